This is an optimization exercise on Yosys and OpenROAD, whose aim is small area and a short achievable clock period, not a production implementation. Only simulation tests tie the RTL to the original design; equivalence was not proved. Runs are listed by start time; runs that overlapped did not see each other's results, and the first one shown may already differ from the original design. Some runs may be left out. An edit can pass the tests and still lose a function that they never use. Power is estimated from default activity; no workload was simulated.

===== flow/design.v =====
module audio_ice40_fc_mac_array #(
    parameter int DW         = 16,
    parameter int WW         = 16,
    parameter int AW         = 40,
    parameter int LANES      = 4,
    parameter int BIAS_DEPTH = 64,
    parameter int BIAS_SHIFT = 15
) (
    input  logic                          clk,
    input  logic                          reset,
    input  logic                          i_bias_we,
    input  logic [$clog2(BIAS_DEPTH)-1:0] i_bias_waddr,
    input  logic [LANES*16-1:0]           i_bias_wdata,
    input  logic [$clog2(BIAS_DEPTH)-1:0] i_bias_addr,
    input  logic                          i_init_bias,
    input  logic                          i_run,
    input  logic [DW-1:0]                 i_din,
    input  logic                          i_din_val,
    input  logic [LANES*WW-1:0]           i_weight,
    input  logic                          i_relu,
    input  logic [5:0]                    i_out_shift,
    input  logic                          i_shift,
    input  logic [15:0]                   i_cascade_in,
    output logic [15:0]                   o_cascade_out,
    output logic [LANES*16-1:0]           o_result,
    output logic                          o_done,
    output logic [LANES-1:0]              o_sat
);
    localparam int PW = DW + WW;
    localparam logic signed [AW-1:0] MAXV = AW'(32767);
    localparam logic signed [AW-1:0] MINV = {{(AW-15){1'b1}}, 15'd0};   
    logic [DW-1:0]              din_q;
    logic [LANES*WW-1:0]        w_q;
    logic                       v_q, v1_q;
    logic signed [PW-1:0]       prod_q [LANES];
    logic signed [AW-1:0]       acc_q [LANES];
    logic signed [AW-1:0]       r [LANES];
    logic [LANES*16-1:0]        mem [BIAS_DEPTH];
    logic [LANES*16-1:0]        bias_q;
    logic                       init_q;
    logic [2:0]                 run_q;
    logic                       done_q;
    logic                       cap;
    logic [LANES-1:0][15:0]     res_q, res_d, chain_q;
    logic [LANES-1:0]           sat_q, sat_d;
    assign cap = run_q[2] & ~run_q[1];
    always_ff @(posedge clk) begin
        if (i_bias_we) mem[i_bias_waddr] <= i_bias_wdata;
    end
    always_ff @(posedge clk or posedge reset) begin
        if (reset) begin
            din_q <= '0;
            w_q   <= '0;
            v_q   <= 1'b0;
        end else begin
            din_q <= (i_run && i_din_val) ? i_din : '0;
            w_q   <= i_run ? i_weight : '0;
            v_q   <= i_run & i_din_val;
        end
    end
    always_ff @(posedge clk or posedge reset) begin
        if (reset) begin
            v1_q   <= 1'b0;
            bias_q <= '0;
            init_q <= 1'b0;
            for (int n = 0; n < LANES; n++) begin
                prod_q[n] <= '0;
                acc_q[n]  <= '0;
            end
        end else begin
            v1_q   <= v_q;
            bias_q <= mem[i_bias_addr];
            init_q <= i_init_bias;
            for (int n = 0; n < LANES; n++) begin
                prod_q[n] <= $signed(din_q) * $signed(w_q[WW*n +: WW]);
                acc_q[n]  <= init_q ? ({{(AW-16){bias_q[16*n+15]}}, bias_q[16*n +: 16]} << BIAS_SHIFT)
                           : v1_q ? acc_q[n] + {{(AW-PW){prod_q[n][PW-1]}}, prod_q[n]}
                           : acc_q[n];
            end
        end
    end
    always_comb begin
        res_d = '0;
        sat_d = '0;
        for (int n = 0; n < LANES; n++) begin
            r[n]     = acc_q[n] >>> i_out_shift;
            sat_d[n] = !(i_relu && r[n] < 0) && (r[n] > MAXV || r[n] < MINV);
            res_d[n] = (i_relu && r[n] < 0) ? 16'h0000
                     : (r[n] > MAXV) ? 16'h7FFF
                     : (r[n] < MINV) ? 16'h8000
                     : r[n][15:0];
        end
    end
    always_ff @(posedge clk or posedge reset) begin
        if (reset) begin
            run_q   <= '0;
            done_q  <= 1'b0;
            res_q   <= '0;
            chain_q <= '0;
            sat_q   <= '0;
        end else begin
            run_q  <= {run_q[1:0], i_run};
            done_q <= cap;
            sat_q  <= cap ? (sat_q | sat_d) : i_init_bias ? '0 : sat_q;
            if (cap) begin
                res_q   <= res_d;
                chain_q <= res_d;
            end else if (i_shift) begin
                chain_q <= {chain_q[LANES-2:0], i_cascade_in};
            end
        end
    end
    assign o_result      = res_q;
    assign o_cascade_out = chain_q[LANES-1];
    assign o_done        = done_q;
    assign o_sat         = sat_q;
endmodule

===== flow/run.sh =====
#!/bin/bash
# synth_recipe.tcl (not shown) runs the flow's synth.tcl, then flattens the netlist and writes it again
# the make line also repeats each setting of config.mk as NAME=value (left out here)
make -C /OpenROAD-flow-scripts/flow DESIGN_CONFIG=/design/flow/config.mk WORK_HOME=/design/flow/orfs CLKGATE_MAP_FILE= SYNTH_SCRIPT=/design/flow/synth_recipe.tcl finish

===== flow/config.mk =====
export PLATFORM = sky130hd
export DESIGN_NAME = audio_ice40_fc_mac_array
export DESIGN_NICKNAME = audio_ice40_fc_mac_array
export VERILOG_FILES = /design/flow/design.v
export SDC_FILE = /design/flow/constraint.sdc
export NUM_CORES = 4
export LEC_CHECK = 0
export CAP_MARGIN = 20
export CORE_MARGIN = 2
export CORE_UTILIZATION = 30
export SLEW_MARGIN = 20

===== flow/constraint.sdc =====
create_clock -name core_clock -period 7.5 [get_ports {clk}]
set_input_delay 1.5000 -clock core_clock [delete_from_list [all_inputs] [get_ports {clk}]]
set_output_delay 1.5000 -clock core_clock [all_outputs]
set_load 0.01 [all_outputs]

==> results of run 1 <==
==> state kept, by name, indices dropped and copies added, names as in the netlist <==
register	flops
v_q	1
run_q	3
done_q	1
din_q	16
chain_q	64
w_q	64
res_q	64
v1_q	1
bias_q	64
acc_q	160
prod_q	128
mem	4096
init_q	1
sat_q	4
==> cells in the mapped netlist, types with 39 or more instances <==
master / number / area (um^2)
and3_1: 46 / 288
nor2_1: 513 / 1930
nand2b_1: 55 / 344
clkbuf_1: 560 / 2100
mux4_2: 1438 / 32400
nand3_1: 77 / 385
dfrtp_1: 571 / 14300
o21ai_0: 373 / 1870
mux2_2: 53 / 597
a21oi_1: 455 / 2280
o211ai_1: 48 / 360
buf_2: 39 / 195
buf_1: 115 / 432
xor2_1: 63 / 552
ha_1: 484 / 6060
edfxtp_1: 4096 / 123000
o21a_1: 67 / 503
xnor2_1: 202 / 1770
nand2_1: 1072 / 4020
fa_1: 1052 / 21100
a211oi_1: 81 / 608
nor3_1: 73 / 365
o21bai_1: 58 / 435
inv_1: 1238 / 4650
a31oi_1: 40 / 250
mux2i_1: 210 / 2100
a21o_1: 142 / 1070
and2_1: 578 / 3620
==> logic make-up (layout without fill, tap and decap cells) <==
logic type / count (synthesis) / count (layout) / synth area share [%]
simple gates: 2579 / 2579 / 5.22
compound gates: 1482 / 1482 / 4.02
mux: 1718 / 1718 / 15.3
xor+xnor: 265 / 265 / 1.00
flops: 4667 / 4667 / 59.3
buf+inv: 2011 / 2741 / 3.43
fa+ha+maj: 1536 / 1536 / 11.7
other cells: 0 / 51 / 0
==> area by class of cell <==
class                      count  area [um^2]  share of cell area (%)
multi-input combinational   7580        86800                    33.1
antenna                       51          128                  0.0486
clock inverter               259         2380                   0.905
inverter                    1240         4660                    1.78
timing repair buffer         646         6250                    2.38
sequential                  4667       137000                    52.3
clock buffer                 596        12200                    4.66
tap                        10200        12800                    4.86
==> critical path, stage by stage, from the launching register on <==
cell	delay, ns
dfrtp_2	0.78
buf_4	0.43
nand2_1	0.13
fa_1	0.49
fa_1	0.48
fa_1	0.54
inv_1	0.05
fa_1	0.51
fa_1	0.50
inv_1	0.05
fa_1	0.47
inv_1	0.04
ha_1	0.23
a2111o_1	0.42
o221a_2	0.24
o21ai_0	0.43
a211oi_1	0.20
nor4_1	0.55
o21ai_0	0.18
a21oi_1	0.20
xnor2_1	0.14
==> stage by stage <==
step           power [mW]  TNS [ns]  utilization, %  cell area (um^2)
3_3_place_gp         42.9         0            32.2            248000
3_5_place_dp         43.0         0            32.2            248000
5_1_grt              67.9         0            34.1            262000
6_report             65.2         0            34.1            263000
2_1_floorplan        38.5  -1015.00               -            232000
4_1_cts              65.7         0            34.1            262000
==> worst min path at each step <==
stage	start	depth (start not counted)	slack, ns	endpoint
final	run_q[0]	0	0.35	run_q[1]
after global routing	run_q[0]	0	0.37	run_q[1]
after CTS	run_q[0]	0	0.35	run_q[1]
after detailed placement	run_q[0]	0	0.33	run_q[1]
after global placement	run_q[0]	0	0.33	run_q[1]
after floorplan	run_q[0]	0	0.33	run_q[1]
==> power breakdown <==
group	internal (mW)	total [mW]	switching, mW
Sequential	29.2	30.4	1.27
Combinational	5.06	12.0	6.95
Clock	12.5	22.8	10.3
Total	46.7	65.2	18.5
==> metal layers <==
metal	wire (um)	part of all wire (%)	vias up	GRT usage (%)
met5	322	0.047	-	0
met2	341000	50	4655	29.4
met4	20000	2.9	52	4.50
met3	48500	7.1	983	2.91
met1	273000	40	69500	22.8
li1	-	-	53800	-
==> timing repair <==
| item | CTS | global route |
|---|---|---|
| hold endpoints to repair | 0 | 0 |
| gates resized for setup | 0 | 11 |
| setup endpoints to repair | 0 | 5 |
==> run notes, run 1 <==
run status=complete, no violations; WL per Instance=27.1 um; vias per cell=5.11; sequential share of the synthesized area=59.3%; yosys warns=4; FILL cells=72900; Post-Syn Area=232000 um^2; number of synthesized register bits=4667; crit end category=register; GRT Resource Usage Total=17.2%; share of flip-flops with an asynchronous set or reset=12.2%; Max Freq=0.140 GHz; setup violators final=0; Syn Inst Count=14300; clock sinks=4667; Max Clock Skew=0.105 ns; Area Overhead vs Synth=13.4%; clock latency at the later pin of the worst-skew pair=1.08 ns; min Tclk post-route=7.14 ns; Critical Path Fanout Max=20; Max clock buf depth=4; crit path launch=din_q[12]; startpoint types=register; root buf cell=clkbuf_16; Core ar.=769000 um^2; most common cell after layout, fill and taps aside=edfxtp_1; H-Tree Depth=5; placed insts=24300; IO Pins=271; CP Data Arrival Time=8.10 ns; Final Cycle Share=95.3%; post-synth cell types=100; DRT antenna net count=0; share of cells above drive strength 1=18.2%; crit path kind=register to register; Initial Util=30.1%; Max Slew Vio Count=0; die width=883 um; P per Cell Area=248 nW/um^2; Crit Reg-Reg Startpoint=din_q[12]; final hold violation count=0; Slew headroom=21.3%; NumNets Final=16300; Detailed Route WL=683000 um; initial antenna violation count=85; first-pass GRT wire length=976000 um; DRC Markers=0; Primary FF master, synth=edfxtp_1; Max-Cap Viols=0; Worst-Margin Slew=1.18 ns; DR vias=129000; leakage power=94.0 nW; synthesized area per cell=16.2 um^2; Placement Setup Slack=0.316 ns; Die Height=883 um; reg2reg end=prod_q[0][31]; vias in the first global route=131000; hold buffers post-CTS=0; Detailed Place HPWL=435000 um; Final Worst Setup Slack=0.356 ns; first-pass detailed-route iteration total=5; IO buf count=270; CP endpoint=prod_q[0][31]; GRT Residual Overflow=0; Post-synth EDFFs=4096; die area=779000 um^2; CTS buffer count=463; min-delay worst type=register to register; reg2reg path depth=20; clock-pin slew on the worst setup and hold paths=0.06 ns; RSZ-0062 raised after global routing=no; Reg2Reg Setup Slack=0.36 ns; initial drt markers=14200; Worst VDD drop=0.253 mV; CTS tree=built; Final GP Congestion=0.867; most frequent cells in the layout=4096 x edfxtp_1, 1438 x mux4_2, 1230 x inv_1, 1071 x nand2_1, 1052 x fa_1; Layout Cells excl Fill=25200; worst hold slack=0.347 ns; Setup Fix Bufs, Post-CTS=0; largest net degree at the start of global routing=150; num rows=322; Req. time, crit path=8.46 ns
==> run 2: too many edits to list; what changed since run 1 <==
flow/design.v: 117 -> 1135 lines; modules unchanged: 0
  audio_ice40_fc_mac_array: edited, 117 -> 1135 lines, shown in part
==> module audio_ice40_fc_mac_array, changes in run 2, first 45 of 1140 lines <==
@@ -28,32 +28,1029 @@
 );
-    localparam int PW = DW + WW;
-    localparam logic signed [AW-1:0] MAXV = AW'(32767);
-    localparam logic signed [AW-1:0] MINV = {{(AW-15){1'b1}}, 15'd0};   
-    logic [DW-1:0]              din_q;
-    logic [LANES*WW-1:0]        w_q;
-    logic                       v_q, v1_q;
-    logic signed [PW-1:0]       prod_q [LANES];
-    logic signed [AW-1:0]       acc_q [LANES];
-    logic signed [AW-1:0]       r [LANES];
-    logic [LANES*16-1:0]        mem [BIAS_DEPTH];
-    logic [LANES*16-1:0]        bias_q;
-    logic                       init_q;
-    logic [2:0]                 run_q;
-    logic                       done_q;
-    logic                       cap;
-    logic [LANES-1:0][15:0]     res_q, res_d, chain_q;
-    logic [LANES-1:0]           sat_q, sat_d;
+    logic [64*64-1:0]    mem_q;
+    logic [63:0]         rsel;
+    logic [63:0]         rdata;
+    logic [63:0]         bias_q;
+    logic                init_q;
+    logic [7:0]          bone_q, btwo_q, bneg_q;
+    logic [63:0]         w_q;
+    logic                v_q, v1_q;
+    logic [39:0]         pa_d [4], pb_d [4];    
+    logic [39:0]         pa_q [4], pb_q [4];
+    logic [39:0]         cs_s [4], cs_c [4];
+    logic [39:0]         acc_q [4];
+    logic [2:0]          run_q;
+    logic                done_q;
+    logic                cap;
+    logic [3:0][15:0]    res_q, res_d, chain_q;
+    logic [3:0]          sat_q, sat_d;
     assign cap = run_q[2] & ~run_q[1];
+    for (genvar k = 0; k < 64; k++) begin : g_mem
+        always_ff @(posedge clk) begin
+            if (i_bias_we && i_bias_waddr == 6'(k)) mem_q[64*k +: 64] <= i_bias_wdata;
+        end
+    end
+    always_comb begin
+        rdata = '0;
+        for (int k = 0; k < 64; k++) begin
--- a/flow/config.mk
+++ b/flow/config.mk
@@ -7,5 +7,7 @@
 export LEC_CHECK = 0
+export ABC_CLOCK_PERIOD_IN_PS = 3500
 export CAP_MARGIN = 20
 export CORE_MARGIN = 2
-export CORE_UTILIZATION = 30
+export CORE_UTILIZATION = 40
+export SETUP_SLACK_MARGIN = 4.0
 export SLEW_MARGIN = 20
==> run 2 against run 1 <==
Highest routed layer unchanged. Largest cell class unchanged. Setup slack improved by 3.4 ns. Critical path depth decreased by 8. Flip-flop and latch count is 118 higher. Critical endpoint is now acc_q[1][34].
==> run notes, run 2 <==
NumNets Final=14900; Crit Reg-Reg Startpoint=acc_q[1][3]; IO Pins=271; die area=513000 um^2; RSZ-0062 raised after global routing=yes; Detailed Place HPWL=488000 um; Initial Util=40.2%; most frequent cells in the layout=4096 x edfxtp_1, 1014 x a221oi_1, 977 x a22o_1, 615 x a22oi_1, 519 x buf_4; Crit-path slowest cell=dfrtp_1; Syn Inst Count=13400; share of flip-flops with an asynchronous set or reset=6.25%; H-Tree Depth=5; Post-synth EDFFs=4096; first-pass GRT wire length=1190000 um; switching power=26.6 mW; run status=complete, no violations; Max Freq=0.269 GHz; DRC Markers=0; largest net degree at the start of global routing=149; initial drt markers=28500; Slew headroom=18.4%; reg2reg end=acc_q[1][34]; vias per cell=6.85; IO buf count=270; most common cell after layout, fill and taps aside=edfxtp_1; Worst VDD drop=0.440 mV; number of synthesized register bits=4785; first-pass detailed-route iteration total=7; Worst-Margin Slew=1.22 ns; critical-path cell list=fa_1 -> ha_1 -> o211ai_1 -> a2111o_1 -> a211oi_2 -> o211ai_1 -> a211o_2 -> o21ai_4 -> buf_4 -> nor2_2 -> xor2_1 -> a21oi_1; clock power share=29.5%; switching share of power=33.3%; Primary FF master, synth=edfxtp_1; reg2reg path depth=12; Comb pwr share=29.7%; post-synthesis cell type with the largest combined area=edfxtp_1; setup TNS=0 ns; crit end category=register; Max clock buf depth=4; share of cells above drive strength 1=15.5%; Post-Syn Area=203000 um^2; sequential share of the synthesized area=68.1%; Critical Path Fanout Max=4; min Tclk post-route=3.72 ns; Final Cycle Share=49.6%; clock sinks=4785; startpoint types=register; flip-flop and latch area=139000 um^2; clock latency at the later pin of the worst-skew pair=1.10 ns; Die Height=716 um; final hold violation count=0; post-synth cell types=97; P per Cell Area=336 nW/um^2; CTS tree=built; Hold Path Sink=v1_q; max reg flops=4096; Post-synth top cells=4096 x edfxtp_1, 1035 x a221oi_1, 978 x a22o_1; synthesized area per cell=15.1 um^2; Final GP Congestion=0.938; most frequent CP cell=o211ai_1; Reg2Reg Setup Slack=3.78 ns; crit path kind=register to register; Reg with most FFs=mem_q; sequential share of power=40.8%; Min-Delay Path Depth=0; Max Slew Vio Count=0; min-delay src=v_q; WL per Instance=42.3 um; FILL cells=43300; root buf cell=clkbuf_16; num rows=261; Yosys top cell area share=60.6%; DRT antenna net count=0; Req. time, crit path=8.40 ns; total power=79.9 mW; Area Overhead vs Synth=17.0%; clock-pin slew on the worst setup and hold paths=0.06 ns; Core ar.=506000 um^2; die width=716 um; Top Registers=mem_q: 4096 flops, acc_q: 160 flops, pa_q: 124 flops; CP Data Arrival Time=4.62 ns; hold buffers post-CTS=0; min-delay worst type=register to register; Detailed Route WL=895000 um; initial antenna violation count=99; multi-input logic area=62000 um^2; setup violators final=0; GRT Resource Usage Total=33.8%; yosys warns=8; GRT Residual Overflow=0; Max-Cap Viols=0; CTS buffer count=464; most common cell in the netlist=edfxtp_1; Crit path largest cell delay=0.57 ns; Pint=53.3 mW; Max Clock Skew=0.122 ns; ranking of synthesized cells by area=edfxtp_1 61%, fa_1 4.5%, a221oi_1 4.5%; DR vias=145000; leakage power=80.8 nW; vias in the first global route=134000
==> run 2: worst max-delay path by stage <==
| stage | start | endpoint | depth (start not counted) |
|---|---|---|---|
| 6_report | acc_q[1][3] | acc_q[1][34] | 12 |
| 5_1_grt | acc_q[3][29] | acc_q[3][39] | 11 |
| 4_1_cts | pb_q[0][2] | acc_q[1][38] | 13 |
| 3_5_place_dp | i_out_shift[0] | chain_q[50] | 13 |
| 3_3_place_gp | i_out_shift[0] | chain_q[48] | 13 |
| 2_1_floorplan | reset | acc_q[0][0] | 1 |
==> run 2: cells by family after synthesis <==
kind of cell               Yosys count  synth area share (%)
AOI/OAI and AO/OA                 3975                  15.2
xor gates and xnor gates           660                  2.85
adders and majority gates          704                  6.02
buffers and inverters             1460                  2.80
DFF                               4785                  68.1
muxes                              181                 0.952
and+or+nand+nor                   1662                  4.05
==> run 2: per-layer routing <==
layer  vias to the layer above  GRT usage, %  part of all wire, %
met1                     73900          42.6                   34
met3                      3158          9.17                   15
met4                        42          20.8                  7.8
met5                         -             0                0.032
met2                     13000          51.8                   44
li1                      54700             -                    -
==> run 2: layout make-up <==
type | count | area share, %
antenna | 64 | 0.0674
clock inverter | 219 | 0.913
inverter | 478 | 0.763
clock buffer | 640 | 5.40
timing repair buffer | 1072 | 4.87
multi-input combinational | 7185 | 26.1
tap | 6706 | 3.53
sequential | 4785 | 58.3
timing repair inverter | 1 | 0.00211
==> run 2: power groups by stage <==
stage,Combinational (mW),Sequential [mW],Clock [mW]
6_report,23.7,32.6,23.5
3_3_place_gp,19.8,33.3,0
4_1_cts,21.9,32.6,23.4
5_1_grt,25.8,32.7,24.5
3_5_place_dp,19.9,33.3,0
2_1_floorplan,14.0,31.7,0
==> run 2: stage by stage <==
stage	hold slack [ns]	utilization (%)	area (um^2)	setup WS [ns]	instances
floorplan	0.329	-	203000	2.03	13400
CTS	0.351	46.5	235000	3.74	21000
detailed placement	0.336	42.7	216000	1.88	19900
global route	0.361	47.0	237000	3.68	21100
finish	0.349	47.0	238000	3.78	21200
global placement	0.349	42.7	216000	1.89	19800
==> run 2: what timing repair did <==
action / CTS / global route
resized for setup: 554 / 325
cloned: 5 / 7
pin swaps: 120 / 152
setup buffers: 261 / 98
setup endpoints to repair: 994 / 444
==> run 2: worst max-delay path: cells and delay by family, from the launching register on <==
kind	cells	cell delay [ns]
AO/OA/AOI/OAI	7	1.85
adder cells (fa/ha/maj)	2	0.84
flip-flops	1	0.57
buffers and inverters	1	0.15
XOR/XNOR	1	0.15
AND/OR/NAND/NOR	1	0.03
==> inputs of run 3 (changes only) <==
--- a/flow/design.v
+++ b/flow/design.v
@@ -31,3 +31,2 @@
     logic [63:0]         rdata;
-    logic [63:0]         bias_q;
     logic                init_q;
@@ -46,5 +45,14 @@
     assign cap = run_q[2] & ~run_q[1];
+    logic                wr_q;
+    logic [5:0]          wa_q, ra_q;
+    logic [63:0]         wd_q;
+    always_ff @(posedge clk) begin
+        wr_q <= i_bias_we;
+        wa_q <= i_bias_waddr;
+        wd_q <= i_bias_wdata;
+        ra_q <= i_bias_addr;
+    end
     for (genvar k = 0; k < 64; k++) begin : g_mem
         always_ff @(posedge clk) begin
-            if (i_bias_we && i_bias_waddr == 6'(k)) mem_q[64*k +: 64] <= i_bias_wdata;
+            if (wr_q && wa_q == 6'(k)) mem_q[64*k +: 64] <= wd_q;
         end
@@ -54,3 +62,3 @@
         for (int k = 0; k < 64; k++) begin
-            rsel[k] = (i_bias_addr == 6'(k));
+            rsel[k] = (ra_q == 6'(k));
             rdata   = rdata | ({64{rsel[k]}} & mem_q[64*k +: 64]);
@@ -59,3 +67,2 @@
     always_ff @(posedge clk) begin
-        bias_q <= rdata;
         w_q    <= i_weight;
@@ -1057,2 +1064,24 @@
     end
+    logic [39:0] acc_sum [4];
+    always_comb begin
+        for (int n = 0; n < 4; n++) begin
+            logic [39:0] g [7];
+            logic [39:0] p [7];
+            g[0] = cs_s[n] & cs_c[n];
+            p[0] = cs_s[n] ^ cs_c[n];
+            for (int l = 0; l < 6; l++) begin
+                for (int i = 0; i < 40; i++) begin
+                    if (i >= (1 << l)) begin
+                        g[l+1][i] = g[l][i] | (p[l][i] & g[l][i - (1 << l)]);
+                        p[l+1][i] = p[l][i] & p[l][i - (1 << l)];
+                    end else begin
+                        g[l+1][i] = g[l][i];
+                        p[l+1][i] = p[l][i];
+                    end
+                end
+            end
+            acc_sum[n][0] = p[0][0];
+            for (int i = 1; i < 40; i++) acc_sum[n][i] = p[0][i] ^ g[6][i-1];
+        end
+    end
     always_ff @(posedge clk or posedge reset) begin
@@ -1069,5 +1098,5 @@
                 if (init_q)
-                    acc_q[n] <= {{9{bias_q[16*n+15]}}, bias_q[16*n +: 16], 15'd0};
+                    acc_q[n] <= {{9{rdata[16*n+15]}}, rdata[16*n +: 16], 15'd0};
                 else if (v1_q)
-                    acc_q[n] <= cs_s[n] + cs_c[n];
+                    acc_q[n] <= acc_sum[n];
             end
--- a/flow/config.mk
+++ b/flow/config.mk
@@ -7,6 +7,7 @@
 export LEC_CHECK = 0
-export ABC_CLOCK_PERIOD_IN_PS = 3500
 export CAP_MARGIN = 20
 export CORE_MARGIN = 2
-export CORE_UTILIZATION = 40
+export CORE_UTILIZATION = 30
+export CTS_CLUSTER_DIAMETER = 80
+export CTS_CLUSTER_SIZE = 24
 export SETUP_SLACK_MARGIN = 4.0
==> run 3 against run 2 <==
Flip-flop and latch count rose by 13. Via count is 5.5% higher. Register-to-register slack worse by 0.19 ns. Die area increased by 33%. Largest power group is now combinational cells. Critical endpoint is now acc_q[1][22]. Critical path type unchanged. Utilization is 11 points lower. Fmax is 4.9% lower. Worst hold slack better by 0.028 ns.
==> run notes, run 3 <==
leakage power=80.4 nW; switching power=33.2 mW; min-delay worst type=register to register; Layout Cells excl Fill=23900; IO Pins=271; Worst-Margin Slew=1.31 ns; Yosys top cell area share=60.4%; combinational family with the most area after synthesis=compound AO/OA/AOI/OAI gates; crit path kind=register to register; Max Slew Vio Count=0; WL per Instance=41.4 um; Area Overhead vs Synth=19.3%; initial drt markers=32100; mux contribution to synthesized area=1.14%; FILL cells=63800; Comb pwr share=42.8%; Adder-Cell Fraction of Synth Area=6.01%; sequential share of power=38.4%; DRT antenna net count=0; min Tclk post-route=3.91 ns; CTS buffer count=245; clock latency at the later pin of the worst-skew pair=1.10 ns; Post-Syn Area=204000 um^2; NumNets Final=15400; largest net degree at the start of global routing=140; most common cell after layout, fill and taps aside=edfxtp_1; Reg with most FFs=mem_q; CP Data Arrival Time=4.78 ns; Max clock buf depth=4; Detailed Route WL=988000 um; Critical Path Fanout Max=4; DRC Markers=0; startpoint types=register; Pint=51.6 mW; vias in the first global route=136000; max reg flops=4096; root buf cell=clkbuf_16; Core ar.=676000 um^2; placed insts=22500; xor and xnor area share after synthesis=2.91%; initial antenna violation count=146; die area=685000 um^2; setup violators final=0; Syn Inst Count=13700; Post-synth top cells=4096 x edfxtp_1, 1486 x a22oi_1, 718 x clkbuf_1; most common cell in the netlist=edfxtp_1; first-pass GRT wire length=1270000 um; Worst VDD drop=0.709 mV; final hold violation count=0; Final Cycle Share=52.2%; GRT Resource Usage Total=27.1%; final core occ=35.9%; clock sinks=4798; Slew headroom=12.8%; share of cells above drive strength 1=18.1%; most frequent cells in the layout=4096 x edfxtp_1, 1466 x a22oi_1, 796 x buf_4, 499 x a221oi_1, 479 x a22o_1; ranking of synthesized cells by area=edfxtp_1 60%, a22oi_1 5.5%, fa_1 4.5%; CTS tree=built; clock-pin slew on the worst setup and hold paths=0.10 ns; share of flip-flops with an asynchronous set or reset=6.23%; GRT Residual Overflow=0; clock power share=18.8%; P per Cell Area=349 nW/um^2; RSZ-0062 raised after global routing=yes; synthesized area per cell=14.8 um^2; switching share of power=39.1%; vias per cell=6.40; Primary FF master, synth=edfxtp_1; post-synth cell types=95; Die Height=828 um; Simple-Gate Fraction of Synth Area=4.51%; Max-Cap Viols=0; Max Freq=0.256 GHz; Final Worst Setup Slack=3.59 ns; Max Clock Skew=0.134 ns; Detailed Place HPWL=507000 um; number of synthesized register bits=4798; Initial Util=30.1%; num rows=302; yosys warns=17; DR vias=153000; run status=complete, no violations; setup TNS=0 ns; Post-synth EDFFs=4096; compound-cell area share of the yosys netlist=14.6%; Final GP Congestion=0.908; crit end category=register; H-Tree Depth=4; Top Registers=mem_q: 4096 flops, acc_q: 160 flops, pa_q: 124 flops; IO buf count=270; first-pass detailed-route iteration total=9; Req. time, crit path=8.37 ns; Placement Setup Slack=1.64 ns; post-synthesis cell type with the largest combined area=edfxtp_1; sequential share of the synthesized area=68.1%; die width=828 um
## run 3: cell types whose count changed after synthesis, sizes merged, moves of 65 or more
cell,change
a21oi,+129
a221oi,-481
a222oi,+65
a22o,-496
a22oi,+867
nand3,+107
## run 3: cells by family after synthesis
| family | Yosys count |
|---|---|
| xor+xnor | 677 |
| simple gates | 1872 |
| buf+inv | 1455 |
| fa+ha+maj | 704 |
| compound gates | 4013 |
| flops | 4798 |
| mux | 215 |
## run 3: what timing repair did
action | in CTS | in global routing
setup buffers | 440 | 263
pin swaps | 240 | 291
hold buffers | 0 | 0
cloned | 51 | 26
setup endpoints to repair | 654 | 318
gates resized for setup | 1047 | 557
## run 3: final cells by class
cell class              count  area (um^2)  share of cell area [%]
diodes                    149          373                   0.154
inverters                 475         1800                   0.740
clock inverters            50          978                   0.403
clock buffers             407         6820                    2.81
well taps                8968        11200                    4.62
flip-flops and latches   4798       139000                    57.3
repair buffers           1535        17400                    7.15
multi-input cells        7485        65200                    26.8
## run 3: layer usage
metal  track usage [%]  up-vias  wire length [um]
li1                  -    55800                 -
met1              34.0    77400            328000
met2              39.7    15800            415000
met3              10.5     3588            167000
met4              16.2       98             76700
met5                 0        -              1280
## run 3: stage by stage
stage	total power, mW	area, um^2	hold slack (ns)
final	84.7	243000	0.377
after global routing	87.6	243000	0.385
after CTS	80.8	237000	0.376
after detailed placement	60.4	220000	0.335
after global placement	60.2	220000	0.346
after floorplan	48.4	204000	0.329
## run 3: final timing paths
check / startpoint / endpoint / slack [ns] / cells after the start
worst min register to register: run_q[1] / run_q[2] / 0.38 / 0
min in group asynchronous: reset / res_q[31] / 1.00 / 3
worst max register to register: pb_q[0][2] / acc_q[1][22] / 3.59 / 13
worst min-delay path: run_q[1] / run_q[2] / 0.38 / 0
max in group asynchronous: reset / acc_q[0][20] / 4.89 / 4
worst max-delay path: pb_q[0][2] / acc_q[1][22] / 3.59 / 13
## run 3: power groups by stage
stage          Combinational, mW  Sequential (mW)  Clock (mW)
2_1_floorplan               16.3             32.0           0
3_3_place_gp                26.7             33.5           0
3_5_place_dp                26.9             33.5           0
4_1_cts                     32.5             32.6        15.8
5_1_grt                     38.3             32.7        16.6
6_report                    36.3             32.6        15.9
## run 3: worst max-delay path: stages (launching register included)
cell and delay [ns]:
dfxtp_4 0.41, fa_1 0.57, ha_1 0.23, a21o_1 0.18
a21o_1 0.19, a21o_1 0.21, o311a_4 0.34, o21ai_4 0.20
nand2b_4 0.10, a31oi_4 0.20, xor2_2 0.23, nor2_4 0.15
nor4_4 0.69, a21oi_1 0.08
==> inputs of run 4 (changes only) <==
--- a/flow/design.v
+++ b/flow/design.v
@@ -31,2 +31,3 @@
     logic [63:0]         rdata;
+    logic [63:0]         bias_q;
     logic                init_q;
@@ -35,4 +36,5 @@
     logic                v_q, v1_q;
-    logic [39:0]         pa_d [4], pb_d [4];    
-    logic [39:0]         pa_q [4], pb_q [4];
+    logic [39:0]         pa_d [4], pb_d [4], pc_d [4];    
+    logic [39:0]         pa_q [4], pb_q [4], pc_q [4];
+    logic [39:0]         cs1_s [4], cs1_c [4];
     logic [39:0]         cs_s [4], cs_c [4];
@@ -45,14 +47,5 @@
     assign cap = run_q[2] & ~run_q[1];
-    logic                wr_q;
-    logic [5:0]          wa_q, ra_q;
-    logic [63:0]         wd_q;
-    always_ff @(posedge clk) begin
-        wr_q <= i_bias_we;
-        wa_q <= i_bias_waddr;
-        wd_q <= i_bias_wdata;
-        ra_q <= i_bias_addr;
-    end
     for (genvar k = 0; k < 64; k++) begin : g_mem
         always_ff @(posedge clk) begin
-            if (wr_q && wa_q == 6'(k)) mem_q[64*k +: 64] <= wd_q;
+            if (i_bias_we && i_bias_waddr == 6'(k)) mem_q[64*k +: 64] <= i_bias_wdata;
         end
@@ -62,3 +55,3 @@
         for (int k = 0; k < 64; k++) begin
-            rsel[k] = (ra_q == 6'(k));
+            rsel[k] = (i_bias_addr == 6'(k));
             rdata   = rdata | ({64{rsel[k]}} & mem_q[64*k +: 64]);
@@ -67,2 +60,3 @@
     always_ff @(posedge clk) begin
+        bias_q <= rdata;
         w_q    <= i_weight;
@@ -80,2 +74,3 @@
             pb_q[n] <= pb_d[n];
+            pc_q[n] <= pc_d[n];
         end
@@ -266,61 +261,7 @@
     wire m0_c168 = pp0_6[15] & pp0_7[13];
-    wire m0_s169 = pp0_0[2] ^ pp0_1[0];
-    wire m0_c170 = pp0_0[2] & pp0_1[0];
-    wire m0_s171 = pp0_0[3] ^ pp0_1[1];
-    wire m0_c172 = pp0_0[3] & pp0_1[1];
-    wire m0_s173 = m0_s121 ^ pp0_2[0] ^ bneg_q[2];
-    wire m0_c174 = (m0_s121 & pp0_2[0]) | (m0_s121 & bneg_q[2]) | (pp0_2[0] & bneg_q[2]);
-    wire m0_s175 = m0_s123 ^ pp0_2[1] ^ m0_c122;
-    wire m0_c176 = (m0_s123 & pp0_2[1]) | (m0_s123 & m0_c122) | (pp0_2[1] & m0_c122);
-    wire m0_s177 = m0_s125 ^ bneg_q[3] ^ m0_c124;
-    wire m0_c178 = (m0_s125 & bneg_q[3]) | (m0_s125 & m0_c124) | (bneg_q[3] & m0_c124);
-    wire m0_s179 = m0_s127 ^ m0_c50 ^ m0_c126;
-    wire m0_c180 = (m0_s127 & m0_c50) | (m0_s127 & m0_c126) | (m0_c50 & m0_c126);
-    wire m0_s181 = m0_s129 ^ m0_c52 ^ m0_c128;
-    wire m0_c182 = (m0_s129 & m0_c52) | (m0_s129 & m0_c128) | (m0_c52 & m0_c128);
-    wire m0_s183 = m0_s131 ^ m0_c56 ^ m0_c130;
-    wire m0_c184 = (m0_s131 & m0_c56) | (m0_s131 & m0_c130) | (m0_c56 & m0_c130);
-    wire m0_s185 = m0_s133 ^ m0_c60 ^ m0_c132;
-    wire m0_c186 = (m0_s133 & m0_c60) | (m0_s133 & m0_c132) | (m0_c60 & m0_c132);
-    wire m0_s187 = m0_s135 ^ m0_c64 ^ m0_c134;
-    wire m0_c188 = (m0_s135 & m0_c64) | (m0_s135 & m0_c134) | (m0_c64 & m0_c134);
-    wire m0_s189 = m0_s137 ^ m0_c68 ^ m0_c136;
-    wire m0_c190 = (m0_s137 & m0_c68) | (m0_s137 & m0_c136) | (m0_c68 & m0_c136);
-    wire m0_s191 = m0_s139 ^ m0_c72 ^ m0_c138;
-    wire m0_c192 = (m0_s139 & m0_c72) | (m0_s139 & m0_c138) | (m0_c72 & m0_c138);
-    wire m0_s193 = m0_s141 ^ m0_c76 ^ m0_c140;
-    wire m0_c194 = (m0_s141 & m0_c76) | (m0_s141 & m0_c140) | (m0_c76 & m0_c140);
-    wire m0_s195 = m0_s143 ^ m0_c80 ^ m0_c142;
-    wire m0_c196 = (m0_s143 & m0_c80) | (m0_s143 & m0_c142) | (m0_c80 & m0_c142);
-    wire m0_s197 = m0_s145 ^ m0_c84 ^ m0_c144;
-    wire m0_c198 = (m0_s145 & m0_c84) | (m0_s145 & m0_c144) | (m0_c84 & m0_c144);
-    wire m0_s199 = m0_s147 ^ m0_c88 ^ m0_c146;
-    wire m0_c200 = (m0_s147 & m0_c88) | (m0_s147 & m0_c146) | (m0_c88 & m0_c146);
-    wire m0_s201 = m0_s149 ^ m0_c92 ^ m0_c148;
-    wire m0_c202 = (m0_s149 & m0_c92) | (m0_s149 & m0_c148) | (m0_c92 & m0_c148);
-    wire m0_s203 = m0_s151 ^ m0_c96 ^ m0_c150;
-    wire m0_c204 = (m0_s151 & m0_c96) | (m0_s151 & m0_c150) | (m0_c96 & m0_c150);
-    wire m0_s205 = m0_s153 ^ m0_c100 ^ m0_c152;
-    wire m0_c206 = (m0_s153 & m0_c100) | (m0_s153 & m0_c152) | (m0_c100 & m0_c152);
-    wire m0_s207 = m0_s155 ^ m0_c104 ^ m0_c154;
-    wire m0_c208 = (m0_s155 & m0_c104) | (m0_s155 & m0_c154) | (m0_c104 & m0_c154);
-    wire m0_s209 = m0_s157 ^ m0_c108 ^ m0_c156;
-    wire m0_c210 = (m0_s157 & m0_c108) | (m0_s157 & m0_c156) | (m0_c108 & m0_c156);
-    wire m0_s211 = m0_s159 ^ m0_c112 ^ m0_c158;
-    wire m0_c212 = (m0_s159 & m0_c112) | (m0_s159 & m0_c158) | (m0_c112 & m0_c158);
-    wire m0_s213 = m0_s161 ^ m0_c116 ^ m0_c160;
-    wire m0_c214 = (m0_s161 & m0_c116) | (m0_s161 & m0_c160) | (m0_c116 & m0_c160);
-    wire m0_s215 = m0_s163 ^ m0_c118 ^ m0_c162;
-    wire m0_c216 = (m0_s163 & m0_c118) | (m0_s163 & m0_c162) | (m0_c118 & m0_c162);
-    wire m0_s217 = m0_s165 ^ m0_c120 ^ m0_c164;
-    wire m0_c218 = (m0_s165 & m0_c120) | (m0_s165 & m0_c164) | (m0_c120 & m0_c164);
-    wire m0_s219 = m0_s167 ^ 1'b1 ^ m0_c166;
-    wire m0_c220 = (m0_s167 & 1'b1) | (m0_s167 & m0_c166) | (1'b1 & m0_c166);
-    wire m0_s221 = ~pp0_6[16] ^ pp0_7[14] ^ m0_c168;
-    wire m0_c222 = (~pp0_6[16] & pp0_7[14]) | (~pp0_6[16] & m0_c168) | (pp0_7[14] & m0_c168);
-    wire m0_s223 = pp0_7[15] ^ 1'b1;
-    wire m0_c224 = pp0_7[15] & 1'b1;
-    wire [39:0] ra0 = {1'b1, 1'b1, 1'b1, 1'b1, 1'b1, 1'b1, 1'b1, 1'b1, 1'b1, ~pp0_7[16], m0_s223, m0_s221, m0_s219, m0_s217, m0_s215, m0_s213, m0_s211, m0_s209, m0_s207, m0_s205, m0_s203, m0_s201, m0_s199, m0_s197, m0_s195, m0_s193, m0_s191, m0_s189, m0_s187, m0_s185, m0_s183, m0_s181, m0_s179, m0_s177, m0_s175, m0_s173, m0_s171, m0_s169, pp0_0[1], pp0_0[0]};
-    wire [39:0] rb0 = {1'b0, 1'b0, 1'b0, 1'b0, 1'b0, 1'b0, 1'b0, 1'b0, 1'b0, m0_c224, m0_c222, m0_c220, m0_c218, m0_c216, m0_c214, m0_c212, m0_c210, m0_c208, m0_c206, m0_c204, m0_c202, m0_c200, m0_c198, m0_c196, m0_c194, m0_c192, m0_c190, m0_c188, m0_c186, m0_c184, m0_c182, m0_c180, m0_c178, m0_c176, m0_c174, m0_c172, m0_c170, bneg_q[1], 1'b0, bneg_q[0]};
+    wire [39:0] ra0 = {1'b1, 1'b1, 1'b1, 1'b1, 1'b1, 1'b1, 1'b1, 1'b1, 1'b1, ~pp0_7[16], pp0_7[15], ~pp0_6[16], m0_s167, m0_s165, m0_s163, m0_s161, m0_s159, m0_s157, m0_s155, m0_s153, m0_s151, m0_s149, m0_s147, m0_s145, m0_s143, m0_s141, m0_s139, m0_s137, m0_s135, m0_s133, m0_s131, m0_s129, m0_s127, m0_s125, m0_s123, m0_s121, pp0_0[3], pp0_0[2], pp0_0[1], pp0_0[0]};
+    wire [39:0] rb0 = {1'b0, 1'b0, 1'b0, 1'b0, 1'b0, 1'b0, 1'b0, 1'b0, 1'b0, 1'b0, 1'b1, pp0_7[14], 1'b1, m0_c120, m0_c118, m0_c116, m0_c112, m0_c108, m0_c104, m0_c100, m0_c96, m0_c92, m0_c88, m0_c84, m0_c80, m0_c76, m0_c72, m0_c68, m0_c64, m0_c60, m0_c56, m0_c52, m0_c50, bneg_q[3], pp0_2[1], pp0_2[0], pp0_1[1], pp0_1[0], 1'b0, bneg_q[0]};
+    wire [39:0] rc0 = {1'b0, 1'b0, 1'b0, 1'b0, 1'b0, 1'b0, 1'b0, 1'b0, 1'b0, 1'b0, 1'b0, m0_c168, m0_c166, m0_c164, m0_c162, m0_c160, m0_c158, m0_c156, m0_c154, m0_c152, m0_c150, m0_c148, m0_c146, m0_c144, m0_c142, m0_c140, m0_c138, m0_c136, m0_c134, m0_c132, m0_c130, m0_c128, m0_c126, m0_c124, m0_c122, bneg_q[2], 1'b0, bneg_q[1], 1'b0, 1'b0};
     assign pa_d[0] = ra0;
+    assign pc_d[0] = rc0;
     assign pb_d[0] = rb0;
@@ -510,61 +451,7 @@
     wire m1_c168 = pp1_6[15] & pp1_7[13];
-    wire m1_s169 = pp1_0[2] ^ pp1_1[0];
-    wire m1_c170 = pp1_0[2] & pp1_1[0];
-    wire m1_s171 = pp1_0[3] ^ pp1_1[1];
-    wire m1_c172 = pp1_0[3] & pp1_1[1];
-    wire m1_s173 = m1_s121 ^ pp1_2[0] ^ bneg_q[2];
-    wire m1_c174 = (m1_s121 & pp1_2[0]) | (m1_s121 & bneg_q[2]) | (pp1_2[0] & bneg_q[2]);
-    wire m1_s175 = m1_s123 ^ pp1_2[1] ^ m1_c122;
-    wire m1_c176 = (m1_s123 & pp1_2[1]) | (m1_s123 & m1_c122) | (pp1_2[1] & m1_c122);
-    wire m1_s177 = m1_s125 ^ bneg_q[3] ^ m1_c124;
-    wire m1_c178 = (m1_s125 & bneg_q[3]) | (m1_s125 & m1_c124) | (bneg_q[3] & m1_c124);
-    wire m1_s179 = m1_s127 ^ m1_c50 ^ m1_c126;
-    wire m1_c180 = (m1_s127 & m1_c50) | (m1_s127 & m1_c126) | (m1_c50 & m1_c126);
-    wire m1_s181 = m1_s129 ^ m1_c52 ^ m1_c128;
-    wire m1_c182 = (m1_s129 & m1_c52) | (m1_s129 & m1_c128) | (m1_c52 & m1_c128);
-    wire m1_s183 = m1_s131 ^ m1_c56 ^ m1_c130;
-    wire m1_c184 = (m1_s131 & m1_c56) | (m1_s131 & m1_c130) | (m1_c56 & m1_c130);
-    wire m1_s185 = m1_s133 ^ m1_c60 ^ m1_c132;
-    wire m1_c186 = (m1_s133 & m1_c60) | (m1_s133 & m1_c132) | (m1_c60 & m1_c132);
-    wire m1_s187 = m1_s135 ^ m1_c64 ^ m1_c134;
-    wire m1_c188 = (m1_s135 & m1_c64) | (m1_s135 & m1_c134) | (m1_c64 & m1_c134);
-    wire m1_s189 = m1_s137 ^ m1_c68 ^ m1_c136;
-    wire m1_c190 = (m1_s137 & m1_c68) | (m1_s137 & m1_c136) | (m1_c68 & m1_c136);
-    wire m1_s191 = m1_s139 ^ m1_c72 ^ m1_c138;
-    wire m1_c192 = (m1_s139 & m1_c72) | (m1_s139 & m1_c138) | (m1_c72 & m1_c138);
-    wire m1_s193 = m1_s141 ^ m1_c76 ^ m1_c140;
-    wire m1_c194 = (m1_s141 & m1_c76) | (m1_s141 & m1_c140) | (m1_c76 & m1_c140);
-    wire m1_s195 = m1_s143 ^ m1_c80 ^ m1_c142;
-    wire m1_c196 = (m1_s143 & m1_c80) | (m1_s143 & m1_c142) | (m1_c80 & m1_c142);
-    wire m1_s197 = m1_s145 ^ m1_c84 ^ m1_c144;
-    wire m1_c198 = (m1_s145 & m1_c84) | (m1_s145 & m1_c144) | (m1_c84 & m1_c144);
-    wire m1_s199 = m1_s147 ^ m1_c88 ^ m1_c146;
-    wire m1_c200 = (m1_s147 & m1_c88) | (m1_s147 & m1_c146) | (m1_c88 & m1_c146);
-    wire m1_s201 = m1_s149 ^ m1_c92 ^ m1_c148;
-    wire m1_c202 = (m1_s149 & m1_c92) | (m1_s149 & m1_c148) | (m1_c92 & m1_c148);
-    wire m1_s203 = m1_s151 ^ m1_c96 ^ m1_c150;
-    wire m1_c204 = (m1_s151 & m1_c96) | (m1_s151 & m1_c150) | (m1_c96 & m1_c150);
-    wire m1_s205 = m1_s153 ^ m1_c100 ^ m1_c152;
-    wire m1_c206 = (m1_s153 & m1_c100) | (m1_s153 & m1_c152) | (m1_c100 & m1_c152);
-    wire m1_s207 = m1_s155 ^ m1_c104 ^ m1_c154;
-    wire m1_c208 = (m1_s155 & m1_c104) | (m1_s155 & m1_c154) | (m1_c104 & m1_c154);
-    wire m1_s209 = m1_s157 ^ m1_c108 ^ m1_c156;
-    wire m1_c210 = (m1_s157 & m1_c108) | (m1_s157 & m1_c156) | (m1_c108 & m1_c156);
-    wire m1_s211 = m1_s159 ^ m1_c112 ^ m1_c158;
-    wire m1_c212 = (m1_s159 & m1_c112) | (m1_s159 & m1_c158) | (m1_c112 & m1_c158);
-    wire m1_s213 = m1_s161 ^ m1_c116 ^ m1_c160;
-    wire m1_c214 = (m1_s161 & m1_c116) | (m1_s161 & m1_c160) | (m1_c116 & m1_c160);
-    wire m1_s215 = m1_s163 ^ m1_c118 ^ m1_c162;
-    wire m1_c216 = (m1_s163 & m1_c118) | (m1_s163 & m1_c162) | (m1_c118 & m1_c162);
-    wire m1_s217 = m1_s165 ^ m1_c120 ^ m1_c164;
-    wire m1_c218 = (m1_s165 & m1_c120) | (m1_s165 & m1_c164) | (m1_c120 & m1_c164);
-    wire m1_s219 = m1_s167 ^ 1'b1 ^ m1_c166;
-    wire m1_c220 = (m1_s167 & 1'b1) | (m1_s167 & m1_c166) | (1'b1 & m1_c166);
-    wire m1_s221 = ~pp1_6[16] ^ pp1_7[14] ^ m1_c168;
-    wire m1_c222 = (~pp1_6[16] & pp1_7[14]) | (~pp1_6[16] & m1_c168) | (pp1_7[14] & m1_c168);
-    wire m1_s223 = pp1_7[15] ^ 1'b1;
-    wire m1_c224 = pp1_7[15] & 1'b1;
-    wire [39:0] ra1 = {1'b1, 1'b1, 1'b1, 1'b1, 1'b1, 1'b1, 1'b1, 1'b1, 1'b1, ~pp1_7[16], m1_s223, m1_s221, m1_s219, m1_s217, m1_s215, m1_s213, m1_s211, m1_s209, m1_s207, m1_s205, m1_s203, m1_s201, m1_s199, m1_s197, m1_s195, m1_s193, m1_s191, m1_s189, m1_s187, m1_s185, m1_s183, m1_s181, m1_s179, m1_s177, m1_s175, m1_s173, m1_s171, m1_s169, pp1_0[1], pp1_0[0]};
-    wire [39:0] rb1 = {1'b0, 1'b0, 1'b0, 1'b0, 1'b0, 1'b0, 1'b0, 1'b0, 1'b0, m1_c224, m1_c222, m1_c220, m1_c218, m1_c216, m1_c214, m1_c212, m1_c210, m1_c208, m1_c206, m1_c204, m1_c202, m1_c200, m1_c198, m1_c196, m1_c194, m1_c192, m1_c190, m1_c188, m1_c186, m1_c184, m1_c182, m1_c180, m1_c178, m1_c176, m1_c174, m1_c172, m1_c170, bneg_q[1], 1'b0, bneg_q[0]};
+    wire [39:0] ra1 = {1'b1, 1'b1, 1'b1, 1'b1, 1'b1, 1'b1, 1'b1, 1'b1, 1'b1, ~pp1_7[16], pp1_7[15], ~pp1_6[16], m1_s167, m1_s165, m1_s163, m1_s161, m1_s159, m1_s157, m1_s155, m1_s153, m1_s151, m1_s149, m1_s147, m1_s145, m1_s143, m1_s141, m1_s139, m1_s137, m1_s135, m1_s133, m1_s131, m1_s129, m1_s127, m1_s125, m1_s123, m1_s121, pp1_0[3], pp1_0[2], pp1_0[1], pp1_0[0]};
+    wire [39:0] rb1 = {1'b0, 1'b0, 1'b0, 1'b0, 1'b0, 1'b0, 1'b0, 1'b0, 1'b0, 1'b0, 1'b1, pp1_7[14], 1'b1, m1_c120, m1_c118, m1_c116, m1_c112, m1_c108, m1_c104, m1_c100, m1_c96, m1_c92, m1_c88, m1_c84, m1_c80, m1_c76, m1_c72, m1_c68, m1_c64, m1_c60, m1_c56, m1_c52, m1_c50, bneg_q[3], pp1_2[1], pp1_2[0], pp1_1[1], pp1_1[0], 1'b0, bneg_q[0]};
+    wire [39:0] rc1 = {1'b0, 1'b0, 1'b0, 1'b0, 1'b0, 1'b0, 1'b0, 1'b0, 1'b0, 1'b0, 1'b0, m1_c168, m1_c166, m1_c164, m1_c162, m1_c160, m1_c158, m1_c156, m1_c154, m1_c152, m1_c150, m1_c148, m1_c146, m1_c144, m1_c142, m1_c140, m1_c138, m1_c136, m1_c134, m1_c132, m1_c130, m1_c128, m1_c126, m1_c124, m1_c122, bneg_q[2], 1'b0, bneg_q[1], 1'b0, 1'b0};
     assign pa_d[1] = ra1;
+    assign pc_d[1] = rc1;
     assign pb_d[1] = rb1;
@@ -754,61 +641,7 @@
     wire m2_c168 = pp2_6[15] & pp2_7[13];
-    wire m2_s169 = pp2_0[2] ^ pp2_1[0];
-    wire m2_c170 = pp2_0[2] & pp2_1[0];
-    wire m2_s171 = pp2_0[3] ^ pp2_1[1];
-    wire m2_c172 = pp2_0[3] & pp2_1[1];
-    wire m2_s173 = m2_s121 ^ pp2_2[0] ^ bneg_q[2];
-    wire m2_c174 = (m2_s121 & pp2_2[0]) | (m2_s121 & bneg_q[2]) | (pp2_2[0] & bneg_q[2]);
-    wire m2_s175 = m2_s123 ^ pp2_2[1] ^ m2_c122;
-    wire m2_c176 = (m2_s123 & pp2_2[1]) | (m2_s123 & m2_c122) | (pp2_2[1] & m2_c122);
-    wire m2_s177 = m2_s125 ^ bneg_q[3] ^ m2_c124;
-    wire m2_c178 = (m2_s125 & bneg_q[3]) | (m2_s125 & m2_c124) | (bneg_q[3] & m2_c124);
-    wire m2_s179 = m2_s127 ^ m2_c50 ^ m2_c126;
-    wire m2_c180 = (m2_s127 & m2_c50) | (m2_s127 & m2_c126) | (m2_c50 & m2_c126);
-    wire m2_s181 = m2_s129 ^ m2_c52 ^ m2_c128;
-    wire m2_c182 = (m2_s129 & m2_c52) | (m2_s129 & m2_c128) | (m2_c52 & m2_c128);
-    wire m2_s183 = m2_s131 ^ m2_c56 ^ m2_c130;
-    wire m2_c184 = (m2_s131 & m2_c56) | (m2_s131 & m2_c130) | (m2_c56 & m2_c130);
-    wire m2_s185 = m2_s133 ^ m2_c60 ^ m2_c132;
-    wire m2_c186 = (m2_s133 & m2_c60) | (m2_s133 & m2_c132) | (m2_c60 & m2_c132);
-    wire m2_s187 = m2_s135 ^ m2_c64 ^ m2_c134;
-    wire m2_c188 = (m2_s135 & m2_c64) | (m2_s135 & m2_c134) | (m2_c64 & m2_c134);
-    wire m2_s189 = m2_s137 ^ m2_c68 ^ m2_c136;
-    wire m2_c190 = (m2_s137 & m2_c68) | (m2_s137 & m2_c136) | (m2_c68 & m2_c136);
-    wire m2_s191 = m2_s139 ^ m2_c72 ^ m2_c138;
-    wire m2_c192 = (m2_s139 & m2_c72) | (m2_s139 & m2_c138) | (m2_c72 & m2_c138);
-    wire m2_s193 = m2_s141 ^ m2_c76 ^ m2_c140;
-    wire m2_c194 = (m2_s141 & m2_c76) | (m2_s141 & m2_c140) | (m2_c76 & m2_c140);
-    wire m2_s195 = m2_s143 ^ m2_c80 ^ m2_c142;
-    wire m2_c196 = (m2_s143 & m2_c80) | (m2_s143 & m2_c142) | (m2_c80 & m2_c142);
-    wire m2_s197 = m2_s145 ^ m2_c84 ^ m2_c144;
-    wire m2_c198 = (m2_s145 & m2_c84) | (m2_s145 & m2_c144) | (m2_c84 & m2_c144);
-    wire m2_s199 = m2_s147 ^ m2_c88 ^ m2_c146;
-    wire m2_c200 = (m2_s147 & m2_c88) | (m2_s147 & m2_c146) | (m2_c88 & m2_c146);
-    wire m2_s201 = m2_s149 ^ m2_c92 ^ m2_c148;
-    wire m2_c202 = (m2_s149 & m2_c92) | (m2_s149 & m2_c148) | (m2_c92 & m2_c148);
-    wire m2_s203 = m2_s151 ^ m2_c96 ^ m2_c150;
-    wire m2_c204 = (m2_s151 & m2_c96) | (m2_s151 & m2_c150) | (m2_c96 & m2_c150);
-    wire m2_s205 = m2_s153 ^ m2_c100 ^ m2_c152;
-    wire m2_c206 = (m2_s153 & m2_c100) | (m2_s153 & m2_c152) | (m2_c100 & m2_c152);
-    wire m2_s207 = m2_s155 ^ m2_c104 ^ m2_c154;
-    wire m2_c208 = (m2_s155 & m2_c104) | (m2_s155 & m2_c154) | (m2_c104 & m2_c154);
-    wire m2_s209 = m2_s157 ^ m2_c108 ^ m2_c156;
-    wire m2_c210 = (m2_s157 & m2_c108) | (m2_s157 & m2_c156) | (m2_c108 & m2_c156);
-    wire m2_s211 = m2_s159 ^ m2_c112 ^ m2_c158;
-    wire m2_c212 = (m2_s159 & m2_c112) | (m2_s159 & m2_c158) | (m2_c112 & m2_c158);
-    wire m2_s213 = m2_s161 ^ m2_c116 ^ m2_c160;
-    wire m2_c214 = (m2_s161 & m2_c116) | (m2_s161 & m2_c160) | (m2_c116 & m2_c160);
-    wire m2_s215 = m2_s163 ^ m2_c118 ^ m2_c162;
-    wire m2_c216 = (m2_s163 & m2_c118) | (m2_s163 & m2_c162) | (m2_c118 & m2_c162);
-    wire m2_s217 = m2_s165 ^ m2_c120 ^ m2_c164;
-    wire m2_c218 = (m2_s165 & m2_c120) | (m2_s165 & m2_c164) | (m2_c120 & m2_c164);
-    wire m2_s219 = m2_s167 ^ 1'b1 ^ m2_c166;
-    wire m2_c220 = (m2_s167 & 1'b1) | (m2_s167 & m2_c166) | (1'b1 & m2_c166);
-    wire m2_s221 = ~pp2_6[16] ^ pp2_7[14] ^ m2_c168;
-    wire m2_c222 = (~pp2_6[16] & pp2_7[14]) | (~pp2_6[16] & m2_c168) | (pp2_7[14] & m2_c168);
-    wire m2_s223 = pp2_7[15] ^ 1'b1;
-    wire m2_c224 = pp2_7[15] & 1'b1;
-    wire [39:0] ra2 = {1'b1, 1'b1, 1'b1, 1'b1, 1'b1, 1'b1, 1'b1, 1'b1, 1'b1, ~pp2_7[16], m2_s223, m2_s221, m2_s219, m2_s217, m2_s215, m2_s213, m2_s211, m2_s209, m2_s207, m2_s205, m2_s203, m2_s201, m2_s199, m2_s197, m2_s195, m2_s193, m2_s191, m2_s189, m2_s187, m2_s185, m2_s183, m2_s181, m2_s179, m2_s177, m2_s175, m2_s173, m2_s171, m2_s169, pp2_0[1], pp2_0[0]};
-    wire [39:0] rb2 = {1'b0, 1'b0, 1'b0, 1'b0, 1'b0, 1'b0, 1'b0, 1'b0, 1'b0, m2_c224, m2_c222, m2_c220, m2_c218, m2_c216, m2_c214, m2_c212, m2_c210, m2_c208, m2_c206, m2_c204, m2_c202, m2_c200, m2_c198, m2_c196, m2_c194, m2_c192, m2_c190, m2_c188, m2_c186, m2_c184, m2_c182, m2_c180, m2_c178, m2_c176, m2_c174, m2_c172, m2_c170, bneg_q[1], 1'b0, bneg_q[0]};
+    wire [39:0] ra2 = {1'b1, 1'b1, 1'b1, 1'b1, 1'b1, 1'b1, 1'b1, 1'b1, 1'b1, ~pp2_7[16], pp2_7[15], ~pp2_6[16], m2_s167, m2_s165, m2_s163, m2_s161, m2_s159, m2_s157, m2_s155, m2_s153, m2_s151, m2_s149, m2_s147, m2_s145, m2_s143, m2_s141, m2_s139, m2_s137, m2_s135, m2_s133, m2_s131, m2_s129, m2_s127, m2_s125, m2_s123, m2_s121, pp2_0[3], pp2_0[2], pp2_0[1], pp2_0[0]};
+    wire [39:0] rb2 = {1'b0, 1'b0, 1'b0, 1'b0, 1'b0, 1'b0, 1'b0, 1'b0, 1'b0, 1'b0, 1'b1, pp2_7[14], 1'b1, m2_c120, m2_c118, m2_c116, m2_c112, m2_c108, m2_c104, m2_c100, m2_c96, m2_c92, m2_c88, m2_c84, m2_c80, m2_c76, m2_c72, m2_c68, m2_c64, m2_c60, m2_c56, m2_c52, m2_c50, bneg_q[3], pp2_2[1], pp2_2[0], pp2_1[1], pp2_1[0], 1'b0, bneg_q[0]};
+    wire [39:0] rc2 = {1'b0, 1'b0, 1'b0, 1'b0, 1'b0, 1'b0, 1'b0, 1'b0, 1'b0, 1'b0, 1'b0, m2_c168, m2_c166, m2_c164, m2_c162, m2_c160, m2_c158, m2_c156, m2_c154, m2_c152, m2_c150, m2_c148, m2_c146, m2_c144, m2_c142, m2_c140, m2_c138, m2_c136, m2_c134, m2_c132, m2_c130, m2_c128, m2_c126, m2_c124, m2_c122, bneg_q[2], 1'b0, bneg_q[1], 1'b0, 1'b0};
     assign pa_d[2] = ra2;
+    assign pc_d[2] = rc2;
     assign pb_d[2] = rb2;
@@ -998,61 +831,7 @@
     wire m3_c168 = pp3_6[15] & pp3_7[13];
-    wire m3_s169 = pp3_0[2] ^ pp3_1[0];
-    wire m3_c170 = pp3_0[2] & pp3_1[0];
-    wire m3_s171 = pp3_0[3] ^ pp3_1[1];
-    wire m3_c172 = pp3_0[3] & pp3_1[1];
-    wire m3_s173 = m3_s121 ^ pp3_2[0] ^ bneg_q[2];
-    wire m3_c174 = (m3_s121 & pp3_2[0]) | (m3_s121 & bneg_q[2]) | (pp3_2[0] & bneg_q[2]);
-    wire m3_s175 = m3_s123 ^ pp3_2[1] ^ m3_c122;
-    wire m3_c176 = (m3_s123 & pp3_2[1]) | (m3_s123 & m3_c122) | (pp3_2[1] & m3_c122);
-    wire m3_s177 = m3_s125 ^ bneg_q[3] ^ m3_c124;
-    wire m3_c178 = (m3_s125 & bneg_q[3]) | (m3_s125 & m3_c124) | (bneg_q[3] & m3_c124);
-    wire m3_s179 = m3_s127 ^ m3_c50 ^ m3_c126;
-    wire m3_c180 = (m3_s127 & m3_c50) | (m3_s127 & m3_c126) | (m3_c50 & m3_c126);
-    wire m3_s181 = m3_s129 ^ m3_c52 ^ m3_c128;
-    wire m3_c182 = (m3_s129 & m3_c52) | (m3_s129 & m3_c128) | (m3_c52 & m3_c128);
-    wire m3_s183 = m3_s131 ^ m3_c56 ^ m3_c130;
-    wire m3_c184 = (m3_s131 & m3_c56) | (m3_s131 & m3_c130) | (m3_c56 & m3_c130);
-    wire m3_s185 = m3_s133 ^ m3_c60 ^ m3_c132;
-    wire m3_c186 = (m3_s133 & m3_c60) | (m3_s133 & m3_c132) | (m3_c60 & m3_c132);
-    wire m3_s187 = m3_s135 ^ m3_c64 ^ m3_c134;
-    wire m3_c188 = (m3_s135 & m3_c64) | (m3_s135 & m3_c134) | (m3_c64 & m3_c134);
-    wire m3_s189 = m3_s137 ^ m3_c68 ^ m3_c136;
-    wire m3_c190 = (m3_s137 & m3_c68) | (m3_s137 & m3_c136) | (m3_c68 & m3_c136);
-    wire m3_s191 = m3_s139 ^ m3_c72 ^ m3_c138;
-    wire m3_c192 = (m3_s139 & m3_c72) | (m3_s139 & m3_c138) | (m3_c72 & m3_c138);
-    wire m3_s193 = m3_s141 ^ m3_c76 ^ m3_c140;
-    wire m3_c194 = (m3_s141 & m3_c76) | (m3_s141 & m3_c140) | (m3_c76 & m3_c140);
-    wire m3_s195 = m3_s143 ^ m3_c80 ^ m3_c142;
-    wire m3_c196 = (m3_s143 & m3_c80) | (m3_s143 & m3_c142) | (m3_c80 & m3_c142);
-    wire m3_s197 = m3_s145 ^ m3_c84 ^ m3_c144;
-    wire m3_c198 = (m3_s145 & m3_c84) | (m3_s145 & m3_c144) | (m3_c84 & m3_c144);
-    wire m3_s199 = m3_s147 ^ m3_c88 ^ m3_c146;
-    wire m3_c200 = (m3_s147 & m3_c88) | (m3_s147 & m3_c146) | (m3_c88 & m3_c146);
-    wire m3_s201 = m3_s149 ^ m3_c92 ^ m3_c148;
-    wire m3_c202 = (m3_s149 & m3_c92) | (m3_s149 & m3_c148) | (m3_c92 & m3_c148);
-    wire m3_s203 = m3_s151 ^ m3_c96 ^ m3_c150;
-    wire m3_c204 = (m3_s151 & m3_c96) | (m3_s151 & m3_c150) | (m3_c96 & m3_c150);
-    wire m3_s205 = m3_s153 ^ m3_c100 ^ m3_c152;
-    wire m3_c206 = (m3_s153 & m3_c100) | (m3_s153 & m3_c152) | (m3_c100 & m3_c152);
-    wire m3_s207 = m3_s155 ^ m3_c104 ^ m3_c154;
-    wire m3_c208 = (m3_s155 & m3_c104) | (m3_s155 & m3_c154) | (m3_c104 & m3_c154);
-    wire m3_s209 = m3_s157 ^ m3_c108 ^ m3_c156;
-    wire m3_c210 = (m3_s157 & m3_c108) | (m3_s157 & m3_c156) | (m3_c108 & m3_c156);
-    wire m3_s211 = m3_s159 ^ m3_c112 ^ m3_c158;
-    wire m3_c212 = (m3_s159 & m3_c112) | (m3_s159 & m3_c158) | (m3_c112 & m3_c158);
-    wire m3_s213 = m3_s161 ^ m3_c116 ^ m3_c160;
-    wire m3_c214 = (m3_s161 & m3_c116) | (m3_s161 & m3_c160) | (m3_c116 & m3_c160);
-    wire m3_s215 = m3_s163 ^ m3_c118 ^ m3_c162;
-    wire m3_c216 = (m3_s163 & m3_c118) | (m3_s163 & m3_c162) | (m3_c118 & m3_c162);
-    wire m3_s217 = m3_s165 ^ m3_c120 ^ m3_c164;
-    wire m3_c218 = (m3_s165 & m3_c120) | (m3_s165 & m3_c164) | (m3_c120 & m3_c164);
-    wire m3_s219 = m3_s167 ^ 1'b1 ^ m3_c166;
-    wire m3_c220 = (m3_s167 & 1'b1) | (m3_s167 & m3_c166) | (1'b1 & m3_c166);
-    wire m3_s221 = ~pp3_6[16] ^ pp3_7[14] ^ m3_c168;
-    wire m3_c222 = (~pp3_6[16] & pp3_7[14]) | (~pp3_6[16] & m3_c168) | (pp3_7[14] & m3_c168);
-    wire m3_s223 = pp3_7[15] ^ 1'b1;
-    wire m3_c224 = pp3_7[15] & 1'b1;
-    wire [39:0] ra3 = {1'b1, 1'b1, 1'b1, 1'b1, 1'b1, 1'b1, 1'b1, 1'b1, 1'b1, ~pp3_7[16], m3_s223, m3_s221, m3_s219, m3_s217, m3_s215, m3_s213, m3_s211, m3_s209, m3_s207, m3_s205, m3_s203, m3_s201, m3_s199, m3_s197, m3_s195, m3_s193, m3_s191, m3_s189, m3_s187, m3_s185, m3_s183, m3_s181, m3_s179, m3_s177, m3_s175, m3_s173, m3_s171, m3_s169, pp3_0[1], pp3_0[0]};
-    wire [39:0] rb3 = {1'b0, 1'b0, 1'b0, 1'b0, 1'b0, 1'b0, 1'b0, 1'b0, 1'b0, m3_c224, m3_c222, m3_c220, m3_c218, m3_c216, m3_c214, m3_c212, m3_c210, m3_c208, m3_c206, m3_c204, m3_c202, m3_c200, m3_c198, m3_c196, m3_c194, m3_c192, m3_c190, m3_c188, m3_c186, m3_c184, m3_c182, m3_c180, m3_c178, m3_c176, m3_c174, m3_c172, m3_c170, bneg_q[1], 1'b0, bneg_q[0]};
+    wire [39:0] ra3 = {1'b1, 1'b1, 1'b1, 1'b1, 1'b1, 1'b1, 1'b1, 1'b1, 1'b1, ~pp3_7[16], pp3_7[15], ~pp3_6[16], m3_s167, m3_s165, m3_s163, m3_s161, m3_s159, m3_s157, m3_s155, m3_s153, m3_s151, m3_s149, m3_s147, m3_s145, m3_s143, m3_s141, m3_s139, m3_s137, m3_s135, m3_s133, m3_s131, m3_s129, m3_s127, m3_s125, m3_s123, m3_s121, pp3_0[3], pp3_0[2], pp3_0[1], pp3_0[0]};
+    wire [39:0] rb3 = {1'b0, 1'b0, 1'b0, 1'b0, 1'b0, 1'b0, 1'b0, 1'b0, 1'b0, 1'b0, 1'b1, pp3_7[14], 1'b1, m3_c120, m3_c118, m3_c116, m3_c112, m3_c108, m3_c104, m3_c100, m3_c96, m3_c92, m3_c88, m3_c84, m3_c80, m3_c76, m3_c72, m3_c68, m3_c64, m3_c60, m3_c56, m3_c52, m3_c50, bneg_q[3], pp3_2[1], pp3_2[0], pp3_1[1], pp3_1[0], 1'b0, bneg_q[0]};
+    wire [39:0] rc3 = {1'b0, 1'b0, 1'b0, 1'b0, 1'b0, 1'b0, 1'b0, 1'b0, 1'b0, 1'b0, 1'b0, m3_c168, m3_c166, m3_c164, m3_c162, m3_c160, m3_c158, m3_c156, m3_c154, m3_c152, m3_c150, m3_c148, m3_c146, m3_c144, m3_c142, m3_c140, m3_c138, m3_c136, m3_c134, m3_c132, m3_c130, m3_c128, m3_c126, m3_c124, m3_c122, bneg_q[2], 1'b0, bneg_q[1], 1'b0, 1'b0};
     assign pa_d[3] = ra3;
+    assign pc_d[3] = rc3;
     assign pb_d[3] = rb3;
@@ -1060,4 +839,6 @@
         for (int n = 0; n < 4; n++) begin
-            cs_s[n] = acc_q[n] ^ pa_q[n] ^ pb_q[n];
-            cs_c[n] = {(acc_q[n][38:0] & pa_q[n][38:0]) | (acc_q[n][38:0] & pb_q[n][38:0]) | (pa_q[n][38:0] & pb_q[n][38:0]), 1'b0};
+            cs1_s[n] = pa_q[n] ^ pb_q[n] ^ pc_q[n];
+            cs1_c[n] = {(pa_q[n][38:0] & pb_q[n][38:0]) | (pa_q[n][38:0] & pc_q[n][38:0]) | (pb_q[n][38:0] & pc_q[n][38:0]), 1'b0};
+            cs_s[n]  = acc_q[n] ^ cs1_s[n] ^ cs1_c[n];
+            cs_c[n]  = {(acc_q[n][38:0] & cs1_s[n][38:0]) | (acc_q[n][38:0] & cs1_c[n][38:0]) | (cs1_s[n][38:0] & cs1_c[n][38:0]), 1'b0};
         end
@@ -1098,3 +879,3 @@
                 if (init_q)
-                    acc_q[n] <= {{9{rdata[16*n+15]}}, rdata[16*n +: 16], 15'd0};
+                    acc_q[n] <= {{9{bias_q[16*n+15]}}, bias_q[16*n +: 16], 15'd0};
                 else if (v1_q)
@@ -1104,9 +885,4 @@
     end
-    logic [7:0]  shi, slo;
     logic [23:0] sth;
     always_comb begin
-        for (int k = 0; k < 8; k++) begin
-            shi[k] = (i_out_shift[5:3] == 3'(k));
-            slo[k] = (i_out_shift[2:0] == 3'(k));
-        end
         for (int j = 0; j < 24; j++) sth[j] = (i_out_shift <= 6'(j));
@@ -1116,3 +892,2 @@
             logic [39:0] a;
-            logic [22:0] t;
             logic [15:0] r;
@@ -1123,10 +898,29 @@
             neg = a[39];
-            for (int k = 0; k < 23; k++) begin
-                t[k] = 1'b0;
-                for (int h = 0; h < 8; h++)
-                    t[k] = t[k] | (shi[h] & ((k + 8*h) < 40 ? a[(k + 8*h) < 40 ? (k + 8*h) : 39] : neg));
-            end
-            for (int i = 0; i < 16; i++) begin
-                r[i] = 1'b0;
-                for (int l = 0; l < 8; l++) r[i] = r[i] | (slo[l] & t[i + l]);
+            begin
+                logic [39:0] u1, u2;
+                for (int i = 0; i < 40; i++) begin
+                    case (i_out_shift[5:4])
+                        2'd0: u1[i] = a[i];
+                        2'd1: u1[i] = (i + 16 < 40) ? a[(i + 16 < 40) ? i + 16 : 39] : neg;
+                        2'd2: u1[i] = (i + 32 < 40) ? a[(i + 32 < 40) ? i + 32 : 39] : neg;
+                        default: u1[i] = neg;
+                    endcase
+                end
+                for (int i = 0; i < 28; i++) begin
+                    case (i_out_shift[3:2])
+                        2'd0: u2[i] = u1[i];
+                        2'd1: u2[i] = u1[(i + 4 < 40) ? i + 4 : 39];
+                        2'd2: u2[i] = u1[(i + 8 < 40) ? i + 8 : 39];
+                        default: u2[i] = u1[(i + 12 < 40) ? i + 12 : 39];
+                    endcase
+                end
+                for (int i = 28; i < 40; i++) u2[i] = 1'b0;
+                for (int i = 0; i < 16; i++) begin
+                    case (i_out_shift[1:0])
+                        2'd0: r[i] = u2[i];
+                        2'd1: r[i] = u2[i + 1];
+                        2'd2: r[i] = u2[i + 2];
+                        default: r[i] = u2[i + 3];
+                    endcase
+                end
             end
==> flow/flow/run.sh (new file) <==
#!/bin/bash
set -euo pipefail
export BUFFER_PORTS_ARGS="-buffer_cell sky130_fd_sc_hd__buf_4"
export CTS_ARGS="-sink_clustering_enable -repair_clock_nets -sink_clustering_size 20 -sink_clustering_max_diameter 60 -dont_use_dummy_load"
bash standard.sh > make_finish.log 2>&1
==> flow/standard.sh (new file) <==
#!/bin/bash
# synth_recipe.tcl (not shown) runs the flow's synth.tcl, then flattens the netlist and writes it again
# the make line also repeats each setting of config.mk as NAME=value (left out here)
make -C /OpenROAD-flow-scripts/flow DESIGN_CONFIG=/design/flow/config.mk WORK_HOME=/design/flow/orfs CLKGATE_MAP_FILE= SYNTH_SCRIPT=/design/flow/synth_recipe.tcl "${@:-finish}"
--- a/flow/config.mk
+++ b/flow/config.mk
@@ -9,6 +9,5 @@
 export CORE_MARGIN = 2
-export CORE_UTILIZATION = 30
-export CTS_CLUSTER_DIAMETER = 80
-export CTS_CLUSTER_SIZE = 24
+export CORE_UTILIZATION = 40
 export SETUP_SLACK_MARGIN = 4.0
 export SLEW_MARGIN = 20
+export TNS_END_PERCENT = 5
removed: flow/run.sh
==> run 4 against run 3 <==
Fmax decreased by 8.9%. Sequential power increased by 1%. Register-to-register slack got worse by 0.38 ns. Count of clock-buffer cells in the layout decreased by 51. Cell area decreased by 6.8%. Die area decreased by 25%. Worst hold slack got worse by 0.077 ns. Routed wire length decreased by 13%.
==> run notes, run 4 <==
Buf/Inv on CP=3; P per Cell Area=337 nW/um^2; Crit Reg-Reg Startpoint=pc_q[0][4]; Worst path top cell family by delay=compound AO/OA/AOI/OAI gates; max reg flops=4096; hold buffers post-CTS=0; Yosys top cell area share=60.5%; NumNets Final=14300; run status=complete, no violations; largest net degree at the start of global routing=154; WL per Instance=42.5 um; crit path kind=register to register; Crit-path slowest cell=xor2_1; crit end category=register; ranking of synthesized cells by area=edfxtp_1 60%, dfxtp_1 4.7%, fa_1 4.5%; post-synthesis cell type with the largest combined area=edfxtp_1; multi-input logic area=60600 um^2; Layout Cells excl Fill=20200; placed insts=19700; DR vias=139000; share of flip-flops with an asynchronous set or reset=6.14%; Initial Util=40.2%; Primary FF master, synth=edfxtp_1; Slew headroom=18.8%; vias in the first global route=128000; Req. time, crit path=8.35 ns; IO buf count=270; clock-pin slew on the worst setup and hold paths=0.08 ns; Syn Inst Count=13300; Max Freq=0.233 GHz; total power=76.3 mW; clock sinks=4871; leakage power=75.3 nW; Detailed Route WL=858000 um; Detailed Place HPWL=465000 um; Reg2Reg Setup Slack=3.21 ns; CTS tree=built; initial antenna violation count=75; reg2reg path depth=15; number of synthesized register bits=4871; IO Pins=271; initial drt markers=24900; min Tclk post-route=4.29 ns; final hold violation count=0; flip-flop and latch area=140000 um^2; synthesized area per cell=15.3 um^2; Hold Path Sink=run_q[1]; GRT Residual Overflow=0; setup TNS=0 ns; CP Data Arrival Time=5.14 ns; Core ar.=506000 um^2; most frequent cells in the layout=4096 x edfxtp_1, 874 x a221oi_1, 871 x a22o_1, 791 x a22oi_1, 582 x buf_4; die width=717 um; min-delay src=run_q[0]; clock latency at the later pin of the worst-skew pair=1.08 ns; first-pass GRT wire length=1140000 um; Post-synth EDFFs=4096; setup violators final=0; GRT Resource Usage Total=32.4%; sequential share of the synthesized area=68.8%; most common cell after layout, fill and taps aside=edfxtp_1; RSZ-0062 raised after global routing=yes; post-synth cell types=88; DRC Markers=0; startpoint types=register; H-Tree Depth=5; Max clock buf depth=4; Worst-Margin Slew=1.22 ns; Min-Delay Path Depth=0; most common cell in the netlist=edfxtp_1; first-pass detailed-route iteration total=8; Reg with most FFs=mem_q; Max Clock Skew=0.134 ns; num rows=261; Area Overhead vs Synth=11.3%; Top Registers=mem_q: 4096 flops, acc_q: 160 flops, pa_q: 124 flops; Worst VDD drop=0.402 mV; CTS buffer count=356; die area=514000 um^2; Post-synth top cells=4096 x edfxtp_1, 876 x a221oi_1, 871 x a22o_1; DRT antenna net count=0; Max-Cap Viols=0; share of cells above drive strength 1=11.4%; reg2reg end=acc_q[1][16]; Final Cycle Share=57.2%; FILL cells=44100; final core occ=44.8%; Crit path largest cell delay=0.60 ns; yosys warns=21; Die Height=717 um; root buf cell=clkbuf_16; Critical Path Fanout Max=4; min-delay worst type=register to register; vias per cell=6.86; Max Slew Vio Count=0; Placement Setup Slack=1.65 ns; Post-Syn Area=203000 um^2; critical-path cell list=fa_1 -> inv_1 -> fa_1 -> inv_2 -> ha_4 -> inv_1 -> o21bai_1 -> a21boi_0 -> o21a_1 -> o31ai_1 -> a21oi_1 -> o21ai_0 -> xor2_1 -> mux2i_1 -> o21ai_0; Final Worst Setup Slack=3.21 ns; Final GP Congestion=0.894
-- run 4: cell families (layout without fill, tap and decap cells) --
kind of cell             count (synthesis)  count (layout)  synth area share, %
flip-flops                            4871            4871                 68.8
XOR/XNOR                               692             692                 2.98
adder cells (fa/ha/maj)                712             712                 6.08
other                                    0              48                    0
multiplexers                           291             291                 1.55
buffers and inverters                 1240            1369                 2.35
AO/OA/AOI/OAI                         3790            3791                 14.1
AND/OR/NAND/NOR                       1701            1702                 4.10
-- run 4: routing by layer --
| metal | track usage [%] | vias to the layer above | share of wire, % | wire [um] |
|---|---|---|---|---|
| met3 | 7.39 | 2776 | 13 | 110000 |
| li1 | - | 52700 | - | - |
| met1 | 40.7 | 71200 | 34 | 295000 |
| met4 | 19.4 | 28 | 7.2 | 61900 |
| met5 | 0 | - | 0.021 | 176 |
| met2 | 51.2 | 11800 | 46 | 391000 |
-- run 4: area by class of cell --
class                   count  share of cell area [%]
diodes                     48                  0.0531
clock buffers             356                    3.94
inverters                 289                   0.484
multi-input cells        7188                    26.8
flip-flops and latches   4871                    61.9
well taps                6706                    3.71
repair buffers            723                    3.15
repair inverters            1                 0.00332
-- run 4: power by group --
group / switching, mW / internal (mW) / total [mW]
combinational: 15.0 / 10.9 / 25.8
sequential: 2.29 / 30.7 / 33.0
clock: 9.10 / 8.35 / 17.4
-- run 4: how the worst max path moves through the flow --
stage / from / end / slack [ns] / depth (start not counted)
3_3_place_gp: i_out_shift[3] / chain_q[55] / 1.66 / 13
5_1_grt: pc_q[0][4] / acc_q[1][16] / 3.14 / 15
2_1_floorplan: reset / acc_q[0][0] / 2.03 / 1
3_5_place_dp: i_out_shift[3] / chain_q[55] / 1.65 / 13
6_report: pc_q[0][4] / acc_q[1][16] / 3.21 / 15
4_1_cts: pc_q[0][4] / acc_q[1][16] / 3.26 / 15
-- run 4: timing repair --
action	in CTS	in global routing
resized for setup	127	163
pin swaps	67	43
endpoints found under the setup margin	368	402
cloned	0	4
setup buffers	31	39
-- run 4: worst register-to-register path: cells and delay by family (launching register included) --
family,cells,cell delay (ns)
AOI/OAI and AO/OA,7,1.44
buffers and inverters,3,0.16
xor gates and xnor gates,1,0.60
muxes,1,0.33
adders and majority gates,3,1.24
DFF,1,0.39
-- run 4: through the flow --
step | area (um^2) | hold WS, ns
floorplan | 203000 | 0.329
global placement | 215000 | 0.334
detailed placement | 216000 | 0.336
CTS | 225000 | 0.300
global route | 226000 | 0.296
finish | 226000 | 0.300
==> inputs of run 5 (changes only) <==
--- a/flow/design.v
+++ b/flow/design.v
@@ -36,7 +36,6 @@
     logic                v_q, v1_q;
-    logic [39:0]         pa_d [4], pb_d [4], pc_d [4];    
-    logic [39:0]         pa_q [4], pb_q [4], pc_q [4];
-    logic [39:0]         cs1_s [4], cs1_c [4];
-    logic [39:0]         cs_s [4], cs_c [4];
+    logic [39:0]         pa_d [4], pb_d [4];    
+    logic [30:0]         pa_q [4], pb_q [4];
     logic [39:0]         acc_q [4];
+    logic [39:0]         acc_sum [4];
     logic [2:0]          run_q;
@@ -72,5 +71,4 @@
         for (int n = 0; n < 4; n++) begin
-            pa_q[n] <= pa_d[n];
-            pb_q[n] <= pb_d[n];
-            pc_q[n] <= pc_d[n];
+            pa_q[n] <= pa_d[n][30:0];
+            pb_q[n] <= pb_d[n][30:0];
         end
@@ -261,7 +259,61 @@
     wire m0_c168 = pp0_6[15] & pp0_7[13];
-    wire [39:0] ra0 = {1'b1, 1'b1, 1'b1, 1'b1, 1'b1, 1'b1, 1'b1, 1'b1, 1'b1, ~pp0_7[16], pp0_7[15], ~pp0_6[16], m0_s167, m0_s165, m0_s163, m0_s161, m0_s159, m0_s157, m0_s155, m0_s153, m0_s151, m0_s149, m0_s147, m0_s145, m0_s143, m0_s141, m0_s139, m0_s137, m0_s135, m0_s133, m0_s131, m0_s129, m0_s127, m0_s125, m0_s123, m0_s121, pp0_0[3], pp0_0[2], pp0_0[1], pp0_0[0]};
-    wire [39:0] rb0 = {1'b0, 1'b0, 1'b0, 1'b0, 1'b0, 1'b0, 1'b0, 1'b0, 1'b0, 1'b0, 1'b1, pp0_7[14], 1'b1, m0_c120, m0_c118, m0_c116, m0_c112, m0_c108, m0_c104, m0_c100, m0_c96, m0_c92, m0_c88, m0_c84, m0_c80, m0_c76, m0_c72, m0_c68, m0_c64, m0_c60, m0_c56, m0_c52, m0_c50, bneg_q[3], pp0_2[1], pp0_2[0], pp0_1[1], pp0_1[0], 1'b0, bneg_q[0]};
-    wire [39:0] rc0 = {1'b0, 1'b0, 1'b0, 1'b0, 1'b0, 1'b0, 1'b0, 1'b0, 1'b0, 1'b0, 1'b0, m0_c168, m0_c166, m0_c164, m0_c162, m0_c160, m0_c158, m0_c156, m0_c154, m0_c152, m0_c150, m0_c148, m0_c146, m0_c144, m0_c142, m0_c140, m0_c138, m0_c136, m0_c134, m0_c132, m0_c130, m0_c128, m0_c126, m0_c124, m0_c122, bneg_q[2], 1'b0, bneg_q[1], 1'b0, 1'b0};
+    wire m0_s169 = pp0_0[2] ^ pp0_1[0];
+    wire m0_c170 = pp0_0[2] & pp0_1[0];
+    wire m0_s171 = pp0_0[3] ^ pp0_1[1];
+    wire m0_c172 = pp0_0[3] & pp0_1[1];
+    wire m0_s173 = m0_s121 ^ pp0_2[0] ^ bneg_q[2];
+    wire m0_c174 = (m0_s121 & pp0_2[0]) | (m0_s121 & bneg_q[2]) | (pp0_2[0] & bneg_q[2]);
+    wire m0_s175 = m0_s123 ^ pp0_2[1] ^ m0_c122;
+    wire m0_c176 = (m0_s123 & pp0_2[1]) | (m0_s123 & m0_c122) | (pp0_2[1] & m0_c122);
+    wire m0_s177 = m0_s125 ^ bneg_q[3] ^ m0_c124;
+    wire m0_c178 = (m0_s125 & bneg_q[3]) | (m0_s125 & m0_c124) | (bneg_q[3] & m0_c124);
+    wire m0_s179 = m0_s127 ^ m0_c50 ^ m0_c126;
+    wire m0_c180 = (m0_s127 & m0_c50) | (m0_s127 & m0_c126) | (m0_c50 & m0_c126);
+    wire m0_s181 = m0_s129 ^ m0_c52 ^ m0_c128;
+    wire m0_c182 = (m0_s129 & m0_c52) | (m0_s129 & m0_c128) | (m0_c52 & m0_c128);
+    wire m0_s183 = m0_s131 ^ m0_c56 ^ m0_c130;
+    wire m0_c184 = (m0_s131 & m0_c56) | (m0_s131 & m0_c130) | (m0_c56 & m0_c130);
+    wire m0_s185 = m0_s133 ^ m0_c60 ^ m0_c132;
+    wire m0_c186 = (m0_s133 & m0_c60) | (m0_s133 & m0_c132) | (m0_c60 & m0_c132);
+    wire m0_s187 = m0_s135 ^ m0_c64 ^ m0_c134;
+    wire m0_c188 = (m0_s135 & m0_c64) | (m0_s135 & m0_c134) | (m0_c64 & m0_c134);
+    wire m0_s189 = m0_s137 ^ m0_c68 ^ m0_c136;
+    wire m0_c190 = (m0_s137 & m0_c68) | (m0_s137 & m0_c136) | (m0_c68 & m0_c136);
+    wire m0_s191 = m0_s139 ^ m0_c72 ^ m0_c138;
+    wire m0_c192 = (m0_s139 & m0_c72) | (m0_s139 & m0_c138) | (m0_c72 & m0_c138);
+    wire m0_s193 = m0_s141 ^ m0_c76 ^ m0_c140;
+    wire m0_c194 = (m0_s141 & m0_c76) | (m0_s141 & m0_c140) | (m0_c76 & m0_c140);
+    wire m0_s195 = m0_s143 ^ m0_c80 ^ m0_c142;
+    wire m0_c196 = (m0_s143 & m0_c80) | (m0_s143 & m0_c142) | (m0_c80 & m0_c142);
+    wire m0_s197 = m0_s145 ^ m0_c84 ^ m0_c144;
+    wire m0_c198 = (m0_s145 & m0_c84) | (m0_s145 & m0_c144) | (m0_c84 & m0_c144);
+    wire m0_s199 = m0_s147 ^ m0_c88 ^ m0_c146;
+    wire m0_c200 = (m0_s147 & m0_c88) | (m0_s147 & m0_c146) | (m0_c88 & m0_c146);
+    wire m0_s201 = m0_s149 ^ m0_c92 ^ m0_c148;
+    wire m0_c202 = (m0_s149 & m0_c92) | (m0_s149 & m0_c148) | (m0_c92 & m0_c148);
+    wire m0_s203 = m0_s151 ^ m0_c96 ^ m0_c150;
+    wire m0_c204 = (m0_s151 & m0_c96) | (m0_s151 & m0_c150) | (m0_c96 & m0_c150);
+    wire m0_s205 = m0_s153 ^ m0_c100 ^ m0_c152;
+    wire m0_c206 = (m0_s153 & m0_c100) | (m0_s153 & m0_c152) | (m0_c100 & m0_c152);
+    wire m0_s207 = m0_s155 ^ m0_c104 ^ m0_c154;
+    wire m0_c208 = (m0_s155 & m0_c104) | (m0_s155 & m0_c154) | (m0_c104 & m0_c154);
+    wire m0_s209 = m0_s157 ^ m0_c108 ^ m0_c156;
+    wire m0_c210 = (m0_s157 & m0_c108) | (m0_s157 & m0_c156) | (m0_c108 & m0_c156);
+    wire m0_s211 = m0_s159 ^ m0_c112 ^ m0_c158;
+    wire m0_c212 = (m0_s159 & m0_c112) | (m0_s159 & m0_c158) | (m0_c112 & m0_c158);
+    wire m0_s213 = m0_s161 ^ m0_c116 ^ m0_c160;
+    wire m0_c214 = (m0_s161 & m0_c116) | (m0_s161 & m0_c160) | (m0_c116 & m0_c160);
+    wire m0_s215 = m0_s163 ^ m0_c118 ^ m0_c162;
+    wire m0_c216 = (m0_s163 & m0_c118) | (m0_s163 & m0_c162) | (m0_c118 & m0_c162);
+    wire m0_s217 = m0_s165 ^ m0_c120 ^ m0_c164;
+    wire m0_c218 = (m0_s165 & m0_c120) | (m0_s165 & m0_c164) | (m0_c120 & m0_c164);
+    wire m0_s219 = m0_s167 ^ 1'b1 ^ m0_c166;
+    wire m0_c220 = (m0_s167 & 1'b1) | (m0_s167 & m0_c166) | (1'b1 & m0_c166);
+    wire m0_s221 = ~pp0_6[16] ^ pp0_7[14] ^ m0_c168;
+    wire m0_c222 = (~pp0_6[16] & pp0_7[14]) | (~pp0_6[16] & m0_c168) | (pp0_7[14] & m0_c168);
+    wire m0_s223 = pp0_7[15] ^ 1'b1;
+    wire m0_c224 = pp0_7[15] & 1'b1;
+    wire [39:0] ra0 = {1'b1, 1'b1, 1'b1, 1'b1, 1'b1, 1'b1, 1'b1, 1'b1, 1'b1, ~pp0_7[16], m0_s223, m0_s221, m0_s219, m0_s217, m0_s215, m0_s213, m0_s211, m0_s209, m0_s207, m0_s205, m0_s203, m0_s201, m0_s199, m0_s197, m0_s195, m0_s193, m0_s191, m0_s189, m0_s187, m0_s185, m0_s183, m0_s181, m0_s179, m0_s177, m0_s175, m0_s173, m0_s171, m0_s169, pp0_0[1], pp0_0[0]};
+    wire [39:0] rb0 = {1'b0, 1'b0, 1'b0, 1'b0, 1'b0, 1'b0, 1'b0, 1'b0, 1'b0, m0_c224, m0_c222, m0_c220, m0_c218, m0_c216, m0_c214, m0_c212, m0_c210, m0_c208, m0_c206, m0_c204, m0_c202, m0_c200, m0_c198, m0_c196, m0_c194, m0_c192, m0_c190, m0_c188, m0_c186, m0_c184, m0_c182, m0_c180, m0_c178, m0_c176, m0_c174, m0_c172, m0_c170, bneg_q[1], 1'b0, bneg_q[0]};
     assign pa_d[0] = ra0;
-    assign pc_d[0] = rc0;
     assign pb_d[0] = rb0;
@@ -451,7 +503,61 @@
     wire m1_c168 = pp1_6[15] & pp1_7[13];
-    wire [39:0] ra1 = {1'b1, 1'b1, 1'b1, 1'b1, 1'b1, 1'b1, 1'b1, 1'b1, 1'b1, ~pp1_7[16], pp1_7[15], ~pp1_6[16], m1_s167, m1_s165, m1_s163, m1_s161, m1_s159, m1_s157, m1_s155, m1_s153, m1_s151, m1_s149, m1_s147, m1_s145, m1_s143, m1_s141, m1_s139, m1_s137, m1_s135, m1_s133, m1_s131, m1_s129, m1_s127, m1_s125, m1_s123, m1_s121, pp1_0[3], pp1_0[2], pp1_0[1], pp1_0[0]};
-    wire [39:0] rb1 = {1'b0, 1'b0, 1'b0, 1'b0, 1'b0, 1'b0, 1'b0, 1'b0, 1'b0, 1'b0, 1'b1, pp1_7[14], 1'b1, m1_c120, m1_c118, m1_c116, m1_c112, m1_c108, m1_c104, m1_c100, m1_c96, m1_c92, m1_c88, m1_c84, m1_c80, m1_c76, m1_c72, m1_c68, m1_c64, m1_c60, m1_c56, m1_c52, m1_c50, bneg_q[3], pp1_2[1], pp1_2[0], pp1_1[1], pp1_1[0], 1'b0, bneg_q[0]};
-    wire [39:0] rc1 = {1'b0, 1'b0, 1'b0, 1'b0, 1'b0, 1'b0, 1'b0, 1'b0, 1'b0, 1'b0, 1'b0, m1_c168, m1_c166, m1_c164, m1_c162, m1_c160, m1_c158, m1_c156, m1_c154, m1_c152, m1_c150, m1_c148, m1_c146, m1_c144, m1_c142, m1_c140, m1_c138, m1_c136, m1_c134, m1_c132, m1_c130, m1_c128, m1_c126, m1_c124, m1_c122, bneg_q[2], 1'b0, bneg_q[1], 1'b0, 1'b0};
+    wire m1_s169 = pp1_0[2] ^ pp1_1[0];
+    wire m1_c170 = pp1_0[2] & pp1_1[0];
+    wire m1_s171 = pp1_0[3] ^ pp1_1[1];
+    wire m1_c172 = pp1_0[3] & pp1_1[1];
+    wire m1_s173 = m1_s121 ^ pp1_2[0] ^ bneg_q[2];
+    wire m1_c174 = (m1_s121 & pp1_2[0]) | (m1_s121 & bneg_q[2]) | (pp1_2[0] & bneg_q[2]);
+    wire m1_s175 = m1_s123 ^ pp1_2[1] ^ m1_c122;
+    wire m1_c176 = (m1_s123 & pp1_2[1]) | (m1_s123 & m1_c122) | (pp1_2[1] & m1_c122);
+    wire m1_s177 = m1_s125 ^ bneg_q[3] ^ m1_c124;
+    wire m1_c178 = (m1_s125 & bneg_q[3]) | (m1_s125 & m1_c124) | (bneg_q[3] & m1_c124);
+    wire m1_s179 = m1_s127 ^ m1_c50 ^ m1_c126;
+    wire m1_c180 = (m1_s127 & m1_c50) | (m1_s127 & m1_c126) | (m1_c50 & m1_c126);
+    wire m1_s181 = m1_s129 ^ m1_c52 ^ m1_c128;
+    wire m1_c182 = (m1_s129 & m1_c52) | (m1_s129 & m1_c128) | (m1_c52 & m1_c128);
+    wire m1_s183 = m1_s131 ^ m1_c56 ^ m1_c130;
+    wire m1_c184 = (m1_s131 & m1_c56) | (m1_s131 & m1_c130) | (m1_c56 & m1_c130);
+    wire m1_s185 = m1_s133 ^ m1_c60 ^ m1_c132;
+    wire m1_c186 = (m1_s133 & m1_c60) | (m1_s133 & m1_c132) | (m1_c60 & m1_c132);
+    wire m1_s187 = m1_s135 ^ m1_c64 ^ m1_c134;
+    wire m1_c188 = (m1_s135 & m1_c64) | (m1_s135 & m1_c134) | (m1_c64 & m1_c134);
+    wire m1_s189 = m1_s137 ^ m1_c68 ^ m1_c136;
+    wire m1_c190 = (m1_s137 & m1_c68) | (m1_s137 & m1_c136) | (m1_c68 & m1_c136);
+    wire m1_s191 = m1_s139 ^ m1_c72 ^ m1_c138;
+    wire m1_c192 = (m1_s139 & m1_c72) | (m1_s139 & m1_c138) | (m1_c72 & m1_c138);
+    wire m1_s193 = m1_s141 ^ m1_c76 ^ m1_c140;
+    wire m1_c194 = (m1_s141 & m1_c76) | (m1_s141 & m1_c140) | (m1_c76 & m1_c140);
+    wire m1_s195 = m1_s143 ^ m1_c80 ^ m1_c142;
+    wire m1_c196 = (m1_s143 & m1_c80) | (m1_s143 & m1_c142) | (m1_c80 & m1_c142);
+    wire m1_s197 = m1_s145 ^ m1_c84 ^ m1_c144;
+    wire m1_c198 = (m1_s145 & m1_c84) | (m1_s145 & m1_c144) | (m1_c84 & m1_c144);
+    wire m1_s199 = m1_s147 ^ m1_c88 ^ m1_c146;
+    wire m1_c200 = (m1_s147 & m1_c88) | (m1_s147 & m1_c146) | (m1_c88 & m1_c146);
+    wire m1_s201 = m1_s149 ^ m1_c92 ^ m1_c148;
+    wire m1_c202 = (m1_s149 & m1_c92) | (m1_s149 & m1_c148) | (m1_c92 & m1_c148);
+    wire m1_s203 = m1_s151 ^ m1_c96 ^ m1_c150;
+    wire m1_c204 = (m1_s151 & m1_c96) | (m1_s151 & m1_c150) | (m1_c96 & m1_c150);
+    wire m1_s205 = m1_s153 ^ m1_c100 ^ m1_c152;
+    wire m1_c206 = (m1_s153 & m1_c100) | (m1_s153 & m1_c152) | (m1_c100 & m1_c152);
+    wire m1_s207 = m1_s155 ^ m1_c104 ^ m1_c154;
+    wire m1_c208 = (m1_s155 & m1_c104) | (m1_s155 & m1_c154) | (m1_c104 & m1_c154);
+    wire m1_s209 = m1_s157 ^ m1_c108 ^ m1_c156;
+    wire m1_c210 = (m1_s157 & m1_c108) | (m1_s157 & m1_c156) | (m1_c108 & m1_c156);
+    wire m1_s211 = m1_s159 ^ m1_c112 ^ m1_c158;
+    wire m1_c212 = (m1_s159 & m1_c112) | (m1_s159 & m1_c158) | (m1_c112 & m1_c158);
+    wire m1_s213 = m1_s161 ^ m1_c116 ^ m1_c160;
+    wire m1_c214 = (m1_s161 & m1_c116) | (m1_s161 & m1_c160) | (m1_c116 & m1_c160);
+    wire m1_s215 = m1_s163 ^ m1_c118 ^ m1_c162;
+    wire m1_c216 = (m1_s163 & m1_c118) | (m1_s163 & m1_c162) | (m1_c118 & m1_c162);
+    wire m1_s217 = m1_s165 ^ m1_c120 ^ m1_c164;
+    wire m1_c218 = (m1_s165 & m1_c120) | (m1_s165 & m1_c164) | (m1_c120 & m1_c164);
+    wire m1_s219 = m1_s167 ^ 1'b1 ^ m1_c166;
+    wire m1_c220 = (m1_s167 & 1'b1) | (m1_s167 & m1_c166) | (1'b1 & m1_c166);
+    wire m1_s221 = ~pp1_6[16] ^ pp1_7[14] ^ m1_c168;
+    wire m1_c222 = (~pp1_6[16] & pp1_7[14]) | (~pp1_6[16] & m1_c168) | (pp1_7[14] & m1_c168);
+    wire m1_s223 = pp1_7[15] ^ 1'b1;
+    wire m1_c224 = pp1_7[15] & 1'b1;
+    wire [39:0] ra1 = {1'b1, 1'b1, 1'b1, 1'b1, 1'b1, 1'b1, 1'b1, 1'b1, 1'b1, ~pp1_7[16], m1_s223, m1_s221, m1_s219, m1_s217, m1_s215, m1_s213, m1_s211, m1_s209, m1_s207, m1_s205, m1_s203, m1_s201, m1_s199, m1_s197, m1_s195, m1_s193, m1_s191, m1_s189, m1_s187, m1_s185, m1_s183, m1_s181, m1_s179, m1_s177, m1_s175, m1_s173, m1_s171, m1_s169, pp1_0[1], pp1_0[0]};
+    wire [39:0] rb1 = {1'b0, 1'b0, 1'b0, 1'b0, 1'b0, 1'b0, 1'b0, 1'b0, 1'b0, m1_c224, m1_c222, m1_c220, m1_c218, m1_c216, m1_c214, m1_c212, m1_c210, m1_c208, m1_c206, m1_c204, m1_c202, m1_c200, m1_c198, m1_c196, m1_c194, m1_c192, m1_c190, m1_c188, m1_c186, m1_c184, m1_c182, m1_c180, m1_c178, m1_c176, m1_c174, m1_c172, m1_c170, bneg_q[1], 1'b0, bneg_q[0]};
     assign pa_d[1] = ra1;
-    assign pc_d[1] = rc1;
     assign pb_d[1] = rb1;
@@ -641,7 +747,61 @@
     wire m2_c168 = pp2_6[15] & pp2_7[13];
-    wire [39:0] ra2 = {1'b1, 1'b1, 1'b1, 1'b1, 1'b1, 1'b1, 1'b1, 1'b1, 1'b1, ~pp2_7[16], pp2_7[15], ~pp2_6[16], m2_s167, m2_s165, m2_s163, m2_s161, m2_s159, m2_s157, m2_s155, m2_s153, m2_s151, m2_s149, m2_s147, m2_s145, m2_s143, m2_s141, m2_s139, m2_s137, m2_s135, m2_s133, m2_s131, m2_s129, m2_s127, m2_s125, m2_s123, m2_s121, pp2_0[3], pp2_0[2], pp2_0[1], pp2_0[0]};
-    wire [39:0] rb2 = {1'b0, 1'b0, 1'b0, 1'b0, 1'b0, 1'b0, 1'b0, 1'b0, 1'b0, 1'b0, 1'b1, pp2_7[14], 1'b1, m2_c120, m2_c118, m2_c116, m2_c112, m2_c108, m2_c104, m2_c100, m2_c96, m2_c92, m2_c88, m2_c84, m2_c80, m2_c76, m2_c72, m2_c68, m2_c64, m2_c60, m2_c56, m2_c52, m2_c50, bneg_q[3], pp2_2[1], pp2_2[0], pp2_1[1], pp2_1[0], 1'b0, bneg_q[0]};
-    wire [39:0] rc2 = {1'b0, 1'b0, 1'b0, 1'b0, 1'b0, 1'b0, 1'b0, 1'b0, 1'b0, 1'b0, 1'b0, m2_c168, m2_c166, m2_c164, m2_c162, m2_c160, m2_c158, m2_c156, m2_c154, m2_c152, m2_c150, m2_c148, m2_c146, m2_c144, m2_c142, m2_c140, m2_c138, m2_c136, m2_c134, m2_c132, m2_c130, m2_c128, m2_c126, m2_c124, m2_c122, bneg_q[2], 1'b0, bneg_q[1], 1'b0, 1'b0};
+    wire m2_s169 = pp2_0[2] ^ pp2_1[0];
+    wire m2_c170 = pp2_0[2] & pp2_1[0];
+    wire m2_s171 = pp2_0[3] ^ pp2_1[1];
+    wire m2_c172 = pp2_0[3] & pp2_1[1];
+    wire m2_s173 = m2_s121 ^ pp2_2[0] ^ bneg_q[2];
+    wire m2_c174 = (m2_s121 & pp2_2[0]) | (m2_s121 & bneg_q[2]) | (pp2_2[0] & bneg_q[2]);
+    wire m2_s175 = m2_s123 ^ pp2_2[1] ^ m2_c122;
+    wire m2_c176 = (m2_s123 & pp2_2[1]) | (m2_s123 & m2_c122) | (pp2_2[1] & m2_c122);
+    wire m2_s177 = m2_s125 ^ bneg_q[3] ^ m2_c124;
+    wire m2_c178 = (m2_s125 & bneg_q[3]) | (m2_s125 & m2_c124) | (bneg_q[3] & m2_c124);
+    wire m2_s179 = m2_s127 ^ m2_c50 ^ m2_c126;
+    wire m2_c180 = (m2_s127 & m2_c50) | (m2_s127 & m2_c126) | (m2_c50 & m2_c126);
+    wire m2_s181 = m2_s129 ^ m2_c52 ^ m2_c128;
+    wire m2_c182 = (m2_s129 & m2_c52) | (m2_s129 & m2_c128) | (m2_c52 & m2_c128);
+    wire m2_s183 = m2_s131 ^ m2_c56 ^ m2_c130;
+    wire m2_c184 = (m2_s131 & m2_c56) | (m2_s131 & m2_c130) | (m2_c56 & m2_c130);
+    wire m2_s185 = m2_s133 ^ m2_c60 ^ m2_c132;
+    wire m2_c186 = (m2_s133 & m2_c60) | (m2_s133 & m2_c132) | (m2_c60 & m2_c132);
+    wire m2_s187 = m2_s135 ^ m2_c64 ^ m2_c134;
+    wire m2_c188 = (m2_s135 & m2_c64) | (m2_s135 & m2_c134) | (m2_c64 & m2_c134);
+    wire m2_s189 = m2_s137 ^ m2_c68 ^ m2_c136;
+    wire m2_c190 = (m2_s137 & m2_c68) | (m2_s137 & m2_c136) | (m2_c68 & m2_c136);
+    wire m2_s191 = m2_s139 ^ m2_c72 ^ m2_c138;
+    wire m2_c192 = (m2_s139 & m2_c72) | (m2_s139 & m2_c138) | (m2_c72 & m2_c138);
+    wire m2_s193 = m2_s141 ^ m2_c76 ^ m2_c140;
+    wire m2_c194 = (m2_s141 & m2_c76) | (m2_s141 & m2_c140) | (m2_c76 & m2_c140);
+    wire m2_s195 = m2_s143 ^ m2_c80 ^ m2_c142;
+    wire m2_c196 = (m2_s143 & m2_c80) | (m2_s143 & m2_c142) | (m2_c80 & m2_c142);
+    wire m2_s197 = m2_s145 ^ m2_c84 ^ m2_c144;
+    wire m2_c198 = (m2_s145 & m2_c84) | (m2_s145 & m2_c144) | (m2_c84 & m2_c144);
+    wire m2_s199 = m2_s147 ^ m2_c88 ^ m2_c146;
+    wire m2_c200 = (m2_s147 & m2_c88) | (m2_s147 & m2_c146) | (m2_c88 & m2_c146);
+    wire m2_s201 = m2_s149 ^ m2_c92 ^ m2_c148;
+    wire m2_c202 = (m2_s149 & m2_c92) | (m2_s149 & m2_c148) | (m2_c92 & m2_c148);
+    wire m2_s203 = m2_s151 ^ m2_c96 ^ m2_c150;
+    wire m2_c204 = (m2_s151 & m2_c96) | (m2_s151 & m2_c150) | (m2_c96 & m2_c150);
+    wire m2_s205 = m2_s153 ^ m2_c100 ^ m2_c152;
+    wire m2_c206 = (m2_s153 & m2_c100) | (m2_s153 & m2_c152) | (m2_c100 & m2_c152);
+    wire m2_s207 = m2_s155 ^ m2_c104 ^ m2_c154;
+    wire m2_c208 = (m2_s155 & m2_c104) | (m2_s155 & m2_c154) | (m2_c104 & m2_c154);
+    wire m2_s209 = m2_s157 ^ m2_c108 ^ m2_c156;
+    wire m2_c210 = (m2_s157 & m2_c108) | (m2_s157 & m2_c156) | (m2_c108 & m2_c156);
+    wire m2_s211 = m2_s159 ^ m2_c112 ^ m2_c158;
+    wire m2_c212 = (m2_s159 & m2_c112) | (m2_s159 & m2_c158) | (m2_c112 & m2_c158);
+    wire m2_s213 = m2_s161 ^ m2_c116 ^ m2_c160;
+    wire m2_c214 = (m2_s161 & m2_c116) | (m2_s161 & m2_c160) | (m2_c116 & m2_c160);
+    wire m2_s215 = m2_s163 ^ m2_c118 ^ m2_c162;
+    wire m2_c216 = (m2_s163 & m2_c118) | (m2_s163 & m2_c162) | (m2_c118 & m2_c162);
+    wire m2_s217 = m2_s165 ^ m2_c120 ^ m2_c164;
+    wire m2_c218 = (m2_s165 & m2_c120) | (m2_s165 & m2_c164) | (m2_c120 & m2_c164);
+    wire m2_s219 = m2_s167 ^ 1'b1 ^ m2_c166;
+    wire m2_c220 = (m2_s167 & 1'b1) | (m2_s167 & m2_c166) | (1'b1 & m2_c166);
+    wire m2_s221 = ~pp2_6[16] ^ pp2_7[14] ^ m2_c168;
+    wire m2_c222 = (~pp2_6[16] & pp2_7[14]) | (~pp2_6[16] & m2_c168) | (pp2_7[14] & m2_c168);
+    wire m2_s223 = pp2_7[15] ^ 1'b1;
+    wire m2_c224 = pp2_7[15] & 1'b1;
+    wire [39:0] ra2 = {1'b1, 1'b1, 1'b1, 1'b1, 1'b1, 1'b1, 1'b1, 1'b1, 1'b1, ~pp2_7[16], m2_s223, m2_s221, m2_s219, m2_s217, m2_s215, m2_s213, m2_s211, m2_s209, m2_s207, m2_s205, m2_s203, m2_s201, m2_s199, m2_s197, m2_s195, m2_s193, m2_s191, m2_s189, m2_s187, m2_s185, m2_s183, m2_s181, m2_s179, m2_s177, m2_s175, m2_s173, m2_s171, m2_s169, pp2_0[1], pp2_0[0]};
+    wire [39:0] rb2 = {1'b0, 1'b0, 1'b0, 1'b0, 1'b0, 1'b0, 1'b0, 1'b0, 1'b0, m2_c224, m2_c222, m2_c220, m2_c218, m2_c216, m2_c214, m2_c212, m2_c210, m2_c208, m2_c206, m2_c204, m2_c202, m2_c200, m2_c198, m2_c196, m2_c194, m2_c192, m2_c190, m2_c188, m2_c186, m2_c184, m2_c182, m2_c180, m2_c178, m2_c176, m2_c174, m2_c172, m2_c170, bneg_q[1], 1'b0, bneg_q[0]};
     assign pa_d[2] = ra2;
-    assign pc_d[2] = rc2;
     assign pb_d[2] = rb2;
@@ -831,55 +991,66 @@
     wire m3_c168 = pp3_6[15] & pp3_7[13];
-    wire [39:0] ra3 = {1'b1, 1'b1, 1'b1, 1'b1, 1'b1, 1'b1, 1'b1, 1'b1, 1'b1, ~pp3_7[16], pp3_7[15], ~pp3_6[16], m3_s167, m3_s165, m3_s163, m3_s161, m3_s159, m3_s157, m3_s155, m3_s153, m3_s151, m3_s149, m3_s147, m3_s145, m3_s143, m3_s141, m3_s139, m3_s137, m3_s135, m3_s133, m3_s131, m3_s129, m3_s127, m3_s125, m3_s123, m3_s121, pp3_0[3], pp3_0[2], pp3_0[1], pp3_0[0]};
-    wire [39:0] rb3 = {1'b0, 1'b0, 1'b0, 1'b0, 1'b0, 1'b0, 1'b0, 1'b0, 1'b0, 1'b0, 1'b1, pp3_7[14], 1'b1, m3_c120, m3_c118, m3_c116, m3_c112, m3_c108, m3_c104, m3_c100, m3_c96, m3_c92, m3_c88, m3_c84, m3_c80, m3_c76, m3_c72, m3_c68, m3_c64, m3_c60, m3_c56, m3_c52, m3_c50, bneg_q[3], pp3_2[1], pp3_2[0], pp3_1[1], pp3_1[0], 1'b0, bneg_q[0]};
-    wire [39:0] rc3 = {1'b0, 1'b0, 1'b0, 1'b0, 1'b0, 1'b0, 1'b0, 1'b0, 1'b0, 1'b0, 1'b0, m3_c168, m3_c166, m3_c164, m3_c162, m3_c160, m3_c158, m3_c156, m3_c154, m3_c152, m3_c150, m3_c148, m3_c146, m3_c144, m3_c142, m3_c140, m3_c138, m3_c136, m3_c134, m3_c132, m3_c130, m3_c128, m3_c126, m3_c124, m3_c122, bneg_q[2], 1'b0, bneg_q[1], 1'b0, 1'b0};
+    wire m3_s169 = pp3_0[2] ^ pp3_1[0];
+    wire m3_c170 = pp3_0[2] & pp3_1[0];
+    wire m3_s171 = pp3_0[3] ^ pp3_1[1];
+    wire m3_c172 = pp3_0[3] & pp3_1[1];
+    wire m3_s173 = m3_s121 ^ pp3_2[0] ^ bneg_q[2];
+    wire m3_c174 = (m3_s121 & pp3_2[0]) | (m3_s121 & bneg_q[2]) | (pp3_2[0] & bneg_q[2]);
+    wire m3_s175 = m3_s123 ^ pp3_2[1] ^ m3_c122;
+    wire m3_c176 = (m3_s123 & pp3_2[1]) | (m3_s123 & m3_c122) | (pp3_2[1] & m3_c122);
+    wire m3_s177 = m3_s125 ^ bneg_q[3] ^ m3_c124;
+    wire m3_c178 = (m3_s125 & bneg_q[3]) | (m3_s125 & m3_c124) | (bneg_q[3] & m3_c124);
+    wire m3_s179 = m3_s127 ^ m3_c50 ^ m3_c126;
+    wire m3_c180 = (m3_s127 & m3_c50) | (m3_s127 & m3_c126) | (m3_c50 & m3_c126);
+    wire m3_s181 = m3_s129 ^ m3_c52 ^ m3_c128;
+    wire m3_c182 = (m3_s129 & m3_c52) | (m3_s129 & m3_c128) | (m3_c52 & m3_c128);
+    wire m3_s183 = m3_s131 ^ m3_c56 ^ m3_c130;
+    wire m3_c184 = (m3_s131 & m3_c56) | (m3_s131 & m3_c130) | (m3_c56 & m3_c130);
+    wire m3_s185 = m3_s133 ^ m3_c60 ^ m3_c132;
+    wire m3_c186 = (m3_s133 & m3_c60) | (m3_s133 & m3_c132) | (m3_c60 & m3_c132);
+    wire m3_s187 = m3_s135 ^ m3_c64 ^ m3_c134;
+    wire m3_c188 = (m3_s135 & m3_c64) | (m3_s135 & m3_c134) | (m3_c64 & m3_c134);
+    wire m3_s189 = m3_s137 ^ m3_c68 ^ m3_c136;
+    wire m3_c190 = (m3_s137 & m3_c68) | (m3_s137 & m3_c136) | (m3_c68 & m3_c136);
+    wire m3_s191 = m3_s139 ^ m3_c72 ^ m3_c138;
+    wire m3_c192 = (m3_s139 & m3_c72) | (m3_s139 & m3_c138) | (m3_c72 & m3_c138);
+    wire m3_s193 = m3_s141 ^ m3_c76 ^ m3_c140;
+    wire m3_c194 = (m3_s141 & m3_c76) | (m3_s141 & m3_c140) | (m3_c76 & m3_c140);
+    wire m3_s195 = m3_s143 ^ m3_c80 ^ m3_c142;
+    wire m3_c196 = (m3_s143 & m3_c80) | (m3_s143 & m3_c142) | (m3_c80 & m3_c142);
+    wire m3_s197 = m3_s145 ^ m3_c84 ^ m3_c144;
+    wire m3_c198 = (m3_s145 & m3_c84) | (m3_s145 & m3_c144) | (m3_c84 & m3_c144);
+    wire m3_s199 = m3_s147 ^ m3_c88 ^ m3_c146;
+    wire m3_c200 = (m3_s147 & m3_c88) | (m3_s147 & m3_c146) | (m3_c88 & m3_c146);
+    wire m3_s201 = m3_s149 ^ m3_c92 ^ m3_c148;
+    wire m3_c202 = (m3_s149 & m3_c92) | (m3_s149 & m3_c148) | (m3_c92 & m3_c148);
+    wire m3_s203 = m3_s151 ^ m3_c96 ^ m3_c150;
+    wire m3_c204 = (m3_s151 & m3_c96) | (m3_s151 & m3_c150) | (m3_c96 & m3_c150);
+    wire m3_s205 = m3_s153 ^ m3_c100 ^ m3_c152;
+    wire m3_c206 = (m3_s153 & m3_c100) | (m3_s153 & m3_c152) | (m3_c100 & m3_c152);
+    wire m3_s207 = m3_s155 ^ m3_c104 ^ m3_c154;
+    wire m3_c208 = (m3_s155 & m3_c104) | (m3_s155 & m3_c154) | (m3_c104 & m3_c154);
+    wire m3_s209 = m3_s157 ^ m3_c108 ^ m3_c156;
+    wire m3_c210 = (m3_s157 & m3_c108) | (m3_s157 & m3_c156) | (m3_c108 & m3_c156);
+    wire m3_s211 = m3_s159 ^ m3_c112 ^ m3_c158;
+    wire m3_c212 = (m3_s159 & m3_c112) | (m3_s159 & m3_c158) | (m3_c112 & m3_c158);
+    wire m3_s213 = m3_s161 ^ m3_c116 ^ m3_c160;
+    wire m3_c214 = (m3_s161 & m3_c116) | (m3_s161 & m3_c160) | (m3_c116 & m3_c160);
+    wire m3_s215 = m3_s163 ^ m3_c118 ^ m3_c162;
+    wire m3_c216 = (m3_s163 & m3_c118) | (m3_s163 & m3_c162) | (m3_c118 & m3_c162);
+    wire m3_s217 = m3_s165 ^ m3_c120 ^ m3_c164;
+    wire m3_c218 = (m3_s165 & m3_c120) | (m3_s165 & m3_c164) | (m3_c120 & m3_c164);
+    wire m3_s219 = m3_s167 ^ 1'b1 ^ m3_c166;
+    wire m3_c220 = (m3_s167 & 1'b1) | (m3_s167 & m3_c166) | (1'b1 & m3_c166);
+    wire m3_s221 = ~pp3_6[16] ^ pp3_7[14] ^ m3_c168;
+    wire m3_c222 = (~pp3_6[16] & pp3_7[14]) | (~pp3_6[16] & m3_c168) | (pp3_7[14] & m3_c168);
+    wire m3_s223 = pp3_7[15] ^ 1'b1;
+    wire m3_c224 = pp3_7[15] & 1'b1;
+    wire [39:0] ra3 = {1'b1, 1'b1, 1'b1, 1'b1, 1'b1, 1'b1, 1'b1, 1'b1, 1'b1, ~pp3_7[16], m3_s223, m3_s221, m3_s219, m3_s217, m3_s215, m3_s213, m3_s211, m3_s209, m3_s207, m3_s205, m3_s203, m3_s201, m3_s199, m3_s197, m3_s195, m3_s193, m3_s191, m3_s189, m3_s187, m3_s185, m3_s183, m3_s181, m3_s179, m3_s177, m3_s175, m3_s173, m3_s171, m3_s169, pp3_0[1], pp3_0[0]};
+    wire [39:0] rb3 = {1'b0, 1'b0, 1'b0, 1'b0, 1'b0, 1'b0, 1'b0, 1'b0, 1'b0, m3_c224, m3_c222, m3_c220, m3_c218, m3_c216, m3_c214, m3_c212, m3_c210, m3_c208, m3_c206, m3_c204, m3_c202, m3_c200, m3_c198, m3_c196, m3_c194, m3_c192, m3_c190, m3_c188, m3_c186, m3_c184, m3_c182, m3_c180, m3_c178, m3_c176, m3_c174, m3_c172, m3_c170, bneg_q[1], 1'b0, bneg_q[0]};
     assign pa_d[3] = ra3;
-    assign pc_d[3] = rc3;
     assign pb_d[3] = rb3;
-    always_comb begin
-        for (int n = 0; n < 4; n++) begin
-            cs1_s[n] = pa_q[n] ^ pb_q[n] ^ pc_q[n];
-            cs1_c[n] = {(pa_q[n][38:0] & pb_q[n][38:0]) | (pa_q[n][38:0] & pc_q[n][38:0]) | (pb_q[n][38:0] & pc_q[n][38:0]), 1'b0};
-            cs_s[n]  = acc_q[n] ^ cs1_s[n] ^ cs1_c[n];
-            cs_c[n]  = {(acc_q[n][38:0] & cs1_s[n][38:0]) | (acc_q[n][38:0] & cs1_c[n][38:0]) | (cs1_s[n][38:0] & cs1_c[n][38:0]), 1'b0};
-        end
-    end
-    logic [39:0] acc_sum [4];
-    always_comb begin
-        for (int n = 0; n < 4; n++) begin
-            logic [39:0] g [7];
-            logic [39:0] p [7];
-            g[0] = cs_s[n] & cs_c[n];
-            p[0] = cs_s[n] ^ cs_c[n];
-            for (int l = 0; l < 6; l++) begin
-                for (int i = 0; i < 40; i++) begin
-                    if (i >= (1 << l)) begin
-                        g[l+1][i] = g[l][i] | (p[l][i] & g[l][i - (1 << l)]);
-                        p[l+1][i] = p[l][i] & p[l][i - (1 << l)];
-                    end else begin
-                        g[l+1][i] = g[l][i];
-                        p[l+1][i] = p[l][i];
-                    end
-                end
-            end
-            acc_sum[n][0] = p[0][0];
-            for (int i = 1; i < 40; i++) acc_sum[n][i] = p[0][i] ^ g[6][i-1];
-        end
-    end
-    always_ff @(posedge clk or posedge reset) begin
-        if (reset) begin
-            v_q    <= 1'b0;
-            v1_q   <= 1'b0;
-            init_q <= 1'b0;
-            for (int n = 0; n < 4; n++) acc_q[n] <= '0;
-        end else begin
-            v_q    <= i_run & i_din_val;
-            v1_q   <= v_q;
-            init_q <= i_init_bias;
-            for (int n = 0; n < 4; n++) begin
-                if (init_q)
-                    acc_q[n] <= {{9{bias_q[16*n+15]}}, bias_q[16*n +: 16], 15'd0};
-                else if (v1_q)
-                    acc_q[n] <= acc_sum[n];
-            end
-        end
+    for (genvar n = 0; n < 4; n++) begin : g_lane
+        fcm_accadd u_add (
+            .acc(acc_q[n]), .pa({9'h1FF, pa_q[n]}), .pb({9'h000, pb_q[n]}), .sum(acc_sum[n])
+        );
     end
@@ -936,2 +1107,20 @@
         if (reset) begin
+            v_q    <= 1'b0;
+            v1_q   <= 1'b0;
+            init_q <= 1'b0;
+            for (int n = 0; n < 4; n++) acc_q[n] <= '0;
+        end else begin
+            v_q    <= i_run & i_din_val;
+            v1_q   <= v_q;
+            init_q <= i_init_bias;
+            for (int n = 0; n < 4; n++) begin
+                if (init_q)
+                    acc_q[n] <= {{9{bias_q[16*n+15]}}, bias_q[16*n +: 16], 15'd0};
+                else if (v1_q)
+                    acc_q[n] <= acc_sum[n];
+            end
+        end
+    end
+    always_ff @(posedge clk or posedge reset) begin
+        if (reset) begin
             run_q   <= '0;
@@ -958 +1147,12 @@
 endmodule
+module fcm_accadd (
+    input  logic [39:0] acc,
+    input  logic [39:0] pa,
+    input  logic [39:0] pb,
+    output logic [39:0] sum
+);
+    logic [39:0] s, c;
+    assign s   = acc ^ pa ^ pb;
+    assign c   = {(acc[38:0] & pa[38:0]) | (acc[38:0] & pb[38:0]) | (pa[38:0] & pb[38:0]), 1'b0};
+    assign sum = s + c;
+endmodule
--- a/flow/config.mk
+++ b/flow/config.mk
@@ -7,3 +7,3 @@
 export LEC_CHECK = 0
-export CAP_MARGIN = 20
+export CAP_MARGIN = 40
 export CORE_MARGIN = 2
@@ -11,3 +11,3 @@
 export SETUP_SLACK_MARGIN = 4.0
-export SLEW_MARGIN = 20
-export TNS_END_PERCENT = 5
+export SLEW_MARGIN = 40
+export SYNTH_HIERARCHICAL = 1
==> run 5 against run 4 <==
Flip-flop and latch count is 86 lower. First-iteration DRC count is 5.0% higher. Cell area is 3.1% higher. Sequential power is 2% lower. Worst hold slack better by 0.050 ns.
==> run notes, run 5 <==
initial antenna violation count=66; DRC Markers=0; Post-synth EDFFs=4096; synthesized area per cell=14.9 um^2; most common cell after layout, fill and taps aside=edfxtp_1; Max Clock Skew=0.158 ns; Layout Cells excl Fill=20900; Crit Reg-Reg Startpoint=acc_q[3][25]; first-pass GRT wire length=1170000 um; Max Slew Vio Count=0; min-delay worst type=register to register; Yosys top cell area share=59.6%; WL per Instance=42.3 um; Critical Path Fanout Max=57; post-synth cell types=101; critical-path cell list=buf_4 -> nand2b_4 -> nor2_4 -> buf_12 -> a22o_1 -> a221oi_1 -> nand4_1 -> or4_1; Max clock buf depth=4; most frequent cells in the layout=4096 x edfxtp_1, 920 x a22oi_1, 816 x a221oi_1, 812 x a22o_1, 564 x buf_4; die width=722 um; Post-synth top cells=4096 x edfxtp_1, 922 x a22oi_1, 819 x a221oi_1; share of flip-flops with an asynchronous set or reset=6.25%; Crit path largest cell delay=0.57 ns; Final Cycle Share=47.5%; placed insts=20300; setup TNS=0 ns; reg2reg end=acc_q[3][39]; ranking of synthesized cells by area=edfxtp_1 60%, fa_1 4.8%, dfxtp_1 3.8%; final hold violation count=0; number of synthesized register bits=4785; num rows=263; H-Tree Depth=5; Syn Inst Count=13800; WP depth=8; Worst VDD drop=0.501 mV; Buf/Inv on CP=2; crit end category=register; startpoint types=primary input; Area Overhead vs Synth=13.1%; root buf cell=clkbuf_16; reg2reg path depth=11; Primary FF master, synth=edfxtp_1; share of cells above drive strength 1=14.1%; sequential share of the synthesized area=67.0%; most common cell in the netlist=edfxtp_1; die area=522000 um^2; post-synthesis cell type with the largest combined area=edfxtp_1; vias in the first global route=133000; IO buf count=270; GRT Residual Overflow=0; clock latency at the later pin of the worst-skew pair=1.08 ns; CP Data Arrival Time=4.48 ns; Core ar.=513000 um^2; CP endpoint=bias_q[31]; Top Registers=mem_q: 4096 flops, acc_q: 160 flops, pa_q: 124 flops; max reg flops=4096; crit path launch=i_bias_addr[4]; GRT Resource Usage Total=32.7%; setup violators final=0; Crit-path slowest cell=or4_1; CTS buffer count=361; leakage power=78.4 nW; CTS tree=built; Worst path top cell family by delay=simple AND/OR/NAND/NOR gates; vias per cell=6.86; initial drt markers=26100; P per Cell Area=338 nW/um^2; Post-Syn Area=206000 um^2; first-pass detailed-route iteration total=10; largest net degree at the start of global routing=116; Req. time, crit path=8.41 ns; yosys warns=18; Die Height=722 um; Worst-Margin Slew=1.44 ns; Detailed Place HPWL=481000 um; clock-pin slew on the worst setup and hold paths=0.06 ns; min Tclk post-route=3.56 ns; Slew headroom=4.16%; clock sinks=4785; crit path kind=primary input to register; Final Worst Setup Slack=3.94 ns; hold buffers post-CTS=0; Final GP Congestion=0.908; NumNets Final=15000; Reg2Reg Setup Slack=3.96 ns; Max-Cap Viols=0; Max Freq=0.281 GHz; RSZ-0062 raised after global routing=yes; Reg with most FFs=mem_q; DRT antenna net count=0; IO Pins=271; run status=complete, no violations; Detailed Route WL=883000 um; Placement Setup Slack=1.57 ns; Initial Util=40.2%; DR vias=143000
==> run 5: power by group <==
part	internal [mW]	switching (mW)	total [mW]
Sequential	30.4	2.18	32.5
Combinational	11.6	17.4	29.0
Clock	8.44	8.97	17.4
==> run 5: logic make-up (layout without fill, tap and decap cells) <==
logic type | count (synthesis) | after routing | share of synthesized area, %
compound gates | 3869 | 3870 | 14.3
xor+xnor | 701 | 701 | 2.98
fa+ha+maj | 736 | 736 | 6.25
buf+inv | 1476 | 1674 | 2.80
flops | 4785 | 4785 | 67.0
mux | 396 | 396 | 2.10
other cells | 2 | 108 | 0.00364
simple gates | 1864 | 1864 | 4.54
==> run 5: timing repair <==
action                                  CTS  global route
pin swaps                                35            79
endpoints found under the setup margin  364           249
cloned                                    2             7
resized for setup                       382           301
setup buffers                            75           100
==> run 5: worst min path at each step <==
| stage | start | end | depth (start not counted) |
|---|---|---|---|
| 2_1_floorplan | bneg_q[0] | pb_q[0][0] | 0 |
| 3_3_place_gp | run_q[0] | run_q[1] | 0 |
| 3_5_place_dp | v_q | v1_q | 0 |
| 4_1_cts | v_q | v1_q | 0 |
| 5_1_grt | v_q | v1_q | 0 |
| 6_report | v_q | v1_q | 0 |
==> run 5: final cells by class <==
class,count,area [um^2]
sequential,4785,139000
tap,6757,8450
timing repair buffer,851,10200
inverter,462,1750
antenna,32,80.1
fill,44800,280000
multi-input combinational,7643,65300
clock buffer,361,9030
==> run 5: through the flow <==
step,instance area [um^2],hold WS (ns),power (mW),utilization [%]
4_1_cts,231000,0.354,76.4,45.0
3_3_place_gp,218000,0.342,57.7,42.5
2_1_floorplan,207000,0.329,48.8,-
5_1_grt,233000,0.368,82.2,45.5
6_report,233000,0.350,79.0,45.5
3_5_place_dp,220000,0.347,57.9,42.8
==> run 5: metal layers <==
metal	routed length (um)	up-vias	GRT usage (%)	part of all wire [%]
li1	-	54800	-	-
met1	304000	74200	42.1	34
met2	400000	11800	51.3	45
met3	118000	2643	7.59	13
met4	61700	30	18.2	7.0
met5	206	-	0	0.023
==> run 5: modules after synthesis (local to each module, per instance) <==
module / cells inside / area (um^2)
audio_ice40_fc_mac_array: 12300 / 194000
fcm_accadd: 393 / 3180
==> inputs of run 6 (changes only) <==
--- a/flow/config.mk
+++ b/flow/config.mk
@@ -10,2 +10,3 @@
 export CORE_UTILIZATION = 40
+export PLACE_DENSITY = 0.72
 export SETUP_SLACK_MARGIN = 4.0
==> run 6 against run 5 <==
Clock skew down 0.0086 ns. Combinational power down 5%. Register-to-register slack better by 0.04 ns. Highest routed layer unchanged. Fmax down 2.2%. Die area unchanged. Cell area down 0.88%. Sequential share of layout area up 0.51 points. Synthesized cell count unchanged. Count of clock-buffer cells in the layout down 58. Total power down 4.0%.
==> run notes, run 6 <==
run status=complete, no violations; setup TNS=0 ns; Initial Util=40.2%; post-synthesis cell type with the largest combined area=edfxtp_1; final hold violation count=0; DRT antenna net count=0; most common cell after layout, fill and taps aside=edfxtp_1; most frequent CP cell=buf_4; Final Cycle Share=48.5%; multi-input logic area=65100 um^2; P per Cell Area=328 nW/um^2; CTS buffer count=303; compound-cell area share of the yosys netlist=14.3%; Min-Delay Path Depth=0; reg2reg path depth=11; Crit path largest cell delay=0.62 ns; CTS tree=built; WL per Instance=40.4 um; most frequent cells in the layout=4096 x edfxtp_1, 920 x a22oi_1, 819 x a221oi_1, 812 x a22o_1, 615 x buf_4; die width=722 um; Yosys top cell area share=59.6%; clock-pin slew on the worst setup and hold paths=0.08 ns; CP Data Arrival Time=4.50 ns; Post-synth top cells=4096 x edfxtp_1, 922 x a22oi_1, 819 x a221oi_1; share of flip-flops with an asynchronous set or reset=6.25%; initial drt markers=28200; DR vias=145000; Crit-path slowest cell=nor2_4; first-pass detailed-route iteration total=9; Post-Syn Area=206000 um^2; flip-flop and latch area=139000 um^2; Reg with most FFs=mem_q; Area Overhead vs Synth=12.1%; max reg flops=4096; Req. time, crit path=8.35 ns; leakage power=77.6 nW; crit end category=register; Critical Path Fanout Max=21; num rows=263; Detailed Place HPWL=465000 um; die area=522000 um^2; mux contribution to synthesized area=2.10%; Top Registers=mem_q: 4096 flops, acc_q: 160 flops, pa_q: 124 flops; Slew headroom=10.4%; Max Slew Vio Count=0; GRT Resource Usage Total=31.1%; vias per cell=6.92; Max Clock Skew=0.149 ns; Max clock buf depth=4; most common cell in the netlist=edfxtp_1; Detailed Route WL=843000 um; clock latency at the later pin of the worst-skew pair=1.04 ns; GRT Residual Overflow=0; synthesized area per cell=14.9 um^2; Simple-Gate Fraction of Synth Area=4.54%; first-pass GRT wire length=1120000 um; number of synthesized register bits=4785; FILL cells=43900; combinational family with the most area after synthesis=compound AO/OA/AOI/OAI gates; Adder-Cell Fraction of Synth Area=6.25%; largest net degree at the start of global routing=147; critical-path cell list=buf_4 -> nor2_1 -> nand3_1 -> nor2_4 -> buf_6 -> buf_4 -> a22oi_1 -> nand4_1 -> nor3_1 -> nand2_1; worst hold slack=0.358 ns; xor and xnor area share after synthesis=2.98%; min-delay worst type=register to register; setup violators final=0; vias in the first global route=134000; Final Instance Area=231000 um^2; Worst VDD drop=0.349 mV; DRC Markers=0; H-Tree Depth=5; Primary FF master, synth=edfxtp_1; post-synth cell types=101; crit path kind=primary input to register; IO buf count=270; Max Freq=0.275 GHz; share of cells above drive strength 1=13.7%; root buf cell=clkbuf_16; total power=75.8 mW; ranking of synthesized cells by area=edfxtp_1 60%, fa_1 4.8%, dfxtp_1 3.8%; IO Pins=271; Die Height=722 um; clock sinks=4785; Syn Inst Count=13800; initial antenna violation count=74; Core ar.=513000 um^2; Max-Cap Viols=0; Worst-Margin Slew=1.34 ns; sequential share of the synthesized area=67.0%; Post-DP Area=219000 um^2; NumNets Final=15000; min Tclk post-route=3.64 ns; startpoint types=primary input; Post-synth EDFFs=4096; yosys warns=18; Final GP Congestion=0.932; RSZ-0062 raised after global routing=yes
[run 6: cell counts after synthesis]
Identical to the previous run, type by type.
[run 6: area by class of cell]
class	count	area share (%)
diodes	50	0.0541
well taps	6757	3.65
clock buffers	303	3.28
flip-flops and latches	4785	59.9
inverters	462	0.755
repair inverters	1	0.00216
multi-input cells	7648	28.1
repair buffers	870	4.25
[run 6: per-stage QoR]
step | worst slack [ns] | util, % | instances
6_report | 3.86 | 45.1 | 20900
4_1_cts | 3.97 | 44.5 | 20700
5_1_grt | 3.93 | 45.1 | 20800
3_5_place_dp | 1.96 | 42.7 | 20300
2_1_floorplan | 2.03 | - | 13900
3_3_place_gp | 1.40 | 42.5 | 20300
[run 6: worst paths after layout]
kind / slack (ns) / end / from
worst max-delay path: 3.86 / bias_q[1] / i_bias_addr[0]
worst min-delay path: 0.36 / run_q[1] / run_q[0]
worst max register to register: 4.00 / acc_q[0][24] / acc_q[0][5]
worst min register to register: 0.36 / run_q[1] / run_q[0]
max in group asynchronous: 5.52 / acc_q[2][26] / reset
min in group asynchronous: 0.51 / res_q[52] / reset
[run 6: per-module statistics from Yosys (local to each module, per instance)]
module | times used | area (um^2)
audio_ice40_fc_mac_array | 1 | 194000
fcm_accadd | 4 | 3180
[run 6: logic make-up after synthesis]
logic type / count (synthesis)
multiplexers: 396
XOR/XNOR: 701
buffers and inverters: 1476
AO/OA/AOI/OAI: 3869
flip-flops: 4785
adder cells (fa/ha/maj): 736
AND/OR/NAND/NOR: 1864
other: 2
[run 6: power by group]
group,internal [mW],leakage [nW],switching [mW]
sequential,30.3,43.8,2.29
clock,7.16,3.73,8.50
combinational,10.9,30.1,16.7
total,48.4,77.6,27.4
[run 6: timing repair]
| item | CTS | global route |
|---|---|---|
| pin swaps | 35 | 64 |
| cloned | 4 | 8 |
| endpoints found under the setup margin | 358 | 256 |
| hold buffers | 0 | 0 |
| setup buffers | 64 | 132 |
| gates resized for setup | 311 | 293 |
[run 6: critical path, delay by kind of cell]
family | cells | cell delay, ns
buffers and inverters | 3 | 1.12
AND/OR/NAND/NOR | 6 | 1.66
AO/OA/AOI/OAI | 1 | 0.16
[run 6: metal layers]
layer  track usage, %  vias to the layer above  part of all wire (%)
li1                 -                    54700                     -
met1             37.4                    71500                    31
met2             47.3                    14600                    43
met3             10.9                     3655                    17
met4             20.9                       50                   8.7
met5                0                        -                 0.043
==> inputs of run 7 (changes only) <==
==> flow/flow/run.sh (replaced) <==
#!/bin/bash
set -euo pipefail
export BUFFER_PORTS_ARGS="-buffer_cell sky130_fd_sc_hd__buf_4"
export CTS_ARGS="-sink_clustering_enable -repair_clock_nets -sink_clustering_size 30 -sink_clustering_max_diameter 90 -dont_use_dummy_load"
bash standard.sh > make_finish.log 2>&1
--- a/flow/config.mk
+++ b/flow/config.mk
@@ -10,3 +10,2 @@
 export CORE_UTILIZATION = 40
-export PLACE_DENSITY = 0.72
 export SETUP_SLACK_MARGIN = 4.0
==> run 7 against run 6 <==
Largest power group unchanged. Sequential share of layout area rose by 0.53 points. Highest routed layer unchanged. Sequential power hardly changed. Cell area fell by 0.86%. Via count down 1.2%. Fmax is 2.4% higher. Combinational power increased by 4%. Clock skew rose by 0.042 ns.
==> run notes, run 7 <==
switching power=27.5 mW; Critical Path Fanout Max=25; run status=complete, no violations; Yosys top cell area share=59.6%; Reg with most FFs=mem_q; Crit Reg-Reg Startpoint=acc_q[3][30]; initial antenna violation count=67; met3 Resource Use GR=6.91%; flip-flop and latch area=139000 um^2; CP Data Arrival Time=4.52 ns; H-Tree Depth=4; initial drt markers=26100; root buf cell=clkbuf_16; Comb pwr share=38.6%; Initial Util=40.2%; Final Instance Area=229000 um^2; Worst-Margin Slew=1.24 ns; Max-Cap Viols=0; share of flip-flops with an asynchronous set or reset=6.25%; largest net degree at the start of global routing=116; vias in the first global route=132000; vias per cell=6.88; Max clock buf depth=4; Area Overhead vs Synth=11.2%; setup violators final=0; Top Registers=mem_q: 4096 flops, acc_q: 160 flops, pa_q: 124 flops; sequential share of the synthesized area=67.0%; reg2reg end=acc_q[3][39]; most frequent cells in the layout=4096 x edfxtp_1, 918 x a22oi_1, 818 x a221oi_1, 812 x a22o_1, 566 x buf_4; post-synth cell types=101; Crit-path slowest cell=buf_4; clock latency at the later pin of the worst-skew pair=1.07 ns; die width=722 um; Max Freq=0.281 GHz; NumNets Final=14900; IO Pins=271; GR Util met1=42.2%; DRC Markers=0; Post-synth EDFFs=4096; number of synthesized register bits=4785; Core ar.=513000 um^2; num rows=263; clock-pin slew on the worst setup and hold paths=0.11 ns; Final Cycle Share=47.4%; GRT Resource Usage Total=32.6%; switching share of power=37.1%; Pint=46.6 mW; ranking of synthesized cells by area=edfxtp_1 60%, fa_1 4.8%, dfxtp_1 3.8%; crit end category=register; most common cell in the netlist=edfxtp_1; clock sinks=4785; post-synthesis cell type with the largest combined area=edfxtp_1; Placement Setup Slack=1.57 ns; multi-input logic area=65200 um^2; startpoint types=primary input; Post-DP Area=220000 um^2; Post-Syn Area=206000 um^2; final hold violation count=0; Final GP Congestion=0.908; reg2reg path depth=11; WL per Instance=42.4 um; max reg flops=4096; Syn Inst Count=13800; Detailed Route WL=879000 um; share of cells above drive strength 1=13.1%; RSZ-0062 raised after global routing=yes; Crit path largest cell delay=0.78 ns; Min-Delay Path Depth=0; first-pass GRT wire length=1170000 um; IO buf count=270; clock power share=17.5%; gr busiest metal=met2; setup TNS=0 ns; Primary FF master, synth=edfxtp_1; P per Cell Area=323 nW/um^2; CTS tree=built; hold buffers post-CTS=0; Final Worst Setup Slack=3.95 ns; Max Clock Skew=0.192 ns; met2 GRT Util=51.3%; first-pass detailed-route iteration total=6; yosys warns=18; CTS buffer count=202; worst hold slack=0.356 ns; Max Slew Vio Count=0; sequential share of power=43.9%; Worst VDD drop=0.505 mV; Detailed Place HPWL=481000 um; synthesized area per cell=14.9 um^2; FILL cells=45200; most common cell after layout, fill and taps aside=edfxtp_1; die area=522000 um^2; min Tclk post-route=3.55 ns; DR vias=143000; critical-path cell list=buf_4 -> nor2b_1 -> nand3_1 -> nor2_4 -> buf_4 -> a22o_1 -> a221oi_1 -> nand4_1 -> nor3_1 -> nand2_1; min-delay src=v_q; DRT antenna net count=0; Die Height=722 um; crit path kind=primary input to register; Req. time, crit path=8.47 ns; Post-synth top cells=4096 x edfxtp_1, 922 x a22oi_1, 819 x a221oi_1; Slew headroom=17.6%; most frequent CP cell=buf_4; min-delay worst type=register to register; Reg2Reg Setup Slack=4.00 ns; leakage power=76.4 nW; Hold Path Sink=v1_q; GRT Residual Overflow=0
run 7: cell type report:
cell class | instances | area share, %
Timing Repair Buffer | 855 | 4.45
Multi-Input combinational cell | 7646 | 28.4
Clock buffer | 202 | 2.20
Tap cell | 6757 | 3.69
Inverter | 462 | 0.761
Sequential cell | 4785 | 60.4
Antenna cell | 32 | 0.0349
run 7: per-module statistics from Yosys, one instance, submodules excluded:
module                    cell area [um^2]  cells inside  times used
fcm_accadd                            3180           393           4
audio_ice40_fc_mac_array            194000         12300           1
run 7: how the worst max path moves through the flow:
stage                   startpoint           end  slack (ns)  cells after the start
floorplan                    reset   acc_q[0][0]        2.03                      1
global placement    i_out_shift[4]   chain_q[62]        1.62                     10
detailed placement  i_out_shift[4]   chain_q[29]        1.57                     11
CTS                   acc_q[1][10]  acc_q[1][39]        3.92                     11
global route           acc_q[0][4]  acc_q[0][38]        3.83                     12
finish              i_bias_addr[2]    bias_q[20]        3.95                     10
run 7: layer usage:
layer / part of all wire [%] / up-vias / wire length, um
li1: - / 54400 / -
met1: 35 / 73900 / 304000
met2: 45 / 11900 / 399000
met3: 13 / 2567 / 116000
met4: 6.8 / 20 / 59800
met5: 0.015 / - / 134
run 7: kinds of logic (layout without fill, tap and decap cells):
kind of cell,Yosys count,count (layout),synth area share [%]
compound gates,3869,3873,14.3
flops,4785,4785,67.0
xor+xnor,701,701,2.98
simple gates,1864,1864,4.54
other cells,2,108,0.00364
mux,396,396,2.10
fa+ha+maj,736,736,6.25
buf+inv,1476,1519,2.80
run 7: power by group through the flow:
stage	clock network, mW	registers (mW)	logic [mW]
after floorplan	0	31.7	17.1
after global placement	0	33.5	24.2
after detailed placement	0	33.5	24.4
after CTS	12.9	32.7	26.2
after global routing	13.7	32.6	31.0
final	13.0	32.5	28.6
run 7: critical path: cells and delay by family:
kind / cells / cell delay [ns]
AND/OR/NAND/NOR: 6 / 1.67
buffers and inverters: 2 / 0.91
AO/OA/AOI/OAI: 2 / 0.34
run 7: timing repair:
item                                    CTS  global route
endpoints found under the setup margin  366           257
gates cloned                              3             9
gates resized for setup                 374           291
pin swaps                                36            72
setup buffers                            73           106
run 7: stage by stage:
| step | cells | power [mW] | utilization, % |
|---|---|---|---|
| finish | 20700 | 74.2 | 44.7 |
| global route | 20700 | 77.3 | 44.7 |
| CTS | 20600 | 71.8 | 44.2 |
| detailed placement | 20300 | 57.9 | 42.8 |
| global placement | 20200 | 57.7 | 42.5 |
| floorplan | 13900 | 48.8 | - |
==> inputs of run 8 (changes only) <==
--- a/flow/config.mk
+++ b/flow/config.mk
@@ -10,2 +10,3 @@
 export CORE_UTILIZATION = 40
+export PLACE_DENSITY = 0.72
 export SETUP_SLACK_MARGIN = 4.0
==> run 8 against run 7 <==
Clock power decreased by 3%. Still clean on timing, DRC and antenna. Largest power group unchanged. Largest cell class unchanged. Register-to-register slack got worse by 0.03 ns. Via count rose by 1.1%. Worst hold slack gained 0.0094 ns.
==> run notes, run 8 <==
Slew headroom=24.8%; critical-path cell list=buf_4 -> nor2b_1 -> nand2_1 -> nor2_4 -> buf_4 -> a22o_1 -> a221oi_1 -> nand4_1 -> nor3_1 -> nand2_1; total power=72.9 mW; die width=722 um; first-pass GRT wire length=1120000 um; Crit path largest cell delay=0.69 ns; run status=complete, no violations; most frequent cells in the layout=4096 x edfxtp_1, 920 x a22oi_1, 819 x a221oi_1, 812 x a22o_1, 620 x buf_4; Max-Cap Viols=0; CTS tree=built; share of cells above drive strength 1=13.2%; Primary FF master, synth=edfxtp_1; top sig layer=met5; Core ar.=513000 um^2; clock-pin slew on the worst setup and hold paths=0.11 ns; root buf cell=clkbuf_16; setup violators final=0; most common cell after layout, fill and taps aside=edfxtp_1; min Tclk post-route=3.61 ns; WL per Instance=40.5 um; setup TNS=0 ns; Crit-path slowest cell=nor2_4; Buf/Inv on CP=2; Post-Syn Area=206000 um^2; max reg flops=4096; Max Clock Skew=0.152 ns; M1 WL=260000 um; Final GP Congestion=0.932; number of synthesized register bits=4785; final core occ=44.6%; post-synthesis cell type with the largest combined area=edfxtp_1; Worst-Margin Slew=1.13 ns; synthesized area per cell=14.9 um^2; crit end category=register; DRC Markers=0; NumNets Final=14900; GRT Residual Overflow=0; H-Tree Depth=4; CTS buffer count=195; IO Pins=271; DRT antenna net count=0; sequential share of the synthesized area=67.0%; clock latency at the later pin of the worst-skew pair=1.04 ns; Post-synth top cells=4096 x edfxtp_1, 922 x a22oi_1, 819 x a221oi_1; most common cell in the netlist=edfxtp_1; Post-synth EDFFs=4096; crit path kind=primary input to register; Syn Inst Count=13800; met2 WL=364000 um; num rows=263; Layout Cells excl Fill=20800; placed insts=20300; Yosys top cell area share=59.6%; Reg with most FFs=mem_q; share of flip-flops with an asynchronous set or reset=6.25%; final hold violation count=0; initial drt markers=28700; first-pass detailed-route iteration total=6; largest net degree at the start of global routing=147; Detailed Route WL=842000 um; yosys warns=18; startpoint types=primary input; Max Slew Vio Count=0; hold buffers post-CTS=0; Top Registers=mem_q: 4096 flops, acc_q: 160 flops, pa_q: 124 flops; RSZ-0062 raised after global routing=yes; Detailed Place HPWL=465000 um; Area Overhead vs Synth=10.9%; Initial Util=40.2%; GRT Resource Usage Total=31.1%; vias per cell=6.95; met3 wire len=144000 um; Critical Path Fanout Max=17; die area=522000 um^2; Worst path top cell family by delay=simple AND/OR/NAND/NOR gates; IO buf count=270; initial antenna violation count=77; ranking of synthesized cells by area=edfxtp_1 60%, fa_1 4.8%, dfxtp_1 3.8%; post-synth cell types=101; CP Data Arrival Time=4.40 ns; min-delay worst type=register to register; DR vias=144000; leakage power=76.3 nW; Final Cycle Share=48.1%; clock sinks=4785; Max clock buf depth=4; Die Height=722 um; P per Cell Area=319 nW/um^2; Worst VDD drop=0.351 mV; Req. time, crit path=8.30 ns; Max Freq=0.277 GHz; vias in the first global route=134000
## run 8: cell types whose count changed in the layout (fill, tap and decap cells not counted), sizes merged
cell / before / now
clkbuf: 207 / 202
buf: 847 / 871
clkinvlp: 2 / 4
o22ai: 84 / 83
inv: 459 / 458
bufbuf: 3 / 1
o22a: 10 / 11
diode: 32 / 47
## run 8: metal layers
metal / GRT usage [%] / vias to the layer above
met4: 20.8 / 44
met2: 47.2 / 14500
met3: 10.8 / 3649
met5: 0 / -
li1: - / 54400
met1: 37.4 / 71700
## run 8: report_power, final
part	internal (mW)	switching, mW	total (mW)
Sequential	30.3	2.21	32.5
Clock	4.68	7.96	12.6
Combinational	10.9	16.8	27.7
## run 8: cells by family after synthesis
family                   after synthesis  synth area share, %
flip-flops                          4785                 67.0
buffers and inverters               1476                 2.80
adder cells (fa/ha/maj)              736                 6.25
multiplexers                         396                 2.10
XOR/XNOR                             701                 2.98
AND/OR/NAND/NOR                     1864                 4.54
AO/OA/AOI/OAI                       3869                 14.3
other                                  2              0.00364
## run 8: worst register-to-register path: cells and delay by family, from the launching register on
kind,cells,cell delay (ns)
adders and majority gates,2,0.90
buffers and inverters,1,0.07
AOI/OAI and AO/OA,3,0.72
DFF,1,0.52
and+or+nand+nor,5,1.23
## run 8: final cells by class
cell class	count	area [um^2]
antenna	47	118
tap	6757	8450
multi-input combinational	7646	65100
inverter	462	1750
timing repair inverter	1	5.00
sequential	4785	139000
timing repair buffer	879	9880
clock buffer	195	4880
fill	44300	285000
## run 8: path summary, 6_finish.rpt
check	start	end	slack [ns]	depth (start not counted)
hold reg to reg	run_q[0]	run_q[1]	0.37	0
max in group asynchronous	reset	acc_q[0][1]	5.48	6
min in group asynchronous	reset	res_q[52]	0.57	2
setup reg to reg	acc_q[3][29]	acc_q[3][39]	3.97	11
setup / recovery	i_bias_addr[0]	bias_q[24]	3.89	10
hold / removal	run_q[0]	run_q[1]	0.37	0
## run 8: through the flow
step	area, um^2	setup slack (ns)	hold slack (ns)
after floorplan	207000	2.03	0.329
after global placement	218000	1.40	0.334
after detailed placement	219000	1.96	0.348
after CTS	226000	3.91	0.367
after global routing	229000	3.93	0.379
final	229000	3.89	0.365
## run 8: per-module statistics from Yosys, one instance, submodules excluded
module | cells inside | flops+latches
audio_ice40_fc_mac_array | 12300 | 4785
fcm_accadd | 393 | 0
## run 8: what timing repair did
item | in CTS | in global routing
setup buffers | 91 | 116
pin swaps | 39 | 78
setup endpoints to repair | 364 | 243
gates resized for setup | 331 | 305
cloned | 5 | 7

## what the ideal ports hide
Ports are ideal in the flow. The routed layouts listed here were re-timed in OpenROAD.
Step 1 (the two cells are an assumption about what drives the block):
set clk [get_ports {clk}]
set_driving_cell -lib_cell sky130_fd_sc_hd__clkbuf_16 $clk
set_driving_cell -lib_cell sky130_fd_sc_hd__buf_2 [delete_from_list [all_inputs] $clk]
Step 2 also shifts input and output timing later by t, the mid clock arrival at the registers, as if the neighbouring blocks saw the same clock.
Slacks: ideal / step 1 / step 2; pairs: ideal / step 1.
run	shift t [ns]	setup WS [ns]	worst setup path after step 2	clock arrival spread, ns	worst data-port slew with drivers (ns)
run 1	1.155	0.356 / 0.356 / 0.356	register to register	0.129 / 0.129	0.37
run 2	1.182	3.779 / 3.779 / 2.802	input to register	0.159 / 0.160	0.36
run 3	1.163	3.589 / 3.589 / 2.730	input to register	0.144 / 0.143	0.30
run 4	1.149	3.207 / 3.207 / 2.397	input to register	0.156 / 0.156	0.32
run 5	1.122	3.938 / 3.960 / 2.851	input to register	0.174 / 0.174	0.35
run 6	1.096	3.859 / 3.900 / 2.804	input to register	0.164 / 0.164	0.33
run 7	1.112	3.946 / 3.858 / 2.746	input to register	0.220 / 0.220	0.33
run 8	1.061	3.892 / 3.865 / 2.804	input to register	0.210 / 0.210	0.38
After both steps setup and hold are still met in every run listed. For run 7, which loses most, drivers alone change the setup slack by -0.088 ns; drivers and shift together by -1.200 ns.
